From an optimization exercise on the open Yosys and OpenROAD flow, aimed at small area; shortcuts taken in it are not production practice.
Where RTL was checked, it was by simulation tests only, not by an equivalence proof against the original.
Order is by start time. A run may have started before the one above it ended, and the first run may already hold edits.
The series may have gaps, and a smaller design here may also do less where the tests do not look.
No functional check of the RTL was part of runs 1, 2 and 14.
The clock cells of runs 11 to 20 come from the design's own scripts or RTL, not from TritonCTS.
The clock input has no modelled driver; a real chip could not lean on it and would need a root buffer or a full tree.
No activity file was given, so power comes from the tool's default toggle rates.

[design/flow/design.v]
`timescale 1ns/1ns
package alu_pkg;
	localparam int word_width = 32;
	localparam int mult_steps = 32;
	localparam int step_cnt_width = $clog2(mult_steps);
	localparam int cla_groups = word_width / 4;
	typedef enum logic [3:0] {
		op_add  = 4'd0,
		op_sub  = 4'd1,
		op_and  = 4'd2,
		op_or   = 4'd3,
		op_not  = 4'd4,
		op_neg  = 4'd5,
		op_shr  = 4'd6,
		op_shra = 4'd7,
		op_shl  = 4'd8,
		op_ror  = 4'd9,
		op_rol  = 4'd10,
		op_mul  = 4'd11
	} alu_op_t;
endpackage
`timescale 1ns/1ns
`timescale 1ns/1ns
`timescale 1ns/1ns
`timescale 1ns/1ns
`timescale 1ns/1ns
import alu_pkg::*;
module alu_unit (
	input  logic                           clk,
	input  logic                           rst,
	input  logic [alu_pkg::word_width-1:0] bus_in,
	input  logic                           y_load,
	input  alu_pkg::alu_op_t               op,
	input  logic                           op_valid,
	output logic [alu_pkg::word_width-1:0] z_hi,
	output logic [alu_pkg::word_width-1:0] z_lo,
	output logic                           done,
	output logic                           busy
);
	logic [31:0] y;
	logic        y_zero;
	logic [31:0] m;
	logic [32:0] acc;
	logic [31:0] q;
	logic [6:0]  cnt;
	logic        run;
	logic [3:0]  opr;
	logic        cy;
	logic        accept;
	logic        term;
	logic        rclass;
	logic        last;
	logic        is_mul;
	logic        big;
	logic [6:0]  cnt0;
	logic [32:0] addend;
	logic [32:0] acc_sum;
	logic        sa;
	logic        sb;
	logic        ssum;
	logic        sbit;
	logic        fill;
	assign rclass = (opr == 4'd6) | (opr == 4'd7) | (opr == 4'd9);
	assign term   = cnt[6] | (rclass & (&cnt[5:0]));
	assign busy   = run & ~term;
	assign done   = run & term;
	assign accept = op_valid & ~busy & ~rst;
	assign z_hi = acc[31:0];
	assign z_lo = q;
	assign big = |bus_in[31:5];
	always_comb begin
		case (op)
			4'd6, 4'd7: cnt0 = big ? 7'd31 : {2'b01, ~bus_in[4:0]};
			4'd8:       cnt0 = big ? 7'd32 : {2'b00, bus_in[4:0]};
			4'd9:       cnt0 = {2'b01, ~bus_in[4:0]};
			4'd10:      cnt0 = {2'b01, bus_in[4:0]};
			default:    cnt0 = 7'd32;
		endcase
	end
	assign is_mul  = (opr == 4'd11);
	assign last    = &cnt[5:0];
	assign addend  = (q[0] & is_mul) ? ({m[31], m} ^ {33{last}}) : 33'd0;
	assign acc_sum = acc + addend + {32'd0, q[0] & is_mul & last};
	assign sa   = q[0] & (opr != 4'd5);
	assign sb   = acc[0] ^ ((opr == 4'd1) | (opr == 4'd4) | (opr == 4'd5));
	assign ssum = sa ^ sb ^ cy;
	always_comb begin
		case (opr)
			4'd2:    sbit = sa & sb;
			4'd3:    sbit = sa | sb;
			4'd4:    sbit = sb;
			default: sbit = ssum;
		endcase
	end
	always_comb begin
		case (opr)
			4'd0, 4'd1, 4'd2, 4'd3, 4'd4, 4'd5: fill = sbit;
			4'd7:        fill = q[31];
			4'd9, 4'd10: fill = q[0];
			default:     fill = acc_sum[0];
		endcase
	end
	always_ff @(posedge clk) begin
		if (y_load)
			y <= bus_in;
		if (rst)
			y_zero <= 1'b1;
		else if (y_load)
			y_zero <= 1'b0;
	end
	always_ff @(posedge clk) begin
		if (rst)
			run <= 1'b0;
		else if (accept)
			run <= 1'b1;
		else if (term)
			run <= 1'b0;
	end
	always_ff @(posedge clk) begin
		if (accept) begin
			m   <= bus_in;
			opr <= op;
		end
	end
	always_ff @(posedge clk) begin
		if (accept) begin
			q   <= y_zero ? 32'd0 : y;
			acc <= (op <= 4'd5) ? {1'b0, bus_in} : 33'd0;
			cy  <= (op == 4'd1) | (op == 4'd5);
			cnt <= cnt0;
		end else begin
			q   <= {fill, q[31:1]};
			acc <= {acc_sum[32], acc_sum[32] | ((opr == 4'd8) & q[0] & ~cnt[5]), acc_sum[31:1]};
			cy  <= (sa & sb) | (sa & cy) | (sb & cy);
			cnt <= cnt + 7'd1;
		end
	end
endmodule
[design/flow/run.sh]
#!/bin/bash
# synth_recipe.tcl (not shown) runs the flow's synth.tcl, then flattens the netlist and writes it again
# the make line also repeats each setting of config.mk as NAME=value (left out here)
make -C /OpenROAD-flow-scripts/flow DESIGN_CONFIG=/design/flow/config.mk WORK_HOME=/design/flow/orfs CLKGATE_MAP_FILE= SYNTH_SCRIPT=/design/flow/synth_recipe.tcl finish
[design/flow/config.mk]
export PLATFORM = sky130hd
export DESIGN_NAME = alu_unit
export DESIGN_NICKNAME = alu_unit
export VERILOG_FILES = /design/flow/design.v
export SDC_FILE = /design/flow/constraint.sdc
export NUM_CORES = 4
export LEC_CHECK = 0
export CAP_MARGIN = 20
export CORE_MARGIN = 2
export CORE_UTILIZATION = 40
export SLEW_MARGIN = 20
[design/flow/constraint.sdc]
create_clock -name core_clock -period 6.0 [get_ports {clk}]
set_input_delay 1.2000 -clock core_clock [delete_from_list [all_inputs] [get_ports {clk}]]
set_output_delay 1.2000 -clock core_clock [all_outputs]
set_load 0.01 [all_outputs]
==> results of run 1 <==
metal layers:
layer	vias to the layer above	share of wire (%)	track usage, %
met5	-	0	0
met4	0	2.3	7.50
met3	29	4.1	3.59
met2	160	44	29.1
met1	2789	50	28.5
li1	2974	-	-
worst paths after layout:
path / endpoint / depth (start not counted) / start
worst max-delay path: acc[23] / 14 / opr[1]
worst min-delay path: q[6] / 2 / q[7]
worst max register to register: acc[23] / 14 / opr[1]
worst min register to register: q[6] / 2 / q[7]
power by group:
group          leakage (uW)  switching [uW]  internal [uW]  total, uW
logic               0.00194             294            281        575
clock network      0.000292             445            670       1120
registers           0.00127            83.4           1150       1240
total               0.00350             823           2110       2930
worst max-delay path, stage by stage (launching register included):
cell and delay (ps):
edfxtp_1 480, inv_1 120, or4b_1 880, buf_4 360, nor2_1 160, fa_1 210
inv_1 50, fa_1 390, nor2b_1 160, o2111ai_1 150, a211oi_2 280, nor3_1 160
o31ai_1 420, mux2i_1 240, nand3_1 80
area by class of cell:
class | instances | area (um^2) | area share (%)
Multi-Input combinational cell | 566 | 3600 | 38.8
Sequential cell | 143 | 3550 | 38.3
Timing Repair Buffer | 113 | 1130 | 12.2
Clock buffer | 20 | 479 | 5.17
Tap cell | 234 | 293 | 3.16
Clock inverter | 12 | 145 | 1.56
Inverter | 20 | 77.6 | 0.836
cell usage after synthesis (4+ instances only):
library cell / count
dfxtp_1: 74
nor2b_1: 6
nor3_1: 15
a21o_1: 6
o22ai_1: 4
or3_1: 4
clkbuf_1: 17
o21a_1: 6
nand2_1: 100
o2111ai_1: 7
o21ai_0: 48
nand2b_1: 7
nand3b_1: 34
edfxtp_1: 69
a21oi_1: 52
nand4_1: 9
buf_2: 16
xnor2_1: 50
xor2_1: 10
buf_4: 41
and3_1: 8
nand3_1: 40
nor4_1: 8
nor2_1: 56
ha_1: 34
a31oi_1: 10
inv_1: 18
registers in the layout (all words and copies together), names as in the netlist:
| signal | count |
|---|---|
| cy | 1 |
| opr | 4 |
| m | 32 |
| y | 32 |
| y_zero | 1 |
| q | 32 |
| acc | 33 |
| run | 1 |
| cnt | 7 |
cells in the final DEF, fill, tap and decap left out, drive strengths merged, types with 3 or more instances in the layout:
master	synthesis	routed
nand4	9	9
a21o	6	6
a21oi	52	52
a2111oi	4	4
clkdlybuf4s50	0	105
nand2	100	100
inv	19	25
o211ai	4	4
nor2	58	58
and3	9	9
o21bai	3	3
nor4	8	8
nor3	15	15
a211o	3	3
dfxtp	74	74
a31oi	10	10
clkbuf	17	20
nand2b	7	7
nand3	40	40
o22ai	4	4
o2111ai	7	7
ha	34	34
o21ai	50	50
or3	4	4
edfxtp	69	69
fa	3	3
clkinvlp	0	4
xnor2	50	50
nand3b	34	34
xor2	10	10
buf	60	8
o21a	6	6
nor2b	6	6
stage by stage:
stage,utilization [%],std cells
6_report,49.4,1108
5_1_grt,49.4,1108
4_1_cts,49.3,1107
3_5_place_dp,45.9,1075
3_3_place_gp,45.9,1075
2_1_floorplan,-,806
logic make-up (layout without fill, tap and decap cells):
group / Yosys count / in the layout / synth area share (%)
xor gates and xnor gates: 60 / 60 / 6.83
AOI/OAI and AO/OA: 169 / 169 / 14.1
and+or+nand+nor: 298 / 298 / 19.1
muxes: 2 / 2 / 0.260
DFF: 143 / 143 / 46.2
buffers and inverters: 97 / 165 / 7.20
adders and majority gates: 37 / 37 / 6.31
==> results_dict.tcl, run 1 <==
set metrics [dict create \
    fillCellCount 1749 \
    stdcell_area_mm2 0.00928 \
    cp-start-kind "flop" \
    p_leak_uw 0.00350 \
    tritoncts "built" \
    setup_viol_count_final 0 \
    drc 0 \
    place_ws_ps 1690 \
    outcome "finished clean" \
    track_usage_pct 19.6 \
    fin_crit_sh_pct 71.2 \
    total_power_uw 2930 \
    syn_area_mm2 0.00770 \
    hold_buffers 0 \
    yosysWarnings 1 \
    ant_nets 0 \
    rsz0062_at_grt "no" \
    grt_max_degree 105 \
    cts.repair.resized 0 \
    whs_ps 435 \
    cts_setup_buffers 0 \
    worst_slack_ps 1730 \
    async_flop_share_pct 0 \
    layout_min_cycle_time_ps 4270 \
    area_delta_synth_final_pct 20.5 \
    clkLatencyLatePin_ps 430 \
    synth_top_area_share_pct 26.9 \
    fin_nets 938 \
    hp-class "flop to flop" \
    fmax_ghz 0.234 \
    cts_max_level 4 \
    drt_iter0_drc 452 \
    worstSetupPathType "flop to flop" \
    cts_sinks 143 \
    post_dp_cell_area_mm2 0.00862 \
    clk_path_buf_depth 2 \
    syn-instance-count 806 \
    cts_made_buffers 17 \
    cts_root_buffer "clkbuf_16" \
    timing.reg2reg.setup_slack_ps 1730 \
    gp_congestion 0.857 \
    viasPerCell 5.37 \
    detailedPlacementHpwl_mm 13.7 \
    ys_types 66 \
    io_pins 106 \
    synthFlopType "dfxtp_1" \
    worstPathArrival_ps 4590 \
    synth.largest_area_cell "edfxtp_1" \
    grt_pass1_wl_mm 30.5 \
    path_max_fanout 21 \
    start_util_pct 41.0 \
    diodes 0 \
    grt-ovfl-total 0 \
    ys_seq_area_share_pct 46.2 \
    die_x_um 143 \
    fin_tns_setup_ps 0 \
    fp.dieH_um 143 \
    clkSlewWorstSetupHoldPaths_ps 60 \
    synth_nets 883 \
    antenna_found_initial 0 \
    detail_route.wl_per_cell_um 17.5 \
    fp-row-count 50 \
    vias 5952 \
    layout-drive-gt1-share_pct 6.29 \
    synth_edf_count 69 \
    drv_cap 0 \
    crit_required_ps 6320 \
    fin_skew_ps 8.50 \
    tightest_slew_ps 966 \
    portBuffers 105 \
    maxSlewHeadroom_pct 35.5 \
    synth.avg_cell_area_um2 9.55 \
    grt_pass1_vias 5573 \
    coreArea_mm2 0.0188 \
    ir_drop_v 0.000218 \
    die_area_mm2 0.0204 \
    routed_wl_mm 19.4 \
    drv_slew 0 \
    dr.pass1.iters 5 \
    synth_area_leaders "edfxtp_1, dfxtp_1, xnor2_1, ha_1, nand2_1" \
    hold_violations 0 \
    ys_seq_elements 143 \
    powerDensity_mw_per_mm2 316 \
    critPathCaptureType "flop" \
]
==> inputs of run 2 (changes only) <==
--- a/design/flow/design.v
+++ b/design/flow/design.v
@@ -80,7 +80,14 @@
 	assign is_mul  = (opr == 4'd11);
 	assign last    = &cnt[5:0];
 	assign addend  = (q[0] & is_mul) ? ({m[31], m} ^ {33{last}}) : 33'd0;
-	assign acc_sum = acc + addend + {32'd0, q[0] & is_mul & last};
+	always_comb begin
+		logic c;
+		c = q[0] & is_mul & last;
+		for (int i = 0; i < 33; i++) begin
+			acc_sum[i] = acc[i] ^ addend[i] ^ c;
+			c = (acc[i] & addend[i]) | (acc[i] & c) | (addend[i] & c);
+		end
+	end
 	assign sa   = q[0] & (opr != 4'd5);
 	assign sb   = acc[0] ^ ((opr == 4'd1) | (opr == 4'd4) | (opr == 4'd5));
 	assign ssum = sa ^ sb ^ cy;
==> run 2 against run 1 <==
  * Now fails the layout checks on setup timing
  * Worst setup slack lost 8600 ps
  * Critical endpoint is now acc[31]
  * Non-clock buffer count grew 34
  * Cell count shrank 21%
  * Routed wire length shrank 27%
  * Sequential cell count is the same
  * Hold slack gained 1.9 ps
  * Utilization grew 3.9 points
==> results_dict.tcl, run 2 <==
set metrics [dict create \
    area_delta_synth_final_pct 30.8 \
    detailedPlacementHpwl_mm 9.81 \
    grt_max_degree 72 \
    tightest_slew_ps 952 \
    cts_made_buffers 17 \
    worstPathArrival_ps 13140 \
    maxSlewHeadroom_pct 36.4 \
    fp.dieH_um 131 \
    antenna_found_initial 0 \
    critPathCaptureType "flop" \
    synth_top_area_share_pct 32.1 \
    syn-instance-count 538 \
    dpl.cell_count 840 \
    portBuffers 105 \
    cellInternalPower_uw 2120 \
    clkSlewWorstSetupHoldPaths_ps 60 \
    layout.cells.most_common "clkdlybuf4s50_1" \
    largest_reg_flops 33 \
    grt_pass1_wl_mm 22.0 \
    grt_pass1_vias 4287 \
    drv_cap 0 \
    layout-drive-gt1-share_pct 18.6 \
    ant_nets 0 \
    synth.avg_cell_area_um2 12.0 \
    max_stage_delay_ps 360 \
    drt_iter0_drc 280 \
    synth_area_leaders "edfxtp_1, dfxtp_1, fa_1, xnor2_1, nand2_1" \
    check-failures "setup timing" \
    cp-start-kind "flop" \
    clkLatencyLatePin_ps 420 \
    ys_top_cells_by_count "dfxtp_1, nand2_1, edfxtp_1" \
    io_pins 106 \
    p_leak_uw 0.00309 \
    ys_types 52 \
    cp_slowest_cell "dfxtp_4" \
    outcome "failed layout checks" \
    cts_root_buffer "clkbuf_16" \
    path_max_fanout 2 \
    async_flop_share_pct 0 \
    drv_slew 0 \
    tritoncts "built" \
    crit_start "cnt[1]" \
    gp_congestion 0.787 \
    dr.pass1.iters 4 \
    layout_min_cycle_time_ps 12830 \
    coreArea_mm2 0.0158 \
    rsz0062_at_grt "yes" \
    die_x_um 131 \
    track_usage_pct 17.2 \
    fin_skew_ps 8.76 \
    clk_path_buf_depth 2 \
    hold_violations 0 \
    ys_seq_elements 143 \
    powerDensity_mw_per_mm2 333 \
    die_area_mm2 0.0172 \
    diodes 0 \
    hp-class "flop to flop" \
    synth.largest_area_cell "edfxtp_1" \
    detail_route.wl_per_cell_um 16.3 \
    synth.most_common_cell "dfxtp_1" \
    seq_area_mm2 0.00356 \
    synthFlopType "dfxtp_1" \
    regToRegStartpoint "cnt[1]" \
    power_switching_uw 693 \
    fin_tns_setup_ps -75270 \
    cts_sinks 143 \
    swShare_pct 24.7 \
    worstSetupPathType "flop to flop" \
    ir_drop_v 0.000195 \
    fp-row-count 46 \
    finalNonFillerCells 873 \
    start_util_pct 40.8 \
    ys_seq_area_share_pct 55.1 \
    crit_top_cell "fa_2" \
    multi_input_area_mm2 0.00260 \
    whs_ps 437 \
    fmax_ghz 0.0779 \
    routed_wl_mm 14.2 \
    hold_buffers 0 \
    vias 4231 \
    yosysWarnings 1 \
    hold_start "q[23]" \
    drc 0 \
    top_register "acc" \
    worst_slack_ps -6830 \
    seq_power_share_pct 43.5 \
    fin_crit_sh_pct 214 \
    fillCellCount 1335 \
    syn_area_mm2 0.00645 \
    fin_nets 720 \
    grt-ovfl-total 0 \
    synth_nets 614 \
    combPwrFrac_pct 17.9 \
    viasPerCell 4.85 \
    crit_required_ps 6310 \
    clkPwrFrac_pct 38.6 \
    setup_viol_count_final 21 \
    cts_max_level 4 \
    final_cell_mix "clkdlybuf4s50_1, nand2_1, dfxtp_1" \
    synth_edf_count 69 \
]
[run 2: changes by cell type in the layout (fill, tap and decap cells not counted), sizes merged, moves of 27 or more]
cell,previous run,this run
fa,3,33
a22o,0,31
nand2,100,73
nand3b,34,4
nand3,40,4
a21oi,52,2
ha,34,3
buf,8,42
[run 2: critical path: cells and delay by family (launching register included)]
kind	cells	cell delay, ps
xor gates and xnor gates	2	280
DFF	1	360
AOI/OAI and AO/OA	2	370
and+or+nand+nor	4	440
adders and majority gates	33	11290
[run 2: area by class of cell]
type / count / share of cell area, %
Clock buffer: 23 / 5.68
Tap cell: 216 / 3.20
Sequential cell: 143 / 42.2
Inverter: 9 / 0.400
Multi-Input combinational cell: 326 / 30.8
Clock inverter: 9 / 1.53
Timing Repair Buffer: 147 / 16.2
[run 2: final timing paths]
kind	slack [ps]	cells past startpoint	end
setup reg to reg	-6830	41	acc[31]
hold reg to reg	440	2	q[22]
hold / removal	440	2	q[22]
setup / recovery	-6830	41	acc[31]
[run 2: cell families after synthesis]
family / after synthesis / synth area share (%)
AOI/OAI and AO/OA: 92 / 10.7
and+or+nand+nor: 156 / 10.9
buffers and inverters: 69 / 6.69
DFF: 143 / 55.1
xor gates and xnor gates: 39 / 5.29
muxes: 3 / 0.504
adders and majority gates: 36 / 10.8
[run 2: per-layer routing]
layer,GRT usage (%),vias to the layer above,share of wire (%)
met5,0,-,0
met4,6.95,0,1.6
met3,4.44,17,5.9
met2,27.2,131,48
met1,22.7,2033,45
li1,-,2050,-
[run 2: metrics by stage]
| step | power (uW) | setup WS [ps] | utilization (%) | instance area [um^2] |
|---|---|---|---|---|
| 2_1_floorplan | 1490 | -6720 | - | 6600 |
| 3_5_place_dp | 1740 | -6860 | 49.3 | 7810 |
| 3_3_place_gp | 1730 | -6730 | 49.3 | 7810 |
| 6_report | 2810 | -6830 | 53.3 | 8440 |
| 5_1_grt | 2930 | -7160 | 53.3 | 8440 |
| 4_1_cts | 2830 | -6840 | 53.2 | 8420 |
[run 2: power groups by stage]
stage               Combinational (uW)  Clock [uW]  Sequential (uW)
floorplan                          242           0             1250
global placement                   493           0             1240
detailed placement                 500           0             1240
CTS                                507        1100             1230
global route                       551        1140             1240
finish                             504        1080             1220
[run 2: repair_timing]
item | CTS | global route
pin swaps | 1 | 0
setup buffers | 1 | 0
endpoints found under the setup margin | 21 | 21
gates resized for setup | 0 | 3
==> inputs of run 3 (changes only) <==
--- a/design/flow/design.v
+++ b/design/flow/design.v
@@ -53,7 +53,8 @@
 	logic        is_mul;
 	logic        big;
 	logic [6:0]  cnt0;
-	logic [32:0] addend;
+	logic        mq;
+	logic [32:0] mx;
 	logic [32:0] acc_sum;
 	logic        sa;
 	logic        sb;
@@ -79,15 +80,27 @@
 	end
 	assign is_mul  = (opr == 4'd11);
 	assign last    = &cnt[5:0];
-	assign addend  = (q[0] & is_mul) ? ({m[31], m} ^ {33{last}}) : 33'd0;
+	assign mq      = q[0] & is_mul;
+	assign mx      = {m[31], m} ^ {33{last}};
+	logic [35:0] ga, gb, gp, gg;
+	logic [36:0] gcar;
+	assign ga = {3'b000, acc};
+	assign gb = {3'b000, mx & {33{mq}}};
+	assign gg = ga & gb;
+	assign gp = ga ^ gb;
 	always_comb begin
-		logic c;
-		c = q[0] & is_mul & last;
-		for (int i = 0; i < 33; i++) begin
-			acc_sum[i] = acc[i] ^ addend[i] ^ c;
-			c = (acc[i] & addend[i]) | (acc[i] & c) | (addend[i] & c);
+		gcar[0] = mq & last;
+		for (int k = 0; k < 9; k++) begin
+			gcar[4*k+1] = gg[4*k] | (gp[4*k] & gcar[4*k]);
+			gcar[4*k+2] = gg[4*k+1] | (gp[4*k+1] & gg[4*k]) | (gp[4*k+1] & gp[4*k] & gcar[4*k]);
+			gcar[4*k+3] = gg[4*k+2] | (gp[4*k+2] & gg[4*k+1]) | (gp[4*k+2] & gp[4*k+1] & gg[4*k])
+				| (gp[4*k+2] & gp[4*k+1] & gp[4*k] & gcar[4*k]);
+			gcar[4*k+4] = gg[4*k+3] | (gp[4*k+3] & gg[4*k+2]) | (gp[4*k+3] & gp[4*k+2] & gg[4*k+1])
+				| (gp[4*k+3] & gp[4*k+2] & gp[4*k+1] & gg[4*k])
+				| (gp[4*k+3] & gp[4*k+2] & gp[4*k+1] & gp[4*k] & gcar[4*k]);
 		end
 	end
+	assign acc_sum = gp[32:0] ^ gcar[32:0];
 	assign sa   = q[0] & (opr != 4'd5);
 	assign sb   = acc[0] ^ ((opr == 4'd1) | (opr == 4'd4) | (opr == 4'd5));
 	assign ssum = sa ^ sb ^ cy;
==> run 3 against run 2 <==
  * Now clean on timing, DRC and antenna
  * Register-to-register slack improved by 8300 ps
  * Non-clock buffer count is 35 lower
  * Routed wire length rose by 20%
  * Design area increased by 3.2%
  * Largest power group unchanged
  * Via count up 23%
  * Maximum frequency rose to 2.9 times the previous value
  * Count of clock-buffer cells in the layout shrank 1
  * Critical path depth decreased by 27
==> results_dict.tcl, run 3 <==
set metrics [dict create \
    drt_iter0_drc 353 \
    cp-start-kind "flop" \
    tightest_slew_ps 883 \
    setup_viol_count_final 0 \
    fp-row-count 48 \
    critPathCaptureType "flop" \
    yosysWarnings 1 \
    fin_crit_sh_pct 74.9 \
    powerDensity_mw_per_mm2 311 \
    rsz0062_at_grt "no" \
    synth_top_area_share_pct 29.0 \
    syn_area_mm2 0.00714 \
    largest_reg_flops 33 \
    fillCellCount 1535 \
    detail_route.wl_per_cell_um 16.8 \
    crit_chain "nor2b_2 -> nand4_1 -> buf_4 -> nor2_1 -> ha_1 -> nand4_1 -> nor3_1 -> nor3_1 -> a31oi_1 -> o311ai_0 -> o21ai_0 -> fa_1 -> xnor2_1 -> o21ai_0" \
    diodes 0 \
    fin_nets 862 \
    synth.most_common_cell "nand2_1" \
    synthFlopType "dfxtp_1" \
    routed_wl_mm 17.1 \
    hp-class "flop to flop" \
    critPathTopFamily "simple AND/OR/NAND/NOR gates" \
    die_area_mm2 0.0189 \
    final_cell_mix "nand2_1, clkdlybuf4s50_1, dfxtp_1" \
    cts_made_buffers 17 \
    worstSetupPathType "flop to flop" \
    hold_buffers 0 \
    worstPathArrival_ps 4780 \
    ys_seq_area_share_pct 49.8 \
    layout-drive-gt1-share_pct 6.32 \
    vias 5216 \
    cts_setup_buffers 0 \
    gp_congestion 0.828 \
    synth.avg_cell_area_um2 10.1 \
    synth_edf_count 69 \
    cp_slowest_cell "nand4_1" \
    detailedPlacementHpwl_mm 12.1 \
    grt_pass1_vias 5235 \
    drc 0 \
    place_ws_ps 1560 \
    synth.largest_area_cell "edfxtp_1" \
    cts_sinks 143 \
    dr.pass1.iters 4 \
    cts_root_buffer "clkbuf_16" \
    path_buf_inv 1 \
    io_pins 106 \
    ant_nets 0 \
    fmax_ghz 0.223 \
    clkSlewWorstSetupHoldPaths_ps 60 \
    area_delta_synth_final_pct 22.0 \
    grt_pass1_wl_mm 27.5 \
    synth_area_leaders "edfxtp_1, dfxtp_1, ha_1, xnor2_1, nand2_1" \
    track_usage_pct 19.2 \
    path_max_fanout 16 \
    outcome "finished clean" \
    top_register "acc" \
    hold_violations 0 \
    ys_seq_elements 143 \
    ys_top_cells_by_count "nand2_1, dfxtp_1, edfxtp_1" \
    ys_types 58 \
    crit_required_ps 6280 \
    synth_nets 790 \
    clk_path_buf_depth 2 \
    tritoncts "built" \
    cts_max_level 4 \
    layout_min_cycle_time_ps 4490 \
    max_stage_delay_ps 630 \
    grt-ovfl-total 0 \
    syn-instance-count 706 \
    layout.cells.most_common "nand2_1" \
    worst_slack_ps 1510 \
    drv_slew 0 \
    ir_drop_v 0.000212 \
    viasPerCell 5.13 \
    async_flop_share_pct 0 \
    fin_skew_ps 5.98 \
    clkLatencyLatePin_ps 420 \
    die_x_um 138 \
    portBuffers 105 \
    cts.repair.resized 0 \
    start_util_pct 41.1 \
    drv_cap 0 \
    antenna_found_initial 0 \
    maxSlewHeadroom_pct 40.9 \
    p_leak_uw 0.00328 \
    fin_tns_setup_ps 0 \
    coreArea_mm2 0.0174 \
    grt_max_degree 53 \
    fp.dieH_um 138 \
]
-- run 3: cell types whose count changed in the layout (fill, tap and decap cells not counted), moves of 32 or more --
cell | previous run | this run
o21ai_0 | 2 | 53
buf_4 | 42 | 7
a21oi_1 | 2 | 34
ha_1 | 2 | 35
fa_2 | 32 | 0
nand2_1 | 73 | 108
-- run 3: layout make-up --
class / instances / area (um^2) / area share [%]
sequential: 143 / 3550 / 40.8
timing repair buffer: 112 / 1100 / 12.7
inverter: 14 / 52.6 / 0.603
clock inverter: 10 / 87.6 / 1.01
clock buffer: 22 / 474 / 5.44
multi-input combinational: 490 / 3160 / 36.3
tap: 225 / 282 / 3.23
-- run 3: kinds of logic (layout without fill, tap and decap cells) --
logic type,after synthesis,count (layout),synth area share [%]
xor gates and xnor gates,59,59,7.24
and+or+nand+nor,226,226,14.3
buffers and inverters,73,158,6.08
AOI/OAI and AO/OA,161,161,13.9
adders and majority gates,44,44,8.66
DFF,143,143,49.8
-- run 3: per-layer routing --
metal  track usage (%)  up-vias  wire length (um)
li1                  -     2603                 -
met1              25.7     2452              7980
met2              30.4      139              7980
met3              4.16       22               846
met4              7.39        0               274
met5                 0        -                 0
-- run 3: power breakdown --
part / internal [uW] / switching (uW)
clock network: 599 / 398
registers: 1150 / 81.2
logic: 250 / 233
-- run 3: path summary, 6_finish.rpt --
check	slack [ps]	endpoint	from	cells past startpoint
min reg2reg	460	q[4]	q[5]	2
max	1510	acc[28]	opr[2]	14
max reg2reg	1510	acc[28]	opr[2]	14
min	460	q[4]	q[5]	2
-- run 3: worst register-to-register path: cells and delay by family, from the launching register on --
kind | cells | cell delay, ps
AND/OR/NAND/NOR | 6 | 1540
AO/OA/AOI/OAI | 4 | 920
adder cells (fa/ha/maj) | 2 | 730
flip-flops | 1 | 550
buffers and inverters | 1 | 470
XOR/XNOR | 1 | 150
-- run 3: through the flow --
step | util, % | instance area (um^2) | cells | hold slack [ps] | total power, uW
after global routing | 50.2 | 8710 | 1016 | 488 | 2840
final | 50.2 | 8710 | 1016 | 459 | 2710
after detailed placement | 47.0 | 8150 | 984 | 447 | 1730
after CTS | 50.2 | 8710 | 1016 | 461 | 2740
after global placement | 47.0 | 8150 | 984 | 441 | 1720
after floorplan | - | 7140 | 706 | 462 | 1520
==> inputs of run 4 (changes only) <==
--- a/design/flow/config.mk
+++ b/design/flow/config.mk
@@ -8,4 +8,6 @@
 export CAP_MARGIN = 20
 export CORE_MARGIN = 2
 export CORE_UTILIZATION = 40
+export CTS_BUF_LIST = sky130_fd_sc_hd__clkbuf_8
+export CTS_CLUSTER_SIZE = 30
 export SLEW_MARGIN = 20
==> run 4 against run 3 <==
  * Still clean on timing, DRC and antenna
  * Critical endpoint unchanged
  * Critical path depth did not move
  * Critical path type unchanged
  * Design area fell by 2.2%
  * Register-to-register slack barely moved
  * Largest cell class unchanged
  * Sequential share of layout area rose by 0.92 points
  * Hold slack improved by 4.5 ps
  * Utilization fell by 1.1 points
  * Count of clock-buffer cells in the layout fell by 2
  * Synthesized cell count did not move
  * Maximum frequency rose by 0.33%
  * Sequential power barely moved
==> results_dict.tcl, run 4 <==
set metrics [dict create \
    layout_min_cycle_time_ps 4480 \
    fin_skew_ps 9.85 \
    synth_top_area_share_pct 29.0 \
    synth_edf_count 69 \
    syn_area_mm2 0.00714 \
    rsz0062_at_grt "no" \
    tightest_slew_ps 865 \
    portBuffers 105 \
    die_x_um 138 \
    io_pins 106 \
    detail_route.wl_per_cell_um 16.7 \
    hp-class "flop to flop" \
    cts.repair.resized 0 \
    outcome "finished clean" \
    ir_drop_v 0.000150 \
    track_usage_pct 19.0 \
    antenna_found_initial 0 \
    tritoncts "built" \
    synth.most_common_cell "nand2_1" \
    largest_reg_flops 33 \
    stdcell_area_mm2 0.00852 \
    ys_top_cells_by_count "nand2_1, dfxtp_1, edfxtp_1" \
    synth.largest_area_cell "edfxtp_1" \
    critPathTopFamily "simple AND/OR/NAND/NOR gates" \
    setup_viol_count_final 0 \
    dr.pass1.iters 5 \
    fillCellCount 1563 \
    ys_seq_elements 143 \
    coreArea_mm2 0.0174 \
    grt_pass1_wl_mm 27.3 \
    crit_required_ps 6320 \
    layout.cells.most_common "nand2_1" \
    synthFlopType "dfxtp_1" \
    fp.dieH_um 138 \
    async_flop_share_pct 0 \
    path_max_fanout 16 \
    fin_tns_setup_ps 0 \
    ys_types 58 \
    hold_buffers 0 \
    worstPathArrival_ps 4800 \
    gp_congestion 0.828 \
    p_leak_uw 0.00320 \
    syn-instance-count 706 \
    grt_pass1_vias 5195 \
    ys_seq_area_share_pct 49.8 \
    cts_setup_buffers 0 \
    worstSetupPathType "flop to flop" \
    die_area_mm2 0.0189 \
    grt_max_degree 53 \
    clkLatencyLatePin_ps 450 \
    fin_nets 862 \
    clk_path_buf_depth 2 \
    layout-drive-gt1-share_pct 6.32 \
    cp_slowest_cell "nand4_1" \
    routed_wl_mm 17.0 \
    worst_slack_ps 1520 \
    crit_chain "nor2b_2 -> nand4_1 -> buf_4 -> nor2_1 -> ha_1 -> nand4_1 -> nor3_1 -> nor3_1 -> a31oi_1 -> o311ai_0 -> o21ai_0 -> fa_1 -> xnor2_1 -> o21ai_0" \
    yosysWarnings 1 \
    cts_made_buffers 17 \
    fin_crit_sh_pct 74.6 \
    synth.avg_cell_area_um2 10.1 \
    drv_cap 0 \
    place_ws_ps 1560 \
    area_delta_synth_final_pct 19.4 \
    cp-start-kind "flop" \
    cts_sinks 143 \
    synth_area_leaders "edfxtp_1, dfxtp_1, ha_1, xnor2_1, nand2_1" \
    total_power_uw 2420 \
    path_buf_inv 1 \
    final_cell_mix "nand2_1, clkdlybuf4s50_1, dfxtp_1" \
    fmax_ghz 0.223 \
    start_util_pct 41.1 \
    drt_iter0_drc 367 \
    synth_nets 790 \
    max_stage_delay_ps 630 \
    maxSlewHeadroom_pct 42.1 \
    grt-ovfl-total 0 \
    drc 0 \
    hold_violations 0 \
    vias 5255 \
    post_dp_cell_area_mm2 0.00815 \
    cts_max_level 4 \
    top_register "acc" \
    seq_area_mm2 0.00355 \
    viasPerCell 5.17 \
    diodes 0 \
    multi_input_area_mm2 0.00316 \
    detailedPlacementHpwl_mm 12.1 \
    fp-row-count 48 \
    postLayoutCoreUtil_pct 49.1 \
    clkSlewWorstSetupHoldPaths_ps 80 \
    critPathCaptureType "flop" \
    ant_nets 0 \
    drv_slew 0 \
    cts_root_buffer "clkbuf_8" \
    powerDensity_mw_per_mm2 285 \
]
==> run 4: cell counts after synthesis <==
Identical to the previous run, type by type.
==> run 4: kinds of logic after synthesis <==
logic type | synth area share [%]
AOI/OAI and AO/OA | 13.9
xor gates and xnor gates | 7.24
DFF | 49.8
buffers and inverters | 6.08
and+or+nand+nor | 14.3
adders and majority gates | 8.66
==> run 4: through the flow <==
| step | hold WS (ps) | cells |
|---|---|---|
| after floorplan | 462 | 706 |
| after global placement | 441 | 984 |
| after detailed placement | 447 | 984 |
| after CTS | 465 | 1016 |
| after global routing | 489 | 1016 |
| final | 463 | 1016 |
==> run 4: final cells by class <==
cell class,count,share of cell area [%]
clock buffers,20,3.23
clock inverters,12,1.12
inverters,14,0.617
multi-input cells,490,37.1
flip-flops and latches,143,41.7
well taps,225,3.30
repair buffers,112,13.0
==> run 4: power breakdown <==
part / switching, uW / leakage [uW] / internal, uW
Clock: 362 / 0.000188 / 354
Combinational: 232 / 0.00174 / 250
Sequential: 81.6 / 0.00127 / 1140
Total: 675 / 0.00320 / 1750
==> run 4: worst register-to-register path: cells and delay by family, from the launching register on <==
family,cells,cell delay [ps]
fa+ha+maj,2,730
flops,1,560
compound gates,4,920
xor+xnor,1,150
buf+inv,1,470
simple gates,6,1530
==> run 4: per-layer routing <==
metal | GRT usage, % | share of wire [%] | vias to the layer above
met5 | 0 | 0 | -
met1 | 25.6 | 46 | 2488
met2 | 30.4 | 47 | 141
li1 | - | - | 2604
met4 | 6.99 | 1.6 | 0
met3 | 3.75 | 5.1 | 22
==> run 4: worst paths after layout <==
check	depth (start not counted)	to	slack (ps)	startpoint
setup / recovery	14	acc[28]	1520	opr[2]
hold reg to reg	2	q[29]	460	q[30]
setup reg to reg	14	acc[28]	1520	opr[2]
hold / removal	2	q[29]	460	q[30]
==> inputs of run 5 (changes only) <==
--- a/design/flow/config.mk
+++ b/design/flow/config.mk
@@ -8,6 +8,7 @@
 export CAP_MARGIN = 20
 export CORE_MARGIN = 2
 export CORE_UTILIZATION = 40
-export CTS_BUF_LIST = sky130_fd_sc_hd__clkbuf_8
-export CTS_CLUSTER_SIZE = 30
+export CTS_BUF_LIST = sky130_fd_sc_hd__clkbuf_4 sky130_fd_sc_hd__clkbuf_8
+export CTS_CLUSTER_DIAMETER = 100
+export CTS_CLUSTER_SIZE = 20
 export SLEW_MARGIN = 20
==> run 5 against run 4 <==
  * Global-route usage unchanged
  * Hold slack about the same
  * Synthesized area unchanged
  * Synthesized cell count unchanged
  * Routed wire length about the same
  * Via count about the same
  * Sequential cell count unchanged
  * Clock power increased by 2%
  * Sequential power about the same
==> results_dict.tcl, run 5 <==
set metrics [dict create \
    synth_edf_count 69 \
    detail_route.wl_per_cell_um 16.7 \
    synth_top_area_share_pct 29.0 \
    synth_nets 790 \
    fp-row-count 48 \
    largest_reg_flops 33 \
    reg2reg_to "acc[28]" \
    powerDensity_mw_per_mm2 286 \
    hold_buffers 0 \
    rsz0062_at_grt "no" \
    io_pins 106 \
    cts_sinks 143 \
    drv_slew 0 \
    cp_slowest_cell "nand4_1" \
    whs_path_depth 2 \
    cellInternalPower_uw 1760 \
    timing.reg2reg.setup_slack_ps 1520 \
    worstRegToRegCells 14 \
    dpl.cell_count 984 \
    combPwrFrac_pct 19.8 \
    postLayoutCoreUtil_pct 49.1 \
    cts.repair.resized 0 \
    fmax_ghz 0.223 \
    cts_root_buffer "clkbuf_8" \
    synth_area_leaders "edfxtp_1, dfxtp_1, ha_1, xnor2_1, nand2_1" \
    async_flop_share_pct 0 \
    power_switching_uw 676 \
    seq_area_mm2 0.00355 \
    grt_pass1_wl_mm 27.3 \
    cp.depth 14 \
    ys_top_cells_by_count "nand2_1, dfxtp_1, edfxtp_1" \
    maxSlewHeadroom_pct 42.2 \
    coreArea_mm2 0.0174 \
    max_stage_delay_ps 630 \
    detailedPlacementHpwl_mm 12.1 \
    syn-instance-count 706 \
    routed_wl_mm 17.0 \
    regToRegStartpoint "opr[2]" \
    ant_nets 0 \
    antenna_found_initial 0 \
    fin_skew_ps 9.13 \
    grt-ovfl-total 0 \
    clkSlewWorstSetupHoldPaths_ps 80 \
    swShare_pct 27.7 \
    layout_min_cycle_time_ps 4480 \
    critPathCaptureType "flop" \
    cts_made_buffers 17 \
    final_cell_mix "nand2_1, clkdlybuf4s50_1, dfxtp_1" \
    clkLatencyLatePin_ps 460 \
    outcome "finished clean" \
    seq_power_share_pct 50.3 \
    crit_chain "nor2b_2 -> nand4_1 -> buf_4 -> nor2_1 -> ha_1 -> nand4_1 -> nor3_1 -> nor3_1 -> a31oi_1 -> o311ai_0 -> o21ai_0 -> fa_1 -> xnor2_1 -> o21ai_0" \
    die_x_um 138 \
    drv_cap 0 \
    tritoncts "built" \
    finalNonFillerCells 1016 \
    grt_pass1_vias 5195 \
    track_usage_pct 19.0 \
    ys_seq_elements 143 \
    vias 5254 \
    hold_start "q[30]" \
    dr.pass1.iters 4 \
    diodes 0 \
    worstSetupPathType "flop to flop" \
    path_buf_inv 1 \
    multi_input_area_mm2 0.00316 \
    synth.most_common_cell "nand2_1" \
    yosysWarnings 1 \
    fp.dieH_um 138 \
    fin_crit_sh_pct 74.7 \
    viasPerCell 5.17 \
    top_register "acc" \
    synth.largest_area_cell "edfxtp_1" \
    min_to "q[29]" \
    layout.cells.most_common "nand2_1" \
    layout-drive-gt1-share_pct 6.57 \
    crit_required_ps 6320 \
    clk_path_buf_depth 2 \
    portBuffers 105 \
    path_max_fanout 16 \
    start_util_pct 41.1 \
    synthFlopType "dfxtp_1" \
    grt_max_degree 53 \
    drc 0 \
    p_leak_uw 0.00319 \
    gp_congestion 0.828 \
    fin_tns_setup_ps 0 \
    tightest_slew_ps 864 \
    ir_drop_v 0.000150 \
    cts_max_level 4 \
    fillCellCount 1562 \
    die_area_mm2 0.0189 \
    ys_types 58 \
    fin_nets 862 \
    clkPwrFrac_pct 29.9 \
    syn_area_mm2 0.00714 \
    ys_seq_area_share_pct 49.8 \
    crit_start "opr[2]" \
    cts_setup_buffers 0 \
    worstPathArrival_ps 4810 \
    synth.avg_cell_area_um2 10.1 \
    area_delta_synth_final_pct 19.5 \
    hold_violations 0 \
    setup_viol_count_final 0 \
    cp-start-kind "flop" \
    critPathTopFamily "simple AND/OR/NAND/NOR gates" \
    drt_iter0_drc 362 \
    hp-class "flop to flop" \
]
==> run 5: cell counts after synthesis <==
No cell type changed its count.
==> run 5: layout make-up <==
class	count	share of cell area, %
repair buffers	112	12.9
inverters	14	0.616
clock inverters	10	1.03
clock buffers	22	3.40
multi-input cells	490	37.0
flip-flops and latches	143	41.7
well taps	225	3.30
==> run 5: how the worst max path moves through the flow <==
stage | slack, ps | to
after floorplan | 2130 | acc[27]
after global placement | 1720 | acc[27]
after detailed placement | 1560 | acc[28]
after CTS | 1550 | acc[28]
after global routing | 1070 | acc[28]
final | 1520 | acc[28]
==> run 5: logic make-up (layout without fill, tap and decap cells) <==
group                      count (synthesis)  in the layout  synth area share (%)
AOI/OAI and AO/OA                        161            161                  13.9
xor gates and xnor gates                  59             59                  7.24
adders and majority gates                 44             44                  8.66
buffers and inverters                     73            158                  6.08
DFF                                      143            143                  49.8
and+or+nand+nor                          226            226                  14.3
==> run 5: power groups by stage <==
stage               Clock, uW  Sequential (uW)  Combinational, uW
global route              789             1240                533
finish                    728             1230                482
detailed placement          0             1250                484
floorplan                   0             1240                278
global placement            0             1250                475
CTS                       751             1230                487
==> run 5: stage by stage <==
step	hold WS, ps	area [um^2]	setup slack (ps)	total power [uW]
global route	489	8530	1070	2560
detailed placement	447	8150	1560	1730
floorplan	462	7140	2130	1520
CTS	465	8530	1550	2470
finish	463	8530	1520	2440
global placement	441	8150	1720	1720
==> run 5: layer usage <==
layer | up-vias | wire [um] | track usage, %
met5 | - | 0 | 0
met1 | 2496 | 7840 | 25.6
met4 | 0 | 273 | 6.99
met3 | 23 | 849 | 3.75
li1 | 2603 | - | -
met2 | 132 | 8030 | 30.4
==> run 5: tightest hold or removal path: cells and delay by family (launching register included) <==
kind | cells | cell delay (ps)
compound gates | 1 | 60
flops | 1 | 330
simple gates | 1 | 40
==> inputs of run 6 (changes only) <==
==> design/flow/design.v (replaced) <==
`timescale 1ns/1ns
package alu_pkg;
	localparam int word_width = 32;
	localparam int mult_steps = 32;
	localparam int step_cnt_width = $clog2(mult_steps);
	localparam int cla_groups = word_width / 4;
	typedef enum logic [3:0] {
		op_add  = 4'd0,
		op_sub  = 4'd1,
		op_and  = 4'd2,
		op_or   = 4'd3,
		op_not  = 4'd4,
		op_neg  = 4'd5,
		op_shr  = 4'd6,
		op_shra = 4'd7,
		op_shl  = 4'd8,
		op_ror  = 4'd9,
		op_rol  = 4'd10,
		op_mul  = 4'd11
	} alu_op_t;
endpackage
`timescale 1ns/1ns
`timescale 1ns/1ns
`timescale 1ns/1ns
`timescale 1ns/1ns
`timescale 1ns/1ns
import alu_pkg::*;
module alu_unit (
	input  logic                           clk,
	input  logic                           rst,
	input  logic [alu_pkg::word_width-1:0] bus_in,
	input  logic                           y_load,
	input  alu_pkg::alu_op_t               op,
	input  logic                           op_valid,
	output logic [alu_pkg::word_width-1:0] z_hi,
	output logic [alu_pkg::word_width-1:0] z_lo,
	output logic                           done,
	output logic                           busy
);
	logic [31:0] y;
	logic        y_zero;
	logic [31:0] m;
	logic [3:0]  opr;
	logic        run;
	logic [6:0]  cnt;
	logic [33:0] r;
	logic [9:0]  a0;
	logic [9:0]  a1;
	logic [11:0] a2;
	logic        c0;
	logic        c1;
	logic        b1;
	logic        b2;
	logic        l1;
	logic        l2;
	logic        cy;
	logic        accept;
	logic        term;
	logic        rclass;
	logic        is_mul;
	logic        b0;
	logic        l0;
	logic        big;
	logic [6:0]  cnt0;
	logic [31:0] a_in;
	logic [10:0] s0;
	logic [10:0] s1;
	logic [10:0] s2;
	logic        co0;
	logic        co1;
	logic        sa;
	logic        sb;
	logic        ssum;
	logic        sbit;
	logic        fill;
	assign rclass = (opr == 4'd6) | (opr == 4'd7) | (opr == 4'd9);
	assign term   = cnt[6] | (rclass & (&cnt[5:0]));
	assign busy   = run & ~term;
	assign done   = run & term;
	assign accept = op_valid & ~busy & ~rst;
	assign z_lo = r[31:0];
	assign z_hi = {a2[9:0], a1, a0, r[33:32]};
	assign big = |bus_in[31:5];
	always_comb begin
		case (op)
			4'd6, 4'd7: cnt0 = big ? 7'd31 : {2'b01, ~bus_in[4:0]};
			4'd8:       cnt0 = big ? 7'd32 : {2'b00, bus_in[4:0]};
			4'd9:       cnt0 = {2'b01, ~bus_in[4:0]};
			4'd10:      cnt0 = {2'b01, bus_in[4:0]};
			4'd11:      cnt0 = 7'd30;
			default:    cnt0 = 7'd32;
		endcase
	end
	assign is_mul = (opr == 4'd11);
	assign b0     = r[0] & is_mul & ~(&cnt[5:1]);
	assign l0     = (cnt[5:0] == 6'd61);
	always_comb begin
		logic c;
		logic [10:0] v;
		logic [10:0] d;
		v = {s1[0], a0};
		d = {11{b0}} & (m[10:0] ^ {11{l0}});
		c = b0 & l0;
		for (int i = 0; i < 11; i++) begin
			s0[i] = v[i] ^ d[i] ^ c;
			c = (v[i] & d[i]) | (v[i] & c) | (d[i] & c);
		end
		co0 = c;
	end
	always_comb begin
		logic c;
		logic [10:0] v;
		logic [10:0] d;
		v = {s2[0], a1};
		d = {11{b1}} & (m[21:11] ^ {11{l1}});
		c = c0;
		for (int i = 0; i < 11; i++) begin
			s1[i] = v[i] ^ d[i] ^ c;
			c = (v[i] & d[i]) | (v[i] & c) | (d[i] & c);
		end
		co1 = c;
	end
	always_comb begin
		logic c;
		logic [10:0] v;
		logic [10:0] d;
		v = a2[10:0];
		d = {11{b2}} & ({m[31], m[31:22]} ^ {11{l2}});
		c = c1;
		for (int i = 0; i < 11; i++) begin
			s2[i] = v[i] ^ d[i] ^ c;
			c = (v[i] & d[i]) | (v[i] & c) | (d[i] & c);
		end
	end
	assign sa   = r[0] & (opr != 4'd5);
	assign sb   = a0[0] ^ ((opr == 4'd1) | (opr == 4'd4) | (opr == 4'd5));
	assign ssum = sa ^ sb ^ cy;
	always_comb begin
		case (opr)
			4'd2:    sbit = sa & sb;
			4'd3:    sbit = sa | sb;
			4'd4:    sbit = sb;
			default: sbit = ssum;
		endcase
	end
	always_comb begin
		case (opr)
			4'd0, 4'd1, 4'd2, 4'd3, 4'd4, 4'd5: fill = sbit;
			4'd7:        fill = r[31];
			4'd8:        fill = s0[0];
			4'd9, 4'd10: fill = r[0];
			default:     fill = r[32];
		endcase
	end
	assign a_in = y_zero ? 32'd0 : y;
	always_ff @(posedge clk) begin
		if (y_load)
			y <= bus_in;
		if (rst)
			y_zero <= 1'b1;
		else if (y_load)
			y_zero <= 1'b0;
	end
	always_ff @(posedge clk) begin
		if (rst)
			run <= 1'b0;
		else if (accept)
			run <= 1'b1;
		else if (term)
			run <= 1'b0;
	end
	always_ff @(posedge clk) begin
		if (accept) begin
			m   <= bus_in;
			opr <= op;
		end
	end
	always_ff @(posedge clk) begin
		if (accept) begin
			r   <= {2'b00, a_in};
			if (op <= 4'd5)
				{a2, a1, a0} <= bus_in;
			else
				{a2, a1, a0} <= 32'd0;
			c0  <= 1'b0;
			c1  <= 1'b0;
			b1  <= 1'b0;
			b2  <= 1'b0;
			l1  <= 1'b0;
			l2  <= 1'b0;
			cy  <= (op == 4'd1) | (op == 4'd5);
			cnt <= cnt0;
		end else begin
			r   <= {is_mul & s0[0], r[33], fill, r[31:1]};
			a0  <= s0[10:1];
			a1  <= s1[10:1];
			a2  <= {(opr == 4'd8) & r[0] & ~cnt[5], is_mul ? s2[10] : a2[11], s2[10:1]};
			c0  <= co0;
			c1  <= co1;
			b1  <= b0;
			b2  <= b1;
			l1  <= l0;
			l2  <= l1;
			cy  <= (sa & sb) | (sa & cy) | (sb & cy);
			cnt <= cnt + 7'd1;
		end
	end
endmodule
--- a/design/flow/config.mk
+++ b/design/flow/config.mk
@@ -8,7 +8,4 @@
 export CAP_MARGIN = 20
 export CORE_MARGIN = 2
 export CORE_UTILIZATION = 40
-export CTS_BUF_LIST = sky130_fd_sc_hd__clkbuf_4 sky130_fd_sc_hd__clkbuf_8
-export CTS_CLUSTER_DIAMETER = 100
-export CTS_CLUSTER_SIZE = 20
 export SLEW_MARGIN = 20
==> run 6 against run 5 <==
  * Still clean on timing, DRC and antenna
  * Sequential power hardly changed
  * First-iteration DRC count is 47% lower
  * Utilization grew 3.1 points
  * Clock skew decreased by 2.4 ps
  * Via count down 13%
  * Count of clock-buffer cells in the layout did not move
  * Non-clock buffer count rose by 9
  * Sequential cell count increased by 7
  * Total power up 12%
  * Register-to-register slack got worse by 1200 ps
  * Routed wire length down 13%
  * Global-route usage decreased by 1.7 points
  * Critical endpoint is now a0[9]
==> results_dict.tcl, run 6 <==
set metrics [dict create \
    outcome "finished clean" \
    layout_min_cycle_time_ps 5720 \
    fmax_ghz 0.175 \
    drv_cap 0 \
    vias 4597 \
    ys_types 46 \
    whs_ps 449 \
    grt-ovfl-total 0 \
    fp-row-count 47 \
    finalNonFillerCells 950 \
    path_max_fanout 5 \
    drv_slew 0 \
    drt_iter0_drc 193 \
    routed_wl_mm 14.8 \
    stdcell_area_mm2 0.00858 \
    top_register "r" \
    die_area_mm2 0.0177 \
    track_usage_pct 17.3 \
    tritoncts "built" \
    crit_required_ps 6260 \
    gp_congestion 0.826 \
    total_power_uw 2740 \
    clk_path_buf_depth 2 \
    synth.avg_cell_area_um2 10.8 \
    critPathCaptureType "flop" \
    portBuffers 105 \
    synth_nets 695 \
    diodes 0 \
    synth_edf_count 69 \
    yosysWarnings 1 \
    setup_viol_count_final 0 \
    powerDensity_mw_per_mm2 320 \
    tightest_slew_ps 1000 \
    start_util_pct 40.6 \
    layout-drive-gt1-share_pct 7.67 \
    syn_area_mm2 0.00667 \
    fp.dieH_um 133 \
    die_x_um 133 \
    worstPathArrival_ps 5990 \
    fillCellCount 1423 \
    clkSlewWorstSetupHoldPaths_ps 60 \
    grt_pass1_vias 4562 \
    cts_made_buffers 17 \
    ant_nets 0 \
    coreArea_mm2 0.0164 \
    hp-class "flop to flop" \
    post_dp_cell_area_mm2 0.00791 \
    hold_buffers 0 \
    io_pins 106 \
    cts_sinks 150 \
    fin_tns_setup_ps 0 \
    synth_area_leaders "edfxtp_1, dfxtp_1, fa_1, nand2_1, o21ai_0" \
    dr.pass1.iters 6 \
    grt_max_degree 132 \
    antenna_found_initial 0 \
    fin_nets 794 \
    area_delta_synth_final_pct 28.7 \
    ir_drop_v 0.000200 \
    detailedPlacementHpwl_mm 10.1 \
    syn-instance-count 618 \
    worstSetupPathType "flop to flop" \
    timing.reg2reg.setup_slack_ps 280 \
    grt_pass1_wl_mm 24.1 \
    synth.largest_area_cell "edfxtp_1" \
    async_flop_share_pct 0 \
    p_leak_uw 0.00338 \
    synthFlopType "dfxtp_1" \
    fin_skew_ps 6.73 \
    largestRegisters "r x34, m x32, y x32" \
    synth_top_area_share_pct 31.1 \
    cp-start-kind "flop" \
    rsz0062_at_grt "no" \
    drc 0 \
    largest_reg_flops 34 \
    detail_route.wl_per_cell_um 15.6 \
    synth.most_common_cell "nand2_1" \
    hold_violations 0 \
    final_cell_mix "nand2_1, clkdlybuf4s50_1, dfxtp_1" \
    viasPerCell 4.84 \
    ys_seq_area_share_pct 55.4 \
    fin_crit_sh_pct 95.3 \
    dpl.cell_count 915 \
    ys_seq_elements 150 \
    clkLatencyLatePin_ps 420 \
    ys_top_cells_by_count "nand2_1, dfxtp_1, edfxtp_1" \
    cts_root_buffer "clkbuf_16" \
    cts_max_level 4 \
    maxSlewHeadroom_pct 33.2 \
    layout.cells.most_common "nand2_1" \
]
run 6: changes by cell type in the layout (fill, tap and decap cells not counted), moves of 22 or more:
cell / delta
nor2_1: -30
xor2_1: +25
fa_1: +22
xnor2_1: -43
a21oi_1: -24
nand2_1: +30
ha_1: -31
run 6: cell families (layout without fill, tap and decap cells):
group	after synthesis	in the layout	share of synthesized area, %
xor gates and xnor gates	41	41	5.39
buffers and inverters	63	175	4.28
DFF	150	150	55.4
AOI/OAI and AO/OA	99	99	8.75
muxes	3	3	0.450
adders and majority gates	37	37	10.7
and+or+nand+nor	225	225	15.1
run 6: critical path, cell delays in order (launching register included):
cell,delay (ps)
dfxtp_1,370
and3_4,230
nand3_1,140
buf_6,170
buf_12,120
xor2_1,120
nor2_1,70
fa_1,390
fa_1,430
fa_1,430
fa_1,440
fa_1,450
fa_2,390
fa_2,380
fa_1,420
fa_1,420
fa_1,430
nand2_1,60
o21ai_0,100
run 6: cell type report:
class                      instances  area (um^2)  share of cell area [%]
tap                              220          275                    3.21
clock inverter                    10          115                    1.34
sequential                       150         3690                    43.1
inverter                          22         82.6                   0.963
clock buffer                      22          497                    5.79
timing repair buffer             121         1210                    14.1
multi-input combinational        405         2700                    31.5
run 6: path summary, 6_finish.rpt:
kind / from / end / depth (start not counted)
worst max-delay path: cnt[3] / a0[9] / 18
worst max register to register: cnt[3] / a0[9] / 18
worst min register to register: r[23] / r[22] / 2
worst min-delay path: r[23] / r[22] / 2
run 6: what timing repair did:
action                     4_1_cts  5_1_grt
setup buffers                    0        3
gates resized for setup          0        6
setup endpoints to repair        0        2
run 6: stage by stage:
stage	setup slack [ps]	util [%]
after floorplan	35.5	-
after global placement	187	48.1
after detailed placement	69.3	48.2
after CTS	22.7	51.9
after global routing	19.2	52.3
final	279	52.3
run 6: per-layer routing:
metal	part of all wire, %	track usage [%]	vias up
met1	47	23.3	2219
met2	47	28.0	101
met4	0.96	5.91	0
met5	0	0	-
li1	-	-	2262
met3	4.7	3.73	15
run 6: power breakdown:
part / internal [uW] / switching (uW) / total (uW)
sequential: 1180 / 67.3 / 1250
clock: 674 / 419 / 1090
combinational: 203 / 196 / 399
==> inputs of run 7 (changes only) <==
--- a/design/flow/config.mk
+++ b/design/flow/config.mk
@@ -8,4 +8,6 @@
 export CAP_MARGIN = 20
 export CORE_MARGIN = 2
 export CORE_UTILIZATION = 40
+export CTS_BUF_LIST = sky130_fd_sc_hd__clkbuf_8
+export CTS_CLUSTER_SIZE = 30
 export SLEW_MARGIN = 20
==> run 7 against run 6 <==
  * Utilization fell by 1.1 points
  * Total power down 9.1%
  * Hold slack better by 4.8 ps
  * Global-route usage shrank 0.14 points
  * Die area stayed put
  * Count of clock-buffer cells in the layout fell by 4
  * Register-to-register slack improved by 60 ps
  * Still clean on timing, DRC and antenna
  * Synthesized cell count unchanged
  * Synthesized area unchanged
  * Design area shrank 2.1%
==> results_dict.tcl, run 7 <==
set metrics [dict create \
    ys_top_cells_by_count "nand2_1, dfxtp_1, edfxtp_1" \
    synth.avg_cell_area_um2 10.8 \
    p_leak_uw 0.00330 \
    fmax_ghz 0.177 \
    detail_route.wl_per_cell_um 15.4 \
    drv_slew 0 \
    layout_min_cycle_time_ps 5660 \
    largestRegisters "r x34, m x32, y x32" \
    vias 4607 \
    cp-start-kind "flop" \
    clkSlewWorstSetupHoldPaths_ps 90 \
    cts_max_level 4 \
    yosys.area_share.simple_pct 15.1 \
    ys_types 46 \
    io_pins 106 \
    async_flop_share_pct 0 \
    layout.cells.most_common "nand2_1" \
    syn-instance-count 618 \
    coreArea_mm2 0.0164 \
    outcome "finished clean" \
    synth_nets 695 \
    antenna_found_initial 0 \
    viasPerCell 4.85 \
    synth_compound_area_share_pct 8.75 \
    worstPathArrival_ps 5960 \
    dpl.cell_count 915 \
    die_area_mm2 0.0177 \
    fp.dieH_um 133 \
    fin_crit_sh_pct 94.3 \
    largest_reg_flops 34 \
    path_max_fanout 5 \
    track_usage_pct 17.2 \
    worst_slack_ps 344 \
    grt_pass1_wl_mm 23.9 \
    timing.reg2reg.setup_slack_ps 340 \
    hold_start "r[23]" \
    cts_sinks 150 \
    reg2reg_to "a0[9]" \
    synth.most_common_cell "nand2_1" \
    worstSetupPathType "flop to flop" \
    whs_ps 454 \
    synth_area_leaders "edfxtp_1, dfxtp_1, fa_1, nand2_1, o21ai_0" \
    hold_violations 0 \
    synthAdderAreaFrac_pct 10.7 \
    powerDensity_mw_per_mm2 297 \
    synth_comb_area_leader "simple AND/OR/NAND/NOR gates" \
    fin_skew_ps 12.0 \
    routed_wl_mm 14.7 \
    cts_made_buffers 17 \
    diodes 0 \
    fp-row-count 47 \
    worstRegToRegCells 18 \
    rsz0062_at_grt "no" \
    whs_path_depth 2 \
    yosysWarnings 1 \
    crit_required_ps 6310 \
    drc 0 \
    ant_nets 0 \
    tightest_slew_ps 1000 \
    drt_iter0_drc 255 \
    synth.largest_area_cell "edfxtp_1" \
    grt_max_degree 132 \
    final_cell_mix "nand2_1, clkdlybuf4s50_1, dfxtp_1" \
    finalNonFillerCells 950 \
    place_ws_ps 69.3 \
    regToRegStartpoint "cnt[4]" \
    tritoncts "built" \
    area_delta_synth_final_pct 26.0 \
    fin_tns_setup_ps 0 \
    min_to "r[22]" \
    clk_path_buf_depth 2 \
    grt-ovfl-total 0 \
    start_util_pct 40.6 \
    ys_seq_elements 150 \
    synthMuxAreaShare_pct 0.450 \
    synth_edf_count 69 \
    top_register "r" \
    synth_top_area_share_pct 31.1 \
    detailedPlacementHpwl_mm 10.1 \
    critPathCaptureType "flop" \
    layout-drive-gt1-share_pct 7.95 \
    die_x_um 133 \
    hp-class "flop to flop" \
    syn_area_mm2 0.00667 \
    dr.pass1.iters 4 \
    ir_drop_v 0.000147 \
    gp_congestion 0.826 \
    setup_viol_count_final 0 \
    postLayoutCoreUtil_pct 51.2 \
    hold_buffers 0 \
    synthXorXnorAreaFrac_pct 5.39 \
    fin_nets 794 \
    clkLatencyLatePin_ps 450 \
    ys_seq_area_share_pct 55.4 \
    portBuffers 105 \
    grt_pass1_vias 4511 \
    synthFlopType "dfxtp_1" \
    cts_root_buffer "clkbuf_8" \
    drv_cap 0 \
    maxSlewHeadroom_pct 33.0 \
]
-- run 7: cell counts after synthesis --
Identical to the previous run, type by type.
-- run 7: kinds of logic (layout without fill, tap and decap cells) --
family | Yosys count | after routing
buffers and inverters | 63 | 175
muxes | 3 | 3
and+or+nand+nor | 225 | 225
AOI/OAI and AO/OA | 99 | 99
adders and majority gates | 37 | 37
xor gates and xnor gates | 41 | 41
DFF | 150 | 150
-- run 7: report_power, final --
group | total, uW | internal, uW | switching [uW]
registers | 1250 | 1180 | 67.1
clock network | 847 | 461 | 386
logic | 398 | 203 | 195
total | 2490 | 1840 | 648
-- run 7: how the worst max path moves through the flow --
stage	from	cells past startpoint	to	slack, ps
finish	cnt[4]	18	a0[9]	340
global route	cnt[2]	18	a0[9]	60
detailed placement	cnt[0]	18	a0[9]	70
floorplan	cnt[1]	19	a0[9]	40
CTS	cnt[0]	18	a0[9]	20
global placement	cnt[4]	18	a0[9]	190
-- run 7: critical path, stage by stage, from the launching register on --
cell	delay [ps]
dfxtp_1	350
and3_4	220
nand3_1	130
buf_6	160
buf_12	120
xor2_1	120
nor2_1	70
fa_1	390
fa_1	420
fa_1	430
fa_1	430
fa_1	450
fa_2	390
fa_2	380
fa_1	420
fa_1	420
fa_1	430
nand2_1	60
o21ai_0	100
-- run 7: routing by layer --
metal / global-route usage, % / wire (um) / vias up
li1: - / - / 2262
met1: 23.1 / 6830 / 2228
met2: 27.7 / 6960 / 97
met3: 4.19 / 664 / 20
met4: 5.38 / 215 / 0
met5: 0 / 0 / -
-- run 7: repair_timing --
action	CTS	global route
setup buffers	0	3
endpoints found under the setup margin	0	2
resized for setup	0	8
-- run 7: cell type report --
type,count,area [um^2]
clock buffer,18,248
clock inverter,14,183
fill,1440,8010
inverter,22,82.6
multi-input combinational,405,2700
sequential,150,3700
tap,220,275
timing repair buffer,121,1210
-- run 7: through the flow --
| step | area, um^2 | total power (uW) |
|---|---|---|
| after floorplan | 6670 | 1450 |
| after global placement | 7880 | 1660 |
| after detailed placement | 7910 | 1670 |
| after CTS | 8340 | 2510 |
| after global routing | 8400 | 2610 |
| final | 8400 | 2490 |
==> inputs of run 8 (changes only) <==
--- a/design/flow/config.mk
+++ b/design/flow/config.mk
@@ -7,7 +7,8 @@
 export LEC_CHECK = 0
 export CAP_MARGIN = 20
 export CORE_MARGIN = 2
-export CORE_UTILIZATION = 40
+export CORE_UTILIZATION = 65
 export CTS_BUF_LIST = sky130_fd_sc_hd__clkbuf_8
+export CTS_CLUSTER_DIAMETER = 150
 export CTS_CLUSTER_SIZE = 30
 export SLEW_MARGIN = 20
==> run 8 against run 7 <==
  * Hold slack got worse by 1.9 ps
  * Global-route usage increased by 11 points
  * Sequential share of layout area increased by 1.3 points
  * Critical path depth decreased by 1
  * Synthesized cell count unchanged
  * Worst setup slack got worse by 12 ps
  * Routed wire length decreased by 0.53%
  * Count of clock-buffer cells in the layout decreased by 1
  * Via count increased by 3.4%
  * Clock power decreased by 13%
  * Critical endpoint unchanged
  * Largest cell class unchanged
  * Highest routed layer unchanged
==> results_dict.tcl, run 8 <==
set metrics [dict create \
    rsz0062_at_grt "no" \
    layout_min_cycle_time_ps 5670 \
    top_register "r" \
    dpl.cell_count 825 \
    fin_nets 788 \
    synth_area_leaders "edfxtp_1, dfxtp_1, fa_1, nand2_1, o21ai_0" \
    hold_buffers 0 \
    clk_path_buf_depth 2 \
    grt_max_degree 132 \
    fin_tns_setup_ps 0 \
    area_delta_synth_final_pct 22.5 \
    ys_seq_elements 150 \
    fin_skew_ps 8.66 \
    coreArea_mm2 0.00986 \
    tritoncts "built" \
    clkLatencyLatePin_ps 440 \
    setup_viol_count_final 0 \
    synth.most_common_cell "nand2_1" \
    synthFlopType "dfxtp_1" \
    cts_sinks 150 \
    max_stage_delay_ps 440 \
    drt_iter0_drc 325 \
    crit_chain "and4b_2 -> nand3_1 -> nand2b_1 -> fa_1 -> inv_1 -> fa_1 -> fa_2 -> fa_1 -> fa_1 -> fa_1 -> fa_2 -> fa_1 -> fa_1 -> fa_1 -> fa_1 -> nand2_1 -> o21ai_0" \
    ys_types 46 \
    async_flop_share_pct 0 \
    ys_seq_area_share_pct 55.4 \
    fin_crit_sh_pct 94.5 \
    layout-drive-gt1-share_pct 7.46 \
    drv_slew 0 \
    largest_reg_flops 34 \
    yosysWarnings 1 \
    final_cell_mix "nand2_1, clkdlybuf4s50_1, dfxtp_1" \
    whs_ps 452 \
    detailedPlacementHpwl_mm 9.78 \
    p_leak_uw 0.00322 \
    dr.pass1.iters 4 \
    crit_top_cell "fa_1" \
    grt_pass1_wl_mm 24.0 \
    synth.avg_cell_area_um2 10.8 \
    finalNonFillerCells 857 \
    die_area_mm2 0.0111 \
    gp_congestion 0.897 \
    ant_nets 0 \
    io_pins 106 \
    cp_slowest_cell "fa_1" \
    synth_nets 695 \
    place_ws_ps 85.6 \
    hold_violations 0 \
    largestRegisters "r x34, m x32, y x32" \
    total_power_uw 2390 \
    clkSlewWorstSetupHoldPaths_ps 80 \
    cts_max_level 4 \
    fmax_ghz 0.176 \
    seq_area_mm2 0.00370 \
    crit_required_ps 6300 \
    ir_drop_v 0.000244 \
    worstPathArrival_ps 5970 \
    maxSlewHeadroom_pct 32.8 \
    multi_input_area_mm2 0.00271 \
    cts_made_buffers 17 \
    synth_top_area_share_pct 31.1 \
    diodes 0 \
    detail_route.wl_per_cell_um 17.0 \
    drc 0 \
    syn_area_mm2 0.00667 \
    synth_edf_count 69 \
    die_x_um 105 \
    vias 4763 \
    critPathCaptureType "flop" \
    powerDensity_mw_per_mm2 292 \
    worstSetupPathType "flop to flop" \
    tightest_slew_ps 1000 \
    layout.cells.most_common "nand2_1" \
    cp-start-kind "flop" \
    routed_wl_mm 14.6 \
    start_util_pct 67.6 \
    synth.largest_area_cell "edfxtp_1" \
    fillCellCount 575 \
    ys_top_cells_by_count "nand2_1, dfxtp_1, edfxtp_1" \
    fp.dieH_um 105 \
    outcome "finished clean" \
    cts_root_buffer "clkbuf_8" \
    syn-instance-count 618 \
    hp-class "flop to flop" \
    antenna_found_initial 0 \
    drv_cap 0 \
    viasPerCell 5.56 \
    grt-ovfl-total 0 \
    portBuffers 105 \
    cts_setup_buffers 0 \
    worst_slack_ps 332 \
    fp-row-count 36 \
    path_max_fanout 4 \
    grt_pass1_vias 4769 \
    track_usage_pct 28.0 \
]
-- run 8: layer usage --
layer | GRT usage [%] | up-vias | share of wire (%)
met5 | 0 | - | 0
met4 | 10.9 | 0 | 2.3
met3 | 6.49 | 34 | 5.8
met2 | 45.2 | 170 | 49
met1 | 37.1 | 2314 | 43
li1 | - | 2245 | -
-- run 8: repair_timing --
action,in CTS,in global routing
endpoints found under the hold margin,0,0
gates resized for setup,0,10
setup endpoints to repair,0,3
-- run 8: path summary, 6_finish.rpt --
kind / start / end / slack, ps / depth (start not counted)
hold / removal: r[19] / r[18] / 450 / 2
setup / recovery: opr[1] / a0[9] / 330 / 17
hold reg to reg: r[19] / r[18] / 450 / 2
setup reg to reg: opr[1] / a0[9] / 330 / 17
-- run 8: logic make-up (layout without fill, tap and decap cells) --
group,Yosys count,after routing,synth area share [%]
muxes,3,3,0.450
and+or+nand+nor,225,225,15.1
adders and majority gates,37,37,10.7
buffers and inverters,63,169,4.28
xor gates and xnor gates,41,41,5.39
DFF,150,150,55.4
AOI/OAI and AO/OA,99,99,8.75
-- run 8: area by class of cell --
type                            count  area share (%)
Timing Repair Buffer              115            13.9
Clock inverter                     15            1.75
Clock buffer                       17            2.87
Inverter                           22            1.01
Tap cell                          133            2.04
Multi-Input combinational cell    405            33.2
Sequential cell                   150            45.3
-- run 8: per-stage QoR --
stage	utilization, %	instance area, um^2
after CTS	82.5	8140
after floorplan	-	6670
after global routing	82.8	8160
after detailed placement	78.7	7760
after global placement	78.7	7760
final	82.8	8160
-- run 8: critical path, delay by kind of cell, from the launching register on --
| family | cells | cell delay [ps] |
|---|---|---|
| compound gates | 1 | 80 |
| flops | 1 | 410 |
| simple gates | 4 | 610 |
| buf+inv | 1 | 60 |
| fa+ha+maj | 11 | 4360 |
-- run 8: power by group --
group | switching [uW] | internal [uW] | total [uW]
Sequential | 73.4 | 1180 | 1250
Clock | 376 | 363 | 739
Combinational | 196 | 198 | 394
Total | 646 | 1740 | 2390
==> inputs of run 9 (changes only) <==
==> design/flow/flow/run.sh (new file) <==
#!/bin/bash
# The standard layout (standard.sh, unchanged synthesis), with the
# port buffers that ORFS inserts before global placement made from the
# smallest buffer cell instead of the default one.
set -euo pipefail
bash standard.sh "BUFFER_PORTS_ARGS=-buffer_cell sky130_fd_sc_hd__buf_1" finish > standard_flow.log 2>&1
==> design/flow/standard.sh (new file) <==
#!/bin/bash
# synth_recipe.tcl (not shown) runs the flow's synth.tcl, then flattens the netlist and writes it again
# the make line also repeats each setting of config.mk as NAME=value (left out here)
make -C /OpenROAD-flow-scripts/flow DESIGN_CONFIG=/design/flow/config.mk WORK_HOME=/design/flow/orfs CLKGATE_MAP_FILE= SYNTH_SCRIPT=/design/flow/synth_recipe.tcl "${@:-finish}"
--- a/design/flow/config.mk
+++ b/design/flow/config.mk
@@ -7,8 +7,7 @@
 export LEC_CHECK = 0
 export CAP_MARGIN = 20
 export CORE_MARGIN = 2
-export CORE_UTILIZATION = 65
+export CORE_UTILIZATION = 40
 export CTS_BUF_LIST = sky130_fd_sc_hd__clkbuf_8
-export CTS_CLUSTER_DIAMETER = 150
 export CTS_CLUSTER_SIZE = 30
 export SLEW_MARGIN = 20
removed: design/flow/run.sh
==> run 9 against run 8 <==
  * Synthesized cell count unchanged
  * Clock power down 2%
  * Still clean on timing, DRC and antenna
  * First-iteration DRC count decreased by 25%
  * Critical path depth increased by 1
  * Register-to-register slack got worse by 50 ps
  * Clock skew grew 8.7 ps
  * Sequential share of layout area rose by 3.4 points
  * Count of clock-buffer cells in the layout is 1 higher
  * Worst setup slack got worse by 53 ps
  * Largest cell class unchanged
  * Via count down 4.9%
==> results_dict.tcl, run 9 <==
set metrics [dict create \
    synth.largest_area_cell "edfxtp_1" \
    outcome "finished clean" \
    layout.cells.most_common "nand2_1" \
    diodes 0 \
    ant_nets 0 \
    die_x_um 133 \
    synth_top_area_share_pct 31.1 \
    io_pins 106 \
    crit_top_cell "fa_1" \
    worstSetupPathType "flop to flop" \
    hold_buffers 0 \
    ys_seq_area_share_pct 55.4 \
    portBuffers 105 \
    p_leak_uw 0.00296 \
    fin_skew_ps 17.4 \
    critPathTopFamily "adder cells" \
    synth.most_common_cell "nand2_1" \
    routed_wl_mm 14.5 \
    hp-class "flop to flop" \
    ys_top_cells_by_count "nand2_1, dfxtp_1, edfxtp_1" \
    coreArea_mm2 0.0164 \
    async_flop_share_pct 0 \
    drc 0 \
    crit_chain "and3_4 -> nand3_1 -> xnor2_1 -> nand2b_1 -> fa_1 -> inv_1 -> fa_1 -> fa_1 -> fa_1 -> fa_1 -> fa_1 -> fa_1 -> fa_1 -> fa_2 -> fa_1 -> fa_1 -> nand2_1 -> o21ai_0" \
    grt_pass1_wl_mm 23.7 \
    maxSlewHeadroom_pct 32.0 \
    largest_reg_flops 34 \
    clk_path_buf_depth 2 \
    die_area_mm2 0.0177 \
    fin_nets 788 \
    drv_slew 0 \
    tritoncts "built" \
    final_cell_mix "nand2_1, buf_1, dfxtp_1" \
    fmax_ghz 0.175 \
    setup_viol_count_final 0 \
    synth_area_leaders "edfxtp_1, dfxtp_1, fa_1, nand2_1, o21ai_0" \
    hold_violations 0 \
    max_stage_delay_ps 440 \
    regToRegStartpoint "cnt[4]" \
    cts_max_level 4 \
    powerDensity_mw_per_mm2 299 \
    ir_drop_v 0.000126 \
    ys_types 46 \
    cp_slowest_cell "fa_1" \
    fin_crit_sh_pct 95.4 \
    area_delta_synth_final_pct 13.9 \
    cp-start-kind "flop" \
    cts_setup_buffers 0 \
    grt-ovfl-total 0 \
    layout_min_cycle_time_ps 5720 \
    fp.dieH_um 133 \
    critPathCaptureType "flop" \
    fp-row-count 47 \
    dr.pass1.iters 5 \
    stdcell_area_mm2 0.00759 \
    path_buf_inv 1 \
    tightest_slew_ps 1020 \
    cts.repair.resized 0 \
    crit_start "cnt[4]" \
    clkSlewWorstSetupHoldPaths_ps 90 \
    detail_route.wl_per_cell_um 15.4 \
    ys_seq_elements 150 \
    largestRegisters "r x34, m x32, y x32" \
    synth_nets 695 \
    drv_cap 0 \
    cts_made_buffers 17 \
    top_register "r" \
    grt_pass1_vias 4513 \
    crit_required_ps 6320 \
    synth.avg_cell_area_um2 10.8 \
    grt_max_degree 132 \
    hold_start "r[10]" \
    synthFlopType "dfxtp_1" \
    track_usage_pct 17.1 \
    viasPerCell 4.80 \
    vias 4530 \
    start_util_pct 40.6 \
    gp_congestion 0.826 \
    detailedPlacementHpwl_mm 9.90 \
    path_max_fanout 5 \
    syn-instance-count 618 \
    clkLatencyLatePin_ps 460 \
    total_power_uw 2270 \
    worstPathArrival_ps 6040 \
    post_dp_cell_area_mm2 0.00721 \
    synth_edf_count 69 \
    drt_iter0_drc 244 \
    antenna_found_initial 0 \
    yosysWarnings 1 \
    layout-drive-gt1-share_pct 7.18 \
    syn_area_mm2 0.00667 \
    cts_root_buffer "clkbuf_8" \
    cts_sinks 150 \
]
## run 9: cell counts after synthesis
No cell type changed its count.
## run 9: routing by layer
layer  up-vias  global-route usage (%)  part of all wire, %  wire [um]
li1       2245                       -                    -          -
met2       118                    27.8                   48       7000
met5         -                       0                    0          0
met4         0                    5.97                  1.3        184
met3        17                    4.45                  5.6        810
met1      2150                    22.4                   45       6530
## run 9: cells by family after synthesis
group           share of synthesized area (%)
simple gates                             15.1
flops                                    55.4
compound gates                           8.75
buf+inv                                  4.28
xor+xnor                                 5.39
fa+ha+maj                                10.7
mux                                     0.450
## run 9: metrics by stage
step	hold WS [ps]	TNS [ps]	utilization (%)	setup WS [ps]	cells
2_1_floorplan	442	0	-	35.5	618
3_3_place_gp	436	0	44.0	219	912
3_5_place_dp	443	0	44.0	160	912
4_1_cts	463	0	46.2	123	944
5_1_grt	475	-2.98	46.3	-2.98	944
6_report	451	0	46.3	279	944
## run 9: power breakdown
part	switching (uW)	internal, uW	leakage, uW
clock network	387	334	0.000179
registers	71.9	1180	0.00133
logic	189	107	0.00145
total	648	1620	0.00296
## run 9: cell type report
class / instances / area (um^2)
Fill cell: 1555 / 8810
Sequential cell: 150 / 3700
Multi-Input combinational cell: 405 / 2700
Timing Repair Buffer: 115 / 478
Tap cell: 220 / 275
Clock buffer: 18 / 248
Clock inverter: 14 / 114
Inverter: 22 / 82.6
## run 9: worst reg2reg max path, cell delays in order, from the launching register on
cell      delay [ps]
dfxtp_1          370
and3_4           220
nand3_1          140
xnor2_1          160
nand2b_1          80
fa_1             160
inv_1             50
fa_1             420
fa_1             430
fa_1             430
fa_1             440
fa_1             430
fa_1             420
fa_1             440
fa_2             390
fa_1             410
fa_1             430
nand2_1           60
o21ai_0           90
## run 9: worst paths after layout
| path | end | slack, ps | cells after the start |
|---|---|---|---|
| worst max-delay path | a0[9] | 280 | 18 |
| worst min-delay path | r[9] | 450 | 2 |
| worst max register to register | a0[9] | 280 | 18 |
| worst min register to register | r[9] | 450 | 2 |
==> inputs of run 10 (changes only) <==
==> design/flow/flow/run.sh (replaced) <==
#!/bin/bash
# The standard layout (standard.sh, with its unchanged synthesis), with two
# changes passed to ORFS as make variables:
#  - the port buffers that ORFS inserts before global placement use the
#    smallest buffer cell (every input and output port still gets one);
#  - clock tree synthesis runs without dummy loads.
# make's output goes to standard_flow.log; ORFS keeps each step's log under
# orfs/logs/.
set -euo pipefail
bash standard.sh \
  "BUFFER_PORTS_ARGS=-buffer_cell sky130_fd_sc_hd__buf_1" \
  "CTS_ARGS=-sink_clustering_enable -repair_clock_nets -sink_clustering_size 30 -buf_list sky130_fd_sc_hd__clkbuf_8 -dont_use_dummy_load" \
  finish > standard_flow.log 2>&1
==> run 10 against run 9 <==
  * Clock skew rose by 14 ps
  * Critical path depth stayed put
  * Total power shrank 6.6%
  * Hold slack worse by 12 ps
  * Combinational power hardly changed
  * Maximum frequency hardly changed
  * Critical path type unchanged
  * Critical endpoint unchanged
==> results_dict.tcl, run 10 <==
set metrics [dict create \
    viasPerCell 4.84 \
    synth.avg_cell_area_um2 10.8 \
    io_pins 106 \
    p_leak_uw 0.00290 \
    portBuffers 105 \
    diodes 0 \
    antenna_found_initial 0 \
    crit_required_ps 6320 \
    syn_area_mm2 0.00667 \
    routed_wl_mm 14.4 \
    syn-instance-count 618 \
    die_x_um 133 \
    drv_cap 0 \
    fin_crit_sh_pct 95.3 \
    synth.most_common_cell "nand2_1" \
    ys_types 46 \
    dpl.cell_count 912 \
    clk_path_buf_depth 2 \
    synth_edf_count 69 \
    rsz0062_at_grt "no" \
    clkLatencyLatePin_ps 460 \
    fin_skew_ps 31.4 \
    fillCellCount 1564 \
    dr.pass1.iters 5 \
    final_cell_mix "nand2_1, buf_1, dfxtp_1" \
    grt-ovfl-total 0 \
    tightest_slew_ps 1060 \
    worstSetupPathType "flop to flop" \
    synth_top_area_share_pct 31.1 \
    fin_nets 788 \
    tritoncts "built" \
    yosysWarnings 1 \
    powerDensity_mw_per_mm2 284 \
    detailedPlacementHpwl_mm 9.90 \
    fp.dieH_um 133 \
    clkSlewWorstSetupHoldPaths_ps 90 \
    fmax_ghz 0.175 \
    hold_violations 0 \
    synth_nets 695 \
    detail_route.wl_per_cell_um 15.5 \
    ys_top_cells_by_count "nand2_1, dfxtp_1, edfxtp_1" \
    largestRegisters "r x34, m x32, y x32" \
    critPathCaptureType "flop" \
    drv_slew 0 \
    ys_seq_elements 150 \
    cts_root_buffer "clkbuf_8" \
    maxSlewHeadroom_pct 29.6 \
    grt_pass1_wl_mm 23.4 \
    synth_area_leaders "edfxtp_1, dfxtp_1, fa_1, nand2_1, o21ai_0" \
    largest_reg_flops 34 \
    drc 0 \
    setup_viol_count_final 0 \
    top_register "r" \
    vias 4493 \
    coreArea_mm2 0.0164 \
    layout-drive-gt1-share_pct 5.78 \
    ys_seq_area_share_pct 55.4 \
    area_delta_synth_final_pct 12.0 \
    hp-class "flop to flop" \
    synth.largest_area_cell "edfxtp_1" \
    layout.cells.most_common "nand2_1" \
    synthFlopType "dfxtp_1" \
    async_flop_share_pct 0 \
    ant_nets 0 \
    path_max_fanout 5 \
    grt_max_degree 132 \
    grt_pass1_vias 4450 \
    cp-start-kind "flop" \
    worstPathArrival_ps 6040 \
    whs_ps 439 \
    die_area_mm2 0.0177 \
    cts_sinks 150 \
    postLayoutCoreUtil_pct 45.5 \
    cts_made_buffers 17 \
    cts_max_level 4 \
    fp-row-count 47 \
    layout_min_cycle_time_ps 5720 \
    track_usage_pct 17.0 \
    fin_tns_setup_ps 0 \
    finalNonFillerCells 929 \
    start_util_pct 40.6 \
    gp_congestion 0.826 \
    ir_drop_v 0.000129 \
    drt_iter0_drc 201 \
    outcome "finished clean" \
]
-- run 10: cell counts after synthesis --
Identical to the previous run, type by type.
-- run 10: area by class of cell --
cell class	instances	area (um^2)	share of cell area (%)
Multi-Input combinational cell	405	2700	36.1
Tap cell	220	275	3.69
Timing Repair Buffer	115	478	6.40
Clock buffer	17	234	3.13
Inverter	22	82.6	1.11
Sequential cell	150	3700	49.5
-- run 10: power by group --
part	switching, uW	internal, uW	leakage [uW]
sequential	71.8	1180	0.00133
clock	322	249	0.000122
combinational	189	107	0.00145
-- run 10: layer usage --
metal	track usage (%)	routed length, um
met5	0	0
met4	5.38	154
met3	4.87	789
met2	27.3	6810
met1	22.2	6660
-- run 10: final timing paths --
check / startpoint / to / slack (ps) / depth (start not counted)
hold reg to reg: r[10] / r[9] / 440 / 2
setup reg to reg: cnt[4] / a0[9] / 280 / 18
setup / recovery: cnt[4] / a0[9] / 280 / 18
hold / removal: r[10] / r[9] / 440 / 2
-- run 10: repair_timing --
action / in CTS / in global routing
setup buffers: 0 / 0
endpoints found under the hold margin: 0 / 0
endpoints found under the setup margin: 0 / 2
resized for setup: 0 / 8
hold buffers: 0 / 0
-- run 10: cells by family (layout without fill, tap and decap cells) --
kind of cell	count (synthesis)	after routing	synth area share, %
mux	3	3	0.450
simple gates	225	225	15.1
flops	150	150	55.4
xor+xnor	41	41	5.39
compound gates	99	99	8.75
buf+inv	63	154	4.28
fa+ha+maj	37	37	10.7
-- run 10: critical path, stage by stage (launching register included) --
cell and delay, ps:
dfxtp_1 370, and3_4 220, nand3_1 140, xnor2_1 160, nand2b_1 80, fa_1 160, inv_1 50, fa_1 420
fa_1 440, fa_1 430, fa_1 440, fa_1 430, fa_1 420, fa_1 440, fa_2 380, fa_1 410
fa_1 430, nand2_1 60, o21ai_0 80
-- run 10: per-stage QoR --
stage               setup slack, ps  instance area [um^2]  total power, uW
global placement                219                  7210             1560
global route                   10.8                  7470             2230
finish                          284                  7470             2120
CTS                             131                  7450             2140
floorplan                      35.5                  6670             1450
detailed placement              160                  7210             1570
==> inputs of run 11 (changes only) <==
==> design/flow/flow/run.sh (replaced) <==
#!/bin/bash
# The standard layout (standard.sh, with its unchanged synthesis), with
# three changes passed to ORFS as make variables:
#  - the port buffers that ORFS inserts before global placement use the
#    smallest buffer cell (every input and output port still gets one);
#  - the clock tree is built by flow/pre_cts.tcl (a root buffer and ten leaf
#    buffers over k-means groups of flip-flops) instead of TritonCTS;
#  - everything else as standard.
# make's output goes to standard_flow.log; ORFS keeps each step's log under
# orfs/logs/.
set -euo pipefail
here=$(pwd)
bash standard.sh \
  "BUFFER_PORTS_ARGS=-buffer_cell sky130_fd_sc_hd__buf_1" \
  "PRE_CTS_TCL=$here/flow/pre_cts.tcl" \
  "MANUAL_CTS_LEAVES=10" \
  finish > standard_flow.log 2>&1
==> design/flow/flow/manual_cts.tcl (new file) <==
# Manual clock tree: the clock port drives one root buffer, which drives
# NLEAF leaf buffers; flops are split into NLEAF groups by k-means on their
# positions, each leaf buffer placed at its group's centroid.
proc manual_cts {nleaf leafcell rootcell} {
  set block [ord::get_db_block]
  set db [ord::get_db]
  set clknet [$block findNet clk]
  set sinks {}
  foreach it [$clknet getITerms] {
    set inst [$it getInst]
    lassign [$inst getLocation] x y
    set m [$inst getMaster]
    lappend sinks [list $it [expr {$x + [$m getWidth]/2}] [expr {$y + [$m getHeight]/2}]]
  }
  set n [llength $sinks]
  # k-means init: sort by x then y, take evenly spaced
  set sorted [lsort -real -index 1 $sinks]
  set cents {}
  for {set k 0} {$k < $nleaf} {incr k} {
    set s [lindex $sorted [expr {int(($k + 0.5) * $n / $nleaf)}]]
    lappend cents [list [lindex $s 1] [lindex $s 2]]
  }
  set cap [expr {int(ceil(double($n) / $nleaf)) + 2}]
  for {set iter 0} {$iter < 30} {incr iter} {
    # balanced assignment: greedy by distance with capacity
    set pairs {}
    set i 0
    foreach s $sinks {
      set k 0
      foreach c $cents {
        set d [expr {abs([lindex $s 1]-[lindex $c 0]) + abs([lindex $s 2]-[lindex $c 1])}]
        lappend pairs [list $d $i $k]
        incr k
      }
      incr i
    }
    set pairs [lsort -real -index 0 $pairs]
    array unset asg; array unset cnt
    for {set k 0} {$k < $nleaf} {incr k} {set cnt($k) 0}
    foreach p $pairs {
      lassign $p d i k
      if {[info exists asg($i)]} continue
      if {$cnt($k) >= $cap} continue
      set asg($i) $k; incr cnt($k)
    }
    set newc {}
    for {set k 0} {$k < $nleaf} {incr k} {set sx($k) 0; set sy($k) 0}
    foreach i [array names asg] {
      set k $asg($i); set s [lindex $sinks $i]
      set sx($k) [expr {$sx($k) + [lindex $s 1]}]; set sy($k) [expr {$sy($k) + [lindex $s 2]}]
    }
    for {set k 0} {$k < $nleaf} {incr k} {
      if {$cnt($k) > 0} { lappend newc [list [expr {$sx($k)/$cnt($k)}] [expr {$sy($k)/$cnt($k)}]] } else { lappend newc [lindex $cents $k] }
    }
    set cents $newc
  }
  set lmaster [$db findMaster $leafcell]
  set rmaster [$db findMaster $rootcell]
  # root buffer at the centroid of the leaves
  set rx 0; set ry 0
  foreach c $cents { set rx [expr {$rx + [lindex $c 0]}]; set ry [expr {$ry + [lindex $c 1]}] }
  set rx [expr {int($rx / $nleaf)}]; set ry [expr {int($ry / $nleaf)}]
  set root [odb::dbInst_create $block $rmaster clkbuf_root]
  $root setLocation $rx $ry
  $root setPlacementStatus PLACED
  set rootnet [odb::dbNet_create $block clknet_root]
  $rootnet setSigType CLOCK
  [$root findITerm A] connect $clknet
  [$root findITerm X] connect $rootnet
  for {set k 0} {$k < $nleaf} {incr k} {
    set b [odb::dbInst_create $block $lmaster clkbuf_leaf_$k]
    $b setLocation [expr {int([lindex [lindex $cents $k] 0])}] [expr {int([lindex [lindex $cents $k] 1])}]
    $b setPlacementStatus PLACED
    set net [odb::dbNet_create $block clknet_leaf_$k]
    $net setSigType CLOCK
    [$b findITerm A] connect $rootnet
    [$b findITerm X] connect $net
    set leafnet($k) $net
  }
  foreach i [array names asg] {
    set it [lindex [lindex $sinks $i] 0]
    $it disconnect
    $it connect $leafnet($asg($i))
  }
  puts "manual_cts: $n sinks, $nleaf leaves, counts [array get cnt]"
}
==> design/flow/flow/pre_cts.tcl (new file) <==
# Sourced by ORFS's cts.tcl before clock tree synthesis (PRE_CTS_TCL).
# Builds a small two-level clock tree by hand (the clock port drives one
# root buffer, which drives MANUAL_CTS_LEAVES leaf buffers, each feeding a
# group of nearby flip-flops), then turns TritonCTS's command into a no-op so
# that the rest of cts.tcl (legalisation, timing repair) runs on this tree.
source [file join [file dirname [info script]] manual_cts.tcl]
manual_cts $::env(MANUAL_CTS_LEAVES) sky130_fd_sc_hd__clkbuf_8 sky130_fd_sc_hd__clkbuf_4
proc clock_tree_synthesis {args} { puts "clock_tree_synthesis: tree already built by pre_cts.tcl" }
==> run 11 against run 10 <==
  * Still clean on timing, DRC and antenna
  * Die area is the same
  * Register-to-register slack gained 20 ps
  * Clock power shrank 19%
  * Synthesized area is the same
  * Utilization shrank 0.51 points
  * Total power shrank 5.3%
  * Design area shrank 1.1%
  * Via count shrank 0.49%
  * Critical path type unchanged
  * Largest power group unchanged
==> results_dict.tcl, run 11 <==
set metrics [dict create \
    top_register "r" \
    ys_seq_area_share_pct 55.4 \
    post_dp_cell_area_mm2 0.00721 \
    grt_pass1_vias 4397 \
    syn_area_mm2 0.00667 \
    p_leak_uw 0.00285 \
    hp-class "flop to flop" \
    clkSlewWorstSetupHoldPaths_ps 100 \
    io_pins 106 \
    ys_types 46 \
    min_to "r[21]" \
    detail_route.wl_per_cell_um 15.6 \
    area_delta_synth_final_pct 10.8 \
    worstSetupPathType "flop to flop" \
    routed_wl_mm 14.4 \
    clkLatencyLatePin_ps 560 \
    die_x_um 133 \
    async_flop_share_pct 0 \
    fmax_ghz 0.176 \
    fin_skew_ps 16.5 \
    fin_nets 782 \
    grt_pass1_wl_mm 23.3 \
    synth_edf_count 69 \
    worstPathArrival_ps 6120 \
    crit_required_ps 6420 \
    critPathCaptureType "flop" \
    layout-drive-gt1-share_pct 4.84 \
    hold_violations 0 \
    fp.dieH_um 133 \
    ys_top_cells_by_count "nand2_1, dfxtp_1, edfxtp_1" \
    rsz0062_at_grt "no" \
    timing.reg2reg.setup_slack_ps 300 \
    hold_buffers 0 \
    vias 4471 \
    grt_max_degree 132 \
    yosysWarnings 1 \
    reg2reg_to "a0[9]" \
    powerDensity_mw_per_mm2 272 \
    final_cell_mix "nand2_1, buf_1, dfxtp_1" \
    detailedPlacementHpwl_mm 9.90 \
    setup_viol_count_final 0 \
    syn-instance-count 618 \
    synth.largest_area_cell "edfxtp_1" \
    fin_crit_sh_pct 94.9 \
    ant_nets 0 \
    coreArea_mm2 0.0164 \
    layout_min_cycle_time_ps 5700 \
    stdcell_area_mm2 0.00738 \
    fp-row-count 47 \
    maxSlewHeadroom_pct 29.5 \
    regToRegStartpoint "cnt[0]" \
    synthFlopType "dfxtp_1" \
    cp-start-kind "flop" \
    track_usage_pct 15.9 \
    synth.avg_cell_area_um2 10.8 \
    gp_congestion 0.826 \
    largest_reg_flops 34 \
    drv_slew 0 \
    drc 0 \
    start_util_pct 40.6 \
    dr.pass1.iters 4 \
    layout.cells.most_common "nand2_1" \
    portBuffers 105 \
    synth_area_leaders "edfxtp_1, dfxtp_1, fa_1, nand2_1, o21ai_0" \
    antenna_found_initial 1 \
    hold_start "r[22]" \
    viasPerCell 4.84 \
    path_max_fanout 5 \
    worstRegToRegCells 18 \
    synth_top_area_share_pct 31.1 \
    die_area_mm2 0.0177 \
    synth.most_common_cell "nand2_1" \
    largestRegisters "r x34, m x32, y x32" \
    grt-ovfl-total 0 \
    synth_nets 695 \
    drt_iter0_drc 248 \
    ir_drop_v 0.000142 \
    drv_cap 0 \
    whs_path_depth 2 \
    ys_seq_elements 150 \
    outcome "finished clean" \
    fin_tns_setup_ps 0 \
    tightest_slew_ps 1060 \
]
-- run 11: cell counts after synthesis --
Identical to the previous run, type by type.
-- run 11: where the power goes --
| part | internal (uW) | switching, uW |
|---|---|---|
| clock | 155 | 306 |
| combinational | 107 | 190 |
| sequential | 1180 | 71.9 |
| total | 1440 | 568 |
-- run 11: timing repair --
item / 4_1_cts / 5_1_grt
setup endpoints to repair: 0 / 2
setup buffers: 0 / 0
gates resized for setup: 0 / 7
-- run 11: final cells by class --
cell class	instances	area, um^2
fill	1559	9020
buffer	11	145
tap	220	275
inverter	22	82.6
timing repair buffer	115	478
sequential	150	3700
multi-input combinational	405	2700
antenna	1	2.50
-- run 11: through the flow --
| step | hold slack, ps | power, uW | cells | worst slack (ps) | util (%) |
|---|---|---|---|---|---|
| floorplan | 442 | 1450 | 618 | 35.5 | - |
| global placement | 436 | 1560 | 912 | 219 | 44.0 |
| detailed placement | 443 | 1570 | 912 | 160 | 44.0 |
| CTS | 443 | 1910 | 923 | 137 | 44.8 |
| global route | 478 | 2120 | 923 | 37.0 | 45.0 |
| finish | 462 | 2010 | 924 | 303 | 45.0 |
-- run 11: critical path: stages, from the launching register on --
cell      delay [ps]
dfxtp_1          430
ha_1             190
nand3_2          110
xnor2_1          150
nand2b_1          80
fa_1             160
inv_1             50
fa_1             410
fa_1             440
fa_1             430
fa_1             440
fa_1             440
fa_1             420
fa_1             440
fa_2             380
fa_1             410
fa_1             430
nand2_1           60
o21ai_0           80
-- run 11: routing by layer --
layer  track usage [%]  share of wire (%)  vias to the layer above
met5                 0                  0                        -
met4              2.48                1.9                        0
met3              2.05                5.9                       18
met1              22.1                 46                     2118
met2              27.3                 46                      114
li1                  -                  -                     2221
-- run 11: worst max path at each step --
stage	from	end	slack [ps]	cells past startpoint
floorplan	cnt[1]	a0[9]	40	19
detailed placement	cnt[2]	a0[9]	160	18
finish	cnt[0]	a0[9]	300	18
CTS	cnt[2]	a0[9]	140	18
global placement	cnt[2]	a0[9]	220	18
global route	cnt[4]	a0[9]	40	18
-- run 11: kinds of logic (layout without fill, tap and decap cells) --
logic type	after synthesis	after routing	share of synthesized area (%)
XOR/XNOR	41	41	5.39
flip-flops	150	150	55.4
AO/OA/AOI/OAI	99	99	8.75
adder cells (fa/ha/maj)	37	37	10.7
buffers and inverters	63	148	4.28
AND/OR/NAND/NOR	225	225	15.1
other	0	1	0
multiplexers	3	3	0.450
==> inputs of run 12 (changes only) <==
--- a/design/flow/design.v
+++ b/design/flow/design.v
@@ -51,8 +51,6 @@
 	logic        c1;
 	logic        b1;
 	logic        b2;
-	logic        l1;
-	logic        l2;
 	logic        cy;
 	logic        accept;
 	logic        term;
@@ -60,6 +58,8 @@
 	logic        is_mul;
 	logic        b0;
 	logic        l0;
+	logic        l1;
+	logic        l2;
 	logic        big;
 	logic [6:0]  cnt0;
 	logic [31:0] a_in;
@@ -94,6 +94,8 @@
 	assign is_mul = (opr == 4'd11);
 	assign b0     = r[0] & is_mul & ~(&cnt[5:1]);
 	assign l0     = (cnt[5:0] == 6'd61);
+	assign l1     = (cnt[5:0] == 6'd62);
+	assign l2     = (cnt[5:0] == 6'd63);
 	always_comb begin
 		logic c;
 		logic [10:0] v;
@@ -186,8 +188,6 @@
 			c1  <= 1'b0;
 			b1  <= 1'b0;
 			b2  <= 1'b0;
-			l1  <= 1'b0;
-			l2  <= 1'b0;
 			cy  <= (op == 4'd1) | (op == 4'd5);
 			cnt <= cnt0;
 		end else begin
@@ -199,8 +199,6 @@
 			c1  <= co1;
 			b1  <= b0;
 			b2  <= b1;
-			l1  <= l0;
-			l2  <= l1;
 			cy  <= (sa & sb) | (sa & cy) | (sb & cy);
 			cnt <= cnt + 7'd1;
 		end
==> run 12 against run 11 <==
  * Cell count shrank 5.8%
  * Register-to-register slack lost 90 ps
  * Critical endpoint unchanged
  * Maximum frequency shrank 1.6%
  * Design area shrank 0.81%
  * Sequential share of layout area shrank 0.051 points
  * Largest power group unchanged
  * First-iteration DRC count shrank 6.0%
  * Via count shrank 2.3%
  * Critical path depth shrank 1
==> results_dict.tcl, run 12 <==
set metrics [dict create \
    grt_pass1_wl_mm 23.7 \
    track_usage_pct 16.4 \
    grt_max_degree 104 \
    ys_types 54 \
    cp.depth 17 \
    synthFlopType "dfxtp_1" \
    total_power_uw 2020 \
    ant_nets 0 \
    outcome "finished clean" \
    async_flop_share_pct 0 \
    synth.largest_area_cell "edfxtp_1" \
    layout.cells.most_common "buf_1" \
    area_delta_synth_final_pct 10.9 \
    io_pins 106 \
    ir_drop_v 0.000124 \
    fp-row-count 46 \
    powerDensity_mw_per_mm2 276 \
    whs_path_depth 2 \
    synth.avg_cell_area_um2 11.7 \
    die_area_mm2 0.0176 \
    viasPerCell 5.02 \
    cp-start-kind "flop" \
    ys_seq_elements 148 \
    critPathTopFamily "adder cells" \
    crit_chain "and2_1 -> and2_1 -> o211ai_1 -> or2_4 -> fa_1 -> inv_1 -> fa_1 -> fa_1 -> fa_2 -> fa_2 -> fa_1 -> fa_1 -> fa_2 -> fa_1 -> fa_1 -> fa_1 -> a22o_1" \
    maxSlewHeadroom_pct 32.6 \
    fp.dieH_um 132 \
    dr.pass1.iters 5 \
    largestRegisters "r x34, m x32, y x32" \
    max_stage_delay_ps 450 \
    diodes 0 \
    postLayoutCoreUtil_pct 45.8 \
    coreArea_mm2 0.0160 \
    crit_required_ps 6460 \
    path_buf_inv 1 \
    start_util_pct 41.3 \
    synth_top_area_share_pct 31.4 \
    ys_top_cells_by_count "nand2_1, dfxtp_1, edfxtp_1" \
    setup_viol_count_final 0 \
    layout-drive-gt1-share_pct 6.27 \
    worstSetupPathType "flop to flop" \
    fin_crit_sh_pct 96.5 \
    final_cell_mix "buf_1, nand2_1, dfxtp_1" \
    stdcell_area_mm2 0.00732 \
    worstRegToRegCells 17 \
    largest_reg_flops 34 \
    clkSlewWorstSetupHoldPaths_ps 110 \
    antenna_found_initial 1 \
    clkLatencyLatePin_ps 550 \
    layout_min_cycle_time_ps 5790 \
    drc 0 \
    synth_area_leaders "edfxtp_1, dfxtp_1, fa_1, nand2_1, a22o_1" \
    drv_cap 0 \
    drv_slew 0 \
    post_dp_cell_area_mm2 0.00713 \
    hp-class "flop to flop" \
    hold_buffers 0 \
    fin_skew_ps 28.8 \
    cp_slowest_cell "fa_1" \
    rsz0062_at_grt "no" \
    worstPathArrival_ps 6250 \
    tightest_slew_ps 1010 \
    top_register "r" \
    p_leak_uw 0.00274 \
    grt-ovfl-total 0 \
    die_x_um 132 \
    synth.most_common_cell "nand2_1" \
    synth_edf_count 69 \
    crit_top_cell "fa_1" \
    gp_congestion 0.880 \
    fmax_ghz 0.173 \
    syn-instance-count 565 \
    fillCellCount 1548 \
    syn_area_mm2 0.00660 \
    grt_pass1_vias 4501 \
    detail_route.wl_per_cell_um 16.8 \
    critPathCaptureType "flop" \
    yosysWarnings 1 \
    fin_nets 734 \
    synth_nets 643 \
    vias 4370 \
    path_max_fanout 4 \
    ys_seq_area_share_pct 55.3 \
    portBuffers 105 \
    hold_violations 0 \
    detailedPlacementHpwl_mm 10.5 \
    drt_iter0_drc 233 \
    routed_wl_mm 14.6 \
]
[run 12: cells by family (layout without fill, tap and decap cells)]
family | Yosys count | after routing | synth area share [%]
and+or+nand+nor | 171 | 171 | 12.5
AOI/OAI and AO/OA | 107 | 107 | 11.2
DFF | 148 | 148 | 55.3
xor gates and xnor gates | 39 | 39 | 5.17
muxes | 1 | 1 | 0.152
buffers and inverters | 61 | 150 | 4.76
adders and majority gates | 38 | 38 | 11.0
[run 12: tightest hold or removal path, cell delays in order (launching register included)]
cell,delay [ps]
dfxtp_1,330
nand2_1,50
o21ai_0,50
[run 12: where the power goes]
group          leakage [uW]  internal, uW  total, uW  switching [uW]
sequential          0.00131          1170       1250            77.4
combinational       0.00135           129        322             193
clock             0.0000765           155        451             296
[run 12: layout make-up]
type                            count  area (um^2)  area share [%]
Buffer                             11          145            1.98
Inverter                           22         82.6            1.13
Multi-Input combinational cell    356         2650            36.2
Sequential cell                   148         3660            50.0
Tap cell                          216          270            3.69
Timing Repair Buffer              117          509            6.95
[run 12: path summary, 6_finish.rpt]
path,from,end,slack [ps]
worst max-delay path,opr[0],a0[9],210
worst max register to register,opr[0],a0[9],210
worst min-delay path,r[14],r[13],460
worst min register to register,r[14],r[13],460
[run 12: through the flow]
stage,cells,worst slack [ps],hold slack (ps),setup TNS (ps)
2_1_floorplan,565,14.9,426,0
3_3_place_gp,856,109,433,0
3_5_place_dp,857,-17.4,444,-17.4
4_1_cts,870,35.8,445,0
5_1_grt,870,4.54,491,0
6_report,870,210,459,0
[run 12: timing repair]
item | in CTS | in global routing
setup buffers | 2 | 0
gates cloned | 0 | 0
setup endpoints to repair | 1 | 2
gates resized for setup | 2 | 13
[run 12: layer usage]
layer,part of all wire (%),vias to the layer above,wire [um],global-route usage (%)
li1,-,2106,-,-
met1,46,2134,6650,22.4
met2,48,106,7040,28.5
met3,4.1,22,601,1.80
met4,1.9,2,274,3.11
met5,0.089,-,13,0
==> inputs of run 13 (changes only) <==
==> design/flow/flow/run.sh (replaced) <==
#!/bin/bash
# The standard layout (standard.sh), with these changes:
#  - synthesis is standard.sh's own (synth_recipe.tcl and ORFS's synth.tcl,
#    unchanged), run with a copy of ORFS's scripts folder in which the ABC
#    script is flow/abc_area.script: area-oriented mapping instead of ORFS's
#    delay-oriented script with buffering (ABC only maps the logic between
#    registers; the registers are the standard synthesis's);
#  - the port buffers that ORFS inserts before global placement use the
#    smallest buffer cell (every input and output port still gets one);
#  - the clock tree is built by flow/pre_cts.tcl (a root buffer and ten leaf
#    buffers over k-means groups of flip-flops) instead of TritonCTS.
# Each make run's output goes to its own log; ORFS keeps each step's log
# under orfs/logs/.
set -euo pipefail
here=$(pwd)
rm -rf "$here/synth_scripts"
cp -r "$FLOW_HOME/scripts" "$here/synth_scripts"
cp "$here/flow/abc_area.script" "$here/synth_scripts/abc_speed.script"
bash standard.sh "SCRIPTS_DIR=$here/synth_scripts" synth > synth_flow.log 2>&1
bash standard.sh \
  "BUFFER_PORTS_ARGS=-buffer_cell sky130_fd_sc_hd__buf_1" \
  "PRE_CTS_TCL=$here/flow/pre_cts.tcl" \
  "MANUAL_CTS_LEAVES=10" \
  finish > standard_flow.log 2>&1
==> design/flow/flow/abc_area.script (new file) <==
&get -n
&st
&dc2
&dch -f
&nf -a -R 1000
&put
topo
stime -c
==> run 13 against run 12 <==
  * Worst setup slack better by 93 ps
  * First-iteration DRC count grew 9.0%
  * Cell count decreased by 9.8%
  * Synthesized area decreased by 7.2%
  * Synthesized cell count down 16%
  * Utilization grew 0.62 points
  * Critical path type unchanged
  * Critical endpoint is now a1[9]
==> results_dict.tcl, run 13 <==
set metrics [dict create \
    yosysWarnings 1 \
    portBuffers 105 \
    fmax_ghz 0.176 \
    path_max_fanout 4 \
    ys_seq_elements 148 \
    cp-start-kind "flop" \
    clkLatencyLatePin_ps 550 \
    synth.most_common_cell "dfxtp_1" \
    timing.reg2reg.setup_slack_ps 300 \
    viasPerCell 5.40 \
    powerDensity_mw_per_mm2 287 \
    layout.cells.most_common "buf_1" \
    cts_setup_buffers 0 \
    layout-drive-gt1-share_pct 7.21 \
    grt_pass1_vias 4262 \
    fin_nets 676 \
    largest_reg_flops 34 \
    coreArea_mm2 0.0151 \
    drv_slew 0 \
    start_util_pct 40.6 \
    syn_area_mm2 0.00613 \
    clkSlewWorstSetupHoldPaths_ps 100 \
    fin_crit_sh_pct 94.9 \
    die_area_mm2 0.0163 \
    tightest_slew_ps 973 \
    worstRegToRegCells 18 \
    fillCellCount 1380 \
    async_flop_share_pct 0 \
    largestRegisters "r x34, m x32, y x32" \
    final_cell_mix "buf_1, dfxtp_1, edfxtp_1" \
    ys_types 32 \
    fin_skew_ps 31.9 \
    area_delta_synth_final_pct 14.2 \
    outcome "finished clean" \
    worstSetupPathType "flop to flop" \
    synth.avg_cell_area_um2 12.9 \
    antenna_found_initial 1 \
    ys_seq_area_share_pct 59.6 \
    min_to "r[8]" \
    vias 4237 \
    hold_start "y[8]" \
    drc 0 \
    ys_top_cells_by_count "dfxtp_1, edfxtp_1, a22o_1" \
    drt_iter0_drc 254 \
    grt_pass1_wl_mm 22.2 \
    fp.dieH_um 128 \
    synth.largest_area_cell "edfxtp_1" \
    syn-instance-count 474 \
    detailedPlacementHpwl_mm 9.98 \
    ir_drop_v 0.000125 \
    p_leak_uw 0.00251 \
    routed_wl_mm 13.9 \
    grt-ovfl-total 0 \
    critPathCaptureType "flop" \
    io_pins 106 \
    synth_nets 552 \
    finalNonFillerCells 785 \
    synthFlopType "dfxtp_1" \
    dr.pass1.iters 7 \
    detail_route.wl_per_cell_um 17.6 \
    dpl.cell_count 773 \
    top_register "r" \
    synth_edf_count 69 \
    hold_violations 0 \
    layout_min_cycle_time_ps 5700 \
    maxSlewHeadroom_pct 35.2 \
    whs_path_depth 1 \
    worstPathArrival_ps 6150 \
    die_x_um 128 \
    reg2reg_to "a1[9]" \
    synth_area_leaders "edfxtp_1, dfxtp_1, fa_1, a22o_1, a21oi_1" \
    ant_nets 0 \
    total_power_uw 2010 \
    synth_top_area_share_pct 33.8 \
    gp_congestion 0.836 \
    fp-row-count 45 \
    track_usage_pct 16.9 \
    drv_cap 0 \
    grt_max_degree 48 \
    regToRegStartpoint "cnt[5]" \
    setup_viol_count_final 0 \
    crit_required_ps 6450 \
    hold_buffers 0 \
    hp-class "flop to flop" \
    fin_tns_setup_ps 0 \
]
run 13: where the power goes:
part / internal, uW / switching, uW
Sequential: 1170 / 74.0
Combinational: 138 / 183
Clock: 155 / 289
run 13: worst max-delay path: stages (launching register included):
cell	delay, ps
dfxtp_2	360
nand2_1	80
nor2_4	150
nand2_1	110
xnor2_1	130
nand2_1	80
fa_1	170
clkinv_1	80
fa_1	430
fa_2	400
fa_1	440
fa_1	430
fa_1	430
fa_1	440
fa_2	370
fa_1	420
fa_1	420
fa_1	430
a22o_1	210
run 13: per-layer routing:
metal / GRT usage [%] / vias to the layer above / part of all wire, %
li1: - / 1991 / -
met1: 23.2 / 2074 / 44
met2: 29.1 / 147 / 48
met3: 1.84 / 25 / 5.9
met4: 3.94 / 0 / 2.5
met5: 0 / - / 0
run 13: worst max path at each step:
| stage | start | end | slack, ps |
|---|---|---|---|
| after floorplan | cnt[2] | a0[9] | 4 |
| after global placement | cnt[5] | a0[9] | 100 |
| after detailed placement | cnt[3] | a0[9] | -40 |
| after CTS | cnt[3] | a0[9] | 20 |
| after global routing | cnt[2] | a0[9] | -6 |
| final | cnt[5] | a1[9] | 300 |
run 13: area by class of cell:
type                            instances  area [um^2]  area share (%)
Timing Repair Buffer                  121          515            7.37
Inverter                               30          113            1.61
Buffer                                 11          145            2.07
Tap cell                              188          235            3.36
Antenna cell                            1         2.50          0.0358
Multi-Input combinational cell        286         2330            33.3
Sequential cell                       148         3660            52.3
run 13: kinds of logic (layout without fill, tap and decap cells):
group                      after synthesis  in the layout  synth area share [%]
AOI/OAI and AO/OA                      164            164                  18.2
xor gates and xnor gates                 9              9                  1.29
adders and majority gates               38             38                  11.8
buffers and inverters                   40            162                  3.06
DFF                                    148            148                  59.6
other                                    0              1                     0
and+or+nand+nor                         75             75                  6.06
run 13: timing repair:
item | CTS | global route
pin swaps | 0 | 0
setup endpoints to repair | 1 | 4
resized for setup | 1 | 12
run 13: per-stage QoR:
| stage | instance area [um^2] | worst slack (ps) | hold slack, ps | utilization, % |
|---|---|---|---|---|
| after floorplan | 6130 | 3.50 | 427 | - |
| after global placement | 6820 | 104 | 438 | 45.2 |
| after detailed placement | 6820 | -39.2 | 440 | 45.2 |
| after CTS | 6970 | 15.1 | 440 | 46.2 |
| after global routing | 7000 | -6.37 | 464 | 46.4 |
| final | 7000 | 304 | 445 | 46.4 |
==> inputs of run 14 (changes only) <==
--- a/design/flow/design.v
+++ b/design/flow/design.v
@@ -49,14 +49,15 @@
 	logic [11:0] a2;
 	logic        c0;
 	logic        c1;
-	logic        b1;
-	logic        b2;
 	logic        cy;
 	logic        accept;
 	logic        term;
 	logic        rclass;
 	logic        is_mul;
 	logic        b0;
+	logic        b1;
+	logic        b2;
+	logic        tail;
 	logic        l0;
 	logic        l1;
 	logic        l2;
@@ -74,7 +75,8 @@
 	logic        sbit;
 	logic        fill;
 	assign rclass = (opr == 4'd6) | (opr == 4'd7) | (opr == 4'd9);
-	assign term   = cnt[6] | (rclass & (&cnt[5:0]));
+	assign tail   = cnt[6] | (rclass & (&cnt[5:0]));
+	assign term   = cnt[6] & (rclass ? cnt[0] : cnt[1]);
 	assign busy   = run & ~term;
 	assign done   = run & term;
 	assign accept = op_valid & ~busy & ~rst;
@@ -87,15 +89,16 @@
 			4'd8:       cnt0 = big ? 7'd32 : {2'b00, bus_in[4:0]};
 			4'd9:       cnt0 = {2'b01, ~bus_in[4:0]};
 			4'd10:      cnt0 = {2'b01, bus_in[4:0]};
-			4'd11:      cnt0 = 7'd30;
 			default:    cnt0 = 7'd32;
 		endcase
 	end
 	assign is_mul = (opr == 4'd11);
-	assign b0     = r[0] & is_mul & ~(&cnt[5:1]);
-	assign l0     = (cnt[5:0] == 6'd61);
-	assign l1     = (cnt[5:0] == 6'd62);
-	assign l2     = (cnt[5:0] == 6'd63);
+	assign b0     = r[2] & is_mul & ~cnt[6];
+	assign b1     = r[1] & is_mul & ~(cnt[6] & cnt[0]);
+	assign b2     = r[0] & is_mul;
+	assign l0     = ~cnt[6] & (&cnt[5:0]);
+	assign l1     = cnt[6] & ~cnt[1] & ~cnt[0];
+	assign l2     = cnt[6] & cnt[0];
 	always_comb begin
 		logic c;
 		logic [10:0] v;
@@ -134,7 +137,7 @@
 			c = (v[i] & d[i]) | (v[i] & c) | (d[i] & c);
 		end
 	end
-	assign sa   = r[0] & (opr != 4'd5);
+	assign sa   = r[2] & (opr != 4'd5);
 	assign sb   = a0[0] ^ ((opr == 4'd1) | (opr == 4'd4) | (opr == 4'd5));
 	assign ssum = sa ^ sb ^ cy;
 	always_comb begin
@@ -147,11 +150,11 @@
 	end
 	always_comb begin
 		case (opr)
-			4'd0, 4'd1, 4'd2, 4'd3, 4'd4, 4'd5: fill = sbit;
-			4'd7:        fill = r[31];
-			4'd8:        fill = s0[0];
-			4'd9, 4'd10: fill = r[0];
-			default:     fill = r[32];
+			4'd0, 4'd1, 4'd2, 4'd3, 4'd4, 4'd5: fill = sbit & ~tail;
+			4'd7:        fill = r[33] & ~tail;
+			4'd8, 4'd11: fill = s0[0];
+			4'd9, 4'd10: fill = r[2] & ~tail;
+			default:     fill = 1'b0;
 		endcase
 	end
 	assign a_in = y_zero ? 32'd0 : y;
@@ -179,26 +182,22 @@
 	end
 	always_ff @(posedge clk) begin
 		if (accept) begin
-			r   <= {2'b00, a_in};
+			r   <= {a_in, 2'b00};
 			if (op <= 4'd5)
 				{a2, a1, a0} <= bus_in;
 			else
 				{a2, a1, a0} <= 32'd0;
 			c0  <= 1'b0;
 			c1  <= 1'b0;
-			b1  <= 1'b0;
-			b2  <= 1'b0;
 			cy  <= (op == 4'd1) | (op == 4'd5);
 			cnt <= cnt0;
 		end else begin
-			r   <= {is_mul & s0[0], r[33], fill, r[31:1]};
+			r   <= {fill, r[33:1]};
 			a0  <= s0[10:1];
 			a1  <= s1[10:1];
-			a2  <= {(opr == 4'd8) & r[0] & ~cnt[5], is_mul ? s2[10] : a2[11], s2[10:1]};
+			a2  <= {(opr == 4'd8) & r[2] & ~cnt[5] & ~cnt[6], is_mul ? s2[10] : a2[11], s2[10:1]};
 			c0  <= co0;
 			c1  <= co1;
-			b1  <= b0;
-			b2  <= b1;
 			cy  <= (sa & sb) | (sa & cy) | (sb & cy);
 			cnt <= cnt + 7'd1;
 		end
==> run 14 against run 13 <==
  * Synthesized cell count grew 6.8%
  * Sequential share of layout area fell by 0.69 points
  * Routed wire length decreased by 2.5%
  * Design area shrank 0.14%
  * Via count hardly changed
  * Critical path depth is 1 higher
  * Worst setup slack got worse by 39 ps
  * First-iteration DRC count rose by 7.5%
  * Sequential cell count fell by 2
  * Maximum frequency is 0.68% lower
  * Clock skew down 6.6 ps
  * Critical path type unchanged
  * Largest power group unchanged
==> results_dict.tcl, run 14 <==
set metrics [dict create \
    antenna_found_initial 1 \
    grt_pass1_wl_mm 21.5 \
    area_delta_synth_final_pct 14.9 \
    drv_slew 0 \
    vias 4241 \
    cp-start-kind "flop" \
    largest_reg_flops 34 \
    largestRegisters "r x34, m x32, y x32" \
    fillCellCount 1410 \
    portBuffers 105 \
    fin_nets 711 \
    powerDensity_mw_per_mm2 294 \
    viasPerCell 5.16 \
    outcome "finished clean" \
    die_x_um 127 \
    detailedPlacementHpwl_mm 9.50 \
    die_area_mm2 0.0162 \
    synthFlopType "dfxtp_1" \
    synth_area_leaders "edfxtp_1, dfxtp_1, fa_1, o21ai_0, a22o_1" \
    start_util_pct 40.4 \
    clkLatencyLatePin_ps 510 \
    worstSetupPathType "flop to flop" \
    layout.cells.most_common "buf_1" \
    layout_min_cycle_time_ps 5740 \
    top_register "r" \
    ant_nets 0 \
    gp_congestion 0.803 \
    grt_max_degree 106 \
    io_pins 106 \
    fmax_ghz 0.174 \
    routed_wl_mm 13.5 \
    coreArea_mm2 0.0150 \
    maxSlewHeadroom_pct 31.8 \
    final_cell_mix "buf_1, dfxtp_1, nand2_1" \
    fp-row-count 45 \
    detail_route.wl_per_cell_um 16.4 \
    fin_tns_setup_ps 0 \
    synth_edf_count 68 \
    tightest_slew_ps 1020 \
    track_usage_pct 16.3 \
    grt_pass1_vias 4203 \
    ys_seq_area_share_pct 59.3 \
    cts.repair.resized 4 \
    synth.largest_area_cell "edfxtp_1" \
    fp.dieH_um 127 \
    hp-class "flop to flop" \
    synth_top_area_share_pct 33.6 \
    worstPathArrival_ps 6100 \
    drv_cap 0 \
    postLayoutCoreUtil_pct 46.5 \
    hold_buffers 0 \
    fin_skew_ps 25.3 \
    syn-instance-count 506 \
    synth_nets 582 \
    layout-drive-gt1-share_pct 7.11 \
    yosysWarnings 1 \
    async_flop_share_pct 0 \
    cts_setup_buffers 0 \
    ys_seq_elements 146 \
    syn_area_mm2 0.00608 \
    p_leak_uw 0.00252 \
    synth.avg_cell_area_um2 12.0 \
    drc 0 \
    hold_violations 0 \
    fin_crit_sh_pct 95.6 \
    grt-ovfl-total 0 \
    ys_top_cells_by_count "dfxtp_1, nand2_1, edfxtp_1" \
    drt_iter0_drc 273 \
    ir_drop_v 0.000177 \
    critPathCaptureType "flop" \
    crit_required_ps 6370 \
    path_max_fanout 3 \
    clkSlewWorstSetupHoldPaths_ps 100 \
    setup_viol_count_final 0 \
    ys_types 37 \
    synth.most_common_cell "dfxtp_1" \
    rsz0062_at_grt "no" \
    dr.pass1.iters 4 \
]
==> run 14: cell count changes after synthesis, moves of 6 or more <==
cell and change:
clkinv_1 -12, nor2_1 +6, a22o_1 -31, xor2_1 +9, nand2_1 +50, o21ai_0 +17
==> run 14: cell families after synthesis <==
group	Yosys count	share of synthesized area, %
simple gates	128	9.44
xor+xnor	16	2.30
buf+inv	28	2.35
compound gates	152	15.2
flops	146	59.3
fa+ha+maj	36	11.5
==> run 14: area by class of cell <==
type / count / area [um^2] / area share, %
timing repair buffer: 126 / 553 / 7.91
tap: 188 / 235 / 3.37
buffer: 11 / 145 / 2.08
antenna: 1 / 2.50 / 0.0358
inverter: 18 / 67.6 / 0.967
sequential: 146 / 3600 / 51.6
multi-input combinational: 332 / 2380 / 34.1
==> run 14: final timing paths <==
path,from,endpoint,slack (ps),depth (start not counted)
worst max register to register,cnt[0],a0[9],260,19
worst min-delay path,y[3],r[5],460,1
worst min register to register,y[3],r[5],460,1
worst max-delay path,cnt[0],a0[9],260,19
==> run 14: routing by layer <==
| metal | vias to the layer above | track usage, % | share of wire, % |
|---|---|---|---|
| met5 | - | 0 | 0 |
| met4 | 0 | 2.52 | 1.4 |
| met3 | 14 | 2.39 | 5.3 |
| met2 | 112 | 28.2 | 49 |
| met1 | 2047 | 22.2 | 45 |
| li1 | 2068 | - | - |
==> run 14: through the flow <==
stage | total power [uW] | area, um^2 | cells | worst slack, ps | hold WS [ps]
floorplan | 1470 | 6090 | 506 | -293 | 418
global placement | 1620 | 6810 | 810 | -74.4 | 435
detailed placement | 1630 | 6810 | 810 | -160 | 440
CTS | 1960 | 6970 | 821 | 13.0 | 440
global route | 2160 | 6990 | 821 | 25.6 | 472
finish | 2050 | 6990 | 822 | 265 | 460
==> run 14: worst max-delay path, stage by stage, from the launching register on <==
cell and delay [ps]:
dfxtp_1 320, ha_1 200, and4_1 210, nand2_1 120, nor2_4 50, o21ai_1 140
a21oi_1 70, fa_1 400, fa_2 380, fa_2 370, fa_1 420, fa_1 430
fa_2 380, fa_2 380, fa_2 390, fa_2 380, fa_2 390, fa_1 440
nand2_1 70, o21ai_0 80
==> run 14: power by group <==
part	internal (uW)	total (uW)	leakage [uW]	switching (uW)
Clock	155	443	0.0000765	288
Sequential	1170	1250	0.00129	82.4
Combinational	148	358	0.00115	210
==> inputs of run 15 (changes only) <==
--- a/design/flow/design.v
+++ b/design/flow/design.v
@@ -50,17 +50,15 @@
 	logic        c0;
 	logic        c1;
 	logic        cy;
+	logic        rm1;
 	logic        accept;
 	logic        term;
 	logic        rclass;
 	logic        is_mul;
-	logic        b0;
-	logic        b1;
-	logic        b2;
+	logic        e0;
+	logic        e1;
+	logic        e2;
 	logic        tail;
-	logic        l0;
-	logic        l1;
-	logic        l2;
 	logic        big;
 	logic [6:0]  cnt0;
 	logic [31:0] a_in;
@@ -93,19 +91,16 @@
 		endcase
 	end
 	assign is_mul = (opr == 4'd11);
-	assign b0     = r[2] & is_mul & ~cnt[6];
-	assign b1     = r[1] & is_mul & ~(cnt[6] & cnt[0]);
-	assign b2     = r[0] & is_mul;
-	assign l0     = ~cnt[6] & (&cnt[5:0]);
-	assign l1     = cnt[6] & ~cnt[1] & ~cnt[0];
-	assign l2     = cnt[6] & cnt[0];
+	assign e0     = (r[2] ^ r[1]) & is_mul & ~cnt[6];
+	assign e1     = (r[1] ^ r[0]) & is_mul & ~(cnt[6] & cnt[0]);
+	assign e2     = (r[0] ^ rm1) & is_mul;
 	always_comb begin
 		logic c;
 		logic [10:0] v;
 		logic [10:0] d;
 		v = {s1[0], a0};
-		d = {11{b0}} & (m[10:0] ^ {11{l0}});
-		c = b0 & l0;
+		d = {11{e0}} & (m[10:0] ^ {11{r[2]}});
+		c = e0 & r[2];
 		for (int i = 0; i < 11; i++) begin
 			s0[i] = v[i] ^ d[i] ^ c;
 			c = (v[i] & d[i]) | (v[i] & c) | (d[i] & c);
@@ -117,7 +112,7 @@
 		logic [10:0] v;
 		logic [10:0] d;
 		v = {s2[0], a1};
-		d = {11{b1}} & (m[21:11] ^ {11{l1}});
+		d = {11{e1}} & (m[21:11] ^ {11{r[1]}});
 		c = c0;
 		for (int i = 0; i < 11; i++) begin
 			s1[i] = v[i] ^ d[i] ^ c;
@@ -130,7 +125,7 @@
 		logic [10:0] v;
 		logic [10:0] d;
 		v = a2[10:0];
-		d = {11{b2}} & ({m[31], m[31:22]} ^ {11{l2}});
+		d = {11{e2}} & ({m[31], m[31:22]} ^ {11{r[0]}});
 		c = c1;
 		for (int i = 0; i < 11; i++) begin
 			s2[i] = v[i] ^ d[i] ^ c;
@@ -189,6 +184,7 @@
 				{a2, a1, a0} <= 32'd0;
 			c0  <= 1'b0;
 			c1  <= 1'b0;
+			rm1 <= 1'b0;
 			cy  <= (op == 4'd1) | (op == 4'd5);
 			cnt <= cnt0;
 		end else begin
@@ -198,6 +194,7 @@
 			a2  <= {(opr == 4'd8) & r[2] & ~cnt[5] & ~cnt[6], is_mul ? s2[10] : a2[11], s2[10:1]};
 			c0  <= co0;
 			c1  <= co1;
+			rm1 <= r[0];
 			cy  <= (sa & sb) | (sa & cy) | (sb & cy);
 			cnt <= cnt + 7'd1;
 		end
==> run 15 against run 14 <==
  * Sequential cell count increased by 1
  * Maximum frequency decreased by 1.0%
  * Via count decreased by 4.7%
  * Highest routed layer unchanged
  * Sequential power about the same
  * Routed wire length decreased by 2.5%
  * Largest power group unchanged
  * Register-to-register slack got worse by 60 ps
  * Total power increased by 1.7%
  * Design area decreased by 0.59%
==> results_dict.tcl, run 15 <==
set metrics [dict create \
    drc 0 \
    synth_edf_count 68 \
    synthXorXnorAreaFrac_pct 4.05 \
    portBuffers 105 \
    antenna_found_initial 1 \
    ir_drop_v 0.000144 \
    synth.largest_area_cell "edfxtp_1" \
    grt_pass1_vias 4044 \
    synth_area_leaders "edfxtp_1, dfxtp_1, fa_1, a22o_1, xnor2_1" \
    fillCellCount 1363 \
    place_ws_ps 78.0 \
    finalNonFillerCells 774 \
    dpl.cell_count 760 \
    hold_start "y[20]" \
    fmax_ghz 0.173 \
    whs_path_depth 1 \
    synthAdderAreaFrac_pct 11.5 \
    hp-class "flop to flop" \
    crit_start "opr[0]" \
    path_max_fanout 3 \
    layout_min_cycle_time_ps 5800 \
    largest_reg_flops 34 \
    seq_power_share_pct 60.6 \
    fp.dieH_um 127 \
    top_register "r" \
    layout.cells.most_common "buf_1" \
    detail_route.wl_per_cell_um 17.0 \
    fp-row-count 44 \
    viasPerCell 5.22 \
    hold_violations 0 \
    final_cell_mix "buf_1, dfxtp_1, edfxtp_1" \
    fin_crit_sh_pct 96.6 \
    die_x_um 127 \
    syn-instance-count 463 \
    worstSetupPathType "flop to flop" \
    outcome "finished clean" \
    synth.avg_cell_area_um2 13.1 \
    total_power_uw 2090 \
    setup_viol_count_final 0 \
    tightest_slew_ps 954 \
    combPwrFrac_pct 18.1 \
    grt_max_degree 71 \
    synth.most_common_cell "dfxtp_1" \
    cp-start-kind "flop" \
    worstPathArrival_ps 6240 \
    clkLatencyLatePin_ps 550 \
    powerDensity_mw_per_mm2 300 \
    timing.reg2reg.setup_slack_ps 200 \
    grt-ovfl-total 0 \
    hold_buffers 0 \
    crit_required_ps 6440 \
    worst_slack_ps 204 \
    dr.pass1.iters 4 \
    seq_area_mm2 0.00363 \
    synth_compound_area_share_pct 13.8 \
    ant_nets 0 \
    clkPwrFrac_pct 21.4 \
    critPathCaptureType "flop" \
    vias 4043 \
    worstRegToRegCells 17 \
    cellInternalPower_uw 1500 \
    synthFlopType "dfxtp_1" \
    ys_types 34 \
    io_pins 106 \
    track_usage_pct 15.9 \
    fin_nets 667 \
    largestRegisters "r x34, m x32, y x32" \
    ys_top_cells_by_count "dfxtp_1, edfxtp_1, a22o_1" \
    swShare_pct 28.1 \
    syn_area_mm2 0.00606 \
    yosysWarnings 1 \
    fin_skew_ps 25.7 \
    area_delta_synth_final_pct 14.7 \
    regToRegStartpoint "opr[0]" \
    drv_slew 0 \
    async_flop_share_pct 0 \
    start_util_pct 41.4 \
    detailedPlacementHpwl_mm 9.15 \
    drv_cap 0 \
    die_area_mm2 0.0161 \
    yosys.area_share.simple_pct 8.31 \
    power_switching_uw 587 \
    grt_pass1_wl_mm 21.2 \
    p_leak_uw 0.00249 \
    coreArea_mm2 0.0146 \
    whs_ps 448 \
    rsz0062_at_grt "no" \
    multi_input_area_mm2 0.00233 \
    maxSlewHeadroom_pct 36.4 \
    layout-drive-gt1-share_pct 7.30 \
    drt_iter0_drc 339 \
    ys_seq_elements 147 \
    synth_nets 539 \
    ys_seq_area_share_pct 59.8 \
    clkSlewWorstSetupHoldPaths_ps 100 \
    synthMuxAreaShare_pct 0.165 \
    fin_tns_setup_ps 0 \
    synth_comb_area_leader "compound AO/OA/AOI/OAI gates" \
    routed_wl_mm 13.2 \
    gp_congestion 0.806 \
    synth_top_area_share_pct 33.7 \
]
run 15: through the flow:
stage / cell area, um^2 / util (%)
floorplan: 6090 / -
global placement: 6780 / 46.3
detailed placement: 6780 / 46.3
CTS: 6920 / 47.3
global route: 6950 / 47.4
finish: 6950 / 47.4
run 15: layout make-up:
cell class | count | area share, %
flip-flops and latches | 147 | 52.2
multi-input cells | 288 | 33.5
repair buffers | 125 | 7.85
well taps | 184 | 3.31
plain buffers | 11 | 2.09
inverters | 18 | 0.972
diodes | 1 | 0.0360
run 15: kinds of logic (layout without fill, tap and decap cells):
group | after synthesis | after routing
fa+ha+maj | 36 | 36
other cells | 0 | 1
compound gates | 114 | 114
flops | 147 | 147
mux | 1 | 1
xor+xnor | 28 | 28
buf+inv | 28 | 154
simple gates | 109 | 109
run 15: final timing paths:
check	to
min	r[22]
max	a0[9]
max reg2reg	a0[9]
min reg2reg	r[22]
run 15: power by group through the flow:
stage          clock network (uW)  logic (uW)  registers, uW
5_1_grt                       501         422           1280
6_report                      446         376           1260
4_1_cts                       329         381           1290
3_5_place_dp                    0         378           1290
3_3_place_gp                    0         370           1280
2_1_floorplan                   0         208           1310
run 15: layer usage:
layer | GRT usage, % | part of all wire [%]
met1 | 22.6 | 47
met5 | 0 | 0
met4 | 2.07 | 1.5
met2 | 27.0 | 47
met3 | 2.09 | 5.2
run 15: critical path: stages (launching register included):
cell and delay (ps):
edfxtp_1 430, nand2_2 120, nor2_2 60, and3_4 190
a31oi_4 140, nor2_1 70, fa_1 390, fa_1 440
fa_2 390, fa_1 430, fa_2 390, fa_1 430
fa_2 380, fa_2 370, fa_2 370, fa_1 410
fa_1 430, a22o_1 210
run 15: timing repair:
action	in CTS	in global routing
gates resized for setup	0	3
setup endpoints to repair	0	2
setup buffers	0	2
==> inputs of run 16 (changes only) <==
--- a/design/flow/design.v
+++ b/design/flow/design.v
@@ -43,30 +43,35 @@
 	logic [3:0]  opr;
 	logic        run;
 	logic [6:0]  cnt;
-	logic [33:0] r;
-	logic [9:0]  a0;
-	logic [9:0]  a1;
-	logic [11:0] a2;
+	logic [34:0] r;
+	logic [7:0]  a0;
+	logic [7:0]  a1;
+	logic [7:0]  a2;
+	logic [7:0]  a3;
 	logic        c0;
 	logic        c1;
+	logic        c2;
 	logic        cy;
 	logic        rm1;
 	logic        accept;
 	logic        term;
+	logic        tail;
 	logic        rclass;
 	logic        is_mul;
 	logic        e0;
 	logic        e1;
 	logic        e2;
-	logic        tail;
+	logic        e3;
 	logic        big;
 	logic [6:0]  cnt0;
 	logic [31:0] a_in;
-	logic [10:0] s0;
-	logic [10:0] s1;
-	logic [10:0] s2;
+	logic [8:0]  s0;
+	logic [8:0]  s1;
+	logic [8:0]  s2;
+	logic [5:0]  s3;
 	logic        co0;
 	logic        co1;
+	logic        co2;
 	logic        sa;
 	logic        sb;
 	logic        ssum;
@@ -74,12 +79,12 @@
 	logic        fill;
 	assign rclass = (opr == 4'd6) | (opr == 4'd7) | (opr == 4'd9);
 	assign tail   = cnt[6] | (rclass & (&cnt[5:0]));
-	assign term   = cnt[6] & (rclass ? cnt[0] : cnt[1]);
+	assign term   = cnt[6] & cnt[1] & (rclass | cnt[0]);
 	assign busy   = run & ~term;
 	assign done   = run & term;
 	assign accept = op_valid & ~busy & ~rst;
 	assign z_lo = r[31:0];
-	assign z_hi = {a2[9:0], a1, a0, r[33:32]};
+	assign z_hi = {a3[4:0], a2, a1, a0, r[34:32]};
 	assign big = |bus_in[31:5];
 	always_comb begin
 		case (op)
@@ -91,17 +96,18 @@
 		endcase
 	end
 	assign is_mul = (opr == 4'd11);
-	assign e0     = (r[2] ^ r[1]) & is_mul & ~cnt[6];
-	assign e1     = (r[1] ^ r[0]) & is_mul & ~(cnt[6] & cnt[0]);
-	assign e2     = (r[0] ^ rm1) & is_mul;
-	always_comb begin
-		logic c;
-		logic [10:0] v;
-		logic [10:0] d;
+	assign e0     = (r[3] ^ r[2]) & is_mul & ~cnt[6];
+	assign e1     = (r[2] ^ r[1]) & is_mul & ~(cnt[6] & (cnt[1] | cnt[0]));
+	assign e2     = (r[1] ^ r[0]) & is_mul & ~(cnt[6] & cnt[1]);
+	assign e3     = (r[0] ^ rm1) & is_mul;
+	always_comb begin
+		logic c;
+		logic [8:0] v;
+		logic [8:0] d;
 		v = {s1[0], a0};
-		d = {11{e0}} & (m[10:0] ^ {11{r[2]}});
-		c = e0 & r[2];
-		for (int i = 0; i < 11; i++) begin
+		d = {9{e0}} & (m[8:0] ^ {9{r[3]}});
+		c = e0 & r[3];
+		for (int i = 0; i < 9; i++) begin
 			s0[i] = v[i] ^ d[i] ^ c;
 			c = (v[i] & d[i]) | (v[i] & c) | (d[i] & c);
 		end
@@ -109,12 +115,12 @@
 	end
 	always_comb begin
 		logic c;
-		logic [10:0] v;
-		logic [10:0] d;
+		logic [8:0] v;
+		logic [8:0] d;
 		v = {s2[0], a1};
-		d = {11{e1}} & (m[21:11] ^ {11{r[1]}});
+		d = {9{e1}} & (m[17:9] ^ {9{r[2]}});
 		c = c0;
-		for (int i = 0; i < 11; i++) begin
+		for (int i = 0; i < 9; i++) begin
 			s1[i] = v[i] ^ d[i] ^ c;
 			c = (v[i] & d[i]) | (v[i] & c) | (d[i] & c);
 		end
@@ -122,17 +128,30 @@
 	end
 	always_comb begin
 		logic c;
-		logic [10:0] v;
-		logic [10:0] d;
-		v = a2[10:0];
-		d = {11{e2}} & ({m[31], m[31:22]} ^ {11{r[0]}});
+		logic [8:0] v;
+		logic [8:0] d;
+		v = {s3[0], a2};
+		d = {9{e2}} & (m[26:18] ^ {9{r[1]}});
 		c = c1;
-		for (int i = 0; i < 11; i++) begin
+		for (int i = 0; i < 9; i++) begin
 			s2[i] = v[i] ^ d[i] ^ c;
 			c = (v[i] & d[i]) | (v[i] & c) | (d[i] & c);
 		end
-	end
-	assign sa   = r[2] & (opr != 4'd5);
+		co2 = c;
+	end
+	always_comb begin
+		logic c;
+		logic [5:0] v;
+		logic [5:0] d;
+		v = a3[5:0];
+		d = {6{e3}} & ({m[31], m[31:27]} ^ {6{r[0]}});
+		c = c2;
+		for (int i = 0; i < 6; i++) begin
+			s3[i] = v[i] ^ d[i] ^ c;
+			c = (v[i] & d[i]) | (v[i] & c) | (d[i] & c);
+		end
+	end
+	assign sa   = r[3] & (opr != 4'd5);
 	assign sb   = a0[0] ^ ((opr == 4'd1) | (opr == 4'd4) | (opr == 4'd5));
 	assign ssum = sa ^ sb ^ cy;
 	always_comb begin
@@ -146,9 +165,9 @@
 	always_comb begin
 		case (opr)
 			4'd0, 4'd1, 4'd2, 4'd3, 4'd4, 4'd5: fill = sbit & ~tail;
-			4'd7:        fill = r[33] & ~tail;
+			4'd7:        fill = r[34] & ~tail;
 			4'd8, 4'd11: fill = s0[0];
-			4'd9, 4'd10: fill = r[2] & ~tail;
+			4'd9, 4'd10: fill = r[3] & ~tail;
 			default:     fill = 1'b0;
 		endcase
 	end
@@ -177,23 +196,26 @@
 	end
 	always_ff @(posedge clk) begin
 		if (accept) begin
-			r   <= {a_in, 2'b00};
+			r   <= {a_in, 3'b000};
 			if (op <= 4'd5)
-				{a2, a1, a0} <= bus_in;
+				{a3, a2, a1, a0} <= bus_in;
 			else
-				{a2, a1, a0} <= 32'd0;
+				{a3, a2, a1, a0} <= 32'd0;
 			c0  <= 1'b0;
 			c1  <= 1'b0;
+			c2  <= 1'b0;
 			rm1 <= 1'b0;
 			cy  <= (op == 4'd1) | (op == 4'd5);
 			cnt <= cnt0;
 		end else begin
-			r   <= {fill, r[33:1]};
-			a0  <= s0[10:1];
-			a1  <= s1[10:1];
-			a2  <= {(opr == 4'd8) & r[2] & ~cnt[5] & ~cnt[6], is_mul ? s2[10] : a2[11], s2[10:1]};
+			r   <= {fill, r[34:1]};
+			a0  <= s0[8:1];
+			a1  <= s1[8:1];
+			a2  <= s2[8:1];
+			a3  <= {(opr == 4'd8) & r[3] & ~cnt[5] & ~cnt[6], a3[7], is_mul ? s3[5] : a3[6], s3[5:1]};
 			c0  <= co0;
 			c1  <= co1;
+			c2  <= co2;
 			rm1 <= r[0];
 			cy  <= (sa & sb) | (sa & cy) | (sb & cy);
 			cnt <= cnt + 7'd1;
==> run 16 against run 15 <==
  * Still clean on timing, DRC and antenna
  * Combinational power grew 9.0%
  * Die area grew 0.78%
  * Sequential power grew 4%
  * Via count shrank 0.32%
  * Sequential share of layout area grew 0.84 points
  * First-iteration DRC count shrank 19%
  * Design area shrank 0.59%
  * Utilization shrank 1.5 points
  * Cell count shrank 0.65%
  * Clock skew shrank 2.6 ps
  * Hold slack lost 7.2 ps
  * Critical path depth shrank 3
  * Critical path type unchanged
==> results_dict.tcl, run 16 <==
set metrics [dict create \
    outcome "finished clean" \
    io_pins 106 \
    layout.cells.most_common "buf_1" \
    worstPathArrival_ps 5870 \
    p_leak_uw 0.00250 \
    crit_start "opr[3]" \
    grt_pass1_wl_mm 21.7 \
    gp_congestion 0.933 \
    start_util_pct 40.6 \
    hold_start "a3[7]" \
    finalNonFillerCells 769 \
    largestRegisters "r x35, m x32, y x32" \
    ant_nets 0 \
    regToRegStartpoint "opr[3]" \
    synth.most_common_cell "dfxtp_1" \
    max_stage_delay_ps 490 \
    antenna_found_initial 1 \
    grt_use_met1_pct 22.5 \
    drv_slew 0 \
    min_to "a3[6]" \
    die_x_um 128 \
    synth_nets 540 \
    grt_pass1_vias 4158 \
    fin_skew_ps 23.1 \
    viasPerCell 5.24 \
    largest_reg_flops 35 \
    ir_drop_v 0.000192 \
    worstRegToRegCells 14 \
    critPathCaptureType "flop" \
    fin_nets 659 \
    fp.dieH_um 128 \
    routed_wl_mm 13.4 \
    ys_top_cells_by_count "dfxtp_1, edfxtp_1, a22o_1" \
    path_buf_inv 0 \
    ys_types 37 \
    fin_tns_setup_ps 0 \
    hold_buffers 0 \
    synth_top_area_share_pct 33.4 \
    fp-row-count 45 \
    timing.reg2reg.setup_slack_ps 550 \
    ys_seq_area_share_pct 60.0 \
    yosysWarnings 1 \
    detail_route.wl_per_cell_um 17.5 \
    clkLatencyLatePin_ps 530 \
    syn_area_mm2 0.00610 \
    hold_violations 0 \
    layout-drive-gt1-share_pct 3.62 \
    maxSlewHeadroom_pct 36.6 \
    hp-class "flop to flop" \
    final_cell_mix "buf_1, dfxtp_1, edfxtp_1" \
    layout_min_cycle_time_ps 5450 \
    cts.repair.resized 0 \
    synthFlopType "dfxtp_1" \
    setup_viol_count_final 0 \
    cp-start-kind "flop" \
    drc 0 \
    gr-max-usage-layer "met2" \
    detailedPlacementHpwl_mm 9.61 \
    reg2reg_to "a0[7]" \
    portBuffers 105 \
    dr.pass1.iters 4 \
    crit_required_ps 6420 \
    clkSlewWorstSetupHoldPaths_ps 90 \
    crit_chain "nand2b_1 -> nor2_1 -> nand2_1 -> nor2_1 -> fa_1 -> fa_1 -> fa_1 -> fa_1 -> fa_1 -> fa_1 -> fa_1 -> fa_1 -> fa_1 -> a22o_1" \
    coreArea_mm2 0.0150 \
    cts_setup_buffers 0 \
    async_flop_share_pct 0 \
    tightest_slew_ps 952 \
    vias 4030 \
    worstSetupPathType "flop to flop" \
    cp_slowest_cell "edfxtp_1" \
    crit_top_cell "fa_1" \
    fin_crit_sh_pct 90.8 \
    place_ws_ps 560 \
    synth_area_leaders "edfxtp_1, dfxtp_1, fa_1, a22o_1, xnor2_1" \
    track_usage_pct 16.3 \
    dpl.cell_count 757 \
    top_register "r" \
    drt_iter0_drc 274 \
    grt_max_degree 76 \
    ys_seq_elements 149 \
    synth.largest_area_cell "edfxtp_1" \
    whs_ps 441 \
    path_max_fanout 11 \
    fmax_ghz 0.184 \
    drv_cap 0 \
    postLayoutCoreUtil_pct 45.9 \
    rsz0062_at_grt "no" \
    die_area_mm2 0.0163 \
    syn-instance-count 463 \
    met3_usage_pct 2.09 \
    powerDensity_mw_per_mm2 314 \
    grt-ovfl-total 0 \
    whs_path_depth 1 \
    synth.avg_cell_area_um2 13.2 \
    critPathTopFamily "adder cells" \
    area_delta_synth_final_pct 13.1 \
    met2_usage_pct 28.6 \
    synth_edf_count 68 \
    worst_slack_ps 552 \
]
[run 16: per-stage QoR]
step	area, um^2	total power [uW]
2_1_floorplan	6100	1580
3_3_place_gp	6750	1730
5_1_grt	6900	2300
4_1_cts	6900	2080
3_5_place_dp	6750	1750
6_report	6910	2170
[run 16: cells by family after synthesis]
group | after synthesis | synth area share, %
and+or+nand+nor | 106 | 8.38
AOI/OAI and AO/OA | 121 | 14.3
DFF | 149 | 60.0
adders and majority gates | 37 | 11.6
muxes | 1 | 0.164
buffers and inverters | 23 | 1.72
xor gates and xnor gates | 26 | 3.73
[run 16: worst max path at each step]
stage	end	slack (ps)	cells past startpoint
6_report	a0[7]	550	14
5_1_grt	a0[7]	310	14
2_1_floorplan	a1[7]	760	15
3_3_place_gp	a0[7]	680	14
4_1_cts	a0[7]	550	14
3_5_place_dp	a0[7]	560	14
[run 16: cell type report]
type                       instances  area (um^2)
tap                              188          235
sequential                       149         3660
multi-input combinational        291         2350
fill                            1398         8130
inverter                          18         67.6
antenna                            1         2.50
buffer                            11          145
timing repair buffer             111          440
[run 16: per-layer routing]
| metal | vias up | wire, um | share of wire (%) |
|---|---|---|---|
| met2 | 103 | 6510 | 48 |
| met5 | - | 0 | 0 |
| met3 | 14 | 744 | 5.5 |
| met1 | 1994 | 6020 | 45 |
| met4 | 0 | 167 | 1.2 |
| li1 | 1919 | - | - |
[run 16: worst reg2reg max path, stage by stage (launching register included)]
cell and delay (ps):
edfxtp_1 490, nand2b_1 220, nor2_1 220, nand2_1 280
nor2_1 100, fa_1 390, fa_1 430, fa_1 440
fa_1 420, fa_1 430, fa_1 430, fa_1 440
fa_1 420, fa_1 430, a22o_1 210
[run 16: power breakdown]
group	switching, uW	internal (uW)
clock network	296	155
logic	228	182
registers	104	1200
total	628	1540
==> inputs of run 17 (changes only) <==
--- a/design/flow/design.v
+++ b/design/flow/design.v
@@ -58,10 +58,13 @@
 	logic        tail;
 	logic        rclass;
 	logic        is_mul;
-	logic        e0;
-	logic        e1;
-	logic        e2;
-	logic        e3;
+	logic        ser;
+	logic        first;
+	logic [3:0]  mk;
+	logic [3:0]  bx;
+	logic [3:0]  by;
+	logic [3:0]  p;
+	logic [3:0]  n;
 	logic        big;
 	logic [6:0]  cnt0;
 	logic [31:0] a_in;
@@ -96,17 +99,27 @@
 		endcase
 	end
 	assign is_mul = (opr == 4'd11);
-	assign e0     = (r[3] ^ r[2]) & is_mul & ~cnt[6];
-	assign e1     = (r[2] ^ r[1]) & is_mul & ~(cnt[6] & (cnt[1] | cnt[0]));
-	assign e2     = (r[1] ^ r[0]) & is_mul & ~(cnt[6] & cnt[1]);
-	assign e3     = (r[0] ^ rm1) & is_mul;
+	assign ser    = (opr <= 4'd5);
+	assign first  = ser & (cnt[6:2] == 5'b01000);
+	assign mk[0]  = is_mul & ~cnt[6];
+	assign mk[1]  = is_mul & ~(cnt[6] & (cnt[1] | cnt[0]));
+	assign mk[2]  = is_mul & ~(cnt[6] & cnt[1]);
+	assign mk[3]  = is_mul;
+	assign bx     = {r[0], r[1], r[2], r[3]};
+	assign by     = {rm1, r[0], r[1], r[2]};
+	always_comb begin
+		for (int k = 0; k < 4; k++) begin
+			p[k] = (mk[k] & ~bx[k] & by[k]) | (first & (cnt[1:0] == k[1:0]));
+			n[k] = mk[k] & bx[k] & ~by[k];
+		end
+	end
 	always_comb begin
 		logic c;
 		logic [8:0] v;
 		logic [8:0] d;
 		v = {s1[0], a0};
-		d = {9{e0}} & (m[8:0] ^ {9{r[3]}});
-		c = e0 & r[3];
+		d = (m[8:0] & {9{p[0]}}) | (~m[8:0] & {9{n[0]}});
+		c = n[0];
 		for (int i = 0; i < 9; i++) begin
 			s0[i] = v[i] ^ d[i] ^ c;
 			c = (v[i] & d[i]) | (v[i] & c) | (d[i] & c);
@@ -118,7 +131,7 @@
 		logic [8:0] v;
 		logic [8:0] d;
 		v = {s2[0], a1};
-		d = {9{e1}} & (m[17:9] ^ {9{r[2]}});
+		d = (m[17:9] & {9{p[1]}}) | (~m[17:9] & {9{n[1]}});
 		c = c0;
 		for (int i = 0; i < 9; i++) begin
 			s1[i] = v[i] ^ d[i] ^ c;
@@ -131,7 +144,7 @@
 		logic [8:0] v;
 		logic [8:0] d;
 		v = {s3[0], a2};
-		d = {9{e2}} & (m[26:18] ^ {9{r[1]}});
+		d = (m[26:18] & {9{p[2]}}) | (~m[26:18] & {9{n[2]}});
 		c = c1;
 		for (int i = 0; i < 9; i++) begin
 			s2[i] = v[i] ^ d[i] ^ c;
@@ -144,7 +157,7 @@
 		logic [5:0] v;
 		logic [5:0] d;
 		v = a3[5:0];
-		d = {6{e3}} & ({m[31], m[31:27]} ^ {6{r[0]}});
+		d = ({m[31], m[31:27]} & {6{p[3]}}) | (~{m[31], m[31:27]} & {6{n[3]}});
 		c = c2;
 		for (int i = 0; i < 6; i++) begin
 			s3[i] = v[i] ^ d[i] ^ c;
@@ -152,7 +165,7 @@
 		end
 	end
 	assign sa   = r[3] & (opr != 4'd5);
-	assign sb   = a0[0] ^ ((opr == 4'd1) | (opr == 4'd4) | (opr == 4'd5));
+	assign sb   = s0[0] ^ ((opr == 4'd1) | (opr == 4'd4) | (opr == 4'd5));
 	assign ssum = sa ^ sb ^ cy;
 	always_comb begin
 		case (opr)
@@ -197,10 +210,7 @@
 	always_ff @(posedge clk) begin
 		if (accept) begin
 			r   <= {a_in, 3'b000};
-			if (op <= 4'd5)
-				{a3, a2, a1, a0} <= bus_in;
-			else
-				{a3, a2, a1, a0} <= 32'd0;
+			{a3, a2, a1, a0} <= 32'd0;
 			c0  <= 1'b0;
 			c1  <= 1'b0;
 			c2  <= 1'b0;
==> run 17 against run 16 <==
  * Global-route usage decreased by 0.44 points
  * Hold slack improved by 4.1 ps
  * Routed wire length decreased by 5.0%
  * Die area decreased by 1.9%
  * Clock skew increased by 6.2 ps
  * Via count decreased by 2.0%
  * Combinational power increased by 74%
  * Synthesized area decreased by 1.9%
  * Register-to-register slack improved by 90 ps
  * Worst setup slack improved by 86 ps
  * Cell count increased by 1.6%
  * Critical path type unchanged
  * Critical endpoint is now a1[7]
==> results_dict.tcl, run 17 <==
set metrics [dict create \
    grt_max_degree 51 \
    hold_start "y[17]" \
    cp-start-kind "flop" \
    synth_edf_count 68 \
    critPathCaptureType "flop" \
    ant_nets 0 \
    whs_path_depth 1 \
    worstPathArrival_ps 5810 \
    yosysWarnings 1 \
    largest_reg_flops 35 \
    drt_iter0_drc 170 \
    layout-drive-gt1-share_pct 3.02 \
    ys_seq_area_share_pct 61.2 \
    hp-class "flop to flop" \
    crit_required_ps 6450 \
    dr.pass1.iters 4 \
    dpl.cell_count 770 \
    die_x_um 126 \
    total_power_uw 2590 \
    reg2reg_to "a1[7]" \
    final_cell_mix "buf_1, dfxtp_1, edfxtp_1" \
    powerDensity_mw_per_mm2 383 \
    p_leak_uw 0.00237 \
    gp_congestion 0.908 \
    synth.avg_cell_area_um2 12.4 \
    cts.repair.resized 0 \
    outcome "finished clean" \
    fin_skew_ps 29.4 \
    fin_crit_sh_pct 89.4 \
    diodes 0 \
    stdcell_area_mm2 0.00675 \
    cts_setup_buffers 0 \
    detail_route.wl_per_cell_um 16.4 \
    highest_layer "met4" \
    antenna_found_initial 0 \
    tightest_slew_ps 926 \
    clkLatencyLatePin_ps 550 \
    post_dp_cell_area_mm2 0.00660 \
    drc 0 \
    ys_seq_elements 149 \
    fin_tns_setup_ps 0 \
    hold_buffers 0 \
    min_to "r[20]" \
    grt_pass1_wl_mm 20.8 \
    synth_nets 562 \
    area_delta_synth_final_pct 12.7 \
    crit_chain "clkinv_1 -> nand2_1 -> nor2_1 -> a21o_1 -> nand2_1 -> nor2_1 -> nor2_1 -> a21oi_1 -> fa_1 -> fa_1 -> clkinv_1 -> fa_1 -> fa_1 -> fa_1 -> fa_1 -> fa_1 -> fa_1 -> clkinv_1 -> fa_1 -> and2_0" \
    maxSlewHeadroom_pct 38.3 \
    portBuffers 105 \
    grt_pass1_vias 4008 \
    ir_drop_v 0.000210 \
    finalNonFillerCells 781 \
    layout_min_cycle_time_ps 5360 \
    synth.most_common_cell "dfxtp_1" \
    top_register "r" \
    worstRegToRegCells 20 \
    vias 3949 \
    track_usage_pct 15.9 \
    fp-row-count 44 \
    io_pins 106 \
    viasPerCell 5.06 \
    crit_top_cell "fa_1" \
    routed_wl_mm 12.8 \
    fmax_ghz 0.187 \
    setup_viol_count_final 0 \
    cp_slowest_cell "edfxtp_1" \
    max_stage_delay_ps 460 \
    layout.cells.most_common "buf_1" \
    coreArea_mm2 0.0146 \
    dr_wl_met3_um 853 \
    drv_cap 0 \
    fin_nets 678 \
    syn_area_mm2 0.00599 \
    die_area_mm2 0.0160 \
    synth_top_area_share_pct 34.1 \
    syn-instance-count 483 \
    ys_top_cells_by_count "dfxtp_1, edfxtp_1, nor2_1" \
    synth.largest_area_cell "edfxtp_1" \
    largestRegisters "r x35, m x32, y x32" \
    regToRegStartpoint "opr[2]" \
    wl_met2_mm 5.94 \
    worstSetupPathType "flop to flop" \
    timing.reg2reg.setup_slack_ps 640 \
    detailedPlacementHpwl_mm 9.13 \
    grt-ovfl-total 0 \
    path_max_fanout 9 \
    synthFlopType "dfxtp_1" \
    clkSlewWorstSetupHoldPaths_ps 100 \
    synth_area_leaders "edfxtp_1, dfxtp_1, fa_1, a22o_1, nor2_1" \
    drv_slew 0 \
    wl_met1_mm 5.79 \
    ys_types 41 \
    start_util_pct 41.0 \
    rsz0062_at_grt "no" \
    async_flop_share_pct 0 \
    fp.dieH_um 126 \
    hold_violations 0 \
]
-- run 17: changes by cell type in the layout (fill, tap and decap cells not counted), sizes merged, moves of 3 or more --
| cell | previous run | this run |
|---|---|---|
| a22o | 60 | 31 |
| and2 | 7 | 13 |
| buf | 110 | 107 |
| clkinv | 18 | 40 |
| nand2 | 15 | 38 |
| nand2b | 9 | 4 |
| nor2 | 47 | 52 |
| nor2b | 6 | 1 |
| o21ai | 20 | 30 |
| xnor2 | 22 | 4 |
-- run 17: how the worst max path moves through the flow --
stage / from / endpoint
after CTS: opr[2] / a1[7]
after global routing: opr[2] / a1[7]
final: opr[2] / a1[7]
after global placement: opr[2] / a1[7]
after detailed placement: opr[2] / a1[7]
after floorplan: opr[2] / a1[7]
-- run 17: final cells by class --
class / count / area [um^2]
Fill cell: 1352 / 7840
Buffer: 11 / 145
Timing Repair Buffer: 108 / 418
Multi-Input combinational cell: 288 / 2140
Inverter: 41 / 154
Tap cell: 184 / 230
Sequential cell: 149 / 3660
-- run 17: metal layers --
layer / track usage [%] / vias to the layer above
li1: - / 1916
met1: 21.9 / 1918
met2: 26.9 / 98
met3: 3.04 / 17
met4: 2.39 / 0
met5: 0 / -
-- run 17: per-stage QoR --
step | utilization, % | hold WS (ps) | setup WS (ps)
floorplan | - | 407 | 1130
global placement | 45.2 | 418 | 865
detailed placement | 45.2 | 414 | 643
CTS | 46.2 | 433 | 636
global route | 46.2 | 466 | 358
finish | 46.2 | 445 | 638
-- run 17: kinds of logic after synthesis --
logic type	share of synthesized area, %
AO/OA/AOI/OAI	11.6
XOR/XNOR	1.02
adder cells (fa/ha/maj)	12.3
buffers and inverters	3.20
flip-flops	61.2
AND/OR/NAND/NOR	10.7
-- run 17: worst max-delay path, delay by kind of cell, from the launching register on --
| family | cells | cell delay, ps |
|---|---|---|
| AO/OA/AOI/OAI | 2 | 380 |
| adder cells (fa/ha/maj) | 9 | 3090 |
| buffers and inverters | 3 | 220 |
| flip-flops | 1 | 460 |
| AND/OR/NAND/NOR | 6 | 1130 |
-- run 17: where the power goes --
group / internal (uW) / switching (uW)
sequential: 1280 / 149
combinational: 298 / 417
clock: 155 / 292
total: 1730 / 858
==> inputs of run 18 (changes only) <==
--- a/design/flow/design.v
+++ b/design/flow/design.v
@@ -51,7 +51,6 @@
 	logic        c0;
 	logic        c1;
 	logic        c2;
-	logic        cy;
 	logic        rm1;
 	logic        accept;
 	logic        term;
@@ -76,8 +75,7 @@
 	logic        co1;
 	logic        co2;
 	logic        sa;
-	logic        sb;
-	logic        ssum;
+	logic        sadd;
 	logic        sbit;
 	logic        fill;
 	assign rclass = (opr == 4'd6) | (opr == 4'd7) | (opr == 4'd9);
@@ -119,7 +117,7 @@
 		logic [8:0] d;
 		v = {s1[0], a0};
 		d = (m[8:0] & {9{p[0]}}) | (~m[8:0] & {9{n[0]}});
-		c = n[0];
+		c = n[0] | sadd;
 		for (int i = 0; i < 9; i++) begin
 			s0[i] = v[i] ^ d[i] ^ c;
 			c = (v[i] & d[i]) | (v[i] & c) | (d[i] & c);
@@ -165,14 +163,12 @@
 		end
 	end
 	assign sa   = r[3] & (opr != 4'd5);
-	assign sb   = s0[0] ^ ((opr == 4'd1) | (opr == 4'd4) | (opr == 4'd5));
-	assign ssum = sa ^ sb ^ cy;
+	assign sadd = ~tail & (((opr == 4'd0) & sa) | (((opr == 4'd1) | (opr == 4'd5)) & ~sa));
 	always_comb begin
 		case (opr)
-			4'd2:    sbit = sa & sb;
-			4'd3:    sbit = sa | sb;
-			4'd4:    sbit = sb;
-			default: sbit = ssum;
+			4'd2:    sbit = sa & s0[0];
+			4'd3:    sbit = sa | s0[0];
+			default: sbit = s0[0] ^ ((opr == 4'd1) | (opr == 4'd4) | (opr == 4'd5));
 		endcase
 	end
 	always_comb begin
@@ -215,7 +211,6 @@
 			c1  <= 1'b0;
 			c2  <= 1'b0;
 			rm1 <= 1'b0;
-			cy  <= (op == 4'd1) | (op == 4'd5);
 			cnt <= cnt0;
 		end else begin
 			r   <= {fill, r[34:1]};
@@ -227,7 +222,6 @@
 			c1  <= co1;
 			c2  <= co2;
 			rm1 <= r[0];
-			cy  <= (sa & sb) | (sa & cy) | (sb & cy);
 			cnt <= cnt + 7'd1;
 		end
 	end
==> design/flow/flow/run.sh (replaced) <==
#!/bin/bash
# The standard layout (standard.sh), with these changes:
#  - synthesis is standard.sh's own (synth_recipe.tcl and ORFS's synth.tcl,
#    unchanged) except for the ABC script, which maps the logic between the
#    registers (the registers are the standard synthesis's). Each
#    flow/abc_*.script (area-oriented mappings) is tried in a copy of ORFS's
#    scripts folder, and the one giving the smallest synthesized cell area
#    is used; every try's make output, yosys log and statistics are kept in
#    synth_tries/<name>/ and the areas in synth_tries/areas.txt;
#  - the port buffers that ORFS inserts before global placement use the
#    smallest buffer cell (every input and output port still gets one);
#  - the clock tree is built by flow/pre_cts.tcl (a root buffer and ten leaf
#    buffers over k-means groups of flip-flops) instead of TritonCTS.
# The final synthesis and layout make runs log to synth_flow.log and
# standard_flow.log; ORFS keeps each step's log under orfs/logs/.
set -euo pipefail
here=$(pwd)
base="$here/orfs"
rep="$base/reports/$FLOW_PLATFORM/alu_unit/base"
logs="$base/logs/$FLOW_PLATFORM/alu_unit/base"
tries="$here/synth_tries"
rm -rf "$tries"
mkdir -p "$tries"
best=""
bestarea=""
for sc in "$here"/flow/abc_*.script; do
  name=$(basename "$sc" .script)
  mkdir -p "$tries/$name"
  cp -r "$FLOW_HOME/scripts" "$tries/$name/scripts"
  cp "$sc" "$tries/$name/scripts/abc_speed.script"
  bash standard.sh "SCRIPTS_DIR=$tries/$name/scripts" synth > "$tries/$name/make.log" 2>&1
  cp "$rep/synth_stat.txt" "$tries/$name/synth_stat.txt"
  cp "$logs/1_2_yosys.log" "$tries/$name/1_2_yosys.log"
  area=$(awk '/Chip area for module/ {print $NF}' "$tries/$name/synth_stat.txt")
  echo "$name $area" >> "$tries/areas.txt"
  if [[ -z "$best" ]] || awk -v a="$area" -v b="$bestarea" 'BEGIN { exit !(a < b) }'; then
    best=$name
    bestarea=$area
  fi
  bash standard.sh clean_synth >> "$tries/$name/make.log" 2>&1
done
echo "chosen $best $bestarea" >> "$tries/areas.txt"
bash standard.sh "SCRIPTS_DIR=$tries/$best/scripts" synth > synth_flow.log 2>&1
bash standard.sh \
  "BUFFER_PORTS_ARGS=-buffer_cell sky130_fd_sc_hd__buf_1" \
  "PRE_CTS_TCL=$here/flow/pre_cts.tcl" \
  "MANUAL_CTS_LEAVES=10" \
  finish > standard_flow.log 2>&1
==> design/flow/flow/abc_a.script (new file) <==
&get -n
&st
&dc2
&dch -f
&nf -a -R 1000
&put
topo
stime -c
==> design/flow/flow/abc_b.script (new file) <==
&get -n
&st
&syn2
&dch -f
&nf -a -R 1000
&put
topo
stime -c
==> design/flow/flow/abc_c.script (new file) <==
&get -n
&st
&dch -f
&nf -a -R 1000
&put
topo
stime -c
==> design/flow/flow/abc_d.script (new file) <==
strash
dc2
dch -f
amap
topo
stime -c
removed: design/flow/flow/abc_area.script
==> run 18 against run 17 <==
  * Sequential cell count fell by 1
  * Worst setup slack better by 1.2 ps
  * Sequential power shrank 3%
  * Clock skew decreased by 7.3 ps
  * Utilization fell by 0.26 points
  * Register-to-register slack barely moved
  * Sequential share of layout area rose by 0.22 points
  * Critical path depth down 2
  * Maximum frequency barely moved
  * Cell count down 0.26%
  * Critical path type unchanged
  * Critical endpoint is now a2[7]
  * Largest cell class unchanged
  * Largest power group unchanged
  * Highest routed layer unchanged
==> results_dict.tcl, run 18 <==
set metrics [dict create \
    outcome "finished clean" \
    synth_top_area_share_pct 34.4 \
    layout.cells.most_common "buf_1" \
    largestRegisters "r x35, m x32, y x32" \
    stdcell_area_mm2 0.00668 \
    seq_power_share_pct 57.3 \
    synth_edf_count 68 \
    crit_required_ps 6450 \
    finalNonFillerCells 779 \
    worstSetupPathType "flop to flop" \
    wl_met1_mm 5.74 \
    cellInternalPower_uw 1640 \
    area_delta_synth_final_pct 12.7 \
    largest_reg_flops 35 \
    grt_pass1_wl_mm 20.8 \
    die_x_um 126 \
    drc 0 \
    powerDensity_mw_per_mm2 362 \
    gp_congestion 0.853 \
    track_usage_pct 16.0 \
    cp_slowest_cell "edfxtp_1" \
    top_register "r" \
    async_flop_share_pct 0 \
    clkSlewWorstSetupHoldPaths_ps 90 \
    synth.largest_area_cell "edfxtp_1" \
    grt_pass1_vias 3981 \
    ys_seq_elements 148 \
    detail_route.wl_per_cell_um 16.4 \
    synth.most_common_cell "dfxtp_1" \
    maxSlewHeadroom_pct 31.9 \
    synth_nets 558 \
    ant_nets 0 \
    hold_violations 0 \
    post_dp_cell_area_mm2 0.00654 \
    fp-row-count 44 \
    cp-start-kind "flop" \
    crit_top_cell "fa_1" \
    layout-drive-gt1-share_pct 2.86 \
    ir_drop_v 0.000208 \
    coreArea_mm2 0.0145 \
    syn-instance-count 482 \
    rsz0062_at_grt "no" \
    path_buf_inv 2 \
    whs_ps 441 \
    viasPerCell 5.09 \
    antenna_found_initial 0 \
    power_switching_uw 775 \
    diodes 0 \
    syn_area_mm2 0.00593 \
    setup_viol_count_final 0 \
    hold_buffers 0 \
    drv_cap 0 \
    ys_types 37 \
    portBuffers 105 \
    final_cell_mix "buf_1, dfxtp_1, edfxtp_1" \
    grt_max_degree 49 \
    tightest_slew_ps 1020 \
    synth.avg_cell_area_um2 12.3 \
    yosysWarnings 1 \
    ys_top_cells_by_count "dfxtp_1, edfxtp_1, nor2_1" \
    layout_min_cycle_time_ps 5360 \
    fin_skew_ps 22.0 \
    critPathCaptureType "flop" \
    grt-ovfl-total 0 \
    die_area_mm2 0.0158 \
    drv_slew 0 \
    whs_path_depth 1 \
    dr.pass1.iters 5 \
    crit_chain "nor2b_1 -> nand3_1 -> a21oi_1 -> and3_1 -> nor2_1 -> a21oi_1 -> fa_1 -> fa_1 -> clkinv_1 -> fa_1 -> fa_1 -> fa_1 -> fa_1 -> fa_1 -> fa_1 -> clkinv_1 -> fa_1 -> and2_0" \
    io_pins 106 \
    highest_layer "met4" \
    cp.depth 18 \
    vias 3969 \
    ys_seq_area_share_pct 61.4 \
    worstRegToRegCells 18 \
    clkLatencyLatePin_ps 560 \
    combPwrFrac_pct 24.2 \
    worstPathArrival_ps 5810 \
    synth_area_leaders "edfxtp_1, dfxtp_1, fa_1, a22o_1, nor2_1" \
    swShare_pct 32.1 \
    start_util_pct 40.8 \
    fmax_ghz 0.187 \
    critPathTopFamily "adder cells" \
    clkPwrFrac_pct 18.6 \
    dpl.cell_count 768 \
    detailedPlacementHpwl_mm 9.17 \
    hp-class "flop to flop" \
    dr_wl_met3_um 765 \
    fin_nets 673 \
    routed_wl_mm 12.8 \
    drt_iter0_drc 187 \
    fin_tns_setup_ps 0 \
    cts_setup_buffers 0 \
    wl_met2_mm 5.96 \
    path_max_fanout 9 \
    fin_crit_sh_pct 89.3 \
    max_stage_delay_ps 490 \
    p_leak_uw 0.00234 \
    fp.dieH_um 126 \
    synthFlopType "dfxtp_1" \
    cts.repair.resized 0 \
]
-- run 18: changes by cell type after synthesis, moves of 3 or more --
cell,change
o21ai_0,-3
nor2_1,+9
nor2b_1,+4
nand3_1,+4
a21oi_1,-3
nor3_1,-3
-- run 18: final timing paths --
check,start,end,slack (ps)
worst max register to register,opr[3],a2[7],640
worst max-delay path,opr[3],a2[7],640
worst min-delay path,a3[7],a3[6],440
worst min register to register,a3[7],a3[6],440
-- run 18: per-layer routing --
| metal | up-vias | track usage (%) |
|---|---|---|
| li1 | 1911 | - |
| met1 | 1927 | 22.3 |
| met2 | 108 | 26.6 |
| met3 | 23 | 2.85 |
| met4 | 0 | 3.10 |
| met5 | - | 0 |
-- run 18: area by class of cell --
class                      instances  area, um^2
sequential                       148        3640
multi-input combinational        290        2110
buffer                            11         145
timing repair buffer             107         410
inverter                          39         146
fill                            1390        7850
tap                              184         230
-- run 18: kinds of logic after synthesis --
group / count (synthesis) / synth area share, %
buffers and inverters: 44 / 3.10
XOR/XNOR: 9 / 1.33
adder cells (fa/ha/maj): 36 / 11.6
AND/OR/NAND/NOR: 147 / 11.4
AO/OA/AOI/OAI: 98 / 11.1
flip-flops: 148 / 61.4
-- run 18: power by group through the flow --
stage / sequential (uW) / combinational, uW / clock, uW
global placement: 1410 / 577 / 0
global route: 1410 / 680 / 497
floorplan: 1430 / 341 / 0
detailed placement: 1410 / 592 / 0
CTS: 1410 / 599 / 330
finish: 1380 / 585 / 449
-- run 18: metrics by stage --
step / setup slack, ps / power (uW) / utilization [%]
after floorplan: 867 / 1770 / -
after global placement: 826 / 1990 / 45.0
after detailed placement: 617 / 2000 / 45.0
after CTS: 638 / 2340 / 46.0
after global routing: 240 / 2590 / 46.0
final: 639 / 2420 / 46.0
==> inputs of run 19 (changes only) <==
==> design/flow/flow/abc_e.script (new file) <==
&get -n
&st
&syn2
&dch
&nf -a -R 1000
&put
topo
stime -c
==> design/flow/flow/abc_f.script (new file) <==
&get -n
&st
&syn3
&dch -f
&nf -a -R 1000
&put
topo
stime -c
==> design/flow/flow/abc_g.script (new file) <==
&get -n
&st
&syn2
&dch
&nf -a
&put
topo
stime -c
==> design/flow/flow/abc_h.script (new file) <==
&get -n
&st
&syn3
&dch
&nf -a -R 1000
&put
topo
stime -c
==> run 19 against run 18 <==
  * Critical path depth unchanged
  * Design area down 0.56%
  * Hold slack better by 4.0 ps
  * Synthesized area down 1.1%
  * Sequential cell count unchanged
  * Synthesized cell count down 3.9%
  * Worst setup slack worse by 91 ps
  * Maximum frequency down 1.7%
  * Highest routed layer unchanged
  * Register-to-register slack worse by 90 ps
  * Sequential power up 3%
  * Utilization up 0.091 points
  * Critical path type unchanged
==> results_dict.tcl, run 19 <==
set metrics [dict create \
    whs_ps 445 \
    critPathTopFamily "adder cells" \
    tightest_slew_ps 976 \
    ys_types 39 \
    worstPathArrival_ps 5880 \
    ys_seq_area_share_pct 62.1 \
    vias 3827 \
    cts.repair.resized 0 \
    layout_min_cycle_time_ps 5450 \
    grt_pass1_wl_mm 19.7 \
    fin_skew_ps 20.4 \
    track_usage_pct 15.3 \
    drt_iter0_drc 210 \
    path_max_fanout 9 \
    ir_drop_v 0.000186 \
    drv_cap 0 \
    power_switching_uw 848 \
    hold_violations 0 \
    clkLatencyLatePin_ps 540 \
    cts_setup_buffers 0 \
    start_util_pct 40.7 \
    gp_congestion 0.789 \
    clkPwrFrac_pct 17.5 \
    layout.cells.most_common "buf_1" \
    die_area_mm2 0.0157 \
    crit_top_cell "fa_1" \
    cp_slowest_cell "edfxtp_1" \
    stdcell_area_mm2 0.00665 \
    cp-start-kind "flop" \
    crit_chain "nor2b_1 -> and3_1 -> nand3_1 -> nor2_1 -> nor2_1 -> a21oi_1 -> fa_1 -> fa_1 -> clkinv_1 -> fa_1 -> fa_1 -> fa_1 -> fa_1 -> fa_1 -> fa_1 -> clkinv_1 -> fa_1 -> and2_0" \
    synth_nets 539 \
    synthFlopType "dfxtp_1" \
    powerDensity_mw_per_mm2 387 \
    fmax_ghz 0.183 \
    fin_crit_sh_pct 90.9 \
    yosysWarnings 1 \
    routed_wl_mm 12.3 \
    async_flop_share_pct 0 \
    drc 0 \
    die_x_um 125 \
    grt_pass1_vias 3812 \
    antenna_found_initial 1 \
    fp.dieH_um 125 \
    seq_power_share_pct 55.3 \
    synth_top_area_share_pct 34.8 \
    fillCellCount 1358 \
    hp-class "flop to flop" \
    syn_area_mm2 0.00587 \
    portBuffers 105 \
    fin_tns_setup_ps 0 \
    synth.avg_cell_area_um2 12.7 \
    fp-row-count 44 \
    setup_viol_count_final 0 \
    ys_seq_elements 148 \
    dr.pass1.iters 4 \
    synth.largest_area_cell "edfxtp_1" \
    largest_reg_flops 35 \
    grt-ovfl-total 0 \
    maxSlewHeadroom_pct 34.8 \
    area_delta_synth_final_pct 13.2 \
    swShare_pct 33.0 \
    finalNonFillerCells 764 \
    crit_required_ps 6430 \
    outcome "finished clean" \
    coreArea_mm2 0.0144 \
    synth_edf_count 68 \
    worstSetupPathType "flop to flop" \
    path_buf_inv 2 \
    p_leak_uw 0.00233 \
    io_pins 106 \
    detailedPlacementHpwl_mm 8.74 \
    top_register "r" \
    rsz0062_at_grt "no" \
    combPwrFrac_pct 27.3 \
    syn-instance-count 463 \
    ant_nets 0 \
    synth_area_leaders "edfxtp_1, dfxtp_1, fa_1, a22o_1, nor2_1" \
    fin_nets 657 \
    max_stage_delay_ps 520 \
    dpl.cell_count 752 \
    layout-drive-gt1-share_pct 3.45 \
    grt_max_degree 55 \
    viasPerCell 5.01 \
    drv_slew 0 \
    cellInternalPower_uw 1730 \
    synth.most_common_cell "dfxtp_1" \
    post_dp_cell_area_mm2 0.00650 \
    final_cell_mix "buf_1, dfxtp_1, edfxtp_1" \
    ys_top_cells_by_count "dfxtp_1, edfxtp_1, nor2_1" \
    critPathCaptureType "flop" \
    detail_route.wl_per_cell_um 16.1 \
    largestRegisters "r x35, m x32, y x32" \
    hold_buffers 0 \
    clkSlewWorstSetupHoldPaths_ps 110 \
]
## run 19: final timing paths
check,slack [ps],start,cells after the start,to
max,550,opr[2],18,a2[7]
min,450,a3[7],1,a3[6]
min reg2reg,450,a3[7],1,a3[6]
max reg2reg,550,opr[2],18,a2[7]
## run 19: area by class of cell
class / count / area [um^2] / share of cell area (%)
buffer: 11 / 145 / 2.18
sequential: 148 / 3640 / 54.8
tap: 184 / 230 / 3.46
inverter: 38 / 143 / 2.15
timing repair buffer: 110 / 433 / 6.51
antenna: 1 / 2.50 / 0.0377
multi-input combinational: 272 / 2050 / 30.8
## run 19: layer usage
metal  track usage (%)  up-vias  share of wire, %
li1                  -     1862                 -
met4              2.94        0               2.1
met2              24.7       97                45
met5                 0        -                 0
met1              22.0     1851                47
met3              2.61       17               5.5
## run 19: cells by family (layout without fill, tap and decap cells)
| logic type | after synthesis | after routing | share of synthesized area, % |
|---|---|---|---|
| flops | 148 | 148 | 62.1 |
| simple gates | 128 | 128 | 10.2 |
| compound gates | 98 | 98 | 11.4 |
| buf+inv | 43 | 159 | 3.07 |
| fa+ha+maj | 36 | 36 | 11.8 |
| xor+xnor | 9 | 9 | 1.34 |
| mux | 1 | 1 | 0.171 |
| other cells | 0 | 1 | 0 |
## run 19: power groups by stage
stage | combinational (uW) | clock [uW] | sequential [uW]
floorplan | 441 | 0 | 1470
global placement | 694 | 0 | 1440
detailed placement | 708 | 0 | 1450
CTS | 719 | 330 | 1450
global route | 810 | 504 | 1450
finish | 703 | 449 | 1420
## run 19: stage by stage
stage | setup slack [ps] | util [%] | total power [uW]
detailed placement | 572 | 45.0 | 2160
global route | 165 | 46.1 | 2770
finish | 549 | 46.1 | 2570
global placement | 820 | 45.0 | 2140
CTS | 597 | 46.1 | 2500
floorplan | 900 | - | 1910
## run 19: worst register-to-register path, cell delays in order (launching register included)
cell and delay, ps:
edfxtp_1 520, nor2b_1 310, and3_1 360, nand3_1 120, nor2_1 410, nor2_1 70, a21oi_1 170, fa_1 210
fa_1 170, clkinv_1 70, fa_1 390, fa_1 400, fa_1 400, fa_1 390, fa_1 390, fa_1 370
clkinv_1 70, fa_1 390, and2_0 140
==> inputs of run 20 (changes only) <==
--- a/design/flow/flow/run.sh
+++ b/design/flow/flow/run.sh
@@ -9,7 +9,7 @@
 #    synth_tries/<name>/ and the areas in synth_tries/areas.txt;
 #  - the port buffers that ORFS inserts before global placement use the
 #    smallest buffer cell (every input and output port still gets one);
-#  - the clock tree is built by flow/pre_cts.tcl (a root buffer and ten leaf
+#  - the clock tree is built by flow/pre_cts.tcl (a root buffer and nine leaf
 #    buffers over k-means groups of flip-flops) instead of TritonCTS.
 # The final synthesis and layout make runs log to synth_flow.log and
 # standard_flow.log; ORFS keeps each step's log under orfs/logs/.
@@ -44,5 +44,5 @@
 bash standard.sh \
   "BUFFER_PORTS_ARGS=-buffer_cell sky130_fd_sc_hd__buf_1" \
   "PRE_CTS_TCL=$here/flow/pre_cts.tcl" \
-  "MANUAL_CTS_LEAVES=10" \
+  "MANUAL_CTS_LEAVES=9" \
   finish > standard_flow.log 2>&1
--- a/design/flow/config.mk
+++ b/design/flow/config.mk
@@ -7,7 +7,7 @@
 export LEC_CHECK = 0
 export CAP_MARGIN = 20
 export CORE_MARGIN = 2
-export CORE_UTILIZATION = 40
+export CORE_UTILIZATION = 60
 export CTS_BUF_LIST = sky130_fd_sc_hd__clkbuf_8
 export CTS_CLUSTER_SIZE = 30
 export SLEW_MARGIN = 20
==> run 20 against run 19 <==
  * First-iteration DRC count is 36% lower
  * Synthesized cell count did not move
  * Total power decreased by 1.3%
  * Utilization is 22 points higher
  * Register-to-register slack gained 80 ps
  * Die area shrank 32%
  * Hold slack lost 1.8 ps
  * Sequential share of layout area grew 0.65 points
  * Clock power shrank 6.7%
  * Critical path type unchanged
  * Critical endpoint unchanged
  * Largest power group unchanged
  * Highest routed layer unchanged
==> results_dict.tcl, run 20 <==
set metrics [dict create \
    worst_slack_ps 632 \
    drv_slew 0 \
    grt_pass1_vias 3733 \
    portBuffers 105 \
    ys_types 39 \
    viasPerCell 5.36 \
    seq_area_mm2 0.00364 \
    cts.repair.resized 0 \
    setup_viol_count_final 0 \
    layout-drive-gt1-share_pct 3.29 \
    ys_top_cells_by_count "dfxtp_1, edfxtp_1, nor2_1" \
    place_ws_ps 629 \
    layout_min_cycle_time_ps 5370 \
    maxSlewHeadroom_pct 34.8 \
    start_util_pct 60.9 \
    path_max_fanout 9 \
    critPathCaptureType "flop" \
    worstRegToRegCells 18 \
    detail_route.wl_per_cell_um 16.1 \
    finalNonFillerCells 712 \
    synth.largest_area_cell "edfxtp_1" \
    rsz0062_at_grt "no" \
    ant_nets 0 \
    cellInternalPower_uw 1710 \
    reg2reg_to "a2[7]" \
    multi_input_area_mm2 0.00205 \
    whs_path_depth 1 \
    routed_wl_mm 11.4 \
    track_usage_pct 22.0 \
    largestRegisters "r x35, m x32, y x32" \
    area_delta_synth_final_pct 11.9 \
    whs_ps 443 \
    fin_tns_setup_ps 0 \
    min_to "a3[6]" \
    syn-instance-count 463 \
    swShare_pct 32.6 \
    synth_nets 539 \
    postLayoutCoreUtil_pct 68.1 \
    dpl.cell_count 701 \
    ys_seq_area_share_pct 62.1 \
    max_stage_delay_ps 500 \
    vias 3815 \
    crit_required_ps 6420 \
    cp_slowest_cell "edfxtp_1" \
    fillCellCount 747 \
    hp-class "flop to flop" \
    cp-start-kind "flop" \
    gp_congestion 0.891 \
    synthFlopType "dfxtp_1" \
    detailedPlacementHpwl_mm 8.15 \
    coreArea_mm2 0.00964 \
    fmax_ghz 0.186 \
    drv_cap 0 \
    powerDensity_mw_per_mm2 387 \
    largest_reg_flops 35 \
    timing.reg2reg.setup_slack_ps 630 \
    drt_iter0_drc 135 \
    hold_buffers 0 \
    dr.pass1.iters 4 \
    synth_area_leaders "edfxtp_1, dfxtp_1, fa_1, a22o_1, nor2_1" \
    clkPwrFrac_pct 16.5 \
    io_pins 106 \
    grt_max_degree 56 \
    crit_top_cell "fa_1" \
    fin_crit_sh_pct 89.5 \
    fp-row-count 36 \
    hold_start "a3[7]" \
    crit_chain "nor2b_1 -> and3_1 -> nand3_1 -> nor2_1 -> nor2_1 -> a21oi_1 -> fa_1 -> fa_1 -> clkinv_1 -> fa_1 -> fa_1 -> fa_1 -> fa_1 -> fa_1 -> fa_1 -> clkinv_1 -> fa_1 -> and2_0" \
    die_x_um 103 \
    worstSetupPathType "flop to flop" \
    final_cell_mix "buf_1, dfxtp_1, edfxtp_1" \
    syn_area_mm2 0.00587 \
    power_switching_uw 829 \
    p_leak_uw 0.00232 \
    synth.most_common_cell "dfxtp_1" \
    fin_skew_ps 20.3 \
    layout.cells.most_common "buf_1" \
    grt-ovfl-total 0 \
    tightest_slew_ps 978 \
    hold_violations 0 \
    yosysWarnings 1 \
    fp.dieH_um 103 \
    cts_setup_buffers 0 \
    outcome "finished clean" \
    fin_nets 656 \
    grt_pass1_wl_mm 18.3 \
    regToRegStartpoint "opr[2]" \
    ir_drop_v 0.000241 \
    clkLatencyLatePin_ps 520 \
    die_area_mm2 0.0106 \
    worstPathArrival_ps 5790 \
    top_register "r" \
    combPwrFrac_pct 27.6 \
    async_flop_share_pct 0 \
    synth.avg_cell_area_um2 12.7 \
    clkSlewWorstSetupHoldPaths_ps 100 \
    synth_edf_count 68 \
    drc 0 \
    synth_top_area_share_pct 34.8 \
    antenna_found_initial 1 \
    ys_seq_elements 148 \
    seq_power_share_pct 55.9 \
]
-- run 20: cell counts after synthesis --
Identical to the previous run, type by type.
-- run 20: layout make-up --
type | count | area share (%)
plain buffers | 10 | 2.00
flip-flops and latches | 148 | 55.5
repair buffers | 110 | 6.59
inverters | 38 | 2.17
multi-input cells | 272 | 31.2
well taps | 133 | 2.53
diodes | 1 | 0.0381
-- run 20: stage by stage --
| stage | power, uW | instance area, um^2 |
|---|---|---|
| floorplan | 1910 | 5870 |
| global placement | 2130 | 6430 |
| detailed placement | 2150 | 6430 |
| CTS | 2480 | 6570 |
| global route | 2740 | 6570 |
| finish | 2540 | 6570 |
-- run 20: cell families after synthesis --
family | Yosys count | synth area share [%]
XOR/XNOR | 9 | 1.34
adder cells (fa/ha/maj) | 36 | 11.8
AND/OR/NAND/NOR | 128 | 10.2
AO/OA/AOI/OAI | 98 | 11.4
multiplexers | 1 | 0.171
flip-flops | 148 | 62.1
buffers and inverters | 43 | 3.07
-- run 20: worst max-delay path by stage --
| stage | startpoint | to | slack, ps | cells past startpoint |
|---|---|---|---|---|
| 6_report | opr[2] | a2[7] | 630 | 18 |
| 4_1_cts | opr[2] | a2[7] | 630 | 18 |
| 5_1_grt | opr[3] | a2[7] | 100 | 18 |
| 3_3_place_gp | opr[3] | a2[7] | 840 | 18 |
| 3_5_place_dp | opr[2] | a2[7] | 630 | 18 |
| 2_1_floorplan | op_valid | m[0] | 900 | 3 |
-- run 20: power groups by stage --
stage	Sequential (uW)	Clock [uW]	Combinational, uW
after floorplan	1470	0	441
final	1420	419	702
after global routing	1450	469	820
after detailed placement	1440	0	710
after CTS	1450	313	718
after global placement	1440	0	691
-- run 20: routing by layer --
metal	routed length, um	GRT usage, %	up-vias	part of all wire (%)
met1	4930	30.8	1831	43
met4	254	4.45	0	2.2
met5	0	0	-	0
met3	752	3.25	16	6.6
met2	5500	37.2	106	48
li1	-	-	1862	-
-- run 20: critical path: cells and delay by family (launching register included) --
kind | cells | cell delay, ps
AO/OA/AOI/OAI | 1 | 190
AND/OR/NAND/NOR | 6 | 1330
flip-flops | 1 | 500
buffers and inverters | 2 | 130
adder cells (fa/ha/maj) | 9 | 3100

-- separate check: timing with driven ports --
How much do the figures lean on ideal ports? The routed layouts below were timed once more, with nothing changed but the port constraints.
Step 1: set_driving_cell puts a clkbuf_16 on clk and a buf_2 on each other input, an assumption about the parent block.
Step 2 also shifts input and output timing later by t, the mid clock arrival at the registers, as if the neighbouring blocks saw the same clock.
Three values: ideal ports, drivers, drivers and shift; two values: the first two.
run	t (ns)	slack for setup (ns)	worst hold slack (ns)	slew at the worst register clock pin (ns)
run 1	0.471	1.726 / 1.726 / 1.726	0.435 / 0.435 / 0.435	0.07 / 0.07
run 2	0.456	-6.834 / -6.834 / -6.834	0.437 / 0.437 / 0.437	0.06 / 0.06
run 3	0.465	1.508 / 1.508 / 1.508	0.459 / 0.459 / 0.459	0.06 / 0.06
run 4	0.486	1.523 / 1.523 / 1.523	0.463 / 0.463 / 0.463	0.08 / 0.08
run 5	0.490	1.517 / 1.517 / 1.517	0.463 / 0.463 / 0.463	0.08 / 0.08
run 6	0.455	0.279 / 0.279 / 0.279	0.449 / 0.449 / 0.449	0.06 / 0.06
run 7	0.483	0.344 / 0.344 / 0.344	0.454 / 0.454 / 0.454	0.09 / 0.09
run 8	0.469	0.332 / 0.332 / 0.332	0.452 / 0.452 / 0.452	0.08 / 0.08
run 9	0.485	0.279 / 0.279 / 0.279	0.451 / 0.451 / 0.451	0.09 / 0.09
run 10	0.481	0.284 / 0.284 / 0.284	0.439 / 0.439 / 0.439	0.09 / 0.09
run 11	0.589	0.303 / 0.303 / 0.303	0.462 / 0.462 / 0.462	0.10 / 0.10
run 12	0.570	0.210 / 0.210 / 0.210	0.459 / 0.459 / 0.459	0.11 / 0.11
run 13	0.572	0.304 / 0.304 / 0.304	0.445 / 0.445 / 0.445	0.10 / 0.10
run 14	0.536	0.265 / 0.265 / 0.265	0.460 / 0.460 / 0.460	0.10 / 0.10
run 15	0.581	0.204 / 0.204 / 0.204	0.448 / 0.448 / 0.448	0.10 / 0.10
run 16	0.550	0.552 / 0.552 / 0.552	0.441 / 0.441 / 0.441	0.10 / 0.10
run 17	0.566	0.638 / 0.638 / 0.638	0.445 / 0.445 / 0.445	0.11 / 0.11
run 18	0.584	0.639 / 0.639 / 0.639	0.441 / 0.441 / 0.441	0.10 / 0.10
run 19	0.569	0.549 / 0.549 / 0.549	0.445 / 0.445 / 0.445	0.11 / 0.11
run 20	0.542	0.632 / 0.632 / 0.632	0.443 / 0.443 / 0.443	0.10 / 0.10
